Context: an optimization exercise on an open-source flow, tuned for small area, a short achievable clock period and few clock cycles. The choices shown serve that exercise and are no tape-out recipe.
RTL that was checked went through simulation tests only; none was proved equivalent to the original.
The runs stand in the order in which they began. Some may have run side by side, so a run need not build on the results above it, and the first need not be the original design.
The series may have gaps, and a smaller design here may also do less where the tests do not look.
For runs 3 to 6, 15 to 22 and 25 to 28, only the layout was checked, not whether the RTL still works.

[config.mk]
export PLATFORM = sky130hd
export DESIGN_NAME = conv_feeder
export DESIGN_NICKNAME = conv_feeder
export VERILOG_FILES = /design/flow/design.v
export SDC_FILE = /design/flow/constraint.sdc
export NUM_CORES = 4
export LEC_CHECK = 0
export CAP_MARGIN = 20
export CORE_MARGIN = 2
export CORE_UTILIZATION = 40
export SLEW_MARGIN = 20
[design.v]
package buffer_pkg;
	typedef logic [8-1:0] lane_t;
	typedef logic [4*8-1:0] word_t;
	typedef logic [$clog2(4*32)-1:0] buf_addr_t;
endpackage
package window_pkg;
	typedef logic [$clog2(32+1)-1:0] dim_t;
	typedef enum logic {
		STRIDE_1 = 1'b0,
		STRIDE_2 = 1'b1
	} stride_e;
	typedef enum logic [1:0] {
		WR_IDLE  = 2'd0,
		WR_FILL  = 2'd1,
		WR_DRAIN = 2'd2  
	} wr_state_e;
	typedef enum logic [1:0] {
		RD_IDLE = 2'd0,
		RD_WAIT = 2'd1,  
		RD_SCAN = 2'd2
	} rd_state_e;
endpackage
`timescale 1ns/1ps
module pixel_writer (
	input logic clk,
	input logic rst,
	input logic i_start,
	input window_pkg::dim_t i_cols,
	input window_pkg::dim_t i_rows,
	input logic i_valid,
	input buffer_pkg::word_t i_data,
	output logic o_full,
	output logic o_we,
	output buffer_pkg::buf_addr_t o_waddr,
	output buffer_pkg::word_t o_wdata,
	output logic o_frame_start,
	output window_pkg::dim_t o_rows_done,  
	input window_pkg::dim_t i_rows_freed,  
	input logic i_frame_done
);
	window_pkg::wr_state_e state;
	window_pkg::dim_t cols_q;
	window_pkg::dim_t rows_q;
	window_pkg::dim_t col;
	window_pkg::dim_t row;  
	window_pkg::dim_t ahead;
	logic done_seen;  
	assign o_frame_start = (state == window_pkg::WR_IDLE) && i_start;
	assign o_rows_done = row;
	assign ahead = row - i_rows_freed;
	assign o_full = (state == window_pkg::WR_FILL) &&
		(ahead == window_pkg::dim_t'(4));
	assign o_we = (state == window_pkg::WR_FILL) && i_valid && !o_full;
	assign o_waddr = buffer_pkg::buf_addr_t'((row % 4) * 32 + col);
	assign o_wdata = i_data;
	always_ff @(posedge clk) begin
		if (rst) begin
			state <= window_pkg::WR_IDLE;
			col <= '0;
			row <= '0;
			done_seen <= 1'b0;
		end else begin
			case (state)
				window_pkg::WR_IDLE: if (o_frame_start) begin
					cols_q <= i_cols;  
					rows_q <= i_rows;
					col <= '0;
					row <= '0;
					done_seen <= 1'b0;
					state <= window_pkg::WR_FILL;
				end
				window_pkg::WR_FILL: begin
					if (i_frame_done)
						done_seen <= 1'b1;
					if (o_we) begin
						if (col == window_pkg::dim_t'(cols_q - 1'b1)) begin
							col <= '0;
							row <= row + 1'b1;  
							if (row == window_pkg::dim_t'(rows_q - 1'b1))
								state <= window_pkg::WR_DRAIN;
						end else begin
							col <= col + 1'b1;
						end
					end
				end
				window_pkg::WR_DRAIN: if (i_frame_done || done_seen)
					state <= window_pkg::WR_IDLE;
				default: state <= window_pkg::WR_IDLE;
			endcase
		end
	end
endmodule
`timescale 1ns/1ps
module line_buffer_ram (
	input logic clk,
	input logic i_we,
	input buffer_pkg::buf_addr_t i_waddr,
	input buffer_pkg::word_t i_wdata,
	input logic i_rd_en,
	input buffer_pkg::buf_addr_t i_rd_addr,
	output buffer_pkg::word_t o_rd_data  
);
	buffer_pkg::word_t mem [4*32];
	always_ff @(posedge clk) begin
		if (i_we)
			mem[i_waddr] <= i_wdata;
	end
	always_ff @(posedge clk) begin
		if (i_rd_en)
			o_rd_data <= mem[i_rd_addr];
	end
endmodule
`timescale 1ns/1ps
module window_addr_gen (
	input logic clk,
	input logic rst,
	input window_pkg::dim_t i_cols,
	input window_pkg::dim_t i_rows,
	input window_pkg::stride_e i_stride,
	input logic i_frame_start,
	input window_pkg::dim_t i_rows_done,
	output window_pkg::dim_t o_rows_freed,
	output logic o_frame_done,
	output logic o_rd_en,
	output buffer_pkg::buf_addr_t o_rd_addr,
	output logic o_rd_last
);
	localparam int KW = $clog2(3);
	window_pkg::rd_state_e state;
	window_pkg::dim_t cols_q;
	window_pkg::dim_t rows_q;
	window_pkg::stride_e stride_q;
	window_pkg::dim_t out_cols;
	window_pkg::dim_t out_rows;
	window_pkg::dim_t oy;
	window_pkg::dim_t ox;
	logic [KW-1:0] ky;
	logic [KW-1:0] kx;
	window_pkg::dim_t iy;
	window_pkg::dim_t ix;
	window_pkg::dim_t row_need;
	logic last_col;
	logic last_row;
	buffer_pkg::buf_addr_t tap_addr;
	function automatic window_pkg::dim_t scale(window_pkg::dim_t v, window_pkg::stride_e s);
		scale = (s == window_pkg::STRIDE_2) ? window_pkg::dim_t'(v << 1) : v;
	endfunction
	function automatic window_pkg::dim_t out_len(window_pkg::dim_t n, window_pkg::stride_e s);
		if (s == window_pkg::STRIDE_2)
			out_len = window_pkg::dim_t'(((n - 3) >> 1) + 1);
		else
			out_len = window_pkg::dim_t'(n - 3 + 1);
	endfunction
	assign out_cols = out_len(cols_q, stride_q);
	assign out_rows = out_len(rows_q, stride_q);
	assign iy = scale(oy, stride_q) + window_pkg::dim_t'(ky);
	assign ix = scale(ox, stride_q) + window_pkg::dim_t'(kx);
	assign row_need = scale(oy, stride_q) + window_pkg::dim_t'(3);  
	assign tap_addr = buffer_pkg::buf_addr_t'((iy % 4) * 32 + ix);
	assign last_col = (ox == window_pkg::dim_t'(out_cols - 1'b1));
	assign last_row = (oy == window_pkg::dim_t'(out_rows - 1'b1));
	always_ff @(posedge clk) begin
		if (rst) begin
			state <= window_pkg::RD_IDLE;
			o_rd_en <= 1'b0;
			o_rd_last <= 1'b0;
			o_frame_done <= 1'b0;
			o_rows_freed <= '0;
			oy <= '0;
			ox <= '0;
			ky <= '0;
			kx <= '0;
		end else begin
			o_rd_en <= 1'b0;
			o_rd_last <= 1'b0;
			o_frame_done <= 1'b0;
			case (state)
				window_pkg::RD_IDLE: if (i_frame_start) begin
					cols_q <= i_cols;
					rows_q <= i_rows;
					stride_q <= i_stride;
					oy <= '0;
					ox <= '0;
					ky <= '0;
					kx <= '0;
					o_rows_freed <= '0;
					state <= window_pkg::RD_WAIT;
				end
				window_pkg::RD_WAIT: if (i_rows_done >= row_need)
					state <= window_pkg::RD_SCAN;
				window_pkg::RD_SCAN: begin
					o_rd_en <= 1'b1;
					o_rd_addr <= tap_addr;
					if (kx != (3 - 1)) begin
						kx <= kx + 1'b1;
					end else begin
						kx <= '0;
						if (ky != (3 - 1)) begin
							ky <= ky + 1'b1;
						end else begin
							ky <= '0;
							if (!last_col) begin
								ox <= ox + 1'b1;
							end else begin
								ox <= '0;
								o_rows_freed <= scale(oy + 1'b1, stride_q);
								if (last_row) begin
									o_rd_last <= 1'b1;
									o_frame_done <= 1'b1;
									state <= window_pkg::RD_IDLE;
								end else begin
									oy <= oy + 1'b1;
									state <= window_pkg::RD_WAIT;
								end
							end
						end
					end
				end
				default: state <= window_pkg::RD_IDLE;
			endcase
		end
	end
endmodule
`timescale 1ns/1ps
module lane_skew (
	input logic clk,
	input logic rst,
	input logic i_rd_en,
	input logic i_rd_last,
	input buffer_pkg::word_t i_rd_data,
	output logic o_valid,
	output buffer_pkg::word_t o_lane_data,
	output logic o_done
);
	logic en_q;
	logic last_q;
	always_ff @(posedge clk) begin
		if (rst) begin
			en_q <= 1'b0;
			last_q <= 1'b0;
		end else begin
			en_q <= i_rd_en;
			last_q <= i_rd_last;
		end
	end
	assign o_valid = en_q;  
	assign o_done = last_q;
	for (genvar i = 0; i < 4; i++) begin : g_lane
		buffer_pkg::lane_t lane_in;
		assign lane_in = i_rd_data[i*8 +: 8];
		if (i == 0) begin : g_direct
			assign o_lane_data[i*8 +: 8] = lane_in;
		end else begin : g_delay
			buffer_pkg::lane_t dly [i];
			always_ff @(posedge clk) begin
				dly[0] <= lane_in;
				for (int k = 1; k < i; k++)
					dly[k] <= dly[k-1];
			end
			assign o_lane_data[i*8 +: 8] = dly[i-1];
		end
	end
endmodule
`timescale 1ns/1ps
module conv_feeder (
	input logic clk,
	input logic rst,
	input logic i_start,
	input window_pkg::dim_t i_cols,
	input window_pkg::dim_t i_rows,
	input window_pkg::stride_e i_stride,
	input logic i_valid,
	input buffer_pkg::word_t i_data,
	output logic o_full,
	output logic o_valid,
	output buffer_pkg::word_t o_lane_data,
	output logic o_done
);
	logic we;
	buffer_pkg::buf_addr_t waddr;
	buffer_pkg::word_t wdata;
	logic frame_start;
	window_pkg::dim_t rows_done;
	window_pkg::dim_t rows_freed;
	logic frame_done;
	logic rd_en;
	buffer_pkg::buf_addr_t rd_addr;
	logic rd_last;
	buffer_pkg::word_t rd_data;
	pixel_writer u_writer (
		.clk     (clk),
		.rst     (rst),
		.i_start (i_start),
		.i_cols  (i_cols),
		.i_rows  (i_rows),
		.i_valid (i_valid),
		.i_data  (i_data),
		.o_full  (o_full),
		.o_we    (we),
		.o_waddr (waddr),
		.o_wdata (wdata),
		.o_frame_start (frame_start),
		.o_rows_done   (rows_done),
		.i_rows_freed  (rows_freed),
		.i_frame_done  (frame_done)
	);
	line_buffer_ram u_ram (
		.clk     (clk),
		.i_we    (we),
		.i_waddr (waddr),
		.i_wdata (wdata),
		.i_rd_en   (rd_en),
		.i_rd_addr (rd_addr),
		.o_rd_data (rd_data)
	);
	window_addr_gen u_addr_gen (
		.clk      (clk),
		.rst      (rst),
		.i_cols   (i_cols),  
		.i_rows   (i_rows),
		.i_stride (i_stride),
		.i_frame_start (frame_start),
		.i_rows_done   (rows_done),
		.o_rows_freed  (rows_freed),
		.o_frame_done  (frame_done),
		.o_rd_en       (rd_en),
		.o_rd_addr     (rd_addr),
		.o_rd_last     (rd_last)
	);
	lane_skew u_skew (
		.clk         (clk),
		.rst         (rst),
		.i_rd_en     (rd_en),
		.i_rd_last   (rd_last),
		.i_rd_data   (rd_data),
		.o_valid     (o_valid),
		.o_lane_data (o_lane_data),
		.o_done      (o_done)
	);
endmodule
[run.sh]
#!/bin/bash
# synth_recipe.tcl (not shown) runs the flow's synth.tcl, then flattens the netlist and writes it again
# the make line also repeats each setting of config.mk as NAME=value (left out here)
make -C /OpenROAD-flow-scripts/flow DESIGN_CONFIG=/design/flow/config.mk WORK_HOME=/design/flow/orfs CLKGATE_MAP_FILE= SYNTH_SCRIPT=/design/flow/synth_recipe.tcl finish
[constraint.sdc]
create_clock -name core_clock -period 6.0 [get_ports {clk}]
set_input_delay 1.2000 -clock core_clock [delete_from_list [all_inputs] [get_ports {clk}]]
set_output_delay 1.2000 -clock core_clock [all_outputs]
set_load 0.01 [all_outputs]
==> results of run 1 <==
-- cells in the mapped netlist (all sizes together), types with 6 or more instances --
master / instances
edfxtp: 4160
a2111oi: 7
clkbuf: 251
mux2: 35
a21oi: 39
nand3b: 8
nor3: 22
or3: 10
inv: 31
mux4: 1344
buf: 107
nand3: 29
xnor2: 29
nor2: 177
nor4: 8
nand4: 9
a21o: 6
nand2b: 16
xor2: 21
ha: 27
dfxtp: 91
mux2i: 11
o211ai: 6
nor2b: 16
nand2: 44
or4: 8
o21ai: 32
-- state kept, by name, summed over array words and instances, names as in the netlist, 6 cells and up --
| signal | count |
|---|---|
| u_addr_gen.cols_q | 6 |
| u_addr_gen.o_rd_addr | 7 |
| u_addr_gen.o_rows_freed | 6 |
| u_addr_gen.ox | 6 |
| u_addr_gen.oy | 6 |
| u_addr_gen.rows_q | 6 |
| u_ram.mem | 4096 |
| u_ram.o_rd_data | 32 |
| u_skew.g_lane.g_delay.dly | 48 |
| u_writer.col | 6 |
| u_writer.cols_q | 6 |
| u_writer.row | 6 |
| u_writer.rows_q | 6 |
-- worst min-delay path by stage --
stage | start | end | slack (ns) | cells past startpoint
finish | u_skew.g_lane[3].g_delay.dly[0][7]$_DFF_P_ | u_skew.g_lane[3].g_delay.dly[1][7]$_DFF_P_ | 0.33 | 0
global route | u_skew.g_lane[3].g_delay.dly[0][7]$_DFF_P_ | u_skew.g_lane[3].g_delay.dly[1][7]$_DFF_P_ | 0.33 | 0
CTS | u_skew.g_lane[3].g_delay.dly[1][5]$_DFF_P_ | u_skew.g_lane[3].g_delay.dly[2][5]$_DFF_P_ | 0.33 | 0
detailed placement | u_skew.g_lane[3].g_delay.dly[1][4]$_DFF_P_ | u_skew.g_lane[3].g_delay.dly[2][4]$_DFF_P_ | 0.31 | 0
global placement | u_skew.g_lane[2].g_delay.dly[0][1]$_DFF_P_ | u_skew.g_lane[2].g_delay.dly[1][1]$_DFF_P_ | 0.31 | 0
floorplan | u_skew.g_lane[2].g_delay.dly[0][0]$_DFF_P_ | u_skew.g_lane[2].g_delay.dly[1][0]$_DFF_P_ | 0.31 | 0
-- per-layer routing --
metal	vias up	part of all wire	wire length, um
li1	29900	-	-
met1	41200	0.44	177000
met2	3129	0.45	180000
met3	489	0.086	34700
met4	14	0.023	9210
met5	-	0.00023	92
-- cells by family (layout without fill, tap and decap cells) --
logic type,Yosys count,in the layout,synth area share
buf+inv,392,1240,0.00969
simple gates,377,377,0.0112
mux,1390,1390,0.189
fa+ha+maj,28,28,0.00220
flops,4251,4251,0.778
other cells,0,44,0
xor+xnor,51,51,0.00292
compound gates,154,154,0.00707
-- through the flow --
step / util / hold WS [ns] / cell area, um^2 / setup WS [ns]
3_3_place_gp: 0.427 / 0.314 / 173000 / 1.17
3_5_place_dp: 0.427 / 0.313 / 173000 / 1.22
2_1_floorplan: - / 0.310 / 163000 / 1.86
6_report: 0.461 / 0.326 / 187000 / 1.15
5_1_grt: 0.461 / 0.333 / 187000 / 0.869
4_1_cts: 0.460 / 0.328 / 187000 / 1.06
-- critical path: cells and delay by family (launching register included) --
family          cells  cell delay (ns)
compound gates      3             0.56
buf+inv             2             0.74
simple gates        2             0.57
flops               1             0.52
fa+ha+maj           1             0.31
-- layout make-up --
type,count,area [um^2],area share
Inverter,34,128,0.000682
Multi-Input combinational cell,2000,35600,0.190
Clock inverter,242,2280,0.0122
Timing Repair Buffer,436,4150,0.0222
Antenna cell,44,110,0.000589
Tap cell,5428,6790,0.0363
Sequential cell,4251,127000,0.678
Clock buffer,528,11200,0.0600
==> impl_metrics.yaml, run 1 <==
run_status:
  status: "no timing/DRC/antenna violations"
sta:
  fmax_ghz: 0.206
  final_max_slew_viol_count: 0
  hold_viol_final: 0
  clock_skew_ns: 0.0725
  rsz0062_at_grt: "false"
  final.setup.tns_ns: 0
  worst_slew_pin_slew_ns: 1.18
  period_share: 0.808
  fin_crit_ns: 4.85
  setup_viol: 0
  slew_headroom: 0.211
logic_synthesis:
  synthArstFlopShare: 0
  yosys.cell_types.count: 87
  synth_edf_count: 4160
  syn_inst: 6643
  synth_top_cell_by_area: "edfxtp_1"
  synth_area_mm2: 0.163
  yosysWarnings: 7
  mappedNetlistNets: 6720
  ys_seq_elements: 4251
  synth_ff_type: "edfxtp_1"
  yosysSeqAreaShare: 0.778
  synth_area_leaders: "edfxtp_1 (77%), mux4_2 (19%), dfxtp_1 (1.1%), clkbuf_1 (0.58%), nor2_1 (0.41%)"
  synth_top_area_share: 0.767
  syn_area_per_cell_um2: 24.5
setup_path:
  crit_required_ns: 4.80
  r2r_start: "u_writer.row[1]$_SDFFE_PP0P_"
  cp_slowest_cell: "clkdlybuf4s50_1"
  reg2reg_to: "u_ram.mem[61][2]$_DFFE_PP_"
  worstPathArrival_ns: 3.65
  endpoint: "o_full"
  endpoint_kind: "primary output"
  reg2reg_slack_ns: 1.27
  max_stage_delay_ns: 0.57
  cp_max_fo: 8
  crit_top_cell: "o21ai_1"
  cp-startpoint: "u_writer.row[1]$_SDFFE_PP0P_"
  crit_chain: "ha_1 > nor2b_1 > o21a_1 > o21ai_1 > nor4b_1 > o21ai_1 > inv_1 > clkdlybuf4s50_1"
  reg2reg_depth: 11
  path_class: "reg -> out"
  critPathLaunchType: "flip-flop"
hold_path:
  hold_class: "reg -> reg"
clock_network:
  cts_made_buffers: 424
  cts.reportedPaths.clkPinSlew_ns: 0.06
  cts_buffer_depth: 4
  clock_latency_ns: 0.98
  cts-root-buf: "clkbuf_16"
  cts-resized-gates: 0
  tritoncts: "done"
  hold_buffers: 0
  clock_sinks: 4251
  postCtsSetupBuffers: 0
  ctsHtreeMaxLevel: 5
routing:
  first_iter_violations: 9718
  vias_per_cell: 5.76
  via_count: 74700
  dr.pass1.iters: 5
  drcViolationCount: 0
  drt-total-wl_um: 401000
  ant_nets: 0
  wire_per_inst_um: 31.0
global_routing:
  grt_max_degree: 97
  grtUsageMet1: 0.296
  grt_use_met3: 0.0371
  grt_overflow: 0
  grt_pass1_wl_um: 570000
  use_met2: 0.281
  busiest_layer: "met1"
  grt_pass1_vias: 74100
  antenna_found_initial: 69
  track_usage: 0.192
final_layout:
  stdcell_count: 13000
  nets: 7224
  drive_above_1_share: 0.335
  fillers: 33100
  layout_commonest_cell: "edfxtp_1"
  synthToLayoutAreaGrowth_pct: 14.8
  final_cell_mix: "edfxtp_1 (4160), mux4_2 (1344), clkbuf_16 (432)"
floorplan:
  ios: 84
  start_util: 0.401
  fp.dieH_um: 642
  die_x_um: 642
  core_mm2: 0.406
  dieArea_mm2: 0.412
  rows: 234
placement:
  hpwl_um: 251000
  routabilityCongestion: 0.810
  io_buffers: 83
  dpl.cell_count: 12100
job:
  maxCapViolCount: 0
Testbench counts, summed over its fixed seeds: cycles 112,485.
Power of run 1 is not shown: the default activity estimate is doubtful for this run.
==> run 2, diff against run 1 <==
==> design.v (replaced) <==
package buffer_pkg;
	typedef logic [8-1:0] lane_t;
	typedef logic [4*8-1:0] word_t;
	typedef logic [$clog2(4*32)-1:0] buf_addr_t;
endpackage
package window_pkg;
	typedef logic [$clog2(32+1)-1:0] dim_t;
	typedef enum logic {
		STRIDE_1 = 1'b0,
		STRIDE_2 = 1'b1
	} stride_e;
	typedef enum logic [1:0] {
		WR_IDLE  = 2'd0,
		WR_FILL  = 2'd1,
		WR_DRAIN = 2'd2  
	} wr_state_e;
	typedef enum logic [1:0] {
		RD_IDLE = 2'd0,
		RD_WAIT = 2'd1,  
		RD_SCAN = 2'd2
	} rd_state_e;
endpackage
`timescale 1ns/1ps
module conv_feeder (
	input  logic        clk,
	input  logic        rst,
	input  logic        i_start,
	input  logic [5:0]  i_cols,
	input  logic [5:0]  i_rows,
	input  logic        i_stride,
	input  logic        i_valid,
	input  logic [31:0] i_data,
	output logic        o_full,
	output logic        o_valid,
	output logic [31:0] o_lane_data,
	output logic        o_done
);
	logic       busy;
	logic [5:0] g_cols;
	logic [5:0] g_rows;
	logic       g_s2;
	logic [4:0] g_ocm1;  
	logic [4:0] g_orm1;  
	logic [5:0] a_row;
	logic [5:0] a_col;
	logic       acc_all;   
	logic       acc_all2;  
	logic        in_v;
	logic [31:0] in_d;
	logic [5:0]  p_row;
	logic [5:0]  p_col;
	logic [4:0] tau;
	logic [4:0] e_y;
	logic [4:0] e_x;
	logic [1:0] e_r;  
	logic [1:0] e_c;  
	logic       e_done;
	logic [31:0] bw [3];
	logic [1:0]  b_cnt;
	logic [5:0]  b_col;  
	logic m_wr_en;  
	logic [31:0] ring_a [32];
	logic [31:0] ring_b [32];
	logic idle;
	logic start;
	assign idle = !busy || (e_done && acc_all2);
	assign start = idle && i_start;
	logic [5:0] sx;    
	logic [5:0] col;   
	logic [4:0] d;     
	assign sx = g_s2 ? {e_x, 1'b0} : {1'b0, e_x};
	assign col = sx + {4'd0, e_c};
	assign d = col[4:0] - tau;
	logic last_x, last_y;
	assign last_x = (e_x == g_ocm1);
	assign last_y = (e_y == g_orm1);
	logic t_is_b;  
	assign t_is_b = !g_s2 && e_y[0];
	logic fill_done;
	assign fill_done = (p_row >= 6'd2);
	logic bw_ok;
	assign bw_ok = (b_cnt == 2'd3) && (b_col == sx);
	logic emit;
	always_comb begin
		emit = 1'b0;
		if (busy && !e_done) begin
			case (e_r)
				2'd0: emit = fill_done && (d[2:0] == 3'd3);
				2'd1: emit = bw_ok && (d[2:0] == 3'd0);
				default: emit = bw_ok;
			endcase
		end
	end
	logic win_end;
	assign win_end = emit && (e_r == 2'd2) && (e_c == 2'd2);
	logic bw_wr;
	assign bw_wr = emit && (e_r == 2'd1) &&
		(last_x || (e_c == 2'd0) || (g_s2 && (e_c == 2'd1)));
	logic [5:0] p_dw;  
	logic       p_al;
	assign p_dw = {1'b0, p_col[4:0] - tau};
	assign p_al = (p_dw[2:0] == 3'd0);
	logic [5:0] max_row2;  
	logic [5:0] max_col2;  
	assign max_row2 = {g_orm1, 1'b0} + 6'd2;
	assign max_col2 = {g_ocm1, 1'b0} + 6'd2;
	logic r_fill, r_bot, r_mrow;
	always_comb begin
		r_fill = (p_row < 6'd2);
		r_bot = 1'b0;
		r_mrow = 1'b0;
		if (!r_fill) begin
			if (!g_s2) begin
				r_bot = 1'b1;
			end else if (!p_row[0]) begin
				r_bot = (p_row <= max_row2) && (p_col <= max_col2);
			end else begin
				r_mrow = (p_row < max_row2);
			end
		end
	end
	logic drop_ok;
	assign drop_ok = (b_cnt != 2'd3) || (b_col < sx);
	logic bw_in;    
	logic in_wr;    
	logic consume;
	always_comb begin
		bw_in = 1'b0;
		in_wr = 1'b0;
		consume = 1'b0;
		if (in_v) begin
			if (r_fill) begin
				in_wr = p_al;
				consume = p_al;
			end else if (r_bot) begin
				bw_in = drop_ok;
				consume = drop_ok;
			end else if (r_mrow) begin
				in_wr = p_al && m_wr_en;
				consume = in_wr;
			end else begin
				consume = 1'b1;  
			end
		end
	end
	assign o_full = in_v && !consume;
	logic accept;
	assign accept = i_valid && !o_full && busy && !acc_all;
	logic last_acc;
	assign last_acc = (a_row == g_rows - 6'd1) && (a_col == g_cols - 6'd1);
	logic        w_en;
	logic        w_b;
	logic [1:0]  w_idx;
	logic [31:0] w_data;
	always_comb begin
		if (in_wr) begin
			w_en = 1'b1;
			w_b = (p_row != 6'd0);
			w_idx = p_dw[4:3];
			w_data = in_d;
		end else begin
			w_en = bw_wr;
			w_b = t_is_b;
			w_idx = d[4:3];
			w_data = bw[e_c];
		end
	end
	logic [31:0] rd;
	always_comb begin
		case (e_r)
			2'd0: rd = t_is_b ? ring_b[{d[4:3], 3'd3}] : ring_a[{d[4:3], 3'd3}];
			2'd1: rd = t_is_b ? ring_a[{d[4:3], 3'd0}] : ring_b[{d[4:3], 3'd0}];
			default: rd = bw[e_c];
		endcase
	end
	always_ff @(posedge clk) begin
		for (int k = 0; k < 32; k++) begin
			if ((k % 8) == 7 && w_en && !w_b && w_idx == 2'(((k + 1) / 8) % 4))
				ring_a[k] <= w_data;
			else
				ring_a[k] <= ring_a[(k + 1) % 32];
			if ((k % 8) == 7 && w_en && w_b && w_idx == 2'(((k + 1) / 8) % 4))
				ring_b[k] <= w_data;
			else
				ring_b[k] <= ring_b[(k + 1) % 32];
		end
	end
	always_ff @(posedge clk) begin
		if (rst) begin
			busy <= 1'b0;
			in_v <= 1'b0;
			e_done <= 1'b0;
			acc_all <= 1'b0;
			acc_all2 <= 1'b0;
			tau <= '0;
			m_wr_en <= 1'b0;
			b_cnt <= '0;
		end else begin
			tau <= tau + 5'd1;
			acc_all2 <= acc_all;
			if (start) begin
				busy <= 1'b1;
				g_cols <= i_cols;
				g_rows <= i_rows;
				g_s2 <= i_stride;
				g_ocm1 <= i_stride ? 5'((i_cols - 6'd3) >> 1) : 5'(i_cols - 6'd3);
				g_orm1 <= i_stride ? 5'((i_rows - 6'd3) >> 1) : 5'(i_rows - 6'd3);
				a_row <= '0;
				a_col <= '0;
				acc_all <= 1'b0;
				acc_all2 <= 1'b0;
				in_v <= 1'b0;
				p_row <= '0;
				p_col <= '0;
				tau <= 5'd31;  
				e_y <= '0;
				e_x <= '0;
				e_r <= '0;
				e_c <= '0;
				e_done <= 1'b0;
				b_cnt <= '0;
				b_col <= '0;
				m_wr_en <= 1'b0;
			end else begin
				if (accept) begin
					if (last_acc)
						acc_all <= 1'b1;
					if (a_col == g_cols - 6'd1) begin
						a_col <= '0;
						a_row <= a_row + 6'd1;
					end else begin
						a_col <= a_col + 6'd1;
					end
				end
				if (consume) begin
					if (p_col == g_cols - 6'd1) begin
						p_col <= '0;
						p_row <= p_row + 6'd1;
					end else begin
						p_col <= p_col + 6'd1;
					end
				end
				if (accept)
					in_v <= 1'b1;
				else if (consume)
					in_v <= 1'b0;
				if (emit && last_x && e_r == 2'd1 && e_c == 2'd2)
					m_wr_en <= 1'b1;
				else if (in_wr && r_mrow && p_col == g_cols - 6'd1)
					m_wr_en <= 1'b0;
				if (win_end && last_x) begin
					b_cnt <= '0;
					b_col <= '0;
				end else if (bw_in) begin
					if (b_cnt != 2'd3)
						b_cnt <= b_cnt + 2'd1;
					else
						b_col <= b_col + 6'd1;
				end
				if (emit) begin
					if (e_c != 2'd2) begin
						e_c <= e_c + 2'd1;
					end else begin
						e_c <= '0;
						if (e_r != 2'd2) begin
							e_r <= e_r + 2'd1;
						end else begin
							e_r <= '0;
							if (!last_x) begin
								e_x <= e_x + 5'd1;
							end else begin
								e_x <= '0;
								if (last_y)
									e_done <= 1'b1;
								else
									e_y <= e_y + 5'd1;
							end
						end
					end
				end
			end
		end
	end
	always_ff @(posedge clk) begin
		if (accept)
			in_d <= i_data;
		if (bw_in) begin
			bw[0] <= bw[1];
			bw[1] <= bw[2];
			bw[2] <= in_d;
		end
	end
	logic [31:0] out_q;
	logic        out_v;
	logic        out_last;
	logic [7:0]  l1_q;
	logic [7:0]  l2_q [2];
	logic [7:0]  l3_q [3];
	always_ff @(posedge clk) begin
		if (rst) begin
			out_v <= 1'b0;
			out_last <= 1'b0;
		end else begin
			out_v <= emit;
			out_last <= win_end && last_x && last_y;
		end
	end
	always_ff @(posedge clk) begin
		out_q <= rd;
		l1_q <= out_q[15:8];
		l2_q[0] <= out_q[23:16];
		l2_q[1] <= l2_q[0];
		l3_q[0] <= out_q[31:24];
		l3_q[1] <= l3_q[0];
		l3_q[2] <= l3_q[1];
	end
	assign o_valid = out_v;
	assign o_done = out_last;
	assign o_lane_data = {l3_q[2], l2_q[1], l1_q, out_q[7:0]};
endmodule
==> run 2 against run 1 <==
Critical endpoint unchanged. Critical path depth up 2. Via count is 61% lower. Non-clock buffer count down 296. Die area decreased by 63%. Global-route usage shrank 2.7 points. Fmax decreased by 4.5%. Flip-flop and latch count shrank 1913.
==> impl_metrics.yaml, run 2 <==
run_status:
  status: "no timing/DRC/antenna violations"
global_routing:
  grt_overflow: 0
  track_usage: 0.164
  grt_pass1_vias: 29500
  grt_pass1_wl_um: 187000
  grt_max_degree: 61
  antenna_found_initial: 6
placement:
  dpl.cell_count: 6004
  hpwl_um: 77100
  routabilityCongestion: 0.784
  io_buffers: 83
  dp_slack_ns: 0.987
logic_synthesis:
  syn_area_per_cell_um2: 15.2
  ys_seq_elements: 2338
  yosys.cell_types.count: 80
  yosysWarnings: 6
  yosys-top-cells-count: "dfxtp_1 (2143), nand2_1 (264), mux2_2 (217)"
  synth_top_area_share: 0.709
  synth.most_common_cell: "dfxtp_1"
  synthArstFlopShare: 0
  synth_top_cell_by_area: "dfxtp_1"
  synth_ff_type: "dfxtp_1"
  synth_edf_count: 195
  synth_area_leaders: "dfxtp_1 (71%), edfxtp_1 (9.7%), mux2_2 (4.0%), nand2_1 (1.6%), mux2_1 (1.3%)"
  mappedNetlistNets: 4087
  yosysSeqAreaShare: 0.806
  syn_inst: 3986
  synth_area_mm2: 0.0605
setup_path:
  critPathLaunchType: "flip-flop"
  endpoint_kind: "primary output"
  path_class: "reg -> out"
  crit_chain: "ha_1 > nand3_1 > xor2_1 > ha_1 > nand3_1 > or3_1 > a31oi_1 > nand3_1 > a21oi_1 > clkdlybuf4s50_1"
  cp_max_fo: 4
  worstPathArrival_ns: 3.87
  crit_top_cell: "nand3_1"
  max_stage_delay_ns: 0.60
  crit_required_ns: 4.80
  cp_slowest_cell: "clkdlybuf4s50_1"
sta:
  fmax_ghz: 0.197
  hold_viol_final: 0
  slew_headroom: 0.269
  fin_crit_ns: 5.07
  rsz0062_at_grt: "false"
  clock_skew_ns: 0.0210
  period_share: 0.845
  setup_viol: 0
  final_max_slew_viol_count: 0
  worst_slew_pin_slew_ns: 1.09
  final.setup.tns_ns: 0
  setup_ws_ns: 0.928
clock_network:
  tritoncts: "done"
  cts_buffer_depth: 3
  postCtsSetupBuffers: 0
  hold_buffers: 0
  cts-root-buf: "clkbuf_16"
  clock_sinks: 2338
  cts_made_buffers: 209
  clock_latency_ns: 0.82
  cts.reportedPaths.clkPinSlew_ns: 0.06
  ctsHtreeMaxLevel: 4
  cts-resized-gates: 0
hold_path:
  hold_class: "reg -> reg"
floorplan:
  rows: 142
  fp.dieH_um: 393
  die_x_um: 393
  dieArea_mm2: 0.154
  start_util: 0.403
  core_mm2: 0.150
  ios: 84
routing:
  ant_nets: 0
  first_iter_violations: 1672
  vias_per_cell: 4.60
  drcViolationCount: 0
  drt-total-wl_um: 126000
  wire_per_inst_um: 19.8
  dr.pass1.iters: 5
  via_count: 29400
final_layout:
  stdcell_count: 6386
  largest_registers: "ring_a x1024, ring_b x1024, bw x96"
  drive_above_1_share: 0.150
  synthToLayoutAreaGrowth_pct: 17.2
  fillers: 13000
  layout_commonest_cell: "dfxtp_1"
  final_core_util: 0.473
  final_cell_mix: "dfxtp_1 (2143), nand2_1 (263), clkbuf_16 (224)"
  nets: 4300
job:
  maxCapViolCount: 0
## run 2: cell type report
class	count	area [um^2]	share of cell area
flip-flops and latches	2338	48800	0.688
multi-input cells	1470	11100	0.156
repair buffers	140	1320	0.0186
diodes	1	2.50	0.0000353
clock buffers	317	6290	0.0888
inverters	40	150	0.00212
well taps	2016	2520	0.0356
clock inverters	64	739	0.0104
## run 2: cells by family after synthesis
family / share of synthesized area
compound gates: 0.0439
simple gates: 0.0411
flops: 0.806
fa+ha+maj: 0.0110
buf+inv: 0.0133
mux: 0.0717
xor+xnor: 0.0128
## run 2: per-stage QoR
stage | hold WS [ns] | cell area [um^2]
2_1_floorplan | 0.310 | 60500
3_3_place_gp | 0.310 | 63800
3_5_place_dp | 0.312 | 63800
4_1_cts | 0.305 | 70900
5_1_grt | 0.314 | 70900
6_report | 0.308 | 70900
## run 2: critical path, delay by kind of cell, from the launching register on
| family | cells | cell delay, ns |
|---|---|---|
| xor+xnor | 1 | 0.16 |
| simple gates | 4 | 0.73 |
| compound gates | 2 | 0.59 |
| flops | 1 | 0.46 |
| buf+inv | 1 | 0.60 |
| fa+ha+maj | 2 | 0.52 |
## run 2: per-layer routing
metal | track usage | vias up | share of wire
li1 | - | 14100 | -
met4 | 0.0615 | 0 | 0.027
met1 | 0.228 | 14500 | 0.48
met3 | 0.0286 | 216 | 0.044
met2 | 0.256 | 623 | 0.45
met5 | 0 | - | 0
## run 2: final timing paths
kind,slack (ns),startpoint,end,cells past startpoint
worst max register to register,1.03,g_s2$_DFFE_PP_,out_q[18]$_DFF_P_,13
worst max-delay path,0.93,g_ocm1[0]$_DFFE_PP_,o_full,10
worst min-delay path,0.31,ring_b[13][16]$_DFF_P_,ring_b[12][16]$_DFF_P_,0
worst min register to register,0.31,ring_b[13][16]$_DFF_P_,ring_b[12][16]$_DFF_P_,0
Testbench counts for the RTL of run 2, summed over its fixed seeds: cycles 116,186.
Power of run 2 is not shown: the default activity estimate is doubtful for this run.
==> run 3, diff against run 2 <==
--- a/design.v
+++ b/design.v
@@ -43,11 +43,11 @@
 	logic [4:0] g_orm1;  
-	logic [5:0] a_row;
-	logic [5:0] a_col;
-	logic       acc_all;   
-	logic       acc_all2;  
-	logic        in_v;
-	logic [31:0] in_d;
+	logic acc_all;   
+	logic acc_all2;  
+	logic        s_v;
+	logic [31:0] s_d;
 	logic [5:0]  p_row;
 	logic [5:0]  p_col;
+	logic [4:0]  p_d;  
 	logic [4:0] tau;
+	logic [4:0] e_d;  
 	logic [4:0] e_y;
@@ -68,7 +68,5 @@
 	logic [5:0] sx;    
-	logic [5:0] col;   
 	logic [4:0] d;     
 	assign sx = g_s2 ? {e_x, 1'b0} : {1'b0, e_x};
-	assign col = sx + {4'd0, e_c};
-	assign d = col[4:0] - tau;
+	assign d = e_d;
 	logic last_x, last_y;
@@ -79,5 +77,7 @@
 	logic fill_done;
-	assign fill_done = (p_row >= 6'd2);
+	assign fill_done = (p_row[5:1] != 5'd0);
+	logic b_eq;
 	logic bw_ok;
-	assign bw_ok = (b_cnt == 2'd3) && (b_col == sx);
+	assign b_eq = (b_col == sx);
+	assign bw_ok = (b_cnt == 2'd3) && b_eq;
 	logic emit;
@@ -98,6 +98,8 @@
 		(last_x || (e_c == 2'd0) || (g_s2 && (e_c == 2'd1)));
-	logic [5:0] p_dw;  
-	logic       p_al;
-	assign p_dw = {1'b0, p_col[4:0] - tau};
-	assign p_al = (p_dw[2:0] == 3'd0);
+	logic        pix_v;
+	logic [31:0] pix_d;
+	logic        p_al;
+	assign pix_v = s_v || (i_valid && busy && !acc_all);
+	assign pix_d = s_v ? s_d : i_data;
+	assign p_al = (p_d[2:0] == 3'd0);
 	logic [5:0] max_row2;  
@@ -122,3 +124,3 @@
 	logic drop_ok;
-	assign drop_ok = (b_cnt != 2'd3) || (b_col < sx);
+	assign drop_ok = (b_cnt != 2'd3) || !b_eq;
 	logic bw_in;    
@@ -130,3 +132,3 @@
 		consume = 1'b0;
-		if (in_v) begin
+		if (pix_v) begin
 			if (r_fill) begin
@@ -138,3 +140,3 @@
 			end else if (r_mrow) begin
-				in_wr = p_al && m_wr_en;
+				in_wr = p_al && (m_wr_en || (p_col < sx));
 				consume = in_wr;
@@ -145,22 +147,30 @@
 	end
-	assign o_full = in_v && !consume;
+	assign o_full = s_v;
 	logic accept;
-	assign accept = i_valid && !o_full && busy && !acc_all;
+	assign accept = i_valid && !s_v && busy && !acc_all;
+	logic p_wrap;
 	logic last_acc;
-	assign last_acc = (a_row == g_rows - 6'd1) && (a_col == g_cols - 6'd1);
-	logic        w_en;
-	logic        w_b;
-	logic [1:0]  w_idx;
-	logic [31:0] w_data;
+	assign p_wrap = (p_col == g_cols - 6'd1);
+	assign last_acc = (p_row == g_rows - 6'd1) && p_wrap;
+	logic        wa_en, wb_en;
+	logic [1:0]  wa_idx, wb_idx;
+	logic [31:0] wa_data, wb_data;
+	logic        in_b;
+	assign in_b = (p_row != 6'd0);
 	always_comb begin
-		if (in_wr) begin
-			w_en = 1'b1;
-			w_b = (p_row != 6'd0);
-			w_idx = p_dw[4:3];
-			w_data = in_d;
-		end else begin
-			w_en = bw_wr;
-			w_b = t_is_b;
-			w_idx = d[4:3];
-			w_data = bw[e_c];
+		wa_en = bw_wr && !t_is_b;
+		wa_idx = d[4:3];
+		wa_data = bw[e_c];
+		if (in_wr && !in_b) begin
+			wa_en = 1'b1;
+			wa_idx = p_d[4:3];
+			wa_data = pix_d;
+		end
+		wb_en = bw_wr && t_is_b;
+		wb_idx = d[4:3];
+		wb_data = bw[e_c];
+		if (in_wr && in_b) begin
+			wb_en = 1'b1;
+			wb_idx = p_d[4:3];
+			wb_data = pix_d;
 		end
@@ -177,8 +187,8 @@
 		for (int k = 0; k < 32; k++) begin
-			if ((k % 8) == 7 && w_en && !w_b && w_idx == 2'(((k + 1) / 8) % 4))
-				ring_a[k] <= w_data;
+			if ((k % 8) == 7 && wa_en && wa_idx == 2'(((k + 1) / 8) % 4))
+				ring_a[k] <= wa_data;
 			else
 				ring_a[k] <= ring_a[(k + 1) % 32];
-			if ((k % 8) == 7 && w_en && w_b && w_idx == 2'(((k + 1) / 8) % 4))
-				ring_b[k] <= w_data;
+			if ((k % 8) == 7 && wb_en && wb_idx == 2'(((k + 1) / 8) % 4))
+				ring_b[k] <= wb_data;
 			else
@@ -190,3 +200,3 @@
 			busy <= 1'b0;
-			in_v <= 1'b0;
+			s_v <= 1'b0;
 			e_done <= 1'b0;
@@ -207,10 +217,10 @@
 				g_orm1 <= i_stride ? 5'((i_rows - 6'd3) >> 1) : 5'(i_rows - 6'd3);
-				a_row <= '0;
-				a_col <= '0;
 				acc_all <= 1'b0;
 				acc_all2 <= 1'b0;
-				in_v <= 1'b0;
+				s_v <= 1'b0;
 				p_row <= '0;
 				p_col <= '0;
-				tau <= 5'd31;  
+				tau <= 5'd31;
+				p_d <= 5'd1;   
+				e_d <= 5'd1;
 				e_y <= '0;
@@ -224,24 +234,20 @@
 			end else begin
-				if (accept) begin
-					if (last_acc)
-						acc_all <= 1'b1;
-					if (a_col == g_cols - 6'd1) begin
-						a_col <= '0;
-						a_row <= a_row + 6'd1;
-					end else begin
-						a_col <= a_col + 6'd1;
-					end
-				end
+				if (accept && last_acc)
+					acc_all <= 1'b1;
 				if (consume) begin
-					if (p_col == g_cols - 6'd1) begin
+					if (p_wrap) begin
 						p_col <= '0;
 						p_row <= p_row + 6'd1;
-					end else begin
+						p_d <= ~tau;
+					end
+					else begin
 						p_col <= p_col + 6'd1;
 					end
+				end else begin
+					p_d <= p_d - 5'd1;
 				end
-				if (accept)
-					in_v <= 1'b1;
-				else if (consume)
-					in_v <= 1'b0;
+				if (consume)
+					s_v <= 1'b0;
+				else if (accept)
+					s_v <= 1'b1;
 				if (emit && last_x && e_r == 2'd1 && e_c == 2'd2)
@@ -259,2 +265,4 @@
 				end
+				if (!emit)
+					e_d <= e_d - 5'd1;
 				if (emit) begin
@@ -266,2 +274,3 @@
 							e_r <= e_r + 2'd1;
+							e_d <= e_d - 5'd3;
 						end else begin
@@ -270,4 +279,6 @@
 								e_x <= e_x + 5'd1;
+								e_d <= g_s2 ? e_d - 5'd1 : e_d - 5'd2;
 							end else begin
 								e_x <= '0;
+								e_d <= ~tau;
 								if (last_y)
@@ -284,4 +295,4 @@
 	always_ff @(posedge clk) begin
-		if (accept)
-			in_d <= i_data;
+		if (!s_v)
+			s_d <= i_data;
 		if (bw_in) begin
@@ -289,3 +300,3 @@
 			bw[1] <= bw[2];
-			bw[2] <= in_d;
+			bw[2] <= pix_d;
 		end
==> run 3 against run 2 <==
Still clean on timing, DRC and antenna. Hold slack got worse by 0.023 ns. Global-route usage is 0.12 points lower. Critical path depth up 2. Synthesized cell count rose by 1.7%. Clock-buffer cell count rose by 9. Die area increased by 2.6%. Sequential share of layout area down 2.2 points. Highest routed layer unchanged.
==> impl_metrics.yaml, run 3 <==
run_status:
  status: "no timing/DRC/antenna violations"
hold_path:
  hold_start: "ring_b[26][2]$_DFF_P_"
  hold_end: "ring_b[25][2]$_DFF_P_"
  hold_class: "reg -> reg"
  holdPathStages: 0
routing:
  vias_per_cell: 4.65
  via_count: 30100
  first_iter_violations: 2237
  dr.pass1.iters: 6
  ant_nets: 0
  wire_per_inst_um: 19.9
  drt-total-wl_um: 129000
  drcViolationCount: 0
placement:
  hpwl_um: 73900
  routabilityCongestion: 0.785
  io_buffers: 83
logic_synthesis:
  yosysSeqAreaShare: 0.780
  synth.most_common_cell: "dfxtp_1"
  synth_area_mm2: 0.0620
  synth_edf_count: 161
  yosys.cell_types.count: 74
  yosysWarnings: 6
  yosys-top-cells-count: "dfxtp_1 (2175), nand2_1 (369), edfxtp_1 (161)"
  synth_top_cell_by_area: "dfxtp_1"
  syn_inst: 4055
  synthArstFlopShare: 0
  mappedNetlistNets: 4148
  syn_area_per_cell_um2: 15.3
  synth_area_leaders: "dfxtp_1 (70%), edfxtp_1 (7.8%), mux4_2 (4.6%), mux2_4 (2.9%), nand2_1 (2.2%)"
  synth_top_area_share: 0.702
  synth_ff_type: "dfxtp_1"
  ys_seq_elements: 2336
job:
  maxCapViolCount: 0
clock_network:
  clock_latency_ns: 0.83
  clock_sinks: 2336
  hold_buffers: 0
  postCtsSetupBuffers: 0
  tritoncts: "done"
  cts_made_buffers: 212
  cts_buffer_depth: 3
  cts-root-buf: "clkbuf_16"
  cts-resized-gates: 0
  cts.reportedPaths.clkPinSlew_ns: 0.07
  ctsHtreeMaxLevel: 4
floorplan:
  rows: 144
  dieArea_mm2: 0.158
  ios: 84
  die_x_um: 398
  fp.dieH_um: 398
  start_util: 0.403
  core_mm2: 0.154
setup_path:
  reg2reg_to: "ring_a[23][0]$_DFF_P_"
  max_stage_delay_ns: 0.83
  crit_chain: "mux2i_1 > ha_1 > a21oi_1 > o21ai_1 > a21oi_2 > a31oi_1 > buf_4 > nor3_2 > buf_4 > mux2i_4 > buf_4 > mux2_1"
  crit_top_cell: "buf_4"
  reg2reg_depth: 12
  path_buf_inv: 3
  crit_required_ns: 6.70
  critPathLaunchType: "flip-flop"
  crit_cells: 12
  reg2reg_slack_ns: 1.65
  worstPathArrival_ns: 5.06
  cp_slowest_cell: "edfxtp_1"
  endpoint_kind: "flip-flop"
  cp_top_family: "buffers and inverters"
  path_class: "reg -> reg"
  cp_max_fo: 23
  r2r_start: "g_s2$_DFFE_PP_"
final_layout:
  synthToLayoutAreaGrowth_pct: 17.2
  layout_commonest_cell: "dfxtp_1"
  final_cell_mix: "dfxtp_1 (2174), nand2_1 (369), clkbuf_16 (226)"
  drive_above_1_share: 0.161
  fillers: 13200
  nets: 4331
  largest_registers: "ring_a x1024, ring_b x1024, bw x96"
sta:
  period_share: 0.726
  final_max_slew_viol_count: 0
  worst_slew_pin_slew_ns: 1.18
  fmax_ghz: 0.230
  setup_viol: 0
  fin_crit_ns: 4.35
  clock_skew_ns: 0.0534
  rsz0062_at_grt: "false"
  slew_headroom: 0.211
  hold_viol_final: 0
  final.setup.tns_ns: 0
global_routing:
  antenna_found_initial: 4
  grt_max_degree: 104
  grt_overflow: 0
  grt_pass1_vias: 30500
  track_usage: 0.163
  grt_pass1_wl_um: 192000
## run 3: metrics by stage
step           setup WS (ns)  instance area [um^2]  utilization  hold WS [ns]  instances
6_report                1.65                 72700        0.472         0.285       6466
5_1_grt                 1.35                 72700        0.472         0.291       6465
4_1_cts                 1.61                 72700        0.472         0.286       6464
3_5_place_dp            1.42                 65200        0.423         0.312       6068
3_3_place_gp            1.44                 65200        0.423         0.310       6068
2_1_floorplan          0.732                 62100            -         0.310       4055
## run 3: metal layers
metal,global-route usage,up-vias,routed length [um]
li1,-,14200,-
met5,0,-,0
met4,0.0579,0,3560
met3,0.0340,248,7250
met2,0.253,791,57700
met1,0.225,14800,60200
## run 3: worst max-delay path by stage
stage	from	end	slack (ns)
after floorplan	g_orm1[0]$_DFFE_PP_	b_col[0]$_SDFFCE_PP0P_	0.73
after detailed placement	i_valid	ring_a[23][0]$_DFF_P_	1.42
after global placement	i_valid	ring_a[23][0]$_DFF_P_	1.44
after global routing	g_s2$_DFFE_PP_	ring_a[15][0]$_DFF_P_	1.35
after CTS	g_s2$_DFFE_PP_	ring_a[23][0]$_DFF_P_	1.61
final	g_s2$_DFFE_PP_	ring_a[23][0]$_DFF_P_	1.65
## run 3: kinds of logic (layout without fill, tap and decap cells)
group | Yosys count | count (layout) | share of synthesized area
and+or+nand+nor | 677 | 677 | 0.0474
adders and majority gates | 44 | 44 | 0.00887
AOI/OAI and AO/OA | 368 | 368 | 0.0483
other | 0 | 2 | 0
muxes | 335 | 335 | 0.0903
xor gates and xnor gates | 66 | 66 | 0.00932
DFF | 2336 | 2336 | 0.780
buffers and inverters | 229 | 594 | 0.0161
## run 3: layout make-up
| type | instances | area [um^2] | share of cell area |
|---|---|---|---|
| clock inverters | 70 | 843 | 0.0116 |
| multi-input cells | 1490 | 12800 | 0.177 |
| repair buffers | 129 | 1200 | 0.0165 |
| inverters | 69 | 259 | 0.00356 |
| clock buffers | 326 | 6610 | 0.0909 |
| well taps | 2044 | 2560 | 0.0352 |
| flip-flops and latches | 2336 | 48400 | 0.666 |
| diodes | 2 | 5.00 | 0.0000688 |
## run 3: worst register-to-register path, cell delays in order, from the launching register on
cell	delay [ns]
edfxtp_1	0.83
mux2i_1	0.36
ha_1	0.30
a21oi_1	0.14
o21ai_1	0.10
a21oi_2	0.21
a31oi_1	0.12
buf_4	0.21
nor3_2	0.18
buf_4	0.55
mux2i_4	0.37
buf_4	0.48
mux2_1	0.40
Power of run 3 is not shown: the default activity estimate is doubtful for this run.
==> run 4, diff against run 3 <==
--- a/config.mk
+++ b/config.mk
@@ -10,2 +10,3 @@
 export CORE_UTILIZATION = 40
+export SETUP_SLACK_MARGIN = 3.0
 export SLEW_MARGIN = 20
==> run 4 against run 3 <==
Synthesized cell count unchanged. Largest cell class unchanged. Fmax up 33%. Non-clock buffer count up 125. Final area up 3.6%. Global-route usage up 1.3 points. Clock-buffer cell count down 18. Synthesized area unchanged. Register-to-register slack better by 1.1 ns. Setup slack better by 1.1 ns. Critical path type unchanged. Final cell count up 1.9%.
==> impl_metrics.yaml, run 4 <==
setup_path:
  worstPathArrival_ns: 4.01
  path_buf_inv: 4
  crit_chain: "ha_4 > nand3_2 > xor2_1 > ha_1 > and3_4 > o21ai_2 > and2_4 > a31oi_4 > nor3_4 > buf_6 > buf_6 > mux2i_4 > buf_12 > buf_16 > mux2_4"
  cp_slowest_cell: "edfxtp_1"
  reg2reg_depth: 15
  reg2reg_to: "ring_a[15][25]$_DFF_P_"
  cp_top_family: "simple AND/OR/NAND/NOR gates"
  crit_top_cell: "buf_6"
  max_stage_delay_ns: 0.45
  cp_max_fo: 8
  critPathLaunchType: "flip-flop"
  path_class: "reg -> reg"
  r2r_start: "g_orm1[0]$_DFFE_PP_"
  crit_required_ns: 6.72
  endpoint_kind: "flip-flop"
  reg2reg_slack_ns: 2.72
logic_synthesis:
  synth.most_common_cell: "dfxtp_1"
  synth_area_leaders: "dfxtp_1 (70%), edfxtp_1 (7.8%), mux4_2 (4.6%), mux2_4 (2.9%), nand2_1 (2.2%)"
  yosys.cell_types.count: 74
  ys_seq_elements: 2336
  yosysWarnings: 6
  synth_top_area_share: 0.702
  mappedNetlistNets: 4148
  synthArstFlopShare: 0
  yosys-top-cells-count: "dfxtp_1 (2175), nand2_1 (369), edfxtp_1 (161)"
  synth_ff_type: "dfxtp_1"
  yosysSeqAreaShare: 0.780
  synth_area_mm2: 0.0620
  synth_top_cell_by_area: "dfxtp_1"
  syn_inst: 4055
  syn_area_per_cell_um2: 15.3
  synth_edf_count: 161
sta:
  setup_ws_ns: 2.72
  slew_headroom: 0.257
  clock_skew_ns: 0.0724
  fin_crit_ns: 3.28
  worst_slew_pin_slew_ns: 1.11
  period_share: 0.547
  rsz0062_at_grt: "true"
  hold_viol_final: 0
  fmax_ghz: 0.304
  final_max_slew_viol_count: 0
  final.setup.tns_ns: 0
  setup_viol: 0
floorplan:
  ios: 84
  start_util: 0.403
  fp.dieH_um: 398
  core_mm2: 0.154
  die_x_um: 398
  rows: 144
  dieArea_mm2: 0.158
global_routing:
  use_met2: 0.277
  grt_pass1_wl_um: 203000
  grt_pass1_vias: 30700
  grtUsageMet1: 0.243
  busiest_layer: "met2"
  grt_max_degree: 94
  antenna_found_initial: 4
  grt_overflow: 0
  track_usage: 0.176
  grt_use_met3: 0.0359
routing:
  via_count: 31200
  vias_per_cell: 4.73
  drt-total-wl_um: 143000
  dr.pass1.iters: 5
  ant_nets: 0
  drcViolationCount: 0
  first_iter_violations: 2122
  wire_per_inst_um: 21.7
final_layout:
  layout_commonest_cell: "dfxtp_1"
  nets: 4460
  final_cell_mix: "dfxtp_1 (2173), nand2_1 (363), clkbuf_16 (229)"
  largest_registers: "ring_a x1024, ring_b x1024, bw x96"
  stdcell_count: 6592
  synthToLayoutAreaGrowth_pct: 21.4
  drive_above_1_share: 0.201
placement:
  dp_slack_ns: 1.39
  io_buffers: 83
  routabilityCongestion: 0.773
  hpwl_um: 72300
  dpl.cell_count: 6062
job:
  maxCapViolCount: 0
clock_network:
  clock_latency_ns: 0.85
  cts_buffer_depth: 3
  tritoncts: "done"
  cts_made_buffers: 212
  hold_buffers: 0
  cts.reportedPaths.clkPinSlew_ns: 0.06
  clock_sinks: 2336
  ctsHtreeMaxLevel: 4
  cts-root-buf: "clkbuf_16"
hold_path:
  holdPathStages: 0
  hold_end: "ring_a[3][1]$_DFF_P_"
  hold_start: "ring_a[4][1]$_DFF_P_"
  hold_class: "reg -> reg"
run_status:
  status: "no timing/DRC/antenna violations"
==> run 4: cell counts after synthesis <==
No cell type changed its count.
==> run 4: stage by stage <==
| step | hold slack, ns | area (um^2) | util |
|---|---|---|---|
| after floorplan | 0.310 | 62200 | - |
| after global placement | 0.310 | 65300 | 0.424 |
| after detailed placement | 0.312 | 65300 | 0.424 |
| after CTS | 0.261 | 74600 | 0.484 |
| after global routing | 0.281 | 75300 | 0.489 |
| final | 0.272 | 75300 | 0.489 |
==> run 4: layer usage <==
layer | share of wire | wire length [um]
met5 | 0 | 0
met1 | 0.46 | 65400
met3 | 0.059 | 8470
met4 | 0.029 | 4120
met2 | 0.45 | 64800
==> run 4: area by class of cell <==
| type | instances | area (um^2) |
|---|---|---|
| inverters | 69 | 263 |
| well taps | 2044 | 2560 |
| clock inverters | 82 | 1020 |
| fillers | 12900 | 78700 |
| diodes | 5 | 12.5 |
| flip-flops and latches | 2336 | 48400 |
| repair buffers | 254 | 3440 |
| clock buffers | 308 | 6220 |
| multi-input cells | 1494 | 13400 |
==> run 4: worst max path at each step <==
stage	start	end	slack [ns]	depth (start not counted)
detailed placement	i_valid	ring_b[23][29]$_DFF_P_	1.39	7
floorplan	g_orm1[0]$_DFFE_PP_	b_col[0]$_SDFFCE_PP0P_	0.76	11
global placement	i_valid	ring_b[23][15]$_DFF_P_	1.43	7
global route	g_s2$_DFFE_PP_	ring_a[15][1]$_DFF_P_	2.59	14
CTS	g_orm1[1]$_DFFE_PP_	ring_a[7][25]$_DFF_P_	2.78	13
finish	g_orm1[0]$_DFFE_PP_	ring_a[15][25]$_DFF_P_	2.72	15
==> run 4: worst reg2reg max path, cell delays in order, from the launching register on <==
cell	delay, ns
edfxtp_1	0.45
ha_4	0.21
nand3_2	0.06
xor2_1	0.16
ha_1	0.28
and3_4	0.17
o21ai_2	0.06
and2_4	0.18
a31oi_4	0.11
nor3_4	0.27
buf_6	0.14
buf_6	0.11
mux2i_4	0.33
buf_12	0.17
buf_16	0.20
mux2_4	0.32
==> run 4: kinds of logic after synthesis <==
logic type                 count (synthesis)  share of synthesized area
DFF                                     2336                      0.780
and+or+nand+nor                          677                     0.0474
buffers and inverters                    229                     0.0161
AOI/OAI and AO/OA                        368                     0.0483
muxes                                    335                     0.0903
xor gates and xnor gates                  66                    0.00932
adders and majority gates                 44                    0.00887
==> run 4: timing repair <==
action                     4_1_cts  5_1_grt
setup endpoints to repair      421      423
setup buffers                   78       19
cloned                          25       13
resized for setup              172       58
pin swaps                       54       34
Power of run 4 is not shown: the default activity estimate is doubtful for this run.
==> run 5, diff against run 4 <==
--- a/design.v
+++ b/design.v
@@ -54,2 +54,6 @@
 	logic [4:0] e_x;
+	logic [4:0] x_rem;  
+	logic [4:0] y_rem;  
+	logic       last_x;
+	logic       last_y;
 	logic [1:0] e_r;  
@@ -59,3 +63,3 @@
 	logic [1:0]  b_cnt;
-	logic [5:0]  b_col;  
+	logic [1:0]  b_lag;  
 	logic m_wr_en;  
@@ -71,5 +75,2 @@
 	assign d = e_d;
-	logic last_x, last_y;
-	assign last_x = (e_x == g_ocm1);
-	assign last_y = (e_y == g_orm1);
 	logic t_is_b;  
@@ -80,3 +81,3 @@
 	logic bw_ok;
-	assign b_eq = (b_col == sx);
+	assign b_eq = (b_lag == 2'd0);
 	assign bw_ok = (b_cnt == 2'd3) && b_eq;
@@ -159,2 +160,3 @@
 	assign in_b = (p_row != 6'd0);
+	logic        wa_src, wb_src;  
 	always_comb begin
@@ -162,3 +164,3 @@
 		wa_idx = d[4:3];
-		wa_data = bw[e_c];
+		wa_src = 1'b0;
 		if (in_wr && !in_b) begin
@@ -166,3 +168,3 @@
 			wa_idx = p_d[4:3];
-			wa_data = pix_d;
+			wa_src = 1'b1;
 		end
@@ -170,3 +172,3 @@
 		wb_idx = d[4:3];
-		wb_data = bw[e_c];
+		wb_src = 1'b0;
 		if (in_wr && in_b) begin
@@ -174,5 +176,23 @@
 			wb_idx = p_d[4:3];
-			wb_data = pix_d;
+			wb_src = 1'b1;
 		end
 	end
+	logic [3:0]  qa_sel, qb_sel;
+	logic        qa_src, qb_src;
+	logic [1:0]  q_ec;
+	logic [31:0] q_pix;
+	always_ff @(posedge clk) begin
+		for (int k = 0; k < 4; k++) begin
+			qa_sel[k] <= wa_en && (wa_idx == 2'(k));
+			qb_sel[k] <= wb_en && (wb_idx == 2'(k));
+		end
+		qa_src <= wa_src;
+		qb_src <= wb_src;
+		q_ec <= e_c;
+		q_pix <= pix_d;
+	end
+	logic [31:0] q_bw;
+	assign q_bw = bw[q_ec];
+	assign wa_data = qa_src ? q_pix : q_bw;
+	assign wb_data = qb_src ? q_pix : q_bw;
 	logic [31:0] rd;
@@ -187,3 +207,3 @@
 		for (int k = 0; k < 32; k++) begin
-			if ((k % 8) == 7 && wa_en && wa_idx == 2'(((k + 1) / 8) % 4))
+			if ((k % 8) == 6 && qa_sel[((k + 2) / 8) % 4])
 				ring_a[k] <= wa_data;
@@ -191,3 +211,3 @@
 				ring_a[k] <= ring_a[(k + 1) % 32];
-			if ((k % 8) == 7 && wb_en && wb_idx == 2'(((k + 1) / 8) % 4))
+			if ((k % 8) == 6 && qb_sel[((k + 2) / 8) % 4])
 				ring_b[k] <= wb_data;
@@ -197,2 +217,5 @@
 	end
+	logic [4:0] n_ocm1, n_orm1;
+	assign n_ocm1 = i_stride ? 5'((i_cols - 6'd3) >> 1) : 5'(i_cols - 6'd3);
+	assign n_orm1 = i_stride ? 5'((i_rows - 6'd3) >> 1) : 5'(i_rows - 6'd3);
 	always_ff @(posedge clk) begin
@@ -215,4 +238,4 @@
 				g_s2 <= i_stride;
-				g_ocm1 <= i_stride ? 5'((i_cols - 6'd3) >> 1) : 5'(i_cols - 6'd3);
-				g_orm1 <= i_stride ? 5'((i_rows - 6'd3) >> 1) : 5'(i_rows - 6'd3);
+				g_ocm1 <= n_ocm1;
+				g_orm1 <= n_orm1;
 				acc_all <= 1'b0;
@@ -227,2 +250,6 @@
 				e_x <= '0;
+				x_rem <= n_ocm1;
+				y_rem <= n_orm1;
+				last_x <= (n_ocm1 == 5'd0);
+				last_y <= (n_orm1 == 5'd0);
 				e_r <= '0;
@@ -231,3 +258,3 @@
 				b_cnt <= '0;
-				b_col <= '0;
+				b_lag <= '0;
 				m_wr_en <= 1'b0;
@@ -258,3 +285,5 @@
 					b_cnt <= '0;
-					b_col <= '0;
+					b_lag <= '0;
+				end else if (win_end) begin
+					b_lag <= g_s2 ? 2'd2 : 2'd1;
 				end else if (bw_in) begin
@@ -263,3 +292,3 @@
 					else
-						b_col <= b_col + 6'd1;
+						b_lag <= b_lag - 2'd1;
 				end
@@ -279,2 +308,4 @@
 								e_x <= e_x + 5'd1;
+								x_rem <= x_rem - 5'd1;
+								last_x <= (x_rem == 5'd1);
 								e_d <= g_s2 ? e_d - 5'd1 : e_d - 5'd2;
@@ -282,7 +313,12 @@
 								e_x <= '0;
+								x_rem <= g_ocm1;
+								last_x <= (g_ocm1 == 5'd0);
 								e_d <= ~tau;
-								if (last_y)
+								if (last_y) begin
 									e_done <= 1'b1;
-								else
+								end else begin
 									e_y <= e_y + 5'd1;
+									y_rem <= y_rem - 5'd1;
+									last_y <= (y_rem == 5'd1);
+								end
 							end
==> run 5 against run 4 <==
Still clean on timing, DRC and antenna. Global-route usage is 1.7 points lower. Setup slack improved by 0.31 ns. Hold slack improved by 0.0020 ns.
==> impl_metrics.yaml, run 5 <==
logic_synthesis:
  synth_area_mm2: 0.0612
  synth.most_common_cell: "dfxtp_1"
  yosys.cell_types.count: 73
  synth_top_area_share: 0.716
  yosys-top-cells-count: "dfxtp_1 (2187), nor2_1 (425), a21oi_1 (395)"
  synth_area_leaders: "dfxtp_1 (72%), edfxtp_1 (8.1%), mux4_2 (4.5%), a21oi_1 (3.2%), nor2_1 (2.6%)"
  synthArstFlopShare: 0
  yosysWarnings: 6
  mappedNetlistNets: 4400
  synth_top_cell_by_area: "dfxtp_1"
  syn_area_per_cell_um2: 14.2
  syn_inst: 4301
  synth_ff_type: "dfxtp_1"
  ys_seq_elements: 2352
  yosysSeqAreaShare: 0.797
  synth_edf_count: 165
floorplan:
  core_mm2: 0.152
  dieArea_mm2: 0.156
  fp.dieH_um: 395
  rows: 143
  ios: 84
  start_util: 0.403
  die_x_um: 395
sta:
  period_share: 0.495
  holdWs_ns: 0.274
  setup_ws_ns: 3.03
  slew_headroom: 0.275
  fin_crit_ns: 2.97
  hold_viol_final: 0
  final_max_slew_viol_count: 0
  final.setup.tns_ns: 0
  clock_skew_ns: 0.0778
  worst_slew_pin_slew_ns: 1.09
  setup_viol: 0
  rsz0062_at_grt: "true"
  fmax_ghz: 0.337
routing:
  dr.pass1.iters: 5
  vias_per_cell: 4.62
  first_iter_violations: 2159
  drcViolationCount: 0
  wire_per_inst_um: 18.7
  ant_nets: 0
  drt-total-wl_um: 124000
  via_count: 30700
setup_path:
  max_stage_delay_ns: 0.39
  path_buf_inv: 3
  crit_chain: "ha_2 > nand3_2 > xor2_1 > ha_1 > and3_4 > a211oi_2 > a21oi_2 > o32ai_4 > buf_6 > buf_6 > mux2i_4 > buf_12 > mux2_4"
  cp_top_family: "compound AO/OA/AOI/OAI gates"
  crit_top_cell: "buf_6"
  path_class: "reg -> reg"
  cp_slowest_cell: "edfxtp_1"
  critPathLaunchType: "flip-flop"
  crit_required_ns: 6.57
  crit_cells: 13
  reg2reg_depth: 13
  worstPathArrival_ns: 3.54
  cp_max_fo: 6
  endpoint_kind: "flip-flop"
global_routing:
  antenna_found_initial: 6
  grt_overflow: 0
  track_usage: 0.159
  grt_pass1_wl_um: 187000
  grt_pass1_vias: 30600
  grt_max_degree: 91
placement:
  routabilityCongestion: 0.776
  io_buffers: 83
  dp_slack_ns: 1.89
  hpwl_um: 68500
final_layout:
  layout_commonest_cell: "dfxtp_1"
  nets: 4555
  drive_above_1_share: 0.134
  final_cell_mix: "dfxtp_1 (2172), nor2_1 (422), a21oi_1 (390)"
  largest_registers: "ring_a x1024, ring_b x1024, bw x96"
  synthToLayoutAreaGrowth_pct: 17.0
clock_network:
  cts.reportedPaths.clkPinSlew_ns: 0.07
  ctsHtreeMaxLevel: 4
  cts_made_buffers: 205
  clock_sinks: 2352
  clock_latency_ns: 0.85
  cts-root-buf: "clkbuf_16"
  tritoncts: "done"
  cts_buffer_depth: 3
hold_path:
  holdPathStages: 0
  hold_class: "reg -> reg"
job:
  maxCapViolCount: 0
run_status:
  status: "no timing/DRC/antenna violations"
[run 5: area by class of cell]
class	count	area [um^2]
fill	13000	80300
sequential	2352	48800
multi-input combinational	1724	11700
clock buffer	296	6020
tap	2030	2540
timing repair buffer	130	1320
clock inverter	82	1020
inverter	43	161
antenna	2	5.00
[run 5: what timing repair did]
item	in CTS	in global routing
pin swaps	2	3
setup buffers	17	2
endpoints found under the hold margin	0	0
setup endpoints to repair	161	115
resized for setup	31	14
gates cloned	4	0
hold buffers	0	0
[run 5: metal layers]
layer  vias to the layer above  part of all wire  global-route usage
met2                       666              0.45               0.247
met5                         -                 0                   0
met4                         0             0.028              0.0570
met3                       211             0.050              0.0304
li1                      14900                 -                   -
met1                     15000              0.47               0.222
[run 5: logic make-up (layout without fill, tap and decap cells)]
| kind of cell | Yosys count | count (layout) | synth area share |
|---|---|---|---|
| AND/OR/NAND/NOR | 814 | 817 | 0.0541 |
| adder cells (fa/ha/maj) | 50 | 50 | 0.0102 |
| buffers and inverters | 228 | 551 | 0.0149 |
| other | 0 | 2 | 0 |
| multiplexers | 188 | 188 | 0.0573 |
| AO/OA/AOI/OAI | 616 | 616 | 0.0593 |
| XOR/XNOR | 53 | 53 | 0.00759 |
| flip-flops | 2352 | 2352 | 0.797 |
[run 5: metrics by stage]
| stage | std cells | area (um^2) | util |
|---|---|---|---|
| global placement | 6256 | 64200 | 0.422 |
| finish | 6659 | 71600 | 0.471 |
| floorplan | 4301 | 61200 | - |
| CTS | 6655 | 71500 | 0.471 |
| detailed placement | 6256 | 64200 | 0.422 |
| global route | 6658 | 71600 | 0.471 |
[run 5: worst paths after layout]
path / startpoint / endpoint / slack, ns
hold reg to reg: ring_a[10][8]$_DFF_P_ / ring_a[9][8]$_DFF_P_ / 0.27
setup / recovery: g_ocm1[1]$_DFFE_PP_ / p_d[3]$_SDFFCE_PP0P_ / 3.03
hold / removal: ring_a[10][8]$_DFF_P_ / ring_a[9][8]$_DFF_P_ / 0.27
setup reg to reg: g_ocm1[1]$_DFFE_PP_ / p_d[3]$_SDFFCE_PP0P_ / 3.03
[run 5: worst reg2reg max path: cells and delay by family (launching register included)]
| kind | cells | cell delay, ns |
|---|---|---|
| compound gates | 3 | 0.54 |
| xor+xnor | 1 | 0.15 |
| fa+ha+maj | 2 | 0.49 |
| buf+inv | 3 | 0.39 |
| flops | 1 | 0.39 |
| mux | 2 | 0.53 |
| simple gates | 2 | 0.22 |
Power of run 5 is not shown: the default activity estimate is doubtful for this run.
==> run 6, diff against run 5 <==
--- a/config.mk
+++ b/config.mk
@@ -10,3 +10,3 @@
 export CORE_UTILIZATION = 40
-export SETUP_SLACK_MARGIN = 3.0
+export SETUP_SLACK_MARGIN = 3.5
 export SLEW_MARGIN = 20
==> run 6 against run 5 <==
Sequential share of layout area is 1.4 points lower. Critical path depth is 2 lower. Still clean on timing, DRC and antenna. Synthesized area stayed put. Final cell count is 1.2% higher. Register-to-register slack hardly changed. Fmax hardly changed. Critical path type unchanged.
==> impl_metrics.yaml, run 6 <==
logic_synthesis:
  yosys-top-cells-count: "dfxtp_1 (2187), nor2_1 (425), a21oi_1 (395)"
  synth_area_mm2: 0.0612
  ys_seq_elements: 2352
  yosys.cell_types.count: 73
  synth_top_area_share: 0.716
  synth_ff_type: "dfxtp_1"
  synth.most_common_cell: "dfxtp_1"
  syn_area_per_cell_um2: 14.2
  synth_area_leaders: "dfxtp_1 (72%), edfxtp_1 (8.1%), mux4_2 (4.5%), a21oi_1 (3.2%), nor2_1 (2.6%)"
  synth_top_cell_by_area: "dfxtp_1"
  synthArstFlopShare: 0
  yosysWarnings: 6
  syn_inst: 4301
  yosysSeqAreaShare: 0.797
  synth_edf_count: 165
  mappedNetlistNets: 4400
sta:
  hold_viol_final: 0
  worst_slew_pin_slew_ns: 1.06
  period_share: 0.495
  slew_headroom: 0.293
  clock_skew_ns: 0.0655
  final.setup.tns_ns: 0
  fmax_ghz: 0.336
  fin_crit_ns: 2.97
  setup_viol: 0
  final_max_slew_viol_count: 0
  rsz0062_at_grt: "true"
final_layout:
  drive_above_1_share: 0.164
  final_core_util: 0.481
  multi_input_area_mm2: 0.0119
  synthToLayoutAreaGrowth_pct: 19.4
  design_area_mm2: 0.0731
  final_cell_mix: "dfxtp_1 (2158), nor2_1 (421), a21oi_1 (389)"
  nets: 4630
  stdcell_count: 6736
  largest_registers: "ring_a x1024, ring_b x1024, bw x96"
  fillers: 12900
  seq_area_mm2: 0.0488
  layout_commonest_cell: "dfxtp_1"
routing:
  vias_per_cell: 4.67
  drcViolationCount: 0
  wire_per_inst_um: 19.3
  via_count: 31400
  ant_nets: 0
  drt-total-wl_um: 130000
  dr.pass1.iters: 5
  first_iter_violations: 2247
run_status:
  status: "no timing/DRC/antenna violations"
global_routing:
  antenna_found_initial: 4
  grt_overflow: 0
  grt_pass1_vias: 31400
  grt_max_degree: 70
  track_usage: 0.165
  grt_pass1_wl_um: 193000
clock_network:
  cts.reportedPaths.clkPinSlew_ns: 0.06
  ctsHtreeMaxLevel: 4
  hold_buffers: 0
  cts_buffer_depth: 3
  cts-root-buf: "clkbuf_16"
  tritoncts: "done"
  cts_made_buffers: 206
  clock_latency_ns: 0.82
  clock_sinks: 2352
setup_path:
  r2r_start: "g_orm1[0]$_DFFE_PP_"
  cp_max_fo: 6
  reg2reg_slack_ns: 3.03
  reg2reg_to: "p_col[0]$_SDFFCE_PN0P_"
  cp_top_family: "compound AO/OA/AOI/OAI gates"
  worstPathArrival_ns: 3.46
  path_class: "reg -> reg"
  crit_chain: "ha_2 > nand3_1 > xor2_1 > ha_1 > and3_1 > o21ai_2 > a32oi_2 > o32ai_4 > buf_12 > mux2_4 > a21oi_4"
  critPathLaunchType: "flip-flop"
  crit_required_ns: 6.49
  cp_slowest_cell: "edfxtp_1"
  cp-startpoint: "g_orm1[0]$_DFFE_PP_"
  path_buf_inv: 1
  reg2reg_depth: 11
  endpoint: "p_col[0]$_SDFFCE_PN0P_"
  max_stage_delay_ns: 0.38
  crit_cells: 11
  endpoint_kind: "flip-flop"
placement:
  io_buffers: 83
  dpl.cell_count: 6258
  routabilityCongestion: 0.769
  hpwl_um: 68300
  placed_area_mm2: 0.0642
hold_path:
  hold_class: "reg -> reg"
floorplan:
  rows: 143
  start_util: 0.403
  die_x_um: 395
  ios: 84
  core_mm2: 0.152
  dieArea_mm2: 0.156
  fp.dieH_um: 395
job:
  maxCapViolCount: 0
-- run 6: cell counts after synthesis --
No cell type changed its count.
-- run 6: worst register-to-register path, cell delays in order, from the launching register on --
cell      delay (ns)
edfxtp_1        0.38
ha_2            0.20
nand3_1         0.10
xor2_1          0.17
ha_1            0.30
and3_1          0.19
o21ai_2         0.09
a32oi_2         0.10
o32ai_4         0.34
buf_12          0.19
mux2_4          0.35
a21oi_4         0.27
-- run 6: layout make-up --
class | count | area share
Antenna cell | 1 | 0.0000342
Timing Repair Buffer | 201 | 0.0313
Sequential cell | 2352 | 0.668
Tap cell | 2030 | 0.0348
Clock inverter | 85 | 0.0172
Clock buffer | 297 | 0.0843
Multi-Input combinational cell | 1727 | 0.162
Inverter | 43 | 0.00221
-- run 6: layer usage --
metal	share of wire	track usage	vias to the layer above
met5	0	0	-
met4	0.027	0.0602	0
met3	0.054	0.0332	205
met2	0.45	0.253	838
met1	0.47	0.230	15400
li1	-	-	15000
-- run 6: worst min-delay path by stage --
| stage | cells past startpoint | end | startpoint |
|---|---|---|---|
| 6_report | 0 | ring_b[16][8]$_DFF_P_ | ring_b[17][8]$_DFF_P_ |
| 5_1_grt | 0 | ring_b[16][8]$_DFF_P_ | ring_b[17][8]$_DFF_P_ |
| 4_1_cts | 0 | ring_b[16][8]$_DFF_P_ | ring_b[17][8]$_DFF_P_ |
| 3_5_place_dp | 0 | ring_a[19][11]$_DFF_P_ | ring_a[20][11]$_DFF_P_ |
| 3_3_place_gp | 0 | ring_a[11][15]$_DFF_P_ | ring_a[12][15]$_DFF_P_ |
| 2_1_floorplan | 0 | l1_q[0]$_DFF_P_ | out_q[8]$_DFF_P_ |
-- run 6: logic make-up (layout without fill, tap and decap cells) --
family                     count (synthesis)  in the layout  synth area share
AOI/OAI and AO/OA                        616            616            0.0593
xor gates and xnor gates                  53             53           0.00759
adders and majority gates                 50             50            0.0102
buffers and inverters                    228            626            0.0149
DFF                                     2352           2352             0.797
muxes                                    188            188            0.0573
other                                      0              1                 0
and+or+nand+nor                          814            820            0.0541
-- run 6: metrics by stage --
stage	hold WS (ns)	setup slack (ns)
after global placement	0.310	1.95
after floorplan	0.310	2.90
after global routing	0.273	2.88
final	0.262	3.03
after CTS	0.265	2.98
after detailed placement	0.312	1.85
-- run 6: what timing repair did --
item | in CTS | in global routing
setup buffers | 57 | 22
resized for setup | 227 | 48
setup endpoints to repair | 238 | 203
pin swaps | 11 | 10
cloned | 14 | 2
Power of run 6 is not shown: the default activity estimate is doubtful for this run.
==> run 7, diff against run 6 <==
--- a/design.v
+++ b/design.v
@@ -38,7 +38,6 @@
 	logic       busy;
-	logic [5:0] g_cols;
-	logic [5:0] g_rows;
+	logic [5:0] g_cm1;  
+	logic [5:0] g_rm1;  
 	logic       g_s2;
 	logic [4:0] g_ocm1;  
-	logic [4:0] g_orm1;  
 	logic acc_all;   
@@ -52,4 +51,3 @@
 	logic [4:0] e_d;  
-	logic [4:0] e_y;
-	logic [4:0] e_x;
+	logic       e_odd;  
 	logic [4:0] x_rem;  
@@ -71,10 +69,7 @@
 	assign start = idle && i_start;
-	logic [5:0] sx;    
 	logic [4:0] d;     
-	assign sx = g_s2 ? {e_x, 1'b0} : {1'b0, e_x};
 	assign d = e_d;
 	logic t_is_b;  
-	assign t_is_b = !g_s2 && e_y[0];
-	logic fill_done;
-	assign fill_done = (p_row[5:1] != 5'd0);
+	assign t_is_b = !g_s2 && e_odd;
+	logic fill_done;  
 	logic b_eq;
@@ -105,19 +100,24 @@
 	assign p_al = (p_d[2:0] == 3'd0);
-	logic [5:0] max_row2;  
-	logic [5:0] max_col2;  
-	assign max_row2 = {g_orm1, 1'b0} + 6'd2;
-	assign max_col2 = {g_ocm1, 1'b0} + 6'd2;
+	logic [5:0] g_mrow2;   
+	logic [5:0] g_mcol2;   
+	logic [5:0] g_elim;    
+	logic k_fill, k_bot, k_mrow;
+	logic c_in;    
+	logic c_lt;    
 	logic r_fill, r_bot, r_mrow;
+	assign r_fill = k_fill;
+	assign r_bot = k_bot && c_in;
+	assign r_mrow = k_mrow;
+	logic n_fill, n_bot, n_mrow;
 	always_comb begin
-		r_fill = (p_row < 6'd2);
-		r_bot = 1'b0;
-		r_mrow = 1'b0;
-		if (!r_fill) begin
-			if (!g_s2) begin
-				r_bot = 1'b1;
-			end else if (!p_row[0]) begin
-				r_bot = (p_row <= max_row2) && (p_col <= max_col2);
-			end else begin
-				r_mrow = (p_row < max_row2);
-			end
+		n_fill = (p_row == 6'd0);
+		n_bot = 1'b0;
+		n_mrow = 1'b0;
+		if (!n_fill) begin
+			if (!g_s2)
+				n_bot = 1'b1;
+			else if (p_row[0])
+				n_bot = (p_row < g_mrow2);
+			else
+				n_mrow = (p_row + 6'd1 < g_mrow2);
 		end
@@ -141,3 +141,3 @@
 			end else if (r_mrow) begin
-				in_wr = p_al && (m_wr_en || (p_col < sx));
+				in_wr = p_al && (m_wr_en || (last_x && c_lt));
 				consume = in_wr;
@@ -153,4 +153,4 @@
 	logic last_acc;
-	assign p_wrap = (p_col == g_cols - 6'd1);
-	assign last_acc = (p_row == g_rows - 6'd1) && p_wrap;
+	assign p_wrap = (p_col == g_cm1);
+	assign last_acc = (p_row == g_rm1) && p_wrap;
 	logic        wa_en, wb_en;
@@ -182,3 +182,2 @@
 	logic [1:0]  q_ec;
-	logic [31:0] q_pix;
 	always_ff @(posedge clk) begin
@@ -191,4 +190,5 @@
 		q_ec <= e_c;
-		q_pix <= pix_d;
 	end
+	logic [31:0] q_pix;
+	assign q_pix = s_d;
 	logic [31:0] q_bw;
@@ -235,7 +235,6 @@
 				busy <= 1'b1;
-				g_cols <= i_cols;
-				g_rows <= i_rows;
+				g_cm1 <= i_cols - 6'd1;
+				g_rm1 <= i_rows - 6'd1;
 				g_s2 <= i_stride;
 				g_ocm1 <= n_ocm1;
-				g_orm1 <= n_orm1;
 				acc_all <= 1'b0;
@@ -245,2 +244,11 @@
 				p_col <= '0;
+				k_fill <= 1'b1;
+				k_bot <= 1'b0;
+				k_mrow <= 1'b0;
+				c_in <= 1'b1;
+				c_lt <= (n_ocm1 != 5'd0);
+				fill_done <= 1'b0;
+				g_mrow2 <= {n_orm1, 1'b0} + 6'd2;
+				g_mcol2 <= {n_ocm1, 1'b0} + 6'd2;
+				g_elim <= {n_ocm1, 1'b0};
 				tau <= 5'd31;
@@ -248,4 +256,3 @@
 				e_d <= 5'd1;
-				e_y <= '0;
-				e_x <= '0;
+				e_odd <= 1'b0;
 				x_rem <= n_ocm1;
@@ -268,2 +275,9 @@
 						p_d <= ~tau;
+						k_fill <= n_fill;
+						k_bot <= n_bot;
+						k_mrow <= n_mrow;
+						c_in <= 1'b1;
+						c_lt <= (g_elim != 6'd0);
+						if (p_row == 6'd1)
+							fill_done <= 1'b1;
 					end
@@ -271,2 +285,6 @@
 						p_col <= p_col + 6'd1;
+						if (g_s2 && p_col == g_mcol2)
+							c_in <= 1'b0;
+						if (p_col + 6'd1 == g_elim)
+							c_lt <= 1'b0;
 					end
@@ -281,3 +299,3 @@
 					m_wr_en <= 1'b1;
-				else if (in_wr && r_mrow && p_col == g_cols - 6'd1)
+				else if (in_wr && r_mrow && p_wrap)
 					m_wr_en <= 1'b0;
@@ -307,3 +325,2 @@
 							if (!last_x) begin
-								e_x <= e_x + 5'd1;
 								x_rem <= x_rem - 5'd1;
@@ -312,3 +329,2 @@
 							end else begin
-								e_x <= '0;
 								x_rem <= g_ocm1;
@@ -319,3 +335,3 @@
 								end else begin
-									e_y <= e_y + 5'd1;
+									e_odd <= !e_odd;
 									y_rem <= y_rem - 5'd1;
--- a/config.mk
+++ b/config.mk
@@ -10,3 +10,3 @@
 export CORE_UTILIZATION = 40
-export SETUP_SLACK_MARGIN = 3.5
+export SETUP_SLACK_MARGIN = 4.0
 export SLEW_MARGIN = 20
==> run 7 against run 6 <==
Sequential share of layout area decreased by 2.7 points. Flip-flop and latch count rose by 6. Final cell count is 3.2% higher. Critical path type is now reg -> out.
==> impl_metrics.yaml, run 7 <==
placement:
  io_buffers: 83
  dpl.cell_count: 6334
  dp_slack_ns: 2.36
  hpwl_um: 70200
  routabilityCongestion: 0.770
routing:
  wire_per_inst_um: 21.7
  drcViolationCount: 0
  drt-total-wl_um: 151000
  dr.pass1.iters: 6
  first_iter_violations: 2620
  vias_per_cell: 4.81
  via_count: 33500
  ant_nets: 0
setup_path:
  path_class: "reg -> out"
  r2r_start: "e_d[1]$_SDFFCE_PP0N_"
  cp_max_fo: 1
  crit_chain: "buf_6"
  worstPathArrival_ns: 1.33
  path_buf_inv: 1
  cp_slowest_cell: "dfxtp_4"
  crit_required_ns: 4.80
  critPathLaunchType: "flip-flop"
  cp_top_family: "flip-flops"
  max_stage_delay_ns: 0.41
  cp-startpoint: "out_q[1]$_DFF_P_"
  endpoint_kind: "primary output"
run_status:
  status: "no timing/DRC/antenna violations"
final_layout:
  drive_above_1_share: 0.214
  final_cell_mix: "dfxtp_1 (2153), nor2_1 (349), a21oi_1 (332)"
  synthToLayoutAreaGrowth_pct: 24.2
  layout_commonest_cell: "dfxtp_1"
  nets: 4824
  final_core_util: 0.498
  stdcell_count: 6954
  largest_registers: "ring_a x1024, ring_b x1024, bw x96"
logic_synthesis:
  synth_area_mm2: 0.0616
  yosysSeqAreaShare: 0.794
  mappedNetlistNets: 4472
  synth_area_leaders: "dfxtp_1 (71%), edfxtp_1 (8.3%), mux4_2 (3.1%), a21oi_1 (2.8%), nor2_1 (2.2%)"
  synth_top_area_share: 0.711
  ys_seq_elements: 2358
  syn_inst: 4379
  synthArstFlopShare: 0
  yosysWarnings: 6
  synth.most_common_cell: "dfxtp_1"
  synth_ff_type: "dfxtp_1"
  synth_edf_count: 171
  yosys-top-cells-count: "dfxtp_1 (2187), nor2_1 (362), a21oi_1 (347)"
  syn_area_per_cell_um2: 14.1
  synth_top_cell_by_area: "dfxtp_1"
  yosys.cell_types.count: 74
global_routing:
  track_usage: 0.183
  grt_use_met3: 0.0329
  busiest_layer: "met2"
  grtUsageMet1: 0.262
  grt_max_degree: 65
  grt_pass1_wl_um: 212000
  antenna_found_initial: 8
  use_met2: 0.280
  grt_overflow: 0
  grt_pass1_vias: 33000
sta:
  clock_skew_ns: 0.0322
  final.setup.tns_ns: 0
  hold_viol_final: 0
  setup_ws_ns: 3.47
  worst_slew_pin_slew_ns: 1.08
  final_max_slew_viol_count: 0
  slew_headroom: 0.277
  setup_viol: 0
  rsz0062_at_grt: "true"
  fmax_ghz: 0.395
  period_share: 0.422
  fin_crit_ns: 2.53
clock_network:
  cts_made_buffers: 207
  tritoncts: "done"
  hold_buffers: 0
  ctsHtreeMaxLevel: 4
  cts-root-buf: "clkbuf_16"
  clock_latency_ns: 0.82
  clock_sinks: 2358
  cts_buffer_depth: 3
  cts.reportedPaths.clkPinSlew_ns: 0.07
hold_path:
  hold_start: "ring_a[28][27]$_DFF_P_"
  hold_class: "reg -> reg"
floorplan:
  start_util: 0.401
  ios: 84
  core_mm2: 0.154
  die_x_um: 396
  rows: 144
  dieArea_mm2: 0.157
  fp.dieH_um: 396
job:
  maxCapViolCount: 0
run 7: changes by cell type after synthesis, sizes merged, moves of 12 or more:
| cell | change |
|---|---|
| o21a | +63 |
| nor3 | -12 |
| buf | +15 |
| mux2 | +23 |
| a221oi | +41 |
| mux4 | -38 |
| a22oi | -17 |
| nand2 | +46 |
| nor2 | -64 |
| a21oi | -48 |
run 7: logic make-up after synthesis:
kind of cell,count (synthesis),synth area share
flops,2358,0.794
buf+inv,247,0.0168
compound gates,680,0.0694
xor+xnor,64,0.00910
mux,168,0.0458
fa+ha+maj,44,0.00894
simple gates,818,0.0559
run 7: layout make-up:
cell class | count | area [um^2]
Antenna cell | 1 | 2.50
Clock buffer | 313 | 6360
Clock inverter | 74 | 851
Fill cell | 12900 | 77000
Inverter | 44 | 201
Multi-Input combinational cell | 1781 | 13100
Sequential cell | 2358 | 49000
Tap cell | 2044 | 2560
Timing Repair Buffer | 339 | 4440
run 7: stage by stage:
| step | hold WS, ns | instance area [um^2] |
|---|---|---|
| 5_1_grt | 0.296 | 76500 |
| 6_report | 0.298 | 76500 |
| 2_1_floorplan | 0.310 | 62200 |
| 3_3_place_gp | 0.309 | 65000 |
| 3_5_place_dp | 0.312 | 65000 |
| 4_1_cts | 0.289 | 74900 |
run 7: metal layers:
metal | share of wire | up-vias | wire [um]
li1 | - | 15600 | -
met1 | 0.47 | 16600 | 71200
met2 | 0.44 | 1008 | 65900
met3 | 0.065 | 256 | 9860
met4 | 0.027 | 8 | 4100
met5 | 0.00036 | - | 55
run 7: timing repair:
action	in CTS	in global routing
setup buffers	138	41
endpoints found under the setup margin	561	266
cloned	31	22
pin swaps	46	94
gates resized for setup	363	177
run 7: worst paths after layout:
path	to	slack, ns	cells past startpoint
worst max-delay path	o_lane_data[1]	3.47	1
worst min-delay path	ring_a[27][27]$_DFF_P_	0.30	0
worst max register to register	qa_sel[1]$_DFF_P_	3.67	10
worst min register to register	ring_a[27][27]$_DFF_P_	0.30	0
Testbench counts for the RTL of run 7, summed over its fixed seeds: cycles 114,913.
Power of run 7 is not shown: the default activity estimate is doubtful for this run.
==> run 8, diff against run 7 <==
--- a/config.mk
+++ b/config.mk
@@ -10,3 +10,3 @@
 export CORE_UTILIZATION = 40
-export SETUP_SLACK_MARGIN = 4.0
+export SETUP_SLACK_MARGIN = 3.5
 export SLEW_MARGIN = 20
==> run 8 against run 7 <==
Clock skew grew 0.016 ns. Final cell count decreased by 3.1%. Global-route usage decreased by 2.1 points. Setup slack worse by 0.054 ns. Via count shrank 6.0%. Core utilization down 2.8 points. Final area is 5.6% lower. Critical path type unchanged. First-iteration DRC count shrank 25%. Largest cell class unchanged. Synthesized cell count stayed put. Critical endpoint is now o_full.
==> impl_metrics.yaml, run 8 <==
run_status:
  status: "no timing/DRC/antenna violations"
floorplan:
  ios: 84
  dieArea_mm2: 0.157
  rows: 144
  fp.dieH_um: 396
  core_mm2: 0.154
  die_x_um: 396
  start_util: 0.401
routing:
  via_count: 31400
  wire_per_inst_um: 19.1
  ant_nets: 0
  first_iter_violations: 1970
  vias_per_cell: 4.67
  dr.pass1.iters: 5
  drcViolationCount: 0
  drt-total-wl_um: 129000
logic_synthesis:
  synth_ff_type: "dfxtp_1"
  synth_area_leaders: "dfxtp_1 (71%), edfxtp_1 (8.3%), mux4_2 (3.1%), a21oi_1 (2.8%), nor2_1 (2.2%)"
  ys_seq_elements: 2358
  synth_area_mm2: 0.0616
  synth_edf_count: 171
  synth_top_area_share: 0.711
  syn_inst: 4379
  yosys-top-cells-count: "dfxtp_1 (2187), nor2_1 (362), a21oi_1 (347)"
  synthArstFlopShare: 0
  yosysSeqAreaShare: 0.794
  yosysWarnings: 6
  yosys.cell_types.count: 74
  mappedNetlistNets: 4472
  synth_top_cell_by_area: "dfxtp_1"
  syn_area_per_cell_um2: 14.1
  synth.most_common_cell: "dfxtp_1"
clock_network:
  clock_latency_ns: 0.82
  cts-root-buf: "clkbuf_16"
  cts_made_buffers: 204
  ctsHtreeMaxLevel: 4
  cts.reportedPaths.clkPinSlew_ns: 0.06
  tritoncts: "done"
  cts_buffer_depth: 3
  clock_sinks: 2358
final_layout:
  fillers: 13500
  drive_above_1_share: 0.144
  nets: 4610
  largest_registers: "ring_a x1024, ring_b x1024, bw x96"
  final_cell_mix: "dfxtp_1 (2152), nor2_1 (356), a21oi_1 (343)"
  layout_commonest_cell: "dfxtp_1"
  stdcell_count: 6740
  synthToLayoutAreaGrowth_pct: 17.2
sta:
  slew_headroom: 0.227
  fin_crit_ns: 2.59
  worst_slew_pin_slew_ns: 1.16
  rsz0062_at_grt: "true"
  setup_ws_ns: 3.41
  final.setup.tns_ns: 0
  holdWs_ns: 0.287
  fmax_ghz: 0.386
  hold_viol_final: 0
  final_max_slew_viol_count: 0
  setup_viol: 0
  clock_skew_ns: 0.0481
  period_share: 0.431
hold_path:
  holdPathStages: 0
  hold_class: "reg -> reg"
placement:
  io_buffers: 83
  dp_slack_ns: 2.49
  dpl.cell_count: 6330
  hpwl_um: 69600
  routabilityCongestion: 0.779
setup_path:
  crit_required_ns: 4.80
  reg2reg_depth: 6
  path_class: "reg -> out"
  critPathLaunchType: "flip-flop"
  endpoint_kind: "primary output"
  cp_max_fo: 2
  worstPathArrival_ns: 1.39
global_routing:
  grt_overflow: 0
  grt_max_degree: 76
  antenna_found_initial: 8
  grt_pass1_vias: 31300
  track_usage: 0.161
  grt_pass1_wl_um: 191000
job:
  maxCapViolCount: 0
run 8: cell counts after synthesis:
Identical to the previous run, type by type.
run 8: critical path, cell delays in order, from the launching register on:
cell and delay (ns):
dfxtp_4 0.35, buf_12 0.12, buf_6 0.11
run 8: layer usage:
metal  GRT usage  vias to the layer above  share of wire
li1            -                    15100              -
met1       0.234                    15300           0.49
met3      0.0309                      214          0.054
met2       0.245                      760           0.43
met5           0                        -        0.00018
met4      0.0468                        4          0.020
run 8: cell type report:
| cell class | count | area [um^2] | share of cell area |
|---|---|---|---|
| tap | 2044 | 2560 | 0.0354 |
| sequential | 2358 | 49000 | 0.679 |
| clock inverter | 96 | 1180 | 0.0164 |
| multi-input combinational | 1776 | 11900 | 0.165 |
| timing repair buffer | 133 | 1370 | 0.0190 |
| clock buffer | 288 | 5990 | 0.0830 |
| antenna | 1 | 2.50 | 0.0000347 |
| inverter | 44 | 168 | 0.00232 |
run 8: timing repair:
action | in CTS | in global routing
setup buffers | 8 | 11
cloned | 5 | 1
endpoints found under the setup margin | 125 | 116
hold buffers | 0 | 0
pin swaps | 2 | 4
resized for setup | 208 | 19
run 8: final timing paths:
| kind | start | to | slack [ns] |
|---|---|---|---|
| setup / recovery | s_v$_SDFFE_PP0P_ | o_full | 3.41 |
| hold / removal | ring_b[28][23]$_DFF_P_ | ring_b[27][23]$_DFF_P_ | 0.29 |
| setup reg to reg | e_odd$_SDFFCE_PP0P_ | out_q[7]$_DFF_P_ | 3.54 |
| hold reg to reg | ring_b[28][23]$_DFF_P_ | ring_b[27][23]$_DFF_P_ | 0.29 |
run 8: cells by family after synthesis:
group / share of synthesized area
buf+inv: 0.0168
xor+xnor: 0.00910
fa+ha+maj: 0.00894
simple gates: 0.0559
mux: 0.0458
compound gates: 0.0694
flops: 0.794
run 8: metrics by stage:
step,utilization,cell area (um^2)
after floorplan,-,61800
after global routing,0.470,72200
after detailed placement,0.421,64600
after global placement,0.421,64600
final,0.470,72200
after CTS,0.469,72000
Power of run 8 is not shown: the default activity estimate is doubtful for this run.
==> run 9, diff against run 8 <==
--- a/config.mk
+++ b/config.mk
@@ -10,2 +10,4 @@
 export CORE_UTILIZATION = 40
+export CTS_BUF_LIST = sky130_fd_sc_hd__clkbuf_8
+export CTS_CLUSTER_SIZE = 30
 export SETUP_SLACK_MARGIN = 3.5
==> run 9 against run 8 <==
Die area stayed put. Setup slack lost 0.12 ns. Hold slack got worse by 0.024 ns. Synthesized cell count unchanged. Synthesized area did not move. Via count up 2.4%. Final area fell by 0.48%. Routed wire length increased by 1.3%. Largest cell class unchanged. Highest routed layer unchanged.
==> impl_metrics.yaml, run 9 <==
run_status:
  status: "no timing/DRC/antenna violations"
floorplan:
  fp.dieH_um: 396
  die_x_um: 396
  dieArea_mm2: 0.157
  start_util: 0.401
  ios: 84
  rows: 144
  core_mm2: 0.154
logic_synthesis:
  synth_area_leaders: "dfxtp_1 (71%), edfxtp_1 (8.3%), mux4_2 (3.1%), a21oi_1 (2.8%), nor2_1 (2.2%)"
  synth_top_area_share: 0.711
  synth_top_cell_by_area: "dfxtp_1"
  synthArstFlopShare: 0
  yosys.cell_types.count: 74
  synth_ff_type: "dfxtp_1"
  synth_edf_count: 171
  synth_area_mm2: 0.0616
  mappedNetlistNets: 4472
  ys_seq_elements: 2358
  yosysSeqAreaShare: 0.794
  syn_area_per_cell_um2: 14.1
  syn_inst: 4379
  synth.most_common_cell: "dfxtp_1"
  yosysWarnings: 6
  yosys-top-cells-count: "dfxtp_1 (2187), nor2_1 (362), a21oi_1 (347)"
setup_path:
  r2r_start: "s_v$_SDFFE_PP0P_"
  endpoint_kind: "primary output"
  cp_slowest_cell: "dfxtp_4"
  reg2reg_to: "bw[2][24]$_DFFE_PP_"
  crit_required_ns: 4.80
  endpoint: "o_full"
  path_buf_inv: 2
  reg2reg_slack_ns: 3.42
  path_class: "reg -> out"
  crit_chain: "buf_16 > buf_8"
  cp-startpoint: "s_v$_SDFFE_PP0P_"
  critPathLaunchType: "flip-flop"
  reg2reg_depth: 7
  cp_max_fo: 2
  crit_cells: 2
  worstPathArrival_ns: 1.50
  max_stage_delay_ns: 0.36
  cp_top_family: "flip-flops"
sta:
  fin_crit_ns: 2.70
  slew_headroom: 0.207
  period_share: 0.451
  clock_skew_ns: 0.0886
  rsz0062_at_grt: "true"
  final_max_slew_viol_count: 0
  setup_viol: 0
  hold_viol_final: 0
  fmax_ghz: 0.370
  final.setup.tns_ns: 0
  worst_slew_pin_slew_ns: 1.19
hold_path:
  hold_class: "reg -> reg"
global_routing:
  track_usage: 0.162
  grt_max_degree: 98
  grt_overflow: 0
  grt_pass1_vias: 32300
  antenna_found_initial: 9
  grt_pass1_wl_um: 193000
clock_network:
  cts-root-buf: "clkbuf_8"
  clock_latency_ns: 0.99
  hold_buffers: 0
  ctsHtreeMaxLevel: 5
  tritoncts: "done"
  cts_made_buffers: 350
  clock_sinks: 2358
  cts.reportedPaths.clkPinSlew_ns: 0.06
  cts_buffer_depth: 4
final_layout:
  final_cell_mix: "dfxtp_1 (2151), clkbuf_8 (429), nor2_1 (356)"
  largest_registers: "ring_a x1024, ring_b x1024, bw x96"
  drive_above_1_share: 0.166
  layout_commonest_cell: "dfxtp_1"
  synthToLayoutAreaGrowth_pct: 16.6
  nets: 4759
  fillers: 13600
routing:
  via_count: 32200
  wire_per_inst_um: 18.8
  dr.pass1.iters: 5
  drt-total-wl_um: 131000
  first_iter_violations: 2005
  vias_per_cell: 4.63
  ant_nets: 0
  drcViolationCount: 0
job:
  maxCapViolCount: 0
placement:
  io_buffers: 83
  hpwl_um: 69600
  routabilityCongestion: 0.779
-- run 9: cell counts after synthesis --
Identical to the previous run, type by type.
-- run 9: what timing repair did --
action | CTS | global route
setup buffers | 8 | 14
setup endpoints to repair | 89 | 125
cloned | 3 | 3
gates resized for setup | 205 | 25
pin swaps | 0 | 5
-- run 9: worst reg2reg max path: stages, from the launching register on --
cell,delay (ns)
dfxtp_4,0.37
buf_16,0.10
buf_4,0.10
buf_6,0.30
nor2b_4,0.15
nor4_4,0.38
buf_4,0.24
buf_6,0.51
-- run 9: final cells by class --
cell class,instances,area (um^2),share of cell area
timing repair buffer,136,1420,0.0198
sequential,2358,49000,0.682
antenna,1,2.50,0.0000348
inverter,44,168,0.00233
tap,2044,2560,0.0356
clock buffer,429,5900,0.0822
multi-input combinational,1776,11900,0.166
clock inverter,167,872,0.0121
-- run 9: worst min path at each step --
stage | startpoint | endpoint | slack, ns | cells after the start
global route | ring_b[18][24]$_DFF_P_ | ring_b[17][24]$_DFF_P_ | 0.26 | 0
finish | ring_b[14][23]$_DFF_P_ | ring_b[13][23]$_DFF_P_ | 0.26 | 0
floorplan | out_q[8]$_DFF_P_ | l1_q[0]$_DFF_P_ | 0.31 | 0
global placement | ring_b[28][3]$_DFF_P_ | ring_b[27][3]$_DFF_P_ | 0.31 | 0
detailed placement | l3_q[0][4]$_DFF_P_ | l3_q[1][4]$_DFF_P_ | 0.31 | 0
CTS | ring_b[18][24]$_DFF_P_ | ring_b[17][24]$_DFF_P_ | 0.26 | 0
-- run 9: logic make-up after synthesis --
logic type                 count (synthesis)  share of synthesized area
and+or+nand+nor                          818                     0.0559
adders and majority gates                 44                    0.00894
buffers and inverters                    247                     0.0168
AOI/OAI and AO/OA                        680                     0.0694
muxes                                    168                     0.0458
xor gates and xnor gates                  64                    0.00910
DFF                                     2358                      0.794
-- run 9: stage by stage --
stage / util / hold WS [ns] / instance area [um^2] / setup WS [ns] / std cells
CTS: 0.466 / 0.262 / 71600 / 3.18 / 6937
global placement: 0.421 / 0.310 / 64600 / 2.49 / 6330
detailed placement: 0.421 / 0.312 / 64600 / 2.49 / 6330
global route: 0.468 / 0.263 / 71800 / 3.22 / 6955
finish: 0.468 / 0.263 / 71800 / 3.30 / 6955
floorplan: - / 0.310 / 61800 / 0.674 / 4379
-- run 9: per-layer routing --
metal	up-vias	GRT usage	share of wire	wire length [um]
met5	-	0	0.00018	24
met2	865	0.242	0.44	56900
met4	4	0.0597	0.023	2980
li1	15400	-	-	-
met1	15700	0.233	0.49	63600
met3	237	0.0308	0.054	7050
Power of run 9 is not shown: the default activity estimate is doubtful for this run.
==> run 10, diff against run 9 <==
--- a/config.mk
+++ b/config.mk
@@ -10,4 +10,4 @@
 export CORE_UTILIZATION = 40
-export CTS_BUF_LIST = sky130_fd_sc_hd__clkbuf_8
-export CTS_CLUSTER_SIZE = 30
+export CTS_BUF_LIST = sky130_fd_sc_hd__clkbuf_4 sky130_fd_sc_hd__clkbuf_8 sky130_fd_sc_hd__clkbuf_16
+export CTS_CLUSTER_SIZE = 24
 export SETUP_SLACK_MARGIN = 3.5
==> run 10 against run 9 <==
Still clean. Global-route usage is essentially flat. Fmax grew 4.8%. Final cell count shrank 3.1%. Critical path type unchanged. Critical endpoint unchanged. Largest cell class unchanged.
==> impl_metrics.yaml, run 10 <==
clock_network:
  clock_sinks: 2358
  cts_buffer_depth: 3
  ctsHtreeMaxLevel: 4
  cts_made_buffers: 204
  clock_latency_ns: 0.82
  cts.reportedPaths.clkPinSlew_ns: 0.06
  hold_buffers: 0
  tritoncts: "done"
  cts-root-buf: "clkbuf_16"
global_routing:
  grt_max_degree: 76
  antenna_found_initial: 8
  track_usage: 0.162
  grt_overflow: 0
  grt_pass1_wl_um: 192000
  grt_pass1_vias: 31300
logic_synthesis:
  synth_top_cell_by_area: "dfxtp_1"
  synth_top_area_share: 0.711
  synthArstFlopShare: 0
  synth.most_common_cell: "dfxtp_1"
  ys_seq_elements: 2358
  yosys-top-cells-count: "dfxtp_1 (2187), nor2_1 (362), a21oi_1 (347)"
  synth_edf_count: 171
  synth_area_mm2: 0.0616
  syn_area_per_cell_um2: 14.1
  synth_ff_type: "dfxtp_1"
  yosysSeqAreaShare: 0.794
  mappedNetlistNets: 4472
  yosys.cell_types.count: 74
  yosysWarnings: 6
  synth_area_leaders: "dfxtp_1 (71%), edfxtp_1 (8.3%), mux4_2 (3.1%), a21oi_1 (2.8%), nor2_1 (2.2%)"
  syn_inst: 4379
routing:
  wire_per_inst_um: 19.1
  vias_per_cell: 4.66
  dr.pass1.iters: 6
  drcViolationCount: 0
  ant_nets: 0
  via_count: 31400
  first_iter_violations: 2010
  drt-total-wl_um: 129000
setup_path:
  critPathLaunchType: "flip-flop"
  crit_required_ns: 4.80
  path_class: "reg -> out"
  cp_max_fo: 2
  reg2reg_depth: 6
  worstPathArrival_ns: 1.38
  endpoint_kind: "primary output"
floorplan:
  core_mm2: 0.154
  dieArea_mm2: 0.157
  start_util: 0.401
  fp.dieH_um: 396
  rows: 144
  die_x_um: 396
  ios: 84
final_layout:
  seq_area_mm2: 0.0490
  multi_input_area_mm2: 0.0119
  synthToLayoutAreaGrowth_pct: 17.4
  layout_commonest_cell: "dfxtp_1"
  nets: 4610
  drive_above_1_share: 0.151
  final_cell_mix: "dfxtp_1 (2152), nor2_1 (356), a21oi_1 (343)"
  fillers: 13500
  largest_registers: "ring_a x1024, ring_b x1024, bw x96"
sta:
  period_share: 0.430
  worst_slew_pin_slew_ns: 1.15
  hold_viol_final: 0
  fmax_ghz: 0.387
  fin_crit_ns: 2.58
  setup_viol: 0
  final_max_slew_viol_count: 0
  final.setup.tns_ns: 0
  slew_headroom: 0.231
  clock_skew_ns: 0.0463
  rsz0062_at_grt: "true"
hold_path:
  holdPathStages: 0
  hold_class: "reg -> reg"
job:
  maxCapViolCount: 0
placement:
  hpwl_um: 69600
  io_buffers: 83
  routabilityCongestion: 0.779
run_status:
  status: "no timing/DRC/antenna violations"
==> run 10: cell types whose count changed in the layout (fill, tap and decap cells not counted), moves of 2 or more <==
| cell | before | now |
|---|---|---|
| clkbuf_4 | 0 | 34 |
| inv_1 | 153 | 41 |
| dlygate4sd2_1 | 0 | 3 |
| clkinv_16 | 0 | 5 |
| clkinv_4 | 1 | 3 |
| inv_6 | 2 | 6 |
| clkinv_2 | 33 | 44 |
| clkbuf_16 | 1 | 211 |
| dlymetal6s2s_1 | 3 | 0 |
| clkbuf_8 | 429 | 44 |
| bufinv_16 | 5 | 19 |
| buf_6 | 33 | 31 |
==> run 10: per-stage QoR <==
step	hold WS (ns)	setup WS [ns]	util	instances	cell area (um^2)
2_1_floorplan	0.310	0.674	-	4379	61800
3_3_place_gp	0.310	2.49	0.421	6330	64600
4_1_cts	0.293	3.33	0.470	6727	72100
6_report	0.287	3.42	0.471	6740	72300
5_1_grt	0.301	3.36	0.471	6739	72300
3_5_place_dp	0.312	2.49	0.421	6330	64600
==> run 10: worst paths after layout <==
| path | start | to | slack (ns) |
|---|---|---|---|
| worst max-delay path | s_v$_SDFFE_PP0P_ | o_full | 3.42 |
| worst min-delay path | ring_b[28][23]$_DFF_P_ | ring_b[27][23]$_DFF_P_ | 0.29 |
| worst max register to register | e_odd$_SDFFCE_PP0P_ | out_q[7]$_DFF_P_ | 3.59 |
| worst min register to register | ring_b[28][23]$_DFF_P_ | ring_b[27][23]$_DFF_P_ | 0.29 |
==> run 10: layer usage <==
metal	wire [um]	vias up	track usage
li1	-	15100	-
met1	63500	15300	0.234
met2	56000	740	0.246
met3	6800	219	0.0312
met4	2600	4	0.0468
met5	22	-	0
==> run 10: cell families (layout without fill, tap and decap cells) <==
kind of cell / after synthesis / in the layout / synth area share
buf+inv: 247 / 561 / 0.0168
mux: 168 / 168 / 0.0458
xor+xnor: 64 / 64 / 0.00910
simple gates: 818 / 820 / 0.0559
compound gates: 680 / 680 / 0.0694
fa+ha+maj: 44 / 44 / 0.00894
flops: 2358 / 2358 / 0.794
other cells: 0 / 1 / 0
==> run 10: area by class of cell <==
| type | count | share of cell area |
|---|---|---|
| antenna | 1 | 0.0000346 |
| inverter | 44 | 0.00232 |
| multi-input combinational | 1776 | 0.165 |
| timing repair buffer | 133 | 0.0190 |
| clock inverter | 96 | 0.0164 |
| tap | 2044 | 0.0354 |
| clock buffer | 288 | 0.0846 |
| sequential | 2358 | 0.678 |
==> run 10: worst max-delay path, cell delays in order, from the launching register on <==
cell,delay (ns)
dfxtp_4,0.35
buf_12,0.12
buf_6,0.11
==> run 10: repair_timing <==
action	4_1_cts	5_1_grt
gates cloned	5	1
endpoints found under the setup margin	125	116
setup buffers	8	11
resized for setup	208	19
pin swaps	2	4
Power of run 10 is not shown: the default activity estimate is doubtful for this run.
==> run 11, diff against run 10 <==
--- a/config.mk
+++ b/config.mk
@@ -10,4 +10,4 @@
 export CORE_UTILIZATION = 40
-export CTS_BUF_LIST = sky130_fd_sc_hd__clkbuf_4 sky130_fd_sc_hd__clkbuf_8 sky130_fd_sc_hd__clkbuf_16
-export CTS_CLUSTER_SIZE = 24
+export CTS_CLUSTER_DIAMETER = 120
+export CTS_CLUSTER_SIZE = 30
 export SETUP_SLACK_MARGIN = 3.5
==> run 11 against run 10 <==
Still clean on timing, DRC and antenna. First-iteration DRC count increased by 16%. Register-to-register slack is essentially flat. Critical path depth unchanged. Flip-flop and latch count did not move. Sequential share of layout area increased by 4.8 points. Fmax grew 1.7%. Core utilization down 3.1 points. Critical path type unchanged. Critical endpoint unchanged. Largest cell class unchanged. Highest routed layer unchanged.
==> impl_metrics.yaml, run 11 <==
final_layout:
  nets: 4500
  stdcell_count: 6493
  largest_registers: "ring_a x1024, ring_b x1024, bw x96"
  layout_commonest_cell: "dfxtp_1"
  synthToLayoutAreaGrowth_pct: 9.59
  fillers: 13900
  final_cell_mix: "dfxtp_1 (2160), nor2_1 (356), a21oi_1 (342)"
  drive_above_1_share: 0.0958
setup_path:
  crit_required_ns: 4.80
  crit_chain: "buf_12 > buf_2"
  worstPathArrival_ns: 1.34
  critPathLaunchType: "flip-flop"
  endpoint_kind: "primary output"
  cp_slowest_cell: "dfxtp_4"
  path_class: "reg -> out"
  max_stage_delay_ns: 0.37
  cp_max_fo: 2
logic_synthesis:
  ys_seq_elements: 2358
  synth_top_area_share: 0.711
  yosys.cell_types.count: 74
  synth_edf_count: 171
  yosysWarnings: 6
  syn_inst: 4379
  synth_ff_type: "dfxtp_1"
  synth.most_common_cell: "dfxtp_1"
  mappedNetlistNets: 4472
  synth_area_leaders: "dfxtp_1 (71%), edfxtp_1 (8.3%), mux4_2 (3.1%), a21oi_1 (2.8%), nor2_1 (2.2%)"
  synthArstFlopShare: 0
  yosysSeqAreaShare: 0.794
  syn_area_per_cell_um2: 14.1
  yosys-top-cells-count: "dfxtp_1 (2187), nor2_1 (362), a21oi_1 (347)"
  synth_top_cell_by_area: "dfxtp_1"
  synth_area_mm2: 0.0616
routing:
  vias_per_cell: 4.72
  via_count: 30700
  drt-total-wl_um: 126000
  ant_nets: 0
  wire_per_inst_um: 19.4
  first_iter_violations: 2335
  drcViolationCount: 0
  dr.pass1.iters: 5
global_routing:
  grtUsageMet1: 0.232
  grt_pass1_vias: 29600
  busiest_layer: "met2"
  use_met2: 0.237
  grt_use_met3: 0.0287
  grt_pass1_wl_um: 185000
  track_usage: 0.157
  antenna_found_initial: 11
  grt_overflow: 0
  grt_max_degree: 76
run_status:
  status: "no timing/DRC/antenna violations"
placement:
  dpl.cell_count: 6330
  routabilityCongestion: 0.779
  hpwl_um: 69600
  io_buffers: 83
floorplan:
  die_x_um: 396
  rows: 144
  dieArea_mm2: 0.157
  core_mm2: 0.154
  fp.dieH_um: 396
  ios: 84
  start_util: 0.401
sta:
  slew_headroom: 0.245
  clock_skew_ns: 0.0317
  hold_viol_final: 0
  fin_crit_ns: 2.54
  final_max_slew_viol_count: 0
  setup_viol: 0
  holdWs_ns: 0.317
  rsz0062_at_grt: "true"
  final.setup.tns_ns: 0
  period_share: 0.423
  fmax_ghz: 0.394
  worst_slew_pin_slew_ns: 1.13
clock_network:
  ctsHtreeMaxLevel: 3
  clock_sinks: 2358
  hold_buffers: 0
  cts-root-buf: "clkbuf_16"
  cts_buffer_depth: 3
  clock_latency_ns: 0.74
  tritoncts: "done"
  cts.reportedPaths.clkPinSlew_ns: 0.11
  cts_made_buffers: 88
hold_path:
  hold_class: "reg -> reg"
job:
  maxCapViolCount: 0
==> run 11: logic make-up after synthesis <==
family / count (synthesis) / share of synthesized area
fa+ha+maj: 44 / 0.00894
buf+inv: 247 / 0.0168
compound gates: 680 / 0.0694
mux: 168 / 0.0458
simple gates: 818 / 0.0559
flops: 2358 / 0.794
xor+xnor: 64 / 0.00910
==> run 11: path summary, 6_finish.rpt <==
path                         startpoint                     to  slack, ns  cells past startpoint
setup / recovery       s_v$_SDFFE_PP0P_                 o_full       3.46                      2
hold reg to reg   ring_b[2][30]$_DFF_P_  ring_b[1][30]$_DFF_P_       0.32                      0
hold / removal    ring_b[2][30]$_DFF_P_  ring_b[1][30]$_DFF_P_       0.32                      0
setup reg to reg   e_d[3]$_SDFFCE_PP0N_   e_d[4]$_SDFFCE_PP0N_       3.58                      6
==> run 11: cell type report <==
class                           count  area (um^2)  share of cell area
Timing Repair Buffer              139         1380              0.0204
Multi-Input combinational cell   1776        11900               0.177
Tap cell                         2044         2560              0.0379
Clock buffer                      123         2380              0.0352
Antenna cell                        3         7.51            0.000111
Clock inverter                      6         92.6             0.00137
Sequential cell                  2358        49000               0.726
Inverter                           44          170             0.00252
==> run 11: repair_timing <==
| item | CTS | global route |
|---|---|---|
| resized for setup | 188 | 18 |
| endpoints found under the setup margin | 127 | 147 |
| cloned | 7 | 1 |
| setup buffers | 14 | 9 |
| pin swaps | 2 | 5 |
==> run 11: critical path, delay by kind of cell (launching register included) <==
kind,cells,cell delay (ns)
buffers and inverters,2,0.26
flip-flops,1,0.37
==> run 11: metrics by stage <==
| step | cell area, um^2 | setup WS, ns | utilization |
|---|---|---|---|
| 2_1_floorplan | 61800 | 0.674 | - |
| 3_3_place_gp | 64600 | 2.49 | 0.421 |
| 3_5_place_dp | 64600 | 2.49 | 0.421 |
| 4_1_cts | 67300 | 3.32 | 0.439 |
| 5_1_grt | 67500 | 3.39 | 0.440 |
| 6_report | 67500 | 3.46 | 0.440 |
==> run 11: metal layers <==
metal | vias to the layer above | wire length [um]
met2 | 712 | 54100
met5 | - | 38
li1 | 14800 | -
met3 | 168 | 7210
met1 | 15000 | 61700
met4 | 6 | 2710
Power of run 11 is not shown: the default activity estimate is doubtful for this run.
==> run 12, diff against run 11 <==
--- a/config.mk
+++ b/config.mk
@@ -10,4 +10,4 @@
 export CORE_UTILIZATION = 40
-export CTS_CLUSTER_DIAMETER = 120
-export CTS_CLUSTER_SIZE = 30
+export CTS_CLUSTER_DIAMETER = 100
+export CTS_CLUSTER_SIZE = 34
 export SETUP_SLACK_MARGIN = 3.5
==> run 12 against run 11 <==
Final area is 0.24% lower. Via count is 0.65% lower. Global-route usage hardly changed. Final cell count is 0.14% lower. Sequential share of layout area is 0.17 points higher. Core utilization is 0.11 points lower. Setup slack better by 0.00071 ns.
==> impl_metrics.yaml, run 12 <==
clock_network:
  cts.reportedPaths.clkPinSlew_ns: 0.12
  clock_sinks: 2358
  hold_buffers: 0
  cts_made_buffers: 80
  tritoncts: "done"
  cts_buffer_depth: 3
  ctsHtreeMaxLevel: 3
  clock_latency_ns: 0.72
  cts-root-buf: "clkbuf_16"
logic_synthesis:
  yosysWarnings: 6
  yosys.cell_types.count: 74
  mappedNetlistNets: 4472
  synth_area_mm2: 0.0616
  ys_seq_elements: 2358
  synth_top_cell_by_area: "dfxtp_1"
  synth_area_leaders: "dfxtp_1 (71%), edfxtp_1 (8.3%), mux4_2 (3.1%), a21oi_1 (2.8%), nor2_1 (2.2%)"
  synth_edf_count: 171
  synth_ff_type: "dfxtp_1"
  synthArstFlopShare: 0
  yosys-top-cells-count: "dfxtp_1 (2187), nor2_1 (362), a21oi_1 (347)"
  syn_area_per_cell_um2: 14.1
  synth.most_common_cell: "dfxtp_1"
  syn_inst: 4379
  yosysSeqAreaShare: 0.794
  synth_top_area_share: 0.711
setup_path:
  crit_chain: "buf_12 > buf_2"
  r2r_start: "e_odd$_SDFFCE_PP0P_"
  cp_max_fo: 2
  path_class: "reg -> out"
  critPathLaunchType: "flip-flop"
  endpoint_kind: "primary output"
  cp-startpoint: "s_v$_SDFFE_PP0P_"
  max_stage_delay_ns: 0.37
  cp_slowest_cell: "dfxtp_4"
  crit_required_ns: 4.80
  cp_top_family: "flip-flops"
  path_buf_inv: 2
  worstPathArrival_ns: 1.34
final_layout:
  nets: 4494
  synthToLayoutAreaGrowth_pct: 9.32
  layout_commonest_cell: "dfxtp_1"
  seq_area_mm2: 0.0490
  fillers: 13900
  multi_input_area_mm2: 0.0119
  drive_above_1_share: 0.0953
  design_area_mm2: 0.0673
  final_cell_mix: "dfxtp_1 (2160), nor2_1 (356), a21oi_1 (342)"
  largest_registers: "ring_a x1024, ring_b x1024, bw x96"
floorplan:
  dieArea_mm2: 0.157
  fp.dieH_um: 396
  ios: 84
  die_x_um: 396
  start_util: 0.401
  core_mm2: 0.154
  rows: 144
routing:
  dr.pass1.iters: 8
  ant_nets: 0
  drt-total-wl_um: 125000
  first_iter_violations: 2333
  vias_per_cell: 4.70
  wire_per_inst_um: 19.4
  via_count: 30500
  drcViolationCount: 0
sta:
  setup_viol: 0
  hold_viol_final: 0
  fmax_ghz: 0.394
  clock_skew_ns: 0.0286
  final.setup.tns_ns: 0
  slew_headroom: 0.224
  worst_slew_pin_slew_ns: 1.16
  final_max_slew_viol_count: 0
  fin_crit_ns: 2.54
  period_share: 0.423
  rsz0062_at_grt: "true"
global_routing:
  track_usage: 0.157
  grt_pass1_wl_um: 185000
  grt_pass1_vias: 29600
  antenna_found_initial: 12
  grt_max_degree: 76
  grt_overflow: 0
hold_path:
  hold_start: "ring_a[21][1]$_DFF_P_"
  hold_class: "reg -> reg"
placement:
  placed_area_mm2: 0.0646
  hpwl_um: 69600
  routabilityCongestion: 0.779
  io_buffers: 83
run_status:
  status: "no timing/DRC/antenna violations"
job:
  maxCapViolCount: 0
==> run 12: cell counts after synthesis <==
Identical to the previous run, type by type.
==> run 12: through the flow <==
stage	setup slack, ns	utilization	hold WS [ns]	instances
floorplan	0.674	-	0.310	4379
global placement	2.49	0.421	0.310	6330
detailed placement	2.49	0.421	0.312	6330
CTS	3.32	0.438	0.313	6470
global route	3.40	0.439	0.315	6482
finish	3.46	0.439	0.314	6484
==> run 12: worst paths after layout <==
| kind | to | slack, ns | depth (start not counted) |
|---|---|---|---|
| setup reg to reg | out_q[7]$_DFF_P_ | 3.57 | 6 |
| hold reg to reg | ring_a[20][1]$_DFF_P_ | 0.31 | 0 |
| hold / removal | ring_a[20][1]$_DFF_P_ | 0.31 | 0 |
| setup / recovery | o_full | 3.46 | 2 |
==> run 12: per-layer routing <==
layer / vias up / track usage / share of wire
met3: 161 / 0.0261 / 0.057
met5: - / 0 / 0.00020
met4: 4 / 0.0373 / 0.021
met1: 14900 / 0.233 / 0.49
li1: 14700 / - / -
met2: 700 / 0.238 / 0.43
==> run 12: cell families after synthesis <==
group | after synthesis | synth area share
DFF | 2358 | 0.794
and+or+nand+nor | 818 | 0.0559
AOI/OAI and AO/OA | 680 | 0.0694
buffers and inverters | 247 | 0.0168
muxes | 168 | 0.0458
xor gates and xnor gates | 64 | 0.00910
adders and majority gates | 44 | 0.00894
==> run 12: what timing repair did <==
item / in CTS / in global routing
setup buffers: 14 / 11
endpoints found under the hold margin: 0 / 0
pin swaps: 2 / 5
cloned: 7 / 1
gates resized for setup: 182 / 21
setup endpoints to repair: 128 / 161
==> run 12: area by class of cell <==
cell class                      instances  area share
Tap cell                             2044      0.0380
Clock buffer                          110      0.0320
Timing Repair Buffer                  141      0.0206
Multi-Input combinational cell       1776       0.177
Antenna cell                            2   0.0000743
Clock inverter                          9     0.00219
Inverter                               44     0.00253
Sequential cell                      2358       0.727
Power of run 12 is not shown: the default activity estimate is doubtful for this run.
==> run 13, diff against run 12 <==
--- a/design.v
+++ b/design.v
@@ -148,3 +148,4 @@
 	end
-	assign o_full = s_v;
+	logic full_q;
+	assign o_full = full_q;
 	logic accept;
@@ -224,2 +225,3 @@
 			s_v <= 1'b0;
+			full_q <= 1'b0;
 			e_done <= 1'b0;
@@ -242,2 +244,3 @@
 				s_v <= 1'b0;
+				full_q <= 1'b0;
 				p_row <= '0;
@@ -297,2 +300,3 @@
 					s_v <= 1'b1;
+				full_q <= (!consume && (accept || s_v)) || acc_all || (accept && last_acc);
 				if (emit && last_x && e_r == 2'd1 && e_c == 2'd2)
--- a/config.mk
+++ b/config.mk
@@ -10,4 +10,4 @@
 export CORE_UTILIZATION = 40
-export CTS_CLUSTER_DIAMETER = 100
-export CTS_CLUSTER_SIZE = 34
+export CTS_CLUSTER_DIAMETER = 120
+export CTS_CLUSTER_SIZE = 30
 export SETUP_SLACK_MARGIN = 3.5
==> run 13 against run 12 <==
Still clean. Final area increased by 0.60%. Routed wire length increased by 3.5%. Critical path depth increased by 4. Sequential share of layout area decreased by 0.41 points. Fmax increased by 1.0%.
==> impl_metrics.yaml, run 13 <==
sta:
  fin_crit_ns: 2.51
  worst_slew_pin_slew_ns: 1.14
  slew_headroom: 0.236
  hold_viol_final: 0
  final.setup.tns_ns: 0
  setup_viol: 0
  final_max_slew_viol_count: 0
  rsz0062_at_grt: "true"
  fmax_ghz: 0.398
  clock_skew_ns: 0.0435
  period_share: 0.419
hold_path:
  holdPathStages: 0
  hold_start: "ring_b[12][28]$_DFF_P_"
  hold_class: "reg -> reg"
  hold_end: "ring_b[11][28]$_DFF_P_"
final_layout:
  nets: 4507
  synthToLayoutAreaGrowth_pct: 9.71
  largest_registers: "ring_a x1024, ring_b x1024, bw x96"
  final_cell_mix: "dfxtp_1 (2157), a21oi_1 (345), nor2_1 (334)"
  seq_area_mm2: 0.0490
  drive_above_1_share: 0.101
  layout_commonest_cell: "dfxtp_1"
  multi_input_area_mm2: 0.0120
  final_core_util: 0.441
  fillers: 13700
logic_synthesis:
  synth_area_leaders: "dfxtp_1 (71%), edfxtp_1 (8.3%), a21oi_1 (2.8%), mux4_2 (2.6%), nor2_1 (2.1%)"
  synth_top_cell_by_area: "dfxtp_1"
  syn_area_per_cell_um2: 14.1
  syn_inst: 4373
  yosys-top-cells-count: "dfxtp_1 (2188), a21oi_1 (348), nor2_1 (339)"
  synth_edf_count: 171
  synthArstFlopShare: 0
  synth_top_area_share: 0.709
  ys_seq_elements: 2359
  synth_ff_type: "dfxtp_1"
  synth.most_common_cell: "dfxtp_1"
  yosys.cell_types.count: 71
  mappedNetlistNets: 4466
  synth_area_mm2: 0.0617
  yosysWarnings: 6
  yosysSeqAreaShare: 0.793
setup_path:
  crit_required_ns: 6.40
  reg2reg_depth: 8
  worstPathArrival_ns: 2.91
  reg2reg_slack_ns: 3.53
  r2r_start: "e_r[1]$_SDFFCE_PN0P_"
  endpoint_kind: "flip-flop"
  cp_max_fo: 44
  path_class: "in -> reg"
  reg2reg_to: "qa_sel[0]$_DFF_P_"
  critPathLaunchType: "input pin"
routing:
  wire_per_inst_um: 20.0
  drt-total-wl_um: 130000
  first_iter_violations: 2350
  dr.pass1.iters: 6
  via_count: 30500
  vias_per_cell: 4.70
  drcViolationCount: 0
  ant_nets: 0
clock_network:
  cts_made_buffers: 88
  cts_buffer_depth: 3
  tritoncts: "done"
  ctsHtreeMaxLevel: 3
  cts.reportedPaths.clkPinSlew_ns: 0.11
  cts-root-buf: "clkbuf_16"
  hold_buffers: 0
  clock_sinks: 2359
  clock_latency_ns: 0.75
floorplan:
  core_mm2: 0.154
  dieArea_mm2: 0.158
  ios: 84
  fp.dieH_um: 397
  start_util: 0.402
  rows: 144
  die_x_um: 397
global_routing:
  grt_pass1_wl_um: 190000
  grt_max_degree: 65
  grt_overflow: 0
  grt_pass1_vias: 30000
  antenna_found_initial: 5
  track_usage: 0.162
run_status:
  status: "no timing/DRC/antenna violations"
placement:
  hpwl_um: 70600
  io_buffers: 83
  routabilityCongestion: 0.762
job:
  maxCapViolCount: 0
## run 13: cell types whose count changed in the layout (fill, tap and decap cells not counted), moves of 14 or more
cell | previous run | this run
nand2_1 | 324 | 270
o21ai_0 | 21 | 38
mux4_2 | 84 | 70
nor3_1 | 17 | 32
nor2_1 | 356 | 334
o21ai_1 | 4 | 19
mux2_1 | 0 | 20
## run 13: per-layer routing
metal,global-route usage,wire length [um],vias up
li1,-,-,14800
met1,0.232,62200,14900
met2,0.254,58200,649
met3,0.0250,6260,157
met4,0.0450,3120,6
met5,0,31,-
## run 13: stage by stage
step	cells	hold WS, ns	setup slack (ns)	cell area [um^2]
final	6497	0.312	3.49	67700
after global routing	6495	0.327	3.39	67700
after floorplan	4373	0.310	3.18	61900
after detailed placement	6328	0.312	2.34	64700
after CTS	6479	0.314	3.50	67500
after global placement	6328	0.309	2.38	64700
## run 13: final cells by class
class,count,share of cell area
flip-flops and latches,2359,0.723
multi-input cells,1770,0.178
well taps,2044,0.0378
clock buffers,123,0.0354
repair buffers,151,0.0226
inverters,44,0.00249
clock inverters,4,0.000628
diodes,2,0.0000739
## run 13: kinds of logic after synthesis
group	Yosys count	share of synthesized area
adders and majority gates	44	0.00892
AOI/OAI and AO/OA	707	0.0719
and+or+nand+nor	755	0.0512
DFF	2359	0.793
buffers and inverters	248	0.0179
xor gates and xnor gates	62	0.00879
muxes	198	0.0488
## run 13: what timing repair did
action                                  in CTS  in global routing
resized for setup                          209                 20
pin swaps                                    2                  2
gates cloned                                 9                  2
setup buffers                               15                 13
endpoints found under the setup margin     251                164
## run 13: worst max-delay path, cell delays in order
cell	delay, ns
clkdlybuf4s50_1	0.51
and3b_2	0.25
nor2_2	0.09
nor3_2	0.25
and2_4	0.30
buf_16	0.26
## run 13: worst max-delay path by stage
stage | end | depth (start not counted) | startpoint
after floorplan | bw[0][0]$_DFFE_PP_ | 4 | i_valid
after global placement | g_mcol2[5]$_DFFE_PP_ | 7 | i_stride
after detailed placement | c_lt$_DFFE_PP_ | 5 | i_stride
after CTS | c_lt$_DFFE_PP_ | 7 | i_cols[1]
after global routing | qa_sel[0]$_DFF_P_ | 8 | e_r[1]$_SDFFCE_PN0P_
final | bw[1][7]$_DFFE_PP_ | 6 | i_valid
Testbench counts for the RTL of run 13, summed over its fixed seeds: cycles 114,913.
Power of run 13 is not shown: the default activity estimate is doubtful for this run.
==> run 14, diff against run 13 <==
--- a/config.mk
+++ b/config.mk
@@ -12,3 +12,3 @@
 export CTS_CLUSTER_SIZE = 30
-export SETUP_SLACK_MARGIN = 3.5
+export SETUP_SLACK_MARGIN = 3.7
 export SLEW_MARGIN = 20
==> run 14 against run 13 <==
Largest cell class unchanged. Flip-flop and latch count unchanged. Non-clock buffer count grew 33. Core utilization is 0.62 points higher. Highest routed layer unchanged. Final area is 1.4% higher.
==> impl_metrics.yaml, run 14 <==
sta:
  final_max_slew_viol_count: 0
  final.setup.tns_ns: 0
  worst_slew_pin_slew_ns: 1.06
  period_share: 0.407
  fin_crit_ns: 2.44
  rsz0062_at_grt: "true"
  fmax_ghz: 0.409
  setup_viol: 0
  slew_headroom: 0.295
  clock_skew_ns: 0.0389
  hold_viol_final: 0
logic_synthesis:
  yosys.cell_types.count: 71
  yosysWarnings: 6
  syn_inst: 4373
  synth.most_common_cell: "dfxtp_1"
  ys_seq_elements: 2359
  synthArstFlopShare: 0
  yosys-top-cells-count: "dfxtp_1 (2188), a21oi_1 (348), nor2_1 (339)"
  synth_ff_type: "dfxtp_1"
  syn_area_per_cell_um2: 14.1
  mappedNetlistNets: 4466
  synth_area_mm2: 0.0617
  synth_top_area_share: 0.709
  yosysSeqAreaShare: 0.793
  synth_top_cell_by_area: "dfxtp_1"
  synth_area_leaders: "dfxtp_1 (71%), edfxtp_1 (8.3%), a21oi_1 (2.8%), mux4_2 (2.6%), nor2_1 (2.1%)"
  synth_edf_count: 171
final_layout:
  final_core_util: 0.447
  layout_commonest_cell: "dfxtp_1"
  drive_above_1_share: 0.120
  largest_registers: "ring_a x1024, ring_b x1024, bw x96"
  final_cell_mix: "dfxtp_1 (2154), a21oi_1 (341), nor2_1 (331)"
  diodes: 0
  synthToLayoutAreaGrowth_pct: 11.3
  nets: 4542
floorplan:
  core_mm2: 0.154
  die_x_um: 397
  rows: 144
  ios: 84
  fp.dieH_um: 397
  start_util: 0.402
  dieArea_mm2: 0.158
setup_path:
  max_stage_delay_ns: 0.41
  endpoint_kind: "primary output"
  cp_slowest_cell: "dfxtp_4"
  worstPathArrival_ns: 1.24
  cp_max_fo: 1
  reg2reg_depth: 7
  path_class: "reg -> out"
  critPathLaunchType: "flip-flop"
  cp_top_family: "flip-flops"
  path_buf_inv: 1
  crit_chain: "buf_6"
  crit_cells: 1
  crit_required_ns: 4.80
hold_path:
  hold_class: "reg -> reg"
  holdPathStages: 0
clock_network:
  tritoncts: "done"
  ctsHtreeMaxLevel: 3
  cts_buffer_depth: 3
  cts-root-buf: "clkbuf_16"
  clock_latency_ns: 0.72
  hold_buffers: 0
  clock_sinks: 2359
  cts_made_buffers: 89
  cts.reportedPaths.clkPinSlew_ns: 0.11
placement:
  routabilityCongestion: 0.767
  hpwl_um: 70200
  io_buffers: 83
routing:
  drcViolationCount: 0
  via_count: 30800
  ant_nets: 0
  first_iter_violations: 2145
  dr.pass1.iters: 7
  wire_per_inst_um: 19.8
  drt-total-wl_um: 130000
  vias_per_cell: 4.71
global_routing:
  grt_max_degree: 65
  grt_overflow: 0
  grt_pass1_wl_um: 187000
  antenna_found_initial: 10
  track_usage: 0.158
  grt_pass1_vias: 29700
job:
  maxCapViolCount: 0
run_status:
  status: "no timing/DRC/antenna violations"
[run 14: changes by cell type in the layout (fill, tap and decap cells not counted), moves of 4 or more]
cell / previous run / this run
buf_6: 8 / 31
dlygate4sd2_1: 1 / 6
buf_12: 5 / 9
a21oi_1: 345 / 341
inv_2: 1 / 7
clkdlybuf4s50_1: 44 / 38
ha_1: 33 / 27
ha_4: 6 / 11
buf_4: 47 / 64
buf_2: 31 / 12
inv_1: 41 / 34
a221oi_1: 52 / 35
a221oi_2: 5 / 21
[run 14: timing repair]
item / in CTS / in global routing
setup endpoints to repair: 260 / 215
pin swaps: 7 / 10
setup buffers: 24 / 32
cloned: 9 / 8
resized for setup: 250 / 67
endpoints found under the hold margin: 0 / 0
[run 14: per-layer routing]
layer | track usage | up-vias | share of wire
li1 | - | 14900 | -
met1 | 0.231 | 15200 | 0.48
met2 | 0.244 | 609 | 0.45
met3 | 0.0237 | 140 | 0.048
met4 | 0.0454 | 8 | 0.020
met5 | 0 | - | 0.00042
[run 14: logic make-up after synthesis]
logic type      after synthesis  synth area share
flops                      2359             0.793
fa+ha+maj                    44           0.00892
simple gates                755            0.0512
xor+xnor                     62           0.00879
buf+inv                     248            0.0179
compound gates              707            0.0719
mux                         198            0.0488
[run 14: area by class of cell]
| cell class | count | area (um^2) |
|---|---|---|
| Timing Repair Buffer | 184 | 2050 |
| Inverter | 44 | 175 |
| Clock inverter | 9 | 148 |
| Fill cell | 13600 | 85000 |
| Sequential cell | 2359 | 49000 |
| Tap cell | 2044 | 2560 |
| Multi-Input combinational cell | 1771 | 12400 |
| Clock buffer | 122 | 2370 |
[run 14: through the flow]
stage | hold slack [ns] | instances | setup WS [ns] | instance area, um^2
finish | 0.288 | 6533 | 3.56 | 68700
CTS | 0.297 | 6492 | 3.50 | 68000
global placement | 0.310 | 6328 | 2.19 | 64800
detailed placement | 0.312 | 6328 | 2.14 | 64800
floorplan | 0.310 | 4373 | 3.18 | 62100
global route | 0.287 | 6533 | 3.50 | 68700
[run 14: worst reg2reg max path: stages, from the launching register on]
cell and delay [ns]:
edfxtp_1 0.55, nor2b_4 0.30, buf_4 0.20, buf_6 0.19, mux2_2 0.35, o21ai_1 0.19
o32ai_1 0.11, or3_1 0.37
[run 14: final timing paths]
check / slack [ns] / to / start
worst max-delay path: 3.56 / o_lane_data[0] / out_q[0]$_DFF_P_
worst min-delay path: 0.29 / ring_b[27][15]$_DFF_P_ / ring_b[28][15]$_DFF_P_
worst max register to register: 3.63 / out_q[19]$_DFF_P_ / g_s2$_DFFE_PP_
worst min register to register: 0.29 / ring_b[27][15]$_DFF_P_ / ring_b[28][15]$_DFF_P_
Power of run 14 is not shown: the default activity estimate is doubtful for this run.
==> run 15, diff against run 14 <==
--- a/design.v
+++ b/design.v
@@ -38,4 +38,8 @@
 	logic       busy;
+	logic [5:0] g_cols;
+	logic [5:0] g_rows;
+	logic [1:0] g_init;  
 	logic [5:0] g_cm1;  
 	logic [5:0] g_rm1;  
+	logic [4:0] g_orm1;  
 	logic       g_s2;
@@ -218,5 +222,11 @@
 	end
-	logic [4:0] n_ocm1, n_orm1;
-	assign n_ocm1 = i_stride ? 5'((i_cols - 6'd3) >> 1) : 5'(i_cols - 6'd3);
-	assign n_orm1 = i_stride ? 5'((i_rows - 6'd3) >> 1) : 5'(i_rows - 6'd3);
+	always_ff @(posedge clk) begin
+		g_cm1 <= g_cols - 6'd1;
+		g_rm1 <= g_rows - 6'd1;
+		g_ocm1 <= g_s2 ? 5'((g_cols - 6'd3) >> 1) : 5'(g_cols - 6'd3);
+		g_orm1 <= g_s2 ? 5'((g_rows - 6'd3) >> 1) : 5'(g_rows - 6'd3);
+		g_mrow2 <= {g_orm1, 1'b0} + 6'd2;
+		g_mcol2 <= {g_ocm1, 1'b0} + 6'd2;
+		g_elim <= {g_ocm1, 1'b0};
+	end
 	always_ff @(posedge clk) begin
@@ -232,2 +242,3 @@
 			b_cnt <= '0;
+			g_init <= '0;
 		end else begin
@@ -235,8 +246,14 @@
 			acc_all2 <= acc_all;
+			g_init <= {g_init[0], 1'b0};
+			if (g_init[1]) begin
+				x_rem <= g_ocm1;
+				y_rem <= g_orm1;
+				last_x <= (g_ocm1 == 5'd0);
+				last_y <= (g_orm1 == 5'd0);
+			end
 			if (start) begin
 				busy <= 1'b1;
-				g_cm1 <= i_cols - 6'd1;
-				g_rm1 <= i_rows - 6'd1;
+				g_cols <= i_cols;
+				g_rows <= i_rows;
 				g_s2 <= i_stride;
-				g_ocm1 <= n_ocm1;
 				acc_all <= 1'b0;
@@ -251,7 +268,3 @@
 				c_in <= 1'b1;
-				c_lt <= (n_ocm1 != 5'd0);
 				fill_done <= 1'b0;
-				g_mrow2 <= {n_orm1, 1'b0} + 6'd2;
-				g_mcol2 <= {n_ocm1, 1'b0} + 6'd2;
-				g_elim <= {n_ocm1, 1'b0};
 				tau <= 5'd31;
@@ -260,6 +273,3 @@
 				e_odd <= 1'b0;
-				x_rem <= n_ocm1;
-				y_rem <= n_orm1;
-				last_x <= (n_ocm1 == 5'd0);
-				last_y <= (n_orm1 == 5'd0);
+				g_init <= 2'b01;
 				e_r <= '0;
--- a/config.mk
+++ b/config.mk
@@ -12,3 +12,3 @@
 export CTS_CLUSTER_SIZE = 30
-export SETUP_SLACK_MARGIN = 3.7
+export SETUP_SLACK_MARGIN = 3.8
 export SLEW_MARGIN = 20
==> run 15 against run 14 <==
Synthesized area is 0.62% higher. Final cell count is 2.6% higher. Register-to-register slack worse by 0.02 ns. Routed wire length is 18% higher. Still clean on timing, DRC and antenna. Clock skew is 0.00055 ns lower. Synthesized cell count is 1.6% higher. Via count is 8.0% higher. Global-route usage is 2.3 points higher. Largest cell class unchanged. Core utilization is 1.3 points higher.
==> impl_metrics.yaml, run 15 <==
run_status:
  status: "no timing/DRC/antenna violations"
floorplan:
  ios: 84
  rows: 144
  fp.dieH_um: 398
  core_mm2: 0.154
  dieArea_mm2: 0.159
  die_x_um: 398
  start_util: 0.403
setup_path:
  cp_top_family: "flip-flops"
  cp_slowest_cell: "dfxtp_4"
  reg2reg_depth: 10
  crit_chain: "buf_6"
  r2r_start: "e_d[0]$_SDFFCE_PP1N_"
  reg2reg_slack_ns: 3.61
  worstPathArrival_ns: 1.25
  path_class: "reg -> out"
  critPathLaunchType: "flip-flop"
  crit_required_ns: 4.80
  cp_max_fo: 1
  endpoint_kind: "primary output"
  max_stage_delay_ns: 0.41
  path_buf_inv: 1
  reg2reg_to: "y_rem[3]$_DFFE_PN_"
logic_synthesis:
  syn_inst: 4442
  synth.most_common_cell: "dfxtp_1"
  synth_xor_area_frac: 0.00818
  synth_compound_area_frac: 0.0830
  synth_top_cell_by_area: "dfxtp_1"
  synth_area_leaders: "dfxtp_1 (72%), edfxtp_1 (7.5%), a21oi_1 (2.7%), mux2_2 (2.5%), nor2_1 (2.2%)"
  synthAdderAreaFrac: 0.00886
  yosysWarnings: 6
  synth_top_area_share: 0.718
  yosysSeqAreaShare: 0.793
  synth-simple-area-share: 0.0487
  synth_edf_count: 156
  syn_area_per_cell_um2: 14.0
  synth_comb_area_leader: "compound AO/OA/AOI/OAI gates"
  mappedNetlistNets: 4535
  synth_area_mm2: 0.0621
  synth_mux_area_frac: 0.0390
  yosys.cell_types.count: 80
  synthArstFlopShare: 0
  yosys-top-cells-count: "dfxtp_1 (2227), nor2_1 (371), a21oi_1 (339)"
  ys_seq_elements: 2383
  synth_ff_type: "dfxtp_1"
sta:
  worst_slew_pin_slew_ns: 1.12
  final.setup.tns_ns: 0
  final_max_slew_viol_count: 0
  slew_headroom: 0.251
  hold_viol_final: 0
  rsz0062_at_grt: "true"
  period_share: 0.408
  clock_skew_ns: 0.0383
  fin_crit_ns: 2.45
  fmax_ghz: 0.409
  setup_viol: 0
placement:
  hpwl_um: 71600
  routabilityCongestion: 0.779
  io_buffers: 83
final_layout:
  largest_registers: "ring_a x1024, ring_b x1024, bw x96"
  final_cell_mix: "dfxtp_1 (2186), nor2_1 (365), a21oi_1 (334)"
  drive_above_1_share: 0.142
  layout_commonest_cell: "dfxtp_1"
  synthToLayoutAreaGrowth_pct: 14.1
  nets: 4714
  final_core_util: 0.460
routing:
  vias_per_cell: 4.96
  wire_per_inst_um: 22.8
  first_iter_violations: 3407
  via_count: 33200
  drcViolationCount: 0
  drt-total-wl_um: 153000
  ant_nets: 0
  dr.pass1.iters: 6
clock_network:
  ctsHtreeMaxLevel: 3
  clock_latency_ns: 0.75
  cts.reportedPaths.clkPinSlew_ns: 0.11
  clock_sinks: 2383
  tritoncts: "done"
  cts-root-buf: "clkbuf_16"
  hold_buffers: 0
  cts_made_buffers: 89
  cts_buffer_depth: 3
global_routing:
  antenna_found_initial: 10
  grt_pass1_wl_um: 211000
  grt_overflow: 0
  grt_pass1_vias: 31400
  track_usage: 0.181
  grt_max_degree: 67
hold_path:
  holdPathStages: 0
  hold_end: "ring_a[27][12]$_DFF_P_"
  hold_start: "ring_a[28][12]$_DFF_P_"
  hold_class: "reg -> reg"
job:
  maxCapViolCount: 0
==> run 15: cell types whose count changed after synthesis, sizes merged, moves of 23 or more <==
cell    change
mux4       -56
mux2       +42
nor2       +33
dfxtp      +39
o211ai     +23
a222oi     +42
nand2      -64
==> run 15: stage by stage <==
step	hold slack [ns]	worst slack [ns]	area (um^2)	instances
floorplan	0.310	1.07	62300	4442
global placement	0.310	2.64	65000	6384
detailed placement	0.312	2.60	65000	6384
CTS	0.310	3.51	69300	6609
global route	0.321	3.50	70900	6700
finish	0.316	3.55	70900	6703
==> run 15: worst max path at each step <==
stage	start	to	slack, ns	cells past startpoint
after floorplan	i_valid	bw[0][0]$_DFFE_PP_	1.07	3
after global placement	e_d[3]$_SDFFCE_PP0N_	out_q[20]$_DFF_P_	2.64	8
after detailed placement	e_d[3]$_SDFFCE_PP0N_	out_q[1]$_DFF_P_	2.60	8
after CTS	out_q[2]$_DFF_P_	o_lane_data[2]	3.51	1
after global routing	out_q[5]$_DFF_P_	o_lane_data[5]	3.50	1
final	out_q[2]$_DFF_P_	o_lane_data[2]	3.55	1
==> run 15: logic make-up (layout without fill, tap and decap cells) <==
logic type,after synthesis,after routing
buffers and inverters,261,471
muxes,206,206
and+or+nand+nor,716,719
adders and majority gates,44,44
xor gates and xnor gates,58,58
other,0,3
DFF,2383,2383
AOI/OAI and AO/OA,774,775
==> run 15: final cells by class <==
type | count | area [um^2]
Antenna cell | 3 | 7.51
Tap cell | 2044 | 2560
Sequential cell | 2383 | 49400
Clock buffer | 123 | 2400
Timing Repair inverter | 1 | 5.00
Timing Repair Buffer | 296 | 3930
Inverter | 48 | 204
Multi-Input combinational cell | 1802 | 12400
Fill cell | 13700 | 83300
Clock inverter | 3 | 45.0
==> run 15: what timing repair did <==
action                     in CTS  in global routing
resized for setup             289                129
setup endpoints to repair     243                354
cloned                         32                 17
pin swaps                      29                 73
setup buffers                  67                 74
==> run 15: metal layers <==
layer,up-vias,GRT usage,share of wire
met5,-,0,0
met4,0,0.0412,0.020
met3,181,0.0268,0.066
met2,1023,0.272,0.44
met1,16600,0.275,0.48
li1,15500,-,-
Power of run 15 is not shown: the default activity estimate is doubtful for this run.
==> run 16, diff against run 15 <==
--- a/config.mk
+++ b/config.mk
@@ -9,3 +9,3 @@
 export CORE_MARGIN = 2
-export CORE_UTILIZATION = 40
+export CORE_UTILIZATION = 55
 export CTS_CLUSTER_DIAMETER = 120
==> run 16 against run 15 <==
Routed wire length is 6.8% lower. Core utilization is 16 points higher. Hold slack better by 0.0037 ns. Global-route usage is 5.1 points higher. Clock skew is 0.017 ns lower. Final area is 2.0% lower. Sequential share of layout area is 1.4 points higher. First-iteration DRC count is 16% lower. Fmax is 0.11% lower. Critical path type unchanged. Largest cell class unchanged.
==> impl_metrics.yaml, run 16 <==
logic_synthesis:
  synth_top_cell_by_area: "dfxtp_1"
  yosysWarnings: 6
  synth.most_common_cell: "dfxtp_1"
  synth_area_mm2: 0.0621
  yosys.cell_types.count: 80
  syn_area_per_cell_um2: 14.0
  synth_ff_type: "dfxtp_1"
  synth_top_area_share: 0.718
  synth_edf_count: 156
  yosysSeqAreaShare: 0.793
  yosys-top-cells-count: "dfxtp_1 (2227), nor2_1 (371), a21oi_1 (339)"
  synth_area_leaders: "dfxtp_1 (72%), edfxtp_1 (7.5%), a21oi_1 (2.7%), mux2_2 (2.5%), nor2_1 (2.2%)"
  ys_seq_elements: 2383
  mappedNetlistNets: 4535
  synthArstFlopShare: 0
  syn_inst: 4442
setup_path:
  critPathLaunchType: "flip-flop"
  cp_top_family: "flip-flops"
  crit_required_ns: 4.80
  endpoint_kind: "primary output"
  path_class: "reg -> out"
  cp_slowest_cell: "dfxtp_4"
  crit_chain: "buf_6"
  worstPathArrival_ns: 1.25
  path_buf_inv: 1
  max_stage_delay_ns: 0.41
  cp_max_fo: 1
final_layout:
  drive_above_1_share: 0.132
  largest_registers: "ring_a x1024, ring_b x1024, bw x96"
  fillers: 8712
  multi_input_area_mm2: 0.0122
  layout_commonest_cell: "dfxtp_1"
  nets: 4691
  seq_area_mm2: 0.0493
  final_cell_mix: "dfxtp_1 (2194), nor2_1 (367), a21oi_1 (336)"
  synthToLayoutAreaGrowth_pct: 11.8
global_routing:
  grt_pass1_wl_um: 198000
  grt_max_degree: 70
  antenna_found_initial: 3
  grt_pass1_vias: 30400
  track_usage: 0.232
  grt_overflow: 0
routing:
  wire_per_inst_um: 23.2
  drt-total-wl_um: 142000
  drcViolationCount: 0
  dr.pass1.iters: 5
  vias_per_cell: 5.30
  ant_nets: 0
  via_count: 32500
  first_iter_violations: 2849
sta:
  fmax_ghz: 0.408
  final_max_slew_viol_count: 0
  setup_ws_ns: 3.55
  clock_skew_ns: 0.0218
  final.setup.tns_ns: 0
  period_share: 0.408
  hold_viol_final: 0
  slew_headroom: 0.253
  setup_viol: 0
  rsz0062_at_grt: "true"
  holdWs_ns: 0.320
  fin_crit_ns: 2.45
  worst_slew_pin_slew_ns: 1.12
job:
  maxCapViolCount: 0
clock_network:
  clock_latency_ns: 0.72
  cts_buffer_depth: 3
  cts-root-buf: "clkbuf_16"
  cts_made_buffers: 89
  ctsHtreeMaxLevel: 3
  clock_sinks: 2383
  tritoncts: "done"
  hold_buffers: 0
  cts.reportedPaths.clkPinSlew_ns: 0.10
placement:
  hpwl_um: 69900
  dp_slack_ns: 2.26
  io_buffers: 83
  routabilityCongestion: 0.769
floorplan:
  start_util: 0.553
  core_mm2: 0.112
  rows: 123
  ios: 84
  dieArea_mm2: 0.116
  die_x_um: 340
  fp.dieH_um: 340
run_status:
  status: "no timing/DRC/antenna violations"
hold_path:
  hold_class: "reg -> reg"
[run 16: cell counts after synthesis]
Identical to the previous run, type by type.
[run 16: final cells by class]
type | count | area share
clock buffers | 125 | 0.0346
diodes | 2 | 0.0000721
repair inverters | 2 | 0.000234
multi-input cells | 1800 | 0.176
repair buffers | 274 | 0.0475
well taps | 1500 | 0.0270
inverters | 48 | 0.00294
flip-flops and latches | 2383 | 0.710
clock inverters | 6 | 0.00124
[run 16: layer usage]
layer | wire (um) | GRT usage
met1 | 68000 | 0.349
met2 | 62400 | 0.358
met3 | 8710 | 0.0341
met4 | 3330 | 0.0499
met5 | 0 | 0
[run 16: path summary, 6_finish.rpt]
path / start / endpoint / slack (ns) / depth (start not counted)
worst min-delay path: ring_a[9][13]$_DFF_P_ / ring_a[8][13]$_DFF_P_ / 0.32 / 0
worst max register to register: e_r[0]$_SDFFCE_PN0P_ / x_rem[2]$_DFFE_PN_ / 3.72 / 9
worst min register to register: ring_a[9][13]$_DFF_P_ / ring_a[8][13]$_DFF_P_ / 0.32 / 0
worst max-delay path: out_q[5]$_DFF_P_ / o_lane_data[5] / 3.55 / 1
[run 16: cells by family (layout without fill, tap and decap cells)]
| family | Yosys count | in the layout | share of synthesized area |
|---|---|---|---|
| flip-flops | 2383 | 2383 | 0.793 |
| AO/OA/AOI/OAI | 774 | 775 | 0.0830 |
| AND/OR/NAND/NOR | 716 | 717 | 0.0487 |
| buffers and inverters | 261 | 455 | 0.0193 |
| multiplexers | 206 | 206 | 0.0390 |
| XOR/XNOR | 58 | 58 | 0.00818 |
| adder cells (fa/ha/maj) | 44 | 44 | 0.00886 |
| other | 0 | 2 | 0 |
[run 16: through the flow]
step            util  std cells  area (um^2)
2_1_floorplan      -       4442        62300
3_3_place_gp   0.572       5844        64300
3_5_place_dp   0.572       5844        64300
4_1_cts        0.608       6069        68300
5_1_grt        0.618       6138        69400
6_report       0.618       6140        69400
[run 16: what timing repair did]
action / in CTS / in global routing
cloned: 18 / 12
pin swaps: 31 / 45
setup buffers: 76 / 57
gates resized for setup: 289 / 88
endpoints found under the setup margin: 451 / 209
Power of run 16 is not shown: the default activity estimate is doubtful for this run.
==> run 17, diff against run 16 <==
--- a/design.v
+++ b/design.v
@@ -38,8 +38,4 @@
 	logic       busy;
-	logic [5:0] g_cols;
-	logic [5:0] g_rows;
-	logic [1:0] g_init;  
 	logic [5:0] g_cm1;  
 	logic [5:0] g_rm1;  
-	logic [4:0] g_orm1;  
 	logic       g_s2;
@@ -222,11 +218,5 @@
 	end
-	always_ff @(posedge clk) begin
-		g_cm1 <= g_cols - 6'd1;
-		g_rm1 <= g_rows - 6'd1;
-		g_ocm1 <= g_s2 ? 5'((g_cols - 6'd3) >> 1) : 5'(g_cols - 6'd3);
-		g_orm1 <= g_s2 ? 5'((g_rows - 6'd3) >> 1) : 5'(g_rows - 6'd3);
-		g_mrow2 <= {g_orm1, 1'b0} + 6'd2;
-		g_mcol2 <= {g_ocm1, 1'b0} + 6'd2;
-		g_elim <= {g_ocm1, 1'b0};
-	end
+	logic [4:0] n_ocm1, n_orm1;
+	assign n_ocm1 = i_stride ? 5'((i_cols - 6'd3) >> 1) : 5'(i_cols - 6'd3);
+	assign n_orm1 = i_stride ? 5'((i_rows - 6'd3) >> 1) : 5'(i_rows - 6'd3);
 	always_ff @(posedge clk) begin
@@ -242,3 +232,2 @@
 			b_cnt <= '0;
-			g_init <= '0;
 		end else begin
@@ -246,14 +235,8 @@
 			acc_all2 <= acc_all;
-			g_init <= {g_init[0], 1'b0};
-			if (g_init[1]) begin
-				x_rem <= g_ocm1;
-				y_rem <= g_orm1;
-				last_x <= (g_ocm1 == 5'd0);
-				last_y <= (g_orm1 == 5'd0);
-			end
 			if (start) begin
 				busy <= 1'b1;
-				g_cols <= i_cols;
-				g_rows <= i_rows;
+				g_cm1 <= i_cols - 6'd1;
+				g_rm1 <= i_rows - 6'd1;
 				g_s2 <= i_stride;
+				g_ocm1 <= n_ocm1;
 				acc_all <= 1'b0;
@@ -268,8 +251,15 @@
 				c_in <= 1'b1;
+				c_lt <= (n_ocm1 != 5'd0);
 				fill_done <= 1'b0;
-				tau <= 5'd31;
-				p_d <= 5'd1;   
-				e_d <= 5'd1;
+				g_mrow2 <= {n_orm1, 1'b0} + 6'd2;
+				g_mcol2 <= {n_ocm1, 1'b0} + 6'd2;
+				g_elim <= {n_ocm1, 1'b0};
+				tau <= 5'd0;   
+				p_d <= 5'd0;
+				e_d <= 5'd0;
 				e_odd <= 1'b0;
-				g_init <= 2'b01;
+				x_rem <= n_ocm1;
+				y_rem <= n_orm1;
+				last_x <= (n_ocm1 == 5'd0);
+				last_y <= (n_orm1 == 5'd0);
 				e_r <= '0;
--- a/config.mk
+++ b/config.mk
@@ -9,6 +9,6 @@
 export CORE_MARGIN = 2
-export CORE_UTILIZATION = 55
+export CORE_UTILIZATION = 40
 export CTS_CLUSTER_DIAMETER = 120
 export CTS_CLUSTER_SIZE = 30
-export SETUP_SLACK_MARGIN = 3.8
+export SETUP_SLACK_MARGIN = 3.7
 export SLEW_MARGIN = 20
==> run 17 against run 16 <==
Hold slack got worse by 0.0015 ns. Critical path type unchanged. Non-clock buffer count decreased by 81. Final area decreased by 1.2%. Critical path depth unchanged. Via count fell by 3.2%. Global-route usage shrank 7.0 points.
==> impl_metrics.yaml, run 17 <==
run_status:
  status: "no timing/DRC/antenna violations"
clock_network:
  ctsHtreeMaxLevel: 3
  tritoncts: "done"
  cts_buffer_depth: 3
  clock_sinks: 2359
  clock_latency_ns: 0.73
  cts.reportedPaths.clkPinSlew_ns: 0.11
  cts_made_buffers: 89
  cts-root-buf: "clkbuf_16"
global_routing:
  track_usage: 0.162
  grt_max_degree: 91
  grt_pass1_wl_um: 191000
  grt_overflow: 0
  antenna_found_initial: 9
  grt_pass1_vias: 30200
hold_path:
  hold_end: "ring_b[16][30]$_DFF_P_"
  hold_start: "ring_b[17][30]$_DFF_P_"
  holdPathStages: 0
  hold_class: "reg -> reg"
logic_synthesis:
  yosys-top-cells-count: "dfxtp_1 (2188), nor2_1 (359), a21oi_1 (338)"
  synth_area_mm2: 0.0616
  mappedNetlistNets: 4481
  synth_area_leaders: "dfxtp_1 (71%), edfxtp_1 (8.3%), a21oi_1 (2.7%), mux4_2 (2.2%), nor2_1 (2.2%)"
  yosysSeqAreaShare: 0.795
  synth_xor_area_frac: 0.00867
  syn_inst: 4388
  synth_mux_area_frac: 0.0435
  synth-simple-area-share: 0.0525
  synthArstFlopShare: 0
  yosys.cell_types.count: 75
  synth_comb_area_leader: "compound AO/OA/AOI/OAI gates"
  synth_compound_area_frac: 0.0746
  synthAdderAreaFrac: 0.00894
  synth_edf_count: 171
  yosysWarnings: 6
  synth_top_cell_by_area: "dfxtp_1"
  synth_ff_type: "dfxtp_1"
  synth.most_common_cell: "dfxtp_1"
  synth_top_area_share: 0.711
  syn_area_per_cell_um2: 14.0
  ys_seq_elements: 2359
sta:
  clock_skew_ns: 0.0411
  fmax_ghz: 0.402
  rsz0062_at_grt: "true"
  setup_viol: 0
  worst_slew_pin_slew_ns: 1.16
  hold_viol_final: 0
  period_share: 0.415
  fin_crit_ns: 2.49
  final.setup.tns_ns: 0
  final_max_slew_viol_count: 0
  slew_headroom: 0.225
setup_path:
  endpoint_kind: "primary output"
  reg2reg_to: "ring_a[6][12]$_DFF_P_"
  reg2reg_slack_ns: 3.71
  cp_slowest_cell: "dfxtp_4"
  worstPathArrival_ns: 1.29
  critPathLaunchType: "flip-flop"
  r2r_start: "q_ec[0]$_DFF_P_"
  max_stage_delay_ns: 0.42
  cp_max_fo: 1
  crit_required_ns: 4.80
  cp_top_family: "flip-flops"
  crit_cells: 1
  reg2reg_depth: 7
  path_class: "reg -> out"
  path_buf_inv: 1
  crit_chain: "buf_6"
final_layout:
  nets: 4562
  layout_commonest_cell: "dfxtp_1"
  final_cell_mix: "dfxtp_1 (2150), nor2_1 (350), a21oi_1 (336)"
  fillers: 13700
  drive_above_1_share: 0.118
  largest_registers: "ring_a x1024, ring_b x1024, bw x96"
  multi_input_area_mm2: 0.0122
  seq_area_mm2: 0.0490
  synthToLayoutAreaGrowth_pct: 11.4
  diodes: 0
routing:
  dr.pass1.iters: 7
  first_iter_violations: 2539
  ant_nets: 0
  wire_per_inst_um: 20.3
  via_count: 31500
  drt-total-wl_um: 133000
  drcViolationCount: 0
  vias_per_cell: 4.80
floorplan:
  dieArea_mm2: 0.157
  rows: 144
  core_mm2: 0.154
  die_x_um: 396
  ios: 84
  start_util: 0.401
  fp.dieH_um: 396
job:
  maxCapViolCount: 0
placement:
  routabilityCongestion: 0.777
  io_buffers: 83
  hpwl_um: 71400
## run 17: cell types whose count changed in the layout (fill, tap and decap cells not counted), moves of 15 or more
| cell | before | now |
|---|---|---|
| nor2_1 | 367 | 350 |
| mux2i_1 | 42 | 25 |
| mux4_2 | 14 | 60 |
| o211ai_1 | 48 | 31 |
| a222oi_1 | 42 | 24 |
| mux2_2 | 133 | 91 |
| buf_4 | 109 | 72 |
| a221oi_1 | 54 | 39 |
| edfxtp_1 | 156 | 171 |
| nand2_1 | 200 | 289 |
| dfxtp_1 | 2194 | 2150 |
## run 17: area by class of cell
type | count | share of cell area
sequential | 2359 | 0.715
multi-input combinational | 1780 | 0.177
tap | 2044 | 0.0373
clock buffer | 125 | 0.0347
timing repair buffer | 193 | 0.0313
inverter | 46 | 0.00266
clock inverter | 7 | 0.00184
## run 17: kinds of logic after synthesis
family,after synthesis
compound gates,711
xor+xnor,61
fa+ha+maj,44
buf+inv,253
flops,2359
mux,181
simple gates,779
## run 17: worst max-delay path by stage
| stage | from | to | slack (ns) |
|---|---|---|---|
| 6_report | out_q[5]$_DFF_P_ | o_lane_data[5] | 3.51 |
| 5_1_grt | out_q[5]$_DFF_P_ | o_lane_data[5] | 3.46 |
| 4_1_cts | out_q[5]$_DFF_P_ | o_lane_data[5] | 3.46 |
| 3_5_place_dp | i_start | e_c[0]$_SDFFCE_PN0P_ | 2.32 |
| 3_3_place_gp | i_start | e_c[0]$_SDFFCE_PN0P_ | 2.35 |
| 2_1_floorplan | i_valid | b_lag[0]$_SDFFCE_PP0P_ | 0.59 |
## run 17: through the flow
stage	utilization	area, um^2	hold WS, ns	instances	setup WS [ns]
floorplan	-	62000	0.310	4388	0.592
global placement	0.422	64700	0.310	6335	2.35
detailed placement	0.422	64700	0.312	6335	2.32
CTS	0.443	68100	0.314	6522	3.46
global route	0.447	68600	0.326	6554	3.46
finish	0.447	68600	0.318	6554	3.51
## run 17: metal layers
layer / vias up / track usage / part of all wire
met5: - / 0 / 0
met4: 0 / 0.0375 / 0.023
met3: 167 / 0.0219 / 0.052
met2: 782 / 0.245 / 0.43
met1: 15600 / 0.246 / 0.50
li1: 15000 / - / -
## run 17: what timing repair did
action	CTS	global route
setup buffers	44	28
gates cloned	11	4
hold buffers	0	0
pin swaps	14	13
setup endpoints to repair	273	229
gates resized for setup	258	55
Power of run 17 is not shown: the default activity estimate is doubtful for this run.
==> run 18, diff against run 17 <==
--- a/design.v
+++ b/design.v
@@ -38,4 +38,8 @@
 	logic       busy;
+	logic [5:0] g_cols;
+	logic [5:0] g_rows;
+	logic [1:0] g_init;  
 	logic [5:0] g_cm1;  
 	logic [5:0] g_rm1;  
+	logic [4:0] g_orm1;  
 	logic       g_s2;
@@ -218,5 +222,9 @@
 	end
-	logic [4:0] n_ocm1, n_orm1;
-	assign n_ocm1 = i_stride ? 5'((i_cols - 6'd3) >> 1) : 5'(i_cols - 6'd3);
-	assign n_orm1 = i_stride ? 5'((i_rows - 6'd3) >> 1) : 5'(i_rows - 6'd3);
+	always_ff @(posedge clk) begin
+		g_ocm1 <= g_s2 ? 5'((g_cols - 6'd3) >> 1) : 5'(g_cols - 6'd3);
+		g_orm1 <= g_s2 ? 5'((g_rows - 6'd3) >> 1) : 5'(g_rows - 6'd3);
+		g_mrow2 <= {g_orm1, 1'b0} + 6'd2;
+		g_mcol2 <= {g_ocm1, 1'b0} + 6'd2;
+		g_elim <= {g_ocm1, 1'b0};
+	end
 	always_ff @(posedge clk) begin
@@ -232,2 +240,3 @@
 			b_cnt <= '0;
+			g_init <= '0;
 		end else begin
@@ -235,8 +244,16 @@
 			acc_all2 <= acc_all;
+			g_init <= {g_init[0], 1'b0};
+			if (g_init[1]) begin
+				x_rem <= g_ocm1;
+				y_rem <= g_orm1;
+				last_x <= (g_ocm1 == 5'd0);
+				last_y <= (g_orm1 == 5'd0);
+			end
 			if (start) begin
 				busy <= 1'b1;
-				g_cm1 <= i_cols - 6'd1;
+				g_cols <= i_cols;
+				g_rows <= i_rows;
+				g_cm1 <= i_cols - 6'd1;  
 				g_rm1 <= i_rows - 6'd1;
 				g_s2 <= i_stride;
-				g_ocm1 <= n_ocm1;
 				acc_all <= 1'b0;
@@ -251,7 +268,3 @@
 				c_in <= 1'b1;
-				c_lt <= (n_ocm1 != 5'd0);
 				fill_done <= 1'b0;
-				g_mrow2 <= {n_orm1, 1'b0} + 6'd2;
-				g_mcol2 <= {n_ocm1, 1'b0} + 6'd2;
-				g_elim <= {n_ocm1, 1'b0};
 				tau <= 5'd0;   
@@ -260,6 +273,3 @@
 				e_odd <= 1'b0;
-				x_rem <= n_ocm1;
-				y_rem <= n_orm1;
-				last_x <= (n_ocm1 == 5'd0);
-				last_y <= (n_orm1 == 5'd0);
+				g_init <= 2'b01;
 				e_r <= '0;
==> run 18 against run 17 <==
Clock skew fell by 0.0016 ns. Via count rose by 0.24%. Core utilization barely moved. Hold slack got worse by 0.013 ns. Setup slack improved by 0.026 ns. Final area rose by 0.46%. Non-clock buffer count fell by 5. Final cell count barely moved. Die area rose by 0.79%. Critical path type unchanged. Largest cell class unchanged.
==> impl_metrics.yaml, run 18 <==
logic_synthesis:
  mappedNetlistNets: 4477
  syn_inst: 4384
  syn_area_per_cell_um2: 14.2
  synth_xor_area_frac: 0.00818
  yosys.cell_types.count: 75
  synth_edf_count: 168
  synth.most_common_cell: "dfxtp_1"
  synthArstFlopShare: 0
  yosys-top-cells-count: "dfxtp_1 (2215), nor2_1 (375), a21oi_1 (342)"
  synth_area_mm2: 0.0621
  synth_area_leaders: "dfxtp_1 (71%), edfxtp_1 (8.1%), a21oi_1 (2.8%), nor2_1 (2.3%), mux4_2 (2.1%)"
  synth_comb_area_leader: "compound AO/OA/AOI/OAI gates"
  ys_seq_elements: 2383
  synth_top_cell_by_area: "dfxtp_1"
  synth_top_area_share: 0.714
  synth_compound_area_frac: 0.0748
  synth_mux_area_frac: 0.0472
  yosysSeqAreaShare: 0.795
  synth-simple-area-share: 0.0491
  synth_ff_type: "dfxtp_1"
  yosysWarnings: 6
  synthAdderAreaFrac: 0.00887
setup_path:
  path_buf_inv: 1
  cp_top_family: "flip-flops"
  reg2reg_slack_ns: 3.58
  cp-startpoint: "out_q[0]$_DFF_P_"
  worstPathArrival_ns: 1.26
  cp_slowest_cell: "dfxtp_4"
  max_stage_delay_ns: 0.42
  path_class: "reg -> out"
  endpoint_kind: "primary output"
  r2r_start: "e_r[0]$_SDFFCE_PN0P_"
  crit_chain: "buf_6"
  critPathLaunchType: "flip-flop"
  cp_max_fo: 1
  crit_required_ns: 4.80
sta:
  final_max_slew_viol_count: 0
  fmax_ghz: 0.406
  rsz0062_at_grt: "true"
  setup_viol: 0
  fin_crit_ns: 2.46
  clock_skew_ns: 0.0396
  worst_slew_pin_slew_ns: 1.17
  final.setup.tns_ns: 0
  period_share: 0.411
  holdWs_ns: 0.306
  slew_headroom: 0.221
  hold_viol_final: 0
routing:
  dr.max_layer_used: "met4"
  wire_per_inst_um: 20.5
  ant_nets: 0
  wl_met2_um: 57100
  drt-total-wl_um: 134000
  drcViolationCount: 0
  vias_per_cell: 4.82
  drt-met1-wl_um: 66000
  via_count: 31500
  dr.pass1.iters: 5
  first_iter_violations: 2446
  wl_met3_um: 7770
clock_network:
  clock_latency_ns: 0.73
  clock_sinks: 2383
  hold_buffers: 0
  cts_buffer_depth: 3
  ctsHtreeMaxLevel: 3
  tritoncts: "done"
  cts.reportedPaths.clkPinSlew_ns: 0.11
  cts_made_buffers: 89
  cts-root-buf: "clkbuf_16"
final_layout:
  diodes: 0
  synthToLayoutAreaGrowth_pct: 11.0
  largest_registers: "ring_a x1024, ring_b x1024, bw x96"
  nets: 4561
  final_core_util: 0.447
  drive_above_1_share: 0.114
  design_area_mm2: 0.0689
  seq_area_mm2: 0.0495
  multi_input_area_mm2: 0.0121
  layout_commonest_cell: "dfxtp_1"
  fillers: 13700
  final_cell_mix: "dfxtp_1 (2175), nor2_1 (370), a21oi_1 (338)"
floorplan:
  start_util: 0.403
  rows: 144
  fp.dieH_um: 398
  core_mm2: 0.154
  dieArea_mm2: 0.158
  ios: 84
  die_x_um: 398
job:
  maxCapViolCount: 0
placement:
  placed_area_mm2: 0.0651
  io_buffers: 83
  routabilityCongestion: 0.771
  hpwl_um: 73000
hold_path:
  hold_start: "ring_b[4][26]$_DFF_P_"
  hold_class: "reg -> reg"
global_routing:
  grt_max_degree: 65
  track_usage: 0.162
  grt_overflow: 0
  grt_pass1_wl_um: 192000
  antenna_found_initial: 7
  grt_pass1_vias: 30300
run_status:
  status: "no timing/DRC/antenna violations"
run 18: cell types whose count changed in the layout (fill, tap and decap cells not counted), sizes merged, moves of 11 or more:
cell | before | now
mux2i | 29 | 46
nor3 | 29 | 50
a221o | 5 | 18
a221oi | 40 | 56
dfxtp | 2188 | 2215
mux2 | 92 | 103
a222oi | 24 | 2
nor2 | 362 | 377
clkdlybuf4s50 | 36 | 47
o211ai | 31 | 7
a211oi | 9 | 32
nand2 | 291 | 177
run 18: layer usage:
layer / vias up / track usage
met4: 0 / 0.0388
met1: 15600 / 0.243
met5: - / 0
li1: 15000 / -
met3: 184 / 0.0268
met2: 770 / 0.244
run 18: worst paths after layout:
kind,end,cells past startpoint
worst max-delay path,o_lane_data[0],1
worst min-delay path,ring_b[3][26]$_DFF_P_,0
worst max register to register,x_rem[2]$_DFFE_PN_,7
worst min register to register,ring_b[3][26]$_DFF_P_,0
run 18: timing repair:
item,4_1_cts,5_1_grt
pin swaps,11,11
setup buffers,36,26
endpoints found under the hold margin,0,0
gates cloned,8,3
endpoints found under the setup margin,298,277
resized for setup,276,55
run 18: per-stage QoR:
step / instances / worst slack, ns
after floorplan: 4384 / 1.04
after global placement: 6348 / 2.59
after detailed placement: 6348 / 2.53
after CTS: 6521 / 3.48
after global routing: 6550 / 3.46
final: 6550 / 3.54
run 18: cell families after synthesis:
logic type,count (synthesis)
AO/OA/AOI/OAI,725
XOR/XNOR,58
adder cells (fa/ha/maj),44
buffers and inverters,249
flip-flops,2383
multiplexers,207
AND/OR/NAND/NOR,718
run 18: final cells by class:
class / instances / area share
Sequential cell: 2383 / 0.718
Multi-Input combinational cell: 1756 / 0.176
Tap cell: 2044 / 0.0371
Clock buffer: 123 / 0.0342
Timing Repair Buffer: 188 / 0.0299
Inverter: 49 / 0.00280
Clock inverter: 6 / 0.00183
Timing Repair inverter: 1 / 0.0000726
Power of run 18 is not shown: the default activity estimate is doubtful for this run.
==> run 19, diff against run 18 <==
--- a/design.v
+++ b/design.v
@@ -60,4 +60,11 @@
 	logic       last_y;
-	logic [1:0] e_r;  
-	logic [1:0] e_c;  
+	logic [8:0] e_pos;  
+	logic [1:0] e_r;    
+	logic [1:0] e_c;    
+	logic r0, r1, r2;
+	assign r0 = e_pos[0] || e_pos[1] || e_pos[2];
+	assign r1 = e_pos[3] || e_pos[4] || e_pos[5];
+	assign r2 = e_pos[6] || e_pos[7] || e_pos[8];
+	assign e_r = {r2, r1};
+	assign e_c = {e_pos[2] || e_pos[5] || e_pos[8], e_pos[1] || e_pos[4] || e_pos[7]};
 	logic       e_done;
@@ -85,15 +92,12 @@
 		emit = 1'b0;
-		if (busy && !e_done) begin
-			case (e_r)
-				2'd0: emit = fill_done && (d[2:0] == 3'd3);
-				2'd1: emit = bw_ok && (d[2:0] == 3'd0);
-				default: emit = bw_ok;
-			endcase
-		end
+		if (busy && !e_done)
+			emit = (r0 && fill_done && (d[2:0] == 3'd3)) ||
+				(r1 && bw_ok && (d[2:0] == 3'd0)) ||
+				(r2 && bw_ok);
 	end
 	logic win_end;
-	assign win_end = emit && (e_r == 2'd2) && (e_c == 2'd2);
+	assign win_end = emit && e_pos[8];
 	logic bw_wr;
-	assign bw_wr = emit && (e_r == 2'd1) &&
-		(last_x || (e_c == 2'd0) || (g_s2 && (e_c == 2'd1)));
+	assign bw_wr = emit && (e_pos[3] || (e_pos[4] && (g_s2 || last_x)) ||
+		(e_pos[5] && last_x));
 	logic        pix_v;
@@ -204,7 +208,8 @@
 	always_comb begin
-		case (e_r)
-			2'd0: rd = t_is_b ? ring_b[{d[4:3], 3'd3}] : ring_a[{d[4:3], 3'd3}];
-			2'd1: rd = t_is_b ? ring_a[{d[4:3], 3'd0}] : ring_b[{d[4:3], 3'd0}];
-			default: rd = bw[e_c];
-		endcase
+		if (r0)
+			rd = t_is_b ? ring_b[{d[4:3], 3'd3}] : ring_a[{d[4:3], 3'd3}];
+		else if (r1)
+			rd = t_is_b ? ring_a[{d[4:3], 3'd0}] : ring_b[{d[4:3], 3'd0}];
+		else
+			rd = bw[e_c];
 	end
@@ -274,4 +279,3 @@
 				g_init <= 2'b01;
-				e_r <= '0;
-				e_c <= '0;
+				e_pos <= 9'd1;
 				e_done <= 1'b0;
@@ -311,3 +315,3 @@
 				full_q <= (!consume && (accept || s_v)) || acc_all || (accept && last_acc);
-				if (emit && last_x && e_r == 2'd1 && e_c == 2'd2)
+				if (emit && last_x && e_pos[5])
 					m_wr_en <= 1'b1;
@@ -329,11 +333,6 @@
 				if (emit) begin
-					if (e_c != 2'd2) begin
-						e_c <= e_c + 2'd1;
-					end else begin
-						e_c <= '0;
-						if (e_r != 2'd2) begin
-							e_r <= e_r + 2'd1;
-							e_d <= e_d - 5'd3;
-						end else begin
-							e_r <= '0;
+					e_pos <= {e_pos[7:0], e_pos[8]};
+					if (e_pos[2] || e_pos[5]) begin
+						e_d <= e_d - 5'd3;
+					end else if (e_pos[8]) begin
 							if (!last_x) begin
@@ -354,3 +353,2 @@
 							end
-						end
 					end
==> run 19 against run 18 <==
Flip-flop and latch count up 5. Critical path depth unchanged. Register-to-register slack better by 0.06 ns. Critical path type unchanged.
==> impl_metrics.yaml, run 19 <==
hold_path:
  hold_start: "ring_a[25][30]$_DFF_P_"
  hold_end: "ring_a[24][30]$_DFF_P_"
  hold_class: "reg -> reg"
  holdPathStages: 0
placement:
  io_buffers: 83
  hpwl_um: 72800
  routabilityCongestion: 0.769
logic_synthesis:
  synthArstFlopShare: 0
  synth_top_area_share: 0.710
  synth_area_leaders: "dfxtp_1 (71%), edfxtp_1 (8.3%), a21oi_1 (3.1%), mux4_2 (2.7%), nor2_1 (2.2%)"
  synth_ff_type: "dfxtp_1"
  yosys-top-cells-count: "dfxtp_1 (2215), a21oi_1 (384), nor2_1 (372)"
  synth.most_common_cell: "dfxtp_1"
  synth_top_cell_by_area: "dfxtp_1"
  yosysSeqAreaShare: 0.793
  yosys.cell_types.count: 73
  synth_area_mm2: 0.0625
  synth_edf_count: 173
  ys_seq_elements: 2388
  mappedNetlistNets: 4538
  syn_inst: 4449
  yosysWarnings: 6
  syn_area_per_cell_um2: 14.0
setup_path:
  crit_cells: 1
  endpoint_kind: "primary output"
  reg2reg_depth: 9
  max_stage_delay_ns: 0.38
  path_class: "reg -> out"
  crit_required_ns: 4.80
  reg2reg_slack_ns: 3.64
  cp_max_fo: 1
  path_buf_inv: 1
  crit_chain: "buf_6"
  critPathLaunchType: "flip-flop"
  cp_top_family: "flip-flops"
  reg2reg_to: "y_rem[2]$_DFFE_PN_"
  r2r_start: "e_d[1]$_SDFFCE_PP0N_"
  worstPathArrival_ns: 1.27
  cp_slowest_cell: "dfxtp_4"
routing:
  dr.pass1.iters: 5
  vias_per_cell: 4.76
  via_count: 31600
  first_iter_violations: 2555
  ant_nets: 0
  drcViolationCount: 0
  wire_per_inst_um: 20.2
  drt-total-wl_um: 134000
floorplan:
  start_util: 0.401
  ios: 84
  dieArea_mm2: 0.159
  fp.dieH_um: 399
  core_mm2: 0.156
  die_x_um: 399
  rows: 145
sta:
  fmax_ghz: 0.406
  final_max_slew_viol_count: 0
  worst_slew_pin_slew_ns: 1.09
  slew_headroom: 0.272
  setup_viol: 0
  fin_crit_ns: 2.47
  final.setup.tns_ns: 0
  hold_viol_final: 0
  clock_skew_ns: 0.0657
  rsz0062_at_grt: "true"
  period_share: 0.411
clock_network:
  clock_latency_ns: 0.77
  ctsHtreeMaxLevel: 3
  hold_buffers: 0
  cts_buffer_depth: 3
  cts_made_buffers: 90
  tritoncts: "done"
  cts.reportedPaths.clkPinSlew_ns: 0.12
  clock_sinks: 2388
  cts-root-buf: "clkbuf_16"
global_routing:
  track_usage: 0.165
  antenna_found_initial: 9
  grt_overflow: 0
  grt_max_degree: 72
  grt_pass1_wl_um: 194000
  grt_pass1_vias: 30200
run_status:
  status: "no timing/DRC/antenna violations"
final_layout:
  synthToLayoutAreaGrowth_pct: 10.9
  final_core_util: 0.445
  seq_area_mm2: 0.0496
  final_cell_mix: "dfxtp_1 (2181), a21oi_1 (379), nor2_1 (365)"
  largest_registers: "ring_a x1024, ring_b x1024, bw x96"
  drive_above_1_share: 0.104
  layout_commonest_cell: "dfxtp_1"
  nets: 4623
  fillers: 13900
  multi_input_area_mm2: 0.0122
job:
  maxCapViolCount: 0
==> run 19: changes by cell type after synthesis, sizes merged, moves of 24 or more <==
cell	delta
nor3	-32
nand2	+29
a221oi	-55
clkbuf	-24
o21ai	+49
buf	+32
mux2	-57
a21oi	+43
==> run 19: area by class of cell <==
class                      instances  share of cell area
tap                             2058              0.0372
timing repair buffer             196              0.0313
antenna                            1           0.0000361
inverter                          44             0.00267
clock inverter                     9             0.00220
multi-input combinational       1813               0.176
timing repair inverter             1            0.000108
sequential                      2388               0.716
clock buffer                     128              0.0350
==> run 19: per-stage QoR <==
stage                     setup slack [ns]  instance area, um^2  hold slack [ns]  std cells
after floorplan                       2.29                62500            0.310       4449
after global placement                2.39                65400            0.310       6418
after detailed placement              2.31                65400            0.312       6418
after CTS                             3.48                68700            0.281       6600
after global routing                  3.49                69300            0.293       6637
final                                 3.53                69300            0.286       6638
==> run 19: worst max path at each step <==
stage	end	from
floorplan	b_lag[0]$_SDFFCE_PP0P_	i_valid
global placement	bw[0][17]$_DFFE_PP_	i_valid
detailed placement	p_row[1]$_SDFFCE_PP0P_	i_valid
CTS	o_done	out_last$_SDFF_PP0_
global route	o_done	out_last$_SDFF_PP0_
finish	o_done	out_last$_SDFF_PP0_
==> run 19: repair_timing <==
action,4_1_cts,5_1_grt
pin swaps,13,15
endpoints found under the setup margin,383,242
gates cloned,10,4
setup buffers,35,33
gates resized for setup,248,66
==> run 19: metal layers <==
| metal | GRT usage | routed length [um] | vias up |
|---|---|---|---|
| met1 | 0.239 | 64800 | 15500 |
| met2 | 0.252 | 58900 | 716 |
| met5 | 0 | 27 | - |
| met3 | 0.0268 | 6990 | 173 |
| met4 | 0.0500 | 3540 | 4 |
| li1 | - | - | 15200 |
==> run 19: logic make-up after synthesis <==
logic type | count (synthesis) | synth area share
buffers and inverters | 252 | 0.0182
muxes | 172 | 0.0439
adders and majority gates | 40 | 0.00801
and+or+nand+nor | 749 | 0.0522
xor gates and xnor gates | 62 | 0.00869
DFF | 2388 | 0.793
AOI/OAI and AO/OA | 786 | 0.0761
Power of run 19 is not shown: the default activity estimate is doubtful for this run.
==> run 20, diff against run 19 <==
--- a/config.mk
+++ b/config.mk
@@ -12,3 +12,3 @@
 export CTS_CLUSTER_SIZE = 30
-export SETUP_SLACK_MARGIN = 3.7
+export SETUP_SLACK_MARGIN = 3.8
 export SLEW_MARGIN = 20
==> run 20 against run 19 <==
Routed wire length grew 4.9%. Global-route usage grew 0.53 points. Final area increased by 1.4%. Critical path type unchanged. Register-to-register slack better by 0.07 ns. Synthesized cell count did not move. Still clean on timing, DRC and antenna. Final cell count is 0.83% higher. Clock skew fell by 0.032 ns. Sequential share of layout area is 1.0 points lower. Via count rose by 1.5%. Clock-buffer cell count shrank 2. Setup slack better by 0.043 ns.
==> impl_metrics.yaml, run 20 <==
routing:
  drcViolationCount: 0
  first_iter_violations: 2694
  vias_per_cell: 4.79
  drt-total-wl_um: 141000
  via_count: 32100
  dr.pass1.iters: 5
  wire_per_inst_um: 21.0
  ant_nets: 0
sta:
  fin_crit_ns: 2.42
  worst_slew_pin_slew_ns: 1.08
  rsz0062_at_grt: "true"
  slew_headroom: 0.278
  fmax_ghz: 0.413
  final_max_slew_viol_count: 0
  clock_skew_ns: 0.0339
  hold_viol_final: 0
  period_share: 0.404
  final.setup.tns_ns: 0
  setup_viol: 0
setup_path:
  endpoint_kind: "primary output"
  max_stage_delay_ns: 0.37
  path_class: "reg -> out"
  cp_slowest_cell: "dfxtp_4"
  critPathLaunchType: "flip-flop"
  reg2reg_depth: 7
  worstPathArrival_ns: 1.22
  crit_required_ns: 4.80
  r2r_start: "e_d[0]$_SDFFCE_PP0N_"
  cp-startpoint: "out_q[2]$_DFF_P_"
  reg2reg_slack_ns: 3.71
  cp_top_family: "flip-flops"
  crit_chain: "buf_6"
  cp_max_fo: 1
  path_buf_inv: 1
  crit_cells: 1
  reg2reg_to: "y_rem[2]$_DFFE_PN_"
  endpoint: "o_lane_data[2]"
global_routing:
  grt_overflow: 0
  grt_pass1_vias: 30900
  grt_pass1_wl_um: 199000
  antenna_found_initial: 7
  track_usage: 0.170
  grt_max_degree: 65
clock_network:
  clock_sinks: 2388
  cts_buffer_depth: 3
  cts.reportedPaths.clkPinSlew_ns: 0.12
  ctsHtreeMaxLevel: 3
  cts-root-buf: "clkbuf_16"
  cts_made_buffers: 89
  clock_latency_ns: 0.74
  hold_buffers: 0
  tritoncts: "done"
logic_synthesis:
  ys_seq_elements: 2388
  synthArstFlopShare: 0
  synth_edf_count: 173
  yosysWarnings: 6
  mappedNetlistNets: 4538
  syn_inst: 4449
  yosysSeqAreaShare: 0.793
  synth_top_cell_by_area: "dfxtp_1"
  synth_ff_type: "dfxtp_1"
  synth_area_mm2: 0.0625
  yosys.cell_types.count: 73
  synth_area_leaders: "dfxtp_1 (71%), edfxtp_1 (8.3%), a21oi_1 (3.1%), mux4_2 (2.7%), nor2_1 (2.2%)"
  yosys-top-cells-count: "dfxtp_1 (2215), a21oi_1 (384), nor2_1 (372)"
  synth_top_area_share: 0.710
  syn_area_per_cell_um2: 14.0
  synth.most_common_cell: "dfxtp_1"
final_layout:
  layout_commonest_cell: "dfxtp_1"
  drive_above_1_share: 0.122
  largest_registers: "ring_a x1024, ring_b x1024, bw x96"
  synthToLayoutAreaGrowth_pct: 12.5
  fillers: 13800
  final_cell_mix: "dfxtp_1 (2182), a21oi_1 (375), nor2_1 (365)"
  stdcell_count: 6693
  nets: 4681
floorplan:
  die_x_um: 399
  ios: 84
  core_mm2: 0.156
  fp.dieH_um: 399
  rows: 145
  dieArea_mm2: 0.159
  start_util: 0.401
job:
  maxCapViolCount: 0
placement:
  io_buffers: 83
  routabilityCongestion: 0.770
  hpwl_um: 71800
  dpl.cell_count: 6417
run_status:
  status: "no timing/DRC/antenna violations"
hold_path:
  hold_class: "reg -> reg"
run 20: cell type report:
cell class              instances  area [um^2]  share of cell area
diodes                          1         2.50           0.0000356
clock buffers                 126         2390              0.0340
clock inverters                 7         92.6             0.00132
inverters                      44          184             0.00262
multi-input cells            1814        12400               0.176
flip-flops and latches       2388        49600               0.706
well taps                    2058         2570              0.0366
repair buffers                253         3050              0.0434
repair inverters                2         16.3            0.000231
run 20: repair_timing:
item / in CTS / in global routing
setup buffers: 64 / 46
pin swaps: 35 / 59
cloned: 20 / 12
setup endpoints to repair: 306 / 251
resized for setup: 297 / 99
run 20: cells by family (layout without fill, tap and decap cells):
| family | after synthesis | count (layout) | synth area share |
|---|---|---|---|
| flip-flops | 2388 | 2388 | 0.793 |
| AO/OA/AOI/OAI | 786 | 787 | 0.0761 |
| AND/OR/NAND/NOR | 749 | 753 | 0.0522 |
| buffers and inverters | 252 | 432 | 0.0182 |
| multiplexers | 172 | 172 | 0.0439 |
| XOR/XNOR | 62 | 62 | 0.00869 |
| adder cells (fa/ha/maj) | 40 | 40 | 0.00801 |
| other | 0 | 1 | 0 |
run 20: per-layer routing:
layer,part of all wire,track usage,vias to the layer above
met1,0.48,0.245,15800
met3,0.052,0.0259,166
met4,0.028,0.0605,4
li1,-,-,15300
met5,0.00016,0,-
met2,0.44,0.260,793
run 20: per-stage QoR:
step	hold WS, ns	util	setup slack (ns)	area, um^2
global route	0.312	0.452	3.54	70300
detailed placement	0.312	0.420	2.34	65400
CTS	0.314	0.445	3.52	69300
floorplan	0.310	-	2.29	62500
finish	0.314	0.452	3.58	70300
global placement	0.310	0.420	2.38	65400
run 20: worst min path at each step:
stage | start | endpoint | cells after the start
2_1_floorplan | out_q[8]$_DFF_P_ | l1_q[0]$_DFF_P_ | 0
3_3_place_gp | ring_a[13][5]$_DFF_P_ | ring_a[12][5]$_DFF_P_ | 0
3_5_place_dp | ring_a[17][2]$_DFF_P_ | ring_a[16][2]$_DFF_P_ | 0
4_1_cts | ring_a[18][8]$_DFF_P_ | ring_a[17][8]$_DFF_P_ | 0
5_1_grt | ring_a[18][8]$_DFF_P_ | ring_a[17][8]$_DFF_P_ | 0
6_report | ring_a[4][8]$_DFF_P_ | ring_a[3][8]$_DFF_P_ | 0
Power of run 20 is not shown: the default activity estimate is doubtful for this run.
==> run 21, diff against run 20 <==
--- a/design.v
+++ b/design.v
@@ -38,4 +38,2 @@
 	logic       busy;
-	logic [5:0] g_cols;
-	logic [5:0] g_rows;
 	logic [1:0] g_init;  
@@ -228,4 +226,4 @@
 	always_ff @(posedge clk) begin
-		g_ocm1 <= g_s2 ? 5'((g_cols - 6'd3) >> 1) : 5'(g_cols - 6'd3);
-		g_orm1 <= g_s2 ? 5'((g_rows - 6'd3) >> 1) : 5'(g_rows - 6'd3);
+		g_ocm1 <= g_s2 ? 5'((g_cm1 - 6'd2) >> 1) : 5'(g_cm1 - 6'd2);
+		g_orm1 <= g_s2 ? 5'((g_rm1 - 6'd2) >> 1) : 5'(g_rm1 - 6'd2);
 		g_mrow2 <= {g_orm1, 1'b0} + 6'd2;
@@ -258,4 +256,2 @@
 				busy <= 1'b1;
-				g_cols <= i_cols;
-				g_rows <= i_rows;
 				g_cm1 <= i_cols - 6'd1;  
--- a/config.mk
+++ b/config.mk
@@ -12,3 +12,3 @@
 export CTS_CLUSTER_SIZE = 30
-export SETUP_SLACK_MARGIN = 3.8
+export SETUP_SLACK_MARGIN = 3.7
 export SLEW_MARGIN = 20
==> run 21 against run 20 <==
Still clean on timing, DRC and antenna. Via count decreased by 2.2%. Non-clock buffer count shrank 73. Clock-buffer cell count up 5. First-iteration DRC count shrank 8.4%. Hold slack worse by 0.0072 ns. Critical path depth stayed put. Synthesized area is 1.1% lower. Core utilization fell by 0.64 points. Global-route usage shrank 0.50 points. Flip-flop and latch count is 12 lower. Critical endpoint is now o_lane_data[4].
==> impl_metrics.yaml, run 21 <==
floorplan:
  dieArea_mm2: 0.158
  start_util: 0.402
  core_mm2: 0.154
  ios: 84
  rows: 144
  die_x_um: 397
  fp.dieH_um: 397
setup_path:
  endpoint_kind: "primary output"
  r2r_start: "e_d[1]$_SDFFCE_PP0N_"
  worstPathArrival_ns: 1.28
  cp_max_fo: 1
  reg2reg_to: "y_rem[2]$_DFFE_PN_"
  reg2reg_slack_ns: 3.67
  crit_chain: "buf_6"
  endpoint: "o_lane_data[4]"
  cp_top_family: "flip-flops"
  path_class: "reg -> out"
  path_buf_inv: 1
  crit_cells: 1
  critPathLaunchType: "flip-flop"
  max_stage_delay_ns: 0.43
  cp_slowest_cell: "dfxtp_4"
  reg2reg_depth: 8
  cp-startpoint: "out_q[4]$_DFF_P_"
  crit_required_ns: 4.80
sta:
  fmax_ghz: 0.403
  final_max_slew_viol_count: 0
  worst_slew_pin_slew_ns: 1.15
  slew_headroom: 0.233
  period_share: 0.414
  hold_viol_final: 0
  fin_crit_ns: 2.48
  final.setup.tns_ns: 0
  clock_skew_ns: 0.0282
  rsz0062_at_grt: "true"
  setup_viol: 0
placement:
  routabilityCongestion: 0.759
  io_buffers: 83
  hpwl_um: 71500
logic_synthesis:
  synth_top_cell_by_area: "dfxtp_1"
  synth_area_leaders: "dfxtp_1 (72%), edfxtp_1 (7.8%), a21oi_1 (3.0%), mux4_2 (2.7%), nor2_1 (2.3%)"
  synth_edf_count: 161
  syn_area_per_cell_um2: 14.0
  syn_inst: 4399
  ys_seq_elements: 2376
  synth_top_area_share: 0.718
  yosys-top-cells-count: "dfxtp_1 (2215), nor2_1 (371), a21oi_1 (370)"
  synth_ff_type: "dfxtp_1"
  mappedNetlistNets: 4488
  yosysSeqAreaShare: 0.796
  synth_area_mm2: 0.0618
  yosys.cell_types.count: 77
  yosysWarnings: 6
  synth.most_common_cell: "dfxtp_1"
  synthArstFlopShare: 0
routing:
  ant_nets: 0
  first_iter_violations: 2468
  drt-total-wl_um: 134000
  via_count: 31400
  drcViolationCount: 0
  vias_per_cell: 4.78
  dr.pass1.iters: 5
  wire_per_inst_um: 20.4
global_routing:
  use_met2: 0.253
  track_usage: 0.165
  busiest_layer: "met2"
  antenna_found_initial: 9
  grt_max_degree: 65
  grt_pass1_wl_um: 194000
  grt_overflow: 0
  grtUsageMet1: 0.247
  grt_pass1_vias: 30100
  grt_use_met3: 0.0222
final_layout:
  drive_above_1_share: 0.0989
  fillers: 13700
  final_cell_mix: "dfxtp_1 (2184), a21oi_1 (368), nor2_1 (365)"
  largest_registers: "ring_a x1024, ring_b x1024, bw x96"
  layout_commonest_cell: "dfxtp_1"
  nets: 4559
  synthToLayoutAreaGrowth_pct: 10.8
  diodes: 0
  multi_input_area_mm2: 0.0119
  seq_area_mm2: 0.0493
clock_network:
  ctsHtreeMaxLevel: 3
  tritoncts: "done"
  cts_made_buffers: 90
  clock_latency_ns: 0.74
  clock_sinks: 2376
  cts_buffer_depth: 3
  hold_buffers: 0
  cts.reportedPaths.clkPinSlew_ns: 0.11
  cts-root-buf: "clkbuf_16"
job:
  maxCapViolCount: 0
run_status:
  status: "no timing/DRC/antenna violations"
hold_path:
  hold_class: "reg -> reg"
run 21: changes by cell type in the layout (fill, tap and decap cells not counted), moves of 18 or more:
cell | previous run | this run
buf_4 | 103 | 62
a22oi_1 | 52 | 91
nand2_1 | 200 | 223
o21ai_0 | 51 | 33
run 21: how the worst min path moves through the flow:
stage                            from                     end  slack (ns)  cells after the start
6_report       ring_a[14][14]$_DFF_P_  ring_a[13][14]$_DFF_P_        0.31                      0
5_1_grt        ring_a[14][14]$_DFF_P_  ring_a[13][14]$_DFF_P_        0.31                      0
4_1_cts        ring_a[14][14]$_DFF_P_  ring_a[13][14]$_DFF_P_        0.31                      0
3_5_place_dp    ring_a[1][12]$_DFF_P_   ring_a[0][12]$_DFF_P_        0.31                      0
3_3_place_gp    ring_a[17][1]$_DFF_P_   ring_a[16][1]$_DFF_P_        0.31                      0
2_1_floorplan        out_q[8]$_DFF_P_         l1_q[0]$_DFF_P_        0.31                      0
run 21: cells by family after synthesis:
| logic type | Yosys count | share of synthesized area |
|---|---|---|
| fa+ha+maj | 40 | 0.00810 |
| flops | 2376 | 0.796 |
| compound gates | 769 | 0.0766 |
| buf+inv | 250 | 0.0169 |
| xor+xnor | 61 | 0.00865 |
| simple gates | 733 | 0.0505 |
| mux | 170 | 0.0433 |
run 21: through the flow:
stage | cell area (um^2) | cells | setup slack (ns) | util | hold WS (ns)
after floorplan | 61900 | 4399 | 0.530 | - | 0.310
after global placement | 64700 | 6356 | 2.24 | 0.421 | 0.310
after detailed placement | 64700 | 6356 | 2.16 | 0.421 | 0.312
after CTS | 68100 | 6547 | 3.46 | 0.443 | 0.306
after global routing | 68400 | 6563 | 3.46 | 0.445 | 0.315
final | 68400 | 6563 | 3.52 | 0.445 | 0.306
run 21: cell type report:
| type | instances | area share |
|---|---|---|
| Sequential cell | 2376 | 0.720 |
| Multi-Input combinational cell | 1775 | 0.174 |
| Tap cell | 2044 | 0.0374 |
| Clock buffer | 131 | 0.0352 |
| Timing Repair Buffer | 180 | 0.0282 |
| Inverter | 46 | 0.00289 |
| Clock inverter | 10 | 0.00230 |
| Timing Repair inverter | 1 | 0.000110 |
run 21: routing by layer:
layer  share of wire  wire (um)
met1            0.49      65600
met2            0.44      58900
met5               0          0
met4           0.020       2650
met3           0.049       6550
run 21: timing repair:
action	4_1_cts	5_1_grt
gates resized for setup	246	43
pin swaps	8	7
setup buffers	41	14
endpoints found under the setup margin	239	172
gates cloned	9	2
Power of run 21 is not shown: the default activity estimate is doubtful for this run.
==> run 22, diff against run 21 <==
--- a/config.mk
+++ b/config.mk
@@ -11,3 +11,3 @@
 export CTS_CLUSTER_DIAMETER = 120
-export CTS_CLUSTER_SIZE = 30
+export CTS_CLUSTER_SIZE = 28
 export SETUP_SLACK_MARGIN = 3.7
==> run 22 against run 21 <==
Still clean. Largest cell class unchanged. Sequential share of layout area decreased by 0.070 points. Die area unchanged. Synthesized cell count unchanged. Highest routed layer unchanged.
==> impl_metrics.yaml, run 22 <==
sta:
  period_share: 0.414
  clock_skew_ns: 0.0305
  rsz0062_at_grt: "true"
  hold_viol_final: 0
  slew_headroom: 0.230
  fmax_ghz: 0.403
  final_max_slew_viol_count: 0
  final.setup.tns_ns: 0
  fin_crit_ns: 2.48
  setup_viol: 0
  worst_slew_pin_slew_ns: 1.16
final_layout:
  largest_registers: "ring_a x1024, ring_b x1024, bw x96"
  final_cell_mix: "dfxtp_1 (2184), a21oi_1 (368), nor2_1 (364)"
  fillers: 13700
  synthToLayoutAreaGrowth_pct: 10.9
  nets: 4564
  layout_commonest_cell: "dfxtp_1"
  drive_above_1_share: 0.100
routing:
  dr.pass1.iters: 5
  via_count: 31300
  drcViolationCount: 0
  ant_nets: 0
  first_iter_violations: 2333
  vias_per_cell: 4.76
  drt-total-wl_um: 133000
  wire_per_inst_um: 20.3
floorplan:
  dieArea_mm2: 0.158
  start_util: 0.402
  rows: 144
  ios: 84
  fp.dieH_um: 397
  core_mm2: 0.154
  die_x_um: 397
logic_synthesis:
  synth_top_cell_by_area: "dfxtp_1"
  syn_area_per_cell_um2: 14.0
  ys_seq_elements: 2376
  yosysSeqAreaShare: 0.796
  synth_top_area_share: 0.718
  synth.most_common_cell: "dfxtp_1"
  synth_area_leaders: "dfxtp_1 (72%), edfxtp_1 (7.8%), a21oi_1 (3.0%), mux4_2 (2.7%), nor2_1 (2.3%)"
  syn_inst: 4399
  synthArstFlopShare: 0
  yosys.cell_types.count: 77
  mappedNetlistNets: 4488
  synth_edf_count: 161
  synth_area_mm2: 0.0618
  synth_ff_type: "dfxtp_1"
  yosys-top-cells-count: "dfxtp_1 (2215), nor2_1 (371), a21oi_1 (370)"
  yosysWarnings: 6
clock_network:
  cts.reportedPaths.clkPinSlew_ns: 0.11
  clock_latency_ns: 0.74
  cts_buffer_depth: 3
  cts_made_buffers: 95
  clock_sinks: 2376
  cts-root-buf: "clkbuf_16"
  tritoncts: "done"
  ctsHtreeMaxLevel: 3
placement:
  routabilityCongestion: 0.759
  io_buffers: 83
  hpwl_um: 71500
setup_path:
  worstPathArrival_ns: 1.28
  endpoint_kind: "primary output"
  cp_top_family: "flip-flops"
  max_stage_delay_ns: 0.43
  crit_chain: "buf_6"
  critPathLaunchType: "flip-flop"
  cp_max_fo: 1
  crit_required_ns: 4.80
  cp_slowest_cell: "dfxtp_4"
  path_class: "reg -> out"
  path_buf_inv: 1
run_status:
  status: "no timing/DRC/antenna violations"
global_routing:
  grt_pass1_vias: 30100
  grt_max_degree: 65
  grt_pass1_wl_um: 193000
  track_usage: 0.164
  antenna_found_initial: 7
  grt_overflow: 0
job:
  maxCapViolCount: 0
hold_path:
  hold_class: "reg -> reg"
==> run 22: cells by family after synthesis <==
group                      after synthesis  synth area share
AOI/OAI and AO/OA                      769            0.0766
xor gates and xnor gates                61           0.00865
adders and majority gates               40           0.00810
buffers and inverters                  250            0.0169
DFF                                   2376             0.796
muxes                                  170            0.0433
and+or+nand+nor                        733            0.0505
==> run 22: worst paths after layout <==
check	from	end	slack, ns	cells past startpoint
setup / recovery	out_q[4]$_DFF_P_	o_lane_data[4]	3.52	1
hold / removal	ring_a[14][14]$_DFF_P_	ring_a[13][14]$_DFF_P_	0.31	0
setup reg to reg	e_d[1]$_SDFFCE_PP0N_	y_rem[3]$_DFFE_PN_	3.68	8
hold reg to reg	ring_a[14][14]$_DFF_P_	ring_a[13][14]$_DFF_P_	0.31	0
==> run 22: repair_timing <==
item                       4_1_cts  5_1_grt
hold buffers                     0        0
setup buffers                   44       12
cloned                           7        3
gates resized for setup        242       45
pin swaps                       11        7
setup endpoints to repair      238      161
==> run 22: per-stage QoR <==
stage                     utilization  area (um^2)  hold slack (ns)  setup WS (ns)  std cells
after floorplan                     -        61900            0.310          0.530       4399
after global placement          0.421        64700            0.310           2.24       6356
after detailed placement        0.421        64700            0.312           2.16       6356
after CTS                       0.443        68100            0.299           3.46       6553
after global routing            0.446        68500            0.316           3.45       6568
final                           0.446        68500            0.305           3.52       6570
==> run 22: layout make-up <==
class                      instances  area (um^2)  share of cell area
clock buffer                     136         2550              0.0373
sequential                      2376        49300               0.719
multi-input combinational       1775        11900               0.174
antenna                            2         5.00           0.0000731
clock inverter                    10          121             0.00177
tap                             2044         2560              0.0373
timing repair buffer             180         1870              0.0274
inverter                          46          198             0.00289
timing repair inverter             1         7.51            0.000110
==> run 22: metal layers <==
metal  track usage  part of all wire
met5             0                 0
met4        0.0367             0.019
met3        0.0244             0.050
met2         0.251              0.44
met1         0.245              0.49
Power of run 22 is not shown: the default activity estimate is doubtful for this run.
==> run 23, diff against run 22 <==
==> design.v: back to that of run 13 <==
--- a/config.mk
+++ b/config.mk
@@ -11,4 +11,5 @@
 export CTS_CLUSTER_DIAMETER = 120
-export CTS_CLUSTER_SIZE = 28
+export CTS_CLUSTER_SIZE = 30
 export SETUP_SLACK_MARGIN = 3.7
 export SLEW_MARGIN = 20
+export TNS_END_PERCENT = 20
==> run 23 against run 22 <==
Critical path depth is the same. First-iteration DRC count shrank 4.9%. Setup slack gained 0.055 ns. Largest cell class unchanged.
==> impl_metrics.yaml, run 23 <==
run_status:
  status: "no timing/DRC/antenna violations"
floorplan:
  fp.dieH_um: 397
  die_x_um: 397
  rows: 144
  start_util: 0.402
  ios: 84
  core_mm2: 0.154
  dieArea_mm2: 0.158
clock_network:
  ctsHtreeMaxLevel: 3
  cts.reportedPaths.clkPinSlew_ns: 0.11
  cts_made_buffers: 88
  hold_buffers: 0
  tritoncts: "done"
  cts-root-buf: "clkbuf_16"
  cts_buffer_depth: 3
  clock_sinks: 2359
  clock_latency_ns: 0.73
logic_synthesis:
  synth_top_area_share: 0.709
  synth_top_cell_by_area: "dfxtp_1"
  yosysSeqAreaShare: 0.793
  mappedNetlistNets: 4466
  yosys-top-cells-count: "dfxtp_1 (2188), a21oi_1 (348), nor2_1 (339)"
  synthArstFlopShare: 0
  synth_ff_type: "dfxtp_1"
  syn_inst: 4373
  ys_seq_elements: 2359
  yosys.cell_types.count: 71
  synth_area_leaders: "dfxtp_1 (71%), edfxtp_1 (8.3%), a21oi_1 (2.8%), mux4_2 (2.6%), nor2_1 (2.1%)"
  synth.most_common_cell: "dfxtp_1"
  yosysWarnings: 6
  synth_edf_count: 171
  syn_area_per_cell_um2: 14.1
  synth_area_mm2: 0.0617
routing:
  ant_nets: 0
  drt-total-wl_um: 126000
  first_iter_violations: 2219
  wire_per_inst_um: 19.4
  dr.pass1.iters: 6
  via_count: 30700
  drcViolationCount: 0
  vias_per_cell: 4.72
setup_path:
  reg2reg_depth: 6
  max_stage_delay_ns: 0.39
  r2r_start: "g_s2$_DFFE_PP_"
  reg2reg_slack_ns: 3.60
  worstPathArrival_ns: 1.23
  endpoint_kind: "primary output"
  reg2reg_to: "out_q[31]$_DFF_P_"
  path_buf_inv: 1
  crit_required_ns: 4.80
  path_class: "reg -> out"
  cp_max_fo: 1
  critPathLaunchType: "flip-flop"
  cp_top_family: "flip-flops"
  crit_chain: "buf_6"
  cp_slowest_cell: "dfxtp_2"
global_routing:
  grt_overflow: 0
  grt_max_degree: 65
  track_usage: 0.158
  grt_pass1_wl_um: 187000
  antenna_found_initial: 2
  grt_pass1_vias: 29500
final_layout:
  final_cell_mix: "dfxtp_1 (2159), a21oi_1 (344), nor2_1 (332)"
  nets: 4507
  layout_commonest_cell: "dfxtp_1"
  largest_registers: "ring_a x1024, ring_b x1024, bw x96"
  synthToLayoutAreaGrowth_pct: 9.65
  drive_above_1_share: 0.102
  fillers: 13700
placement:
  io_buffers: 83
  routabilityCongestion: 0.786
  hpwl_um: 70000
  dp_slack_ns: 2.06
sta:
  setup_ws_ns: 3.57
  final_max_slew_viol_count: 0
  fmax_ghz: 0.412
  period_share: 0.405
  final.setup.tns_ns: 0
  setup_viol: 0
  hold_viol_final: 0
  rsz0062_at_grt: "true"
  worst_slew_pin_slew_ns: 1.03
  fin_crit_ns: 2.43
  slew_headroom: 0.310
  clock_skew_ns: 0.0297
hold_path:
  holdPathStages: 0
  hold_class: "reg -> reg"
  hold_start: "ring_a[25][30]$_DFF_P_"
  hold_end: "ring_a[24][30]$_DFF_P_"
job:
  maxCapViolCount: 0
[run 23: worst max-delay path by stage]
stage	start	end	cells past startpoint	slack [ns]
after floorplan	i_valid	bw[0][0]$_DFFE_PP_	4	3.18
after global placement	i_valid	bw[0][10]$_DFFE_PP_	6	2.14
after detailed placement	i_valid	bw[1][2]$_DFFE_PP_	6	2.06
after CTS	l2_q[1][2]$_DFF_P_	o_lane_data[18]	1	3.52
after global routing	g_s2$_DFFE_PP_	out_q[1]$_DFF_P_	7	3.52
final	out_v$_SDFF_PP0_	o_valid	1	3.57
[run 23: stage by stage]
step	instance area (um^2)	util	std cells	hold slack [ns]
6_report	67700	0.441	6498	0.322
5_1_grt	67700	0.441	6496	0.330
4_1_cts	67600	0.440	6487	0.321
3_5_place_dp	64600	0.420	6328	0.312
3_3_place_gp	64600	0.420	6328	0.310
2_1_floorplan	61800	-	4373	0.310
[run 23: layout make-up]
class                      instances  area, um^2  area share
antenna                            2        5.00   0.0000739
clock buffer                     125        2430      0.0358
clock inverter                     3        41.3    0.000610
inverter                          44         165     0.00244
multi-input combinational       1772       12000       0.178
sequential                      2359       49000       0.724
tap                             2044        2560      0.0378
timing repair buffer             149        1470      0.0218
[run 23: cell families (layout without fill, tap and decap cells)]
kind of cell    after synthesis  count (layout)  share of synthesized area
compound gates              707             707                     0.0719
xor+xnor                     62              62                    0.00879
fa+ha+maj                    44              44                    0.00892
buf+inv                     248             321                     0.0179
flops                      2359            2359                      0.793
mux                         198             198                     0.0488
other cells                   0               2                          0
simple gates                755             761                     0.0512
[run 23: timing repair]
| action | in CTS | in global routing |
|---|---|---|
| pin swaps | 7 | 5 |
| cloned | 10 | 1 |
| setup buffers | 21 | 7 |
| setup endpoints to repair | 280 | 228 |
| gates resized for setup | 232 | 26 |
[run 23: worst reg2reg max path, cell delays in order (launching register included)]
cell	delay [ns]
edfxtp_1	0.55
nor2b_4	0.33
buf_4	0.36
mux2_2	0.39
a22oi_1	0.19
o22ai_1	0.12
a311o_1	0.35
[run 23: routing by layer]
| layer | wire length, um | GRT usage | vias to the layer above |
|---|---|---|---|
| met1 | 62300 | 0.234 | 15100 |
| li1 | - | - | 14800 |
| met4 | 2790 | 0.0456 | 0 |
| met3 | 5900 | 0.0206 | 149 |
| met2 | 55200 | 0.243 | 637 |
| met5 | 0 | 0 | - |
Testbench counts for the RTL of run 23, summed over its fixed seeds: cycles 114,913.
Power of run 23 is not shown: the default activity estimate is doubtful for this run.
==> run 24, diff against run 23 <==
--- a/config.mk
+++ b/config.mk
@@ -14,2 +14,2 @@
 export SLEW_MARGIN = 20
-export TNS_END_PERCENT = 20
+export TNS_END_PERCENT = 5
==> run 24 against run 23 <==
Via count fell by 0.44%. Sequential share of layout area rose by 0.10 points. Critical path depth rose by 5. Routed wire length fell by 0.57%. Final cell count fell by 0.15%. Critical path type is now reg -> reg. Register-to-register slack got worse by 0.08 ns. Critical endpoint is now last_y$_DFFE_PP_. Non-clock buffer count fell by 8. Hold slack improved by 0.0010 ns. Still clean on timing, DRC and antenna. Largest cell class unchanged.
==> impl_metrics.yaml, run 24 <==
clock_network:
  clock_latency_ns: 0.73
  clock_sinks: 2359
  tritoncts: "done"
  ctsHtreeMaxLevel: 3
  cts_made_buffers: 88
  cts_buffer_depth: 3
  cts.reportedPaths.clkPinSlew_ns: 0.12
  cts-root-buf: "clkbuf_16"
  hold_buffers: 0
logic_synthesis:
  synthArstFlopShare: 0
  synth_top_area_share: 0.709
  synth.most_common_cell: "dfxtp_1"
  synth_area_leaders: "dfxtp_1 (71%), edfxtp_1 (8.3%), a21oi_1 (2.8%), mux4_2 (2.6%), nor2_1 (2.1%)"
  yosys.cell_types.count: 71
  mappedNetlistNets: 4466
  synth_area_mm2: 0.0617
  synth_ff_type: "dfxtp_1"
  synth_edf_count: 171
  yosysWarnings: 6
  yosysSeqAreaShare: 0.793
  syn_inst: 4373
  ys_seq_elements: 2359
  synth_top_cell_by_area: "dfxtp_1"
  syn_area_per_cell_um2: 14.1
  yosys-top-cells-count: "dfxtp_1 (2188), a21oi_1 (348), nor2_1 (339)"
routing:
  drt-total-wl_um: 125000
  dr.pass1.iters: 5
  ant_nets: 0
  via_count: 30500
  first_iter_violations: 2251
  drcViolationCount: 0
  vias_per_cell: 4.71
  wire_per_inst_um: 19.3
setup_path:
  r2r_start: "e_c[0]$_SDFFCE_PN0P_"
  reg2reg_slack_ns: 3.52
  path_class: "reg -> reg"
  reg2reg_to: "last_y$_DFFE_PP_"
  cp_max_fo: 17
  crit_required_ns: 6.45
  critPathLaunchType: "flip-flop"
  endpoint_kind: "flip-flop"
  worstPathArrival_ns: 2.93
  reg2reg_depth: 6
global_routing:
  track_usage: 0.157
  grt_pass1_wl_um: 186000
  antenna_found_initial: 2
  grt_pass1_vias: 29500
  grt_max_degree: 65
  grt_overflow: 0
sta:
  final.setup.tns_ns: 0
  rsz0062_at_grt: "true"
  hold_viol_final: 0
  worst_slew_pin_slew_ns: 1.05
  period_share: 0.414
  slew_headroom: 0.298
  holdWs_ns: 0.323
  fin_crit_ns: 2.48
  fmax_ghz: 0.403
  setup_viol: 0
  final_max_slew_viol_count: 0
  clock_skew_ns: 0.0251
floorplan:
  rows: 144
  start_util: 0.402
  core_mm2: 0.154
  fp.dieH_um: 397
  dieArea_mm2: 0.158
  ios: 84
  die_x_um: 397
hold_path:
  holdPathStages: 0
  hold_start: "l3_q[0][4]$_DFF_P_"
  hold_class: "reg -> reg"
  hold_end: "l3_q[1][4]$_DFF_P_"
placement:
  hpwl_um: 70000
  io_buffers: 83
  routabilityCongestion: 0.786
job:
  maxCapViolCount: 0
final_layout:
  largest_registers: "ring_a x1024, ring_b x1024, bw x96"
  drive_above_1_share: 0.0995
  nets: 4498
  layout_commonest_cell: "dfxtp_1"
  synthToLayoutAreaGrowth_pct: 9.50
  final_cell_mix: "dfxtp_1 (2159), a21oi_1 (344), nor2_1 (333)"
run_status:
  status: "no timing/DRC/antenna violations"
run 24: final cells by class:
| cell class | instances | area, um^2 |
|---|---|---|
| clock inverters | 3 | 41.3 |
| flip-flops and latches | 2359 | 49000 |
| diodes | 1 | 2.50 |
| multi-input cells | 1771 | 12000 |
| repair buffers | 141 | 1400 |
| inverters | 44 | 165 |
| fillers | 13700 | 86100 |
| clock buffers | 125 | 2430 |
| well taps | 2044 | 2560 |
run 24: kinds of logic after synthesis:
kind of cell	Yosys count	synth area share
buffers and inverters	248	0.0179
AND/OR/NAND/NOR	755	0.0512
AO/OA/AOI/OAI	707	0.0719
adder cells (fa/ha/maj)	44	0.00892
multiplexers	198	0.0488
XOR/XNOR	62	0.00879
flip-flops	2359	0.793
run 24: metrics by stage:
step | instance area, um^2 | utilization | std cells | worst slack [ns]
floorplan | 61800 | - | 4373 | 3.18
global placement | 64600 | 0.420 | 6328 | 2.14
detailed placement | 64600 | 0.420 | 6328 | 2.06
CTS | 67500 | 0.439 | 6482 | 3.52
global route | 67600 | 0.440 | 6487 | 3.44
finish | 67600 | 0.440 | 6488 | 3.52
run 24: worst max-delay path: stages, from the launching register on:
cell	delay (ns)
edfxtp_1	0.49
inv_1	0.20
ha_4	0.42
nand2_1	0.29
nor2_2	0.31
o211ai_1	0.28
a21oi_1	0.22
run 24: worst max-delay path by stage:
stage | start | to | slack, ns | depth (start not counted)
after floorplan | i_valid | bw[0][0]$_DFFE_PP_ | 3.18 | 4
after global placement | i_valid | bw[0][10]$_DFFE_PP_ | 2.14 | 6
after detailed placement | i_valid | bw[1][2]$_DFFE_PP_ | 2.06 | 6
after CTS | l2_q[1][2]$_DFF_P_ | o_lane_data[18] | 3.52 | 1
after global routing | i_start | p_d[4]$_SDFFCE_PP0P_ | 3.44 | 5
final | e_c[0]$_SDFFCE_PN0P_ | last_y$_DFFE_PP_ | 3.52 | 6
run 24: repair_timing:
action / 4_1_cts / 5_1_grt
resized for setup: 229 / 22
pin swaps: 6 / 3
setup buffers: 18 / 2
endpoints found under the setup margin: 280 / 229
gates cloned: 8 / 2
run 24: routing by layer:
layer	GRT usage	vias up	wire (um)
li1	-	14800	-
met4	0.0433	0	2460
met3	0.0198	136	6060
met1	0.233	15000	61700
met2	0.242	635	55200
met5	0	-	0
Power of run 24 is not shown: the default activity estimate is doubtful for this run.
==> run 25, diff against run 24 <==
--- a/design.v
+++ b/design.v
@@ -38,4 +38,6 @@
 	logic       busy;
+	logic [1:0] g_init;  
 	logic [5:0] g_cm1;  
 	logic [5:0] g_rm1;  
+	logic [4:0] g_orm1;  
 	logic       g_s2;
@@ -56,4 +58,11 @@
 	logic       last_y;
-	logic [1:0] e_r;  
-	logic [1:0] e_c;  
+	logic [8:0] e_pos;  
+	logic [1:0] e_r;    
+	logic [1:0] e_c;    
+	logic r0, r1, r2;
+	assign r0 = e_pos[0] || e_pos[1] || e_pos[2];
+	assign r1 = e_pos[3] || e_pos[4] || e_pos[5];
+	assign r2 = e_pos[6] || e_pos[7] || e_pos[8];
+	assign e_r = {r2, r1};
+	assign e_c = {e_pos[2] || e_pos[5] || e_pos[8], e_pos[1] || e_pos[4] || e_pos[7]};
 	logic       e_done;
@@ -62,3 +71,8 @@
 	logic [1:0]  b_lag;  
-	logic m_wr_en;  
+	logic [1:0]  w_rel;
+	logic [2:0]  w_pend;
+	logic [4:0]  w_d;
+	logic [1:0] m_grant;
+	logic m_wr_en;
+	assign m_wr_en = (m_grant != 2'd0);
 	logic [31:0] ring_a [32];
@@ -78,2 +92,4 @@
 	assign bw_ok = (b_cnt == 2'd3) && b_eq;
+	logic m_ok;
+	assign m_ok = !g_s2 || !m_wr_en || (k_mrow && (p_col >= 6'd3));
 	logic emit;
@@ -81,15 +97,12 @@
 		emit = 1'b0;
-		if (busy && !e_done) begin
-			case (e_r)
-				2'd0: emit = fill_done && (d[2:0] == 3'd3);
-				2'd1: emit = bw_ok && (d[2:0] == 3'd0);
-				default: emit = bw_ok;
-			endcase
-		end
+		if (busy && !e_done)
+			emit = (r0 && fill_done && (d[2:0] == 3'd3)) ||
+				(r1 && m_ok && (d[2:0] == 3'd0)) ||
+				(r2 && bw_ok && !(e_pos[8] && last_x && (w_pend != 3'd0)));
 	end
 	logic win_end;
-	assign win_end = emit && (e_r == 2'd2) && (e_c == 2'd2);
+	assign win_end = emit && e_pos[8];
 	logic bw_wr;
-	assign bw_wr = emit && (e_r == 2'd1) &&
-		(last_x || (e_c == 2'd0) || (g_s2 && (e_c == 2'd1)));
+	assign bw_wr = (b_cnt == 2'd3) && (w_rel != 2'd3) && (w_pend != 3'd0) &&
+		(w_d[2:0] == 3'd0);
 	logic        pix_v;
@@ -125,3 +138,3 @@
 	logic drop_ok;
-	assign drop_ok = (b_cnt != 2'd3) || !b_eq;
+	assign drop_ok = (b_cnt != 2'd3) || (!b_eq && (w_rel != 2'd0));
 	logic bw_in;    
@@ -164,3 +177,3 @@
 		wa_en = bw_wr && !t_is_b;
-		wa_idx = d[4:3];
+		wa_idx = w_d[4:3];
 		wa_src = 1'b0;
@@ -172,3 +185,3 @@
 		wb_en = bw_wr && t_is_b;
-		wb_idx = d[4:3];
+		wb_idx = w_d[4:3];
 		wb_src = 1'b0;
@@ -190,3 +203,3 @@
 		qb_src <= wb_src;
-		q_ec <= e_c;
+		q_ec <= (bw_in && (b_cnt == 2'd3)) ? w_rel - 2'd1 : w_rel;
 	end
@@ -200,7 +213,8 @@
 	always_comb begin
-		case (e_r)
-			2'd0: rd = t_is_b ? ring_b[{d[4:3], 3'd3}] : ring_a[{d[4:3], 3'd3}];
-			2'd1: rd = t_is_b ? ring_a[{d[4:3], 3'd0}] : ring_b[{d[4:3], 3'd0}];
-			default: rd = bw[e_c];
-		endcase
+		if (r0)
+			rd = t_is_b ? ring_b[{d[4:3], 3'd3}] : ring_a[{d[4:3], 3'd3}];
+		else if (r1)
+			rd = t_is_b ? ring_a[{d[4:3], 3'd0}] : ring_b[{d[4:3], 3'd0}];
+		else
+			rd = bw[e_c];
 	end
@@ -218,5 +232,9 @@
 	end
-	logic [4:0] n_ocm1, n_orm1;
-	assign n_ocm1 = i_stride ? 5'((i_cols - 6'd3) >> 1) : 5'(i_cols - 6'd3);
-	assign n_orm1 = i_stride ? 5'((i_rows - 6'd3) >> 1) : 5'(i_rows - 6'd3);
+	always_ff @(posedge clk) begin
+		g_ocm1 <= g_s2 ? 5'((g_cm1 - 6'd2) >> 1) : 5'(g_cm1 - 6'd2);
+		g_orm1 <= g_s2 ? 5'((g_rm1 - 6'd2) >> 1) : 5'(g_rm1 - 6'd2);
+		g_mrow2 <= {g_orm1, 1'b0} + 6'd2;
+		g_mcol2 <= {g_ocm1, 1'b0} + 6'd2;
+		g_elim <= {g_ocm1, 1'b0};
+	end
 	always_ff @(posedge clk) begin
@@ -230,4 +248,5 @@
 			tau <= '0;
-			m_wr_en <= 1'b0;
+			m_grant <= '0;
 			b_cnt <= '0;
+			g_init <= '0;
 		end else begin
@@ -235,8 +254,14 @@
 			acc_all2 <= acc_all;
+			g_init <= {g_init[0], 1'b0};
+			if (g_init[1]) begin
+				x_rem <= g_ocm1;
+				y_rem <= g_orm1;
+				last_x <= (g_ocm1 == 5'd0);
+				last_y <= (g_orm1 == 5'd0);
+			end
 			if (start) begin
 				busy <= 1'b1;
-				g_cm1 <= i_cols - 6'd1;
+				g_cm1 <= i_cols - 6'd1;  
 				g_rm1 <= i_rows - 6'd1;
 				g_s2 <= i_stride;
-				g_ocm1 <= n_ocm1;
 				acc_all <= 1'b0;
@@ -251,17 +276,9 @@
 				c_in <= 1'b1;
-				c_lt <= (n_ocm1 != 5'd0);
 				fill_done <= 1'b0;
-				g_mrow2 <= {n_orm1, 1'b0} + 6'd2;
-				g_mcol2 <= {n_ocm1, 1'b0} + 6'd2;
-				g_elim <= {n_ocm1, 1'b0};
-				tau <= 5'd31;
-				p_d <= 5'd1;   
-				e_d <= 5'd1;
+				tau <= 5'd0;   
+				p_d <= 5'd0;
+				e_d <= 5'd0;
 				e_odd <= 1'b0;
-				x_rem <= n_ocm1;
-				y_rem <= n_orm1;
-				last_x <= (n_ocm1 == 5'd0);
-				last_y <= (n_orm1 == 5'd0);
-				e_r <= '0;
-				e_c <= '0;
+				g_init <= 2'b01;
+				e_pos <= 9'd1;
 				e_done <= 1'b0;
@@ -269,3 +286,6 @@
 				b_lag <= '0;
-				m_wr_en <= 1'b0;
+				w_rel <= '0;
+				w_pend <= '0;
+				w_d <= 5'd0;
+				m_grant <= '0;
 			end else begin
@@ -301,6 +321,6 @@
 				full_q <= (!consume && (accept || s_v)) || acc_all || (accept && last_acc);
-				if (emit && last_x && e_r == 2'd1 && e_c == 2'd2)
-					m_wr_en <= 1'b1;
-				else if (in_wr && r_mrow && p_wrap)
-					m_wr_en <= 1'b0;
+				if ((emit && last_x && e_pos[5]) && !(in_wr && r_mrow && p_wrap))
+					m_grant <= m_grant + 2'd1;
+				else if (!(emit && last_x && e_pos[5]) && (in_wr && r_mrow && p_wrap))
+					m_grant <= m_grant - 2'd1;
 				if (win_end && last_x) begin
@@ -316,2 +336,16 @@
 				end
+				if (win_end && last_x) begin
+					w_rel <= '0;
+					w_pend <= '0;
+					w_d <= ~tau;
+				end else begin
+					if (bw_wr && !(bw_in && b_cnt == 2'd3))
+						w_rel <= w_rel + 2'd1;
+					else if (!bw_wr && bw_in && b_cnt == 2'd3)
+						w_rel <= w_rel - 2'd1;
+					w_pend <= w_pend - {2'd0, bw_wr} +
+						((emit && e_pos[2]) ? (last_x ? 3'd3 : (g_s2 ? 3'd2 : 3'd1)) : 3'd0);
+					if (!bw_wr)
+						w_d <= w_d - 5'd1;
+				end
 				if (!emit)
@@ -319,11 +353,6 @@
 				if (emit) begin
-					if (e_c != 2'd2) begin
-						e_c <= e_c + 2'd1;
-					end else begin
-						e_c <= '0;
-						if (e_r != 2'd2) begin
-							e_r <= e_r + 2'd1;
-							e_d <= e_d - 5'd3;
-						end else begin
-							e_r <= '0;
+					e_pos <= {e_pos[7:0], e_pos[8]};
+					if (e_pos[2] || e_pos[5]) begin
+						e_d <= e_d - 5'd3;
+					end else if (e_pos[8]) begin
 							if (!last_x) begin
@@ -344,3 +373,2 @@
 							end
-						end
 					end
--- a/config.mk
+++ b/config.mk
@@ -14,2 +14 @@
 export SLEW_MARGIN = 20
-export TNS_END_PERCENT = 5
==> run 25 against run 24 <==
Still clean. Clock-buffer cell count increased by 1. First-iteration DRC count grew 5.5%. Flip-flop and latch count is 28 higher. Critical path depth grew 3. Final cell count rose by 2.1%. Fmax down 8.8%. Synthesized area grew 0.62%. Via count increased by 2.9%. Final area up 3.3%. Synthesized cell count is 0.94% higher. Highest routed layer unchanged.
==> impl_metrics.yaml, run 25 <==
run_status:
  status: "no timing/DRC/antenna violations"
final_layout:
  design_area_mm2: 0.0698
  fillers: 13700
  layout_commonest_cell: "dfxtp_1"
  stdcell_count: 6625
  nets: 4636
  drive_above_1_share: 0.128
  synthToLayoutAreaGrowth_pct: 12.4
  final_cell_mix: "dfxtp_1 (2180), nor2_1 (440), a21oi_1 (391)"
  largest_registers: "ring_a x1024, ring_b x1024, bw x96"
global_routing:
  track_usage: 0.161
  grt_overflow: 0
  antenna_found_initial: 1
  grt_max_degree: 65
  grt_pass1_vias: 30800
  grt_pass1_wl_um: 192000
sta:
  clock_skew_ns: 0.0315
  setup_viol: 0
  hold_viol_final: 0
  rsz0062_at_grt: "true"
  setup_ws_ns: 3.28
  worst_slew_pin_slew_ns: 1.20
  period_share: 0.454
  fin_crit_ns: 2.72
  fmax_ghz: 0.367
  slew_headroom: 0.203
  final_max_slew_viol_count: 0
  final.setup.tns_ns: 0
setup_path:
  reg2reg_depth: 9
  reg2reg_slack_ns: 3.28
  worstPathArrival_ns: 3.23
  reg2reg_to: "w_pend[2]$_SDFFCE_PP0N_"
  endpoint_kind: "flip-flop"
  critPathLaunchType: "flip-flop"
  path_class: "reg -> reg"
  cp_max_fo: 7
  r2r_start: "p_col[2]$_SDFFCE_PN0P_"
  crit_required_ns: 6.51
logic_synthesis:
  yosysWarnings: 6
  synth_ff_type: "dfxtp_1"
  synth_top_cell_by_area: "dfxtp_1"
  syn_inst: 4414
  synth_top_area_share: 0.714
  yosys-top-cells-count: "dfxtp_1 (2216), nor2_1 (447), a21oi_1 (440)"
  mappedNetlistNets: 4512
  synthArstFlopShare: 0
  ys_seq_elements: 2387
  syn_area_per_cell_um2: 14.1
  synth_area_leaders: "dfxtp_1 (71%), edfxtp_1 (8.3%), a21oi_1 (3.5%), mux4_2 (3.0%), nor2_1 (2.7%)"
  synth.most_common_cell: "dfxtp_1"
  synth_edf_count: 171
  yosysSeqAreaShare: 0.797
  yosys.cell_types.count: 64
  synth_area_mm2: 0.0621
routing:
  ant_nets: 0
  drt-total-wl_um: 132000
  dr.pass1.iters: 5
  vias_per_cell: 4.74
  wire_per_inst_um: 19.9
  via_count: 31400
  drcViolationCount: 0
  first_iter_violations: 2375
hold_path:
  hold_start: "ring_b[25][25]$_DFF_P_"
  hold_end: "ring_b[24][25]$_DFF_P_"
  holdPathStages: 0
  hold_class: "reg -> reg"
clock_network:
  clock_sinks: 2387
  cts-root-buf: "clkbuf_16"
  ctsHtreeMaxLevel: 3
  tritoncts: "done"
  hold_buffers: 0
  cts_buffer_depth: 3
  cts.reportedPaths.clkPinSlew_ns: 0.12
  clock_latency_ns: 0.74
  cts_made_buffers: 89
job:
  maxCapViolCount: 0
floorplan:
  ios: 84
  core_mm2: 0.154
  die_x_um: 398
  dieArea_mm2: 0.158
  start_util: 0.403
  fp.dieH_um: 398
  rows: 144
placement:
  io_buffers: 83
  dpl.cell_count: 6384
  placed_area_mm2: 0.0652
  dp_slack_ns: 2.24
  routabilityCongestion: 0.753
  hpwl_um: 70900
-- run 25: how the worst max path moves through the flow --
stage / end / start / slack (ns) / cells after the start
floorplan: w_rel[0]$_SDFFCE_PP0P_ / i_valid / 0.26 / 6
global placement: p_row[1]$_SDFFCE_PP0P_ / i_valid / 2.20 / 6
detailed placement: w_rel[0]$_SDFFCE_PP0P_ / i_valid / 2.24 / 8
CTS: w_pend[2]$_SDFFCE_PP0N_ / p_col[1]$_SDFFCE_PN0P_ / 3.40 / 10
global route: w_pend[2]$_SDFFCE_PP0N_ / w_rel[0]$_SDFFCE_PP0P_ / 3.19 / 12
finish: w_pend[2]$_SDFFCE_PP0N_ / p_col[2]$_SDFFCE_PN0P_ / 3.28 / 9
-- run 25: critical path, stage by stage (launching register included) --
cell      delay, ns
edfxtp_1       0.51
o31a_1         0.34
o311ai_4       0.36
a21boi_4       0.11
o211ai_1       0.10
ha_1           0.29
fa_2           0.42
xnor2_2        0.15
xnor2_1        0.17
nor2_1         0.05
-- run 25: metal layers --
metal  vias up  share of wire  routed length [um]  track usage
met4         0          0.020                2690       0.0401
met3       138          0.047                6240       0.0203
met1     15500           0.47               62400        0.230
li1      15100              -                   -            -
met5         -              0                   0            0
met2       655           0.46               60300        0.261
-- run 25: cell type report --
| class | count | area [um^2] | area share |
|---|---|---|---|
| Tap cell | 2044 | 2560 | 0.0366 |
| Inverter | 53 | 216 | 0.00310 |
| Antenna cell | 3 | 7.51 | 0.000108 |
| Clock buffer | 126 | 2450 | 0.0351 |
| Clock inverter | 5 | 82.6 | 0.00118 |
| Sequential cell | 2387 | 49600 | 0.710 |
| Multi-Input combinational cell | 1783 | 12400 | 0.178 |
| Timing Repair Buffer | 224 | 2520 | 0.0362 |
-- run 25: through the flow --
step / util / hold slack (ns)
detailed placement: 0.423 / 0.312
CTS: 0.447 / 0.308
global placement: 0.423 / 0.310
finish: 0.453 / 0.309
floorplan: - / 0.310
global route: 0.453 / 0.303
-- run 25: logic make-up after synthesis --
kind of cell    count (synthesis)  synth area share
xor+xnor                       73            0.0103
compound gates                758            0.0722
mux                           176            0.0460
simple gates                  723            0.0487
buf+inv                       248            0.0162
fa+ha+maj                      49           0.00999
flops                        2387             0.797
-- run 25: timing repair --
| item | in CTS | in global routing |
|---|---|---|
| gates resized for setup | 283 | 114 |
| setup buffers | 60 | 32 |
| pin swaps | 28 | 28 |
| endpoints found under the setup margin | 405 | 315 |
| gates cloned | 9 | 6 |
Power of run 25 is not shown: the default activity estimate is doubtful for this run.
==> run 26, diff against run 25 <==
--- a/config.mk
+++ b/config.mk
@@ -12,3 +12,3 @@
 export CTS_CLUSTER_SIZE = 30
-export SETUP_SLACK_MARGIN = 3.7
+export SETUP_SLACK_MARGIN = 3.8
 export SLEW_MARGIN = 20
==> run 26 against run 25 <==
Synthesized area is the same. Clock skew grew 0.0029 ns. Highest routed layer unchanged. Critical endpoint unchanged. Clock-buffer cell count grew 4. Flip-flop and latch count is the same. Sequential share of layout area shrank 1.4 points. Die area is the same.
==> impl_metrics.yaml, run 26 <==
clock_network:
  clock_sinks: 2387
  ctsHtreeMaxLevel: 3
  cts_buffer_depth: 3
  cts_made_buffers: 90
  clock_latency_ns: 0.73
  hold_buffers: 0
  cts-root-buf: "clkbuf_16"
  tritoncts: "done"
  cts.reportedPaths.clkPinSlew_ns: 0.12
placement:
  io_buffers: 83
  routabilityCongestion: 0.753
  hpwl_um: 71300
global_routing:
  grt_max_degree: 65
  grt_overflow: 0
  track_usage: 0.167
  antenna_found_initial: 5
  grt_pass1_vias: 30800
  grt_pass1_wl_um: 197000
sta:
  period_share: 0.434
  clock_skew_ns: 0.0344
  hold_viol_final: 0
  final_max_slew_viol_count: 0
  fmax_ghz: 0.384
  final.setup.tns_ns: 0
  setup_viol: 0
  rsz0062_at_grt: "true"
  slew_headroom: 0.237
  fin_crit_ns: 2.60
  worst_slew_pin_slew_ns: 1.15
logic_synthesis:
  yosysSeqAreaShare: 0.797
  synth_top_cell_by_area: "dfxtp_1"
  synth_ff_type: "dfxtp_1"
  yosysWarnings: 6
  mappedNetlistNets: 4512
  synth_top_area_share: 0.714
  yosys-top-cells-count: "dfxtp_1 (2216), nor2_1 (447), a21oi_1 (440)"
  yosys.cell_types.count: 64
  ys_seq_elements: 2387
  synth_edf_count: 171
  syn_inst: 4414
  syn_area_per_cell_um2: 14.1
  synth_area_mm2: 0.0621
  synth.most_common_cell: "dfxtp_1"
  synthArstFlopShare: 0
  synth_area_leaders: "dfxtp_1 (71%), edfxtp_1 (8.3%), a21oi_1 (3.5%), mux4_2 (3.0%), nor2_1 (2.7%)"
final_layout:
  nets: 4699
  final_cell_mix: "dfxtp_1 (2185), nor2_1 (432), a21oi_1 (380)"
  fillers: 13600
  drive_above_1_share: 0.159
  largest_registers: "ring_a x1024, ring_b x1024, bw x96"
  layout_commonest_cell: "dfxtp_1"
  synthToLayoutAreaGrowth_pct: 14.6
setup_path:
  path_class: "reg -> reg"
  critPathLaunchType: "flip-flop"
  cp_slowest_cell: "edfxtp_1"
  crit_chain: "or3_4 > a32oi_4 > a21boi_4 > o211ai_1 > ha_1 > fa_2 > xnor2_2 > xnor2_1 > nor2_1"
  max_stage_delay_ns: 0.46
  endpoint_kind: "flip-flop"
  cp_max_fo: 4
  worstPathArrival_ns: 3.11
  reg2reg_slack_ns: 3.40
  crit_required_ns: 6.50
routing:
  ant_nets: 0
  dr.pass1.iters: 5
  first_iter_violations: 2157
  drcViolationCount: 0
  drt-total-wl_um: 138000
  vias_per_cell: 4.77
  via_count: 32000
  wire_per_inst_um: 20.6
floorplan:
  die_x_um: 398
  rows: 144
  dieArea_mm2: 0.158
  start_util: 0.403
  core_mm2: 0.154
  ios: 84
  fp.dieH_um: 398
hold_path:
  hold_class: "reg -> reg"
run_status:
  status: "no timing/DRC/antenna violations"
job:
  maxCapViolCount: 0
run 26: changes by cell type in the layout (fill, tap and decap cells not counted), moves of 9 or more:
cell      before  now
o21ai_0       72   26
a221oi_2       2   22
a21oi_2       44   53
buf_4         79  110
o21ai_2        3   12
nand2_1      125  114
a221oi_1      27    7
a22oi_1       81   62
o21ai_1        1   36
a21oi_1      391  380
a22oi_2        0   19
buf_12        24   33
run 26: path summary, 6_finish.rpt:
path | from | to | cells after the start
max | e_pos[0]$_SDFFCE_PP1P_ | w_pend[2]$_SDFFCE_PP0N_ | 9
min | ring_b[29][9]$_DFF_P_ | ring_b[28][9]$_DFF_P_ | 0
max reg2reg | e_pos[0]$_SDFFCE_PP1P_ | w_pend[2]$_SDFFCE_PP0N_ | 9
min reg2reg | ring_b[29][9]$_DFF_P_ | ring_b[28][9]$_DFF_P_ | 0
run 26: per-stage QoR:
step                hold WS, ns  worst slack [ns]  std cells  utilization  instance area, um^2
floorplan                 0.310             0.263       4414            -                62300
global placement          0.310              2.16       6383        0.423                65300
detailed placement        0.312              2.12       6383        0.423                65300
CTS                       0.313              3.38       6619        0.451                69600
global route              0.318              3.33       6692        0.462                71200
finish                    0.316              3.40       6695        0.462                71200
run 26: cell type report:
type / count / area (um^2) / share of cell area
flip-flops and latches: 2387 / 49600 / 0.696
multi-input cells: 1781 / 12900 / 0.181
repair buffers: 287 / 3380 / 0.0474
well taps: 2044 / 2560 / 0.0359
clock buffers: 130 / 2420 / 0.0340
inverters: 53 / 220 / 0.00309
clock inverters: 9 / 129 / 0.00181
repair inverters: 1 / 7.51 / 0.000105
diodes: 3 / 7.51 / 0.000105
run 26: timing repair:
item | 4_1_cts | 5_1_grt
resized for setup | 337 | 229
setup endpoints to repair | 476 | 447
setup buffers | 82 | 63
pin swaps | 34 | 106
gates cloned | 15 | 10
run 26: logic make-up (layout without fill, tap and decap cells):
kind of cell	after synthesis	count (layout)	synth area share
DFF	2387	2387	0.797
AOI/OAI and AO/OA	758	758	0.0722
and+or+nand+nor	723	725	0.0487
buffers and inverters	248	480	0.0162
muxes	176	176	0.0460
xor gates and xnor gates	73	73	0.0103
adders and majority gates	49	49	0.00999
other	0	3	0
run 26: metal layers:
metal,GRT usage,share of wire,up-vias
met4,0.0517,0.027,0
met2,0.266,0.46,686
li1,-,-,15300
met5,0,0,-
met1,0.239,0.47,15800
met3,0.0197,0.043,186
run 26: critical path: cells and delay by family (launching register included):
| kind | cells | cell delay (ns) |
|---|---|---|
| DFF | 1 | 0.46 |
| AOI/OAI and AO/OA | 3 | 0.51 |
| adders and majority gates | 2 | 0.64 |
| xor gates and xnor gates | 2 | 0.28 |
| and+or+nand+nor | 2 | 0.47 |
Power of run 26 is not shown: the default activity estimate is doubtful for this run.
==> run 27, diff against run 26 <==
--- a/design.v
+++ b/design.v
@@ -93,3 +93,4 @@
 	logic m_ok;
-	assign m_ok = !g_s2 || !m_wr_en || (k_mrow && (p_col >= 6'd3));
+	logic c_ge3;  
+	assign m_ok = !g_s2 || !m_wr_en || (k_mrow && c_ge3);
 	logic emit;
@@ -102,2 +103,7 @@
 	end
+	logic       t_freed;
+	logic [2:0] w_pend_dec, w_pend_inc;
+	assign t_freed = busy && !e_done && e_pos[2] && fill_done && (d[2:0] == 3'd3);
+	assign w_pend_dec = bw_wr ? w_pend - 3'd1 : w_pend;
+	assign w_pend_inc = w_pend_dec + (last_x ? 3'd3 : (g_s2 ? 3'd2 : 3'd1));
 	logic win_end;
@@ -276,2 +282,3 @@
 				c_in <= 1'b1;
+				c_ge3 <= 1'b0;
 				fill_done <= 1'b0;
@@ -302,2 +309,3 @@
 						c_in <= 1'b1;
+						c_ge3 <= 1'b0;
 						c_lt <= (g_elim != 6'd0);
@@ -308,2 +316,4 @@
 						p_col <= p_col + 6'd1;
+						if (p_col == 6'd2)
+							c_ge3 <= 1'b1;
 						if (g_s2 && p_col == g_mcol2)
@@ -345,4 +355,3 @@
 						w_rel <= w_rel - 2'd1;
-					w_pend <= w_pend - {2'd0, bw_wr} +
-						((emit && e_pos[2]) ? (last_x ? 3'd3 : (g_s2 ? 3'd2 : 3'd1)) : 3'd0);
+					w_pend <= t_freed ? w_pend_inc : w_pend_dec;
 					if (!bw_wr)
--- a/config.mk
+++ b/config.mk
@@ -12,3 +12,3 @@
 export CTS_CLUSTER_SIZE = 30
-export SETUP_SLACK_MARGIN = 3.8
+export SETUP_SLACK_MARGIN = 3.7
 export SLEW_MARGIN = 20
==> run 27 against run 26 <==
Via count down 2.0%. Global-route usage shrank 0.34 points. Fmax is 6.0% higher. First-iteration DRC count up 12%. Routed wire length decreased by 1.6%. Critical path depth shrank 8. Flip-flop and latch count is 1 higher. Clock-buffer cell count grew 2.
==> impl_metrics.yaml, run 27 <==
floorplan:
  rows: 144
  die_x_um: 398
  start_util: 0.403
  ios: 84
  fp.dieH_um: 398
  core_mm2: 0.154
  dieArea_mm2: 0.159
routing:
  via_count: 31300
  wire_per_inst_um: 20.6
  drcViolationCount: 0
  drt-total-wl_um: 136000
  vias_per_cell: 4.74
  ant_nets: 0
  first_iter_violations: 2412
  dr.pass1.iters: 5
setup_path:
  cp_slowest_cell: "dfxtp_4"
  reg2reg_depth: 9
  cp-startpoint: "l3_q[2][6]$_DFF_P_"
  worstPathArrival_ns: 1.26
  cp_max_fo: 1
  critPathLaunchType: "flip-flop"
  path_buf_inv: 1
  reg2reg_slack_ns: 3.56
  cp_top_family: "flip-flops"
  path_class: "reg -> out"
  r2r_start: "e_d[0]$_SDFFCE_PP0N_"
  endpoint: "o_lane_data[30]"
  reg2reg_to: "y_rem[2]$_DFFE_PN_"
  crit_required_ns: 4.80
  max_stage_delay_ns: 0.38
  crit_cells: 1
  endpoint_kind: "primary output"
  crit_chain: "buf_6"
placement:
  routabilityCongestion: 0.760
  io_buffers: 83
  dp_slack_ns: 2.00
  hpwl_um: 70900
sta:
  setup_viol: 0
  final.setup.tns_ns: 0
  setup_ws_ns: 3.54
  rsz0062_at_grt: "true"
  final_max_slew_viol_count: 0
  period_share: 0.410
  fin_crit_ns: 2.46
  fmax_ghz: 0.407
  hold_viol_final: 0
  slew_headroom: 0.235
  clock_skew_ns: 0.0354
  worst_slew_pin_slew_ns: 1.15
hold_path:
  hold_class: "reg -> reg"
  hold_start: "ring_b[18][28]$_DFF_P_"
logic_synthesis:
  synthArstFlopShare: 0
  yosys.cell_types.count: 62
  synth.most_common_cell: "dfxtp_1"
  synth_area_leaders: "dfxtp_1 (71%), edfxtp_1 (8.3%), mux4_2 (4.1%), a21oi_1 (3.7%), nor2_1 (2.6%)"
  yosysWarnings: 6
  syn_area_per_cell_um2: 14.3
  yosysSeqAreaShare: 0.797
  synth_ff_type: "dfxtp_1"
  mappedNetlistNets: 4444
  yosys-top-cells-count: "dfxtp_1 (2216), a21oi_1 (455), nor2_1 (432)"
  syn_inst: 4345
  ys_seq_elements: 2388
  synth_top_area_share: 0.714
  synth_edf_count: 172
  synth_area_mm2: 0.0621
  synth_top_cell_by_area: "dfxtp_1"
global_routing:
  grt_overflow: 0
  grtUsageMet1: 0.235
  grt_use_met3: 0.0250
  antenna_found_initial: 6
  grt_max_degree: 65
  busiest_layer: "met2"
  grt_pass1_vias: 29900
  use_met2: 0.257
  grt_pass1_wl_um: 192000
  track_usage: 0.164
clock_network:
  cts.reportedPaths.clkPinSlew_ns: 0.11
  tritoncts: "done"
  cts_buffer_depth: 3
  clock_sinks: 2388
  cts-root-buf: "clkbuf_16"
  ctsHtreeMaxLevel: 3
  cts_made_buffers: 91
  clock_latency_ns: 0.75
run_status:
  status: "no timing/DRC/antenna violations"
job:
  maxCapViolCount: 0
final_layout:
  largest_registers: "ring_a x1024, ring_b x1024, bw x96"
  final_cell_mix: "dfxtp_1 (2177), a21oi_1 (426), nor2_1 (419)"
  drive_above_1_share: 0.157
  nets: 4607
  fillers: 13500
  synthToLayoutAreaGrowth_pct: 13.9
  layout_commonest_cell: "dfxtp_1"
[run 27: changes by cell type after synthesis, sizes merged, moves of 15 or more]
cell,previous run,this run
a211oi,17,43
a221oi,29,4
a31o,17,0
and2,6,21
mux4,84,112
nand3,45,25
nor2,447,432
nor2b,24,8
o211ai,28,0
[run 27: stage by stage]
stage,hold slack [ns],std cells,area (um^2),utilization
after floorplan,0.310,4345,62300,-
after global placement,0.310,6314,65300,0.423
after detailed placement,0.312,6314,65300,0.423
after CTS,0.310,6557,69300,0.449
after global routing,0.316,6602,70800,0.459
final,0.310,6604,70800,0.459
[run 27: worst reg2reg max path, stage by stage (launching register included)]
cell and delay, ns:
edfxtp_1 0.45, buf_6 0.14, buf_6 0.11, ha_4 0.16, ha_4 0.15, and3_4 0.19
o311ai_4 0.25, or3_4 0.24, mux2_4 0.31, o221a_1 0.21
[run 27: how the worst min path moves through the flow]
| stage | cells past startpoint | slack [ns] | end |
|---|---|---|---|
| after global placement | 0 | 0.31 | ring_a[28][0]$_DFF_P_ |
| final | 0 | 0.31 | ring_b[17][28]$_DFF_P_ |
| after detailed placement | 0 | 0.31 | ring_a[0][15]$_DFF_P_ |
| after floorplan | 0 | 0.31 | l1_q[0]$_DFF_P_ |
| after CTS | 0 | 0.31 | ring_b[17][28]$_DFF_P_ |
| after global routing | 0 | 0.32 | ring_a[19][19]$_DFF_P_ |
[run 27: per-layer routing]
| layer | up-vias | wire length [um] |
|---|---|---|
| met1 | 15500 | 64400 |
| met2 | 689 | 61900 |
| li1 | 14900 | - |
| met5 | - | 27 |
| met3 | 152 | 6850 |
| met4 | 4 | 2630 |
[run 27: logic make-up (layout without fill, tap and decap cells)]
kind of cell             after synthesis  in the layout  share of synthesized area
XOR/XNOR                              76             76                     0.0107
multiplexers                         200            200                     0.0556
AND/OR/NAND/NOR                      693            697                     0.0466
other                                  0              2                          0
buffers and inverters                243            452                     0.0156
flip-flops                          2388           2388                      0.797
adder cells (fa/ha/maj)               50             50                     0.0102
AO/OA/AOI/OAI                        695            695                     0.0643
[run 27: area by class of cell]
type	count	area [um^2]	area share
diodes	2	5.00	0.0000707
clock buffers	132	2460	0.0348
clock inverters	11	145	0.00205
inverters	54	228	0.00322
multi-input cells	1718	12800	0.181
flip-flops and latches	2388	49600	0.701
well taps	2044	2560	0.0361
repair buffers	254	2980	0.0421
repair inverters	1	7.51	0.000106
[run 27: what timing repair did]
action	4_1_cts	5_1_grt
setup endpoints to repair	461	359
pin swaps	37	86
resized for setup	290	257
hold buffers	0	0
setup buffers	86	35
cloned	14	10
Power of run 27 is not shown: the default activity estimate is doubtful for this run.
==> run 28, diff against run 27 <==
--- a/config.mk
+++ b/config.mk
@@ -12,3 +12,3 @@
 export CTS_CLUSTER_SIZE = 30
-export SETUP_SLACK_MARGIN = 3.7
+export SETUP_SLACK_MARGIN = 3.8
 export SLEW_MARGIN = 20
==> run 28 against run 27 <==
Still clean. Register-to-register slack barely moved. Sequential share of layout area down 0.40 points. Synthesized cell count did not move. Core utilization up 0.25 points. Flip-flop and latch count is the same.
==> impl_metrics.yaml, run 28 <==
global_routing:
  grt_overflow: 0
  track_usage: 0.170
  antenna_found_initial: 9
  grt_pass1_wl_um: 198000
  grt_max_degree: 65
  grt_pass1_vias: 30200
final_layout:
  final_cell_mix: "dfxtp_1 (2182), nor2_1 (422), a21oi_1 (386)"
  drive_above_1_share: 0.163
  largest_registers: "ring_a x1024, ring_b x1024, bw x96"
  fillers: 13500
  synthToLayoutAreaGrowth_pct: 14.5
  multi_input_area_mm2: 0.0129
  layout_commonest_cell: "dfxtp_1"
  diodes: 0
  seq_area_mm2: 0.0496
  nets: 4604
clock_network:
  cts.reportedPaths.clkPinSlew_ns: 0.12
  cts-root-buf: "clkbuf_16"
  cts_made_buffers: 89
  clock_sinks: 2388
  tritoncts: "done"
  cts_buffer_depth: 3
  clock_latency_ns: 0.73
  ctsHtreeMaxLevel: 3
setup_path:
  endpoint: "y_rem[2]$_DFFE_PN_"
  critPathLaunchType: "flip-flop"
  path_buf_inv: 0
  cp_slowest_cell: "edfxtp_1"
  r2r_start: "e_pos[8]$_SDFFCE_PP0P_"
  cp_max_fo: 7
  cp_top_family: "simple AND/OR/NAND/NOR gates"
  path_class: "reg -> reg"
  crit_chain: "and2_2 > a211oi_4 > o311ai_4 > or3_4 > mux2_4 > o221a_1"
  worstPathArrival_ns: 2.92
  reg2reg_to: "y_rem[2]$_DFFE_PN_"
  cp-startpoint: "e_pos[8]$_SDFFCE_PP0P_"
  reg2reg_depth: 6
  crit_required_ns: 6.49
  crit_cells: 6
  reg2reg_slack_ns: 3.57
  endpoint_kind: "flip-flop"
  max_stage_delay_ns: 0.47
routing:
  via_count: 31400
  ant_nets: 0
  drt-total-wl_um: 138000
  drcViolationCount: 0
  dr.pass1.iters: 8
  vias_per_cell: 4.77
  wire_per_inst_um: 21.0
  first_iter_violations: 2261
floorplan:
  ios: 84
  fp.dieH_um: 398
  start_util: 0.403
  dieArea_mm2: 0.159
  rows: 144
  die_x_um: 398
  core_mm2: 0.154
sta:
  period_share: 0.406
  rsz0062_at_grt: "true"
  slew_headroom: 0.148
  final_max_slew_viol_count: 0
  worst_slew_pin_slew_ns: 1.28
  fin_crit_ns: 2.43
  fmax_ghz: 0.411
  setup_viol: 0
  final.setup.tns_ns: 0
  clock_skew_ns: 0.0295
  hold_viol_final: 0
logic_synthesis:
  ys_seq_elements: 2388
  mappedNetlistNets: 4444
  synth_top_cell_by_area: "dfxtp_1"
  synth_area_leaders: "dfxtp_1 (71%), edfxtp_1 (8.3%), mux4_2 (4.1%), a21oi_1 (3.7%), nor2_1 (2.6%)"
  synth_top_area_share: 0.714
  syn_inst: 4345
  synth_area_mm2: 0.0621
  synth_edf_count: 172
  synthArstFlopShare: 0
  yosys.cell_types.count: 62
  syn_area_per_cell_um2: 14.3
  synth.most_common_cell: "dfxtp_1"
  yosysWarnings: 6
  yosysSeqAreaShare: 0.797
  synth_ff_type: "dfxtp_1"
  yosys-top-cells-count: "dfxtp_1 (2216), a21oi_1 (455), nor2_1 (432)"
placement:
  hpwl_um: 68800
  routabilityCongestion: 0.761
  io_buffers: 83
hold_path:
  hold_class: "reg -> reg"
  holdPathStages: 0
job:
  maxCapViolCount: 0
run_status:
  status: "no timing/DRC/antenna violations"
[run 28: cell counts after synthesis]
Identical to the previous run, type by type.
[run 28: cell families (layout without fill, tap and decap cells)]
group | Yosys count | count (layout) | share of synthesized area
buffers and inverters | 243 | 447 | 0.0156
AND/OR/NAND/NOR | 693 | 694 | 0.0466
flip-flops | 2388 | 2388 | 0.797
AO/OA/AOI/OAI | 695 | 696 | 0.0643
XOR/XNOR | 76 | 76 | 0.0107
multiplexers | 200 | 200 | 0.0556
adder cells (fa/ha/maj) | 50 | 50 | 0.0102
[run 28: final cells by class]
type                            instances  area share
Sequential cell                      2388       0.697
Multi-Input combinational cell       1716       0.182
Timing Repair Buffer                  255      0.0464
Tap cell                             2044      0.0359
Clock buffer                          135      0.0352
Inverter                               54     0.00338
Clock inverter                          2    0.000404
Timing Repair inverter                  1    0.000105
[run 28: worst min path at each step]
| stage | start | to | slack, ns |
|---|---|---|---|
| after floorplan | out_q[8]$_DFF_P_ | l1_q[0]$_DFF_P_ | 0.31 |
| after global placement | ring_a[6][31]$_DFF_P_ | ring_a[5][31]$_DFF_P_ | 0.31 |
| after detailed placement | ring_a[1][30]$_DFF_P_ | ring_a[0][30]$_DFF_P_ | 0.31 |
| after CTS | ring_a[17][8]$_DFF_P_ | ring_a[16][8]$_DFF_P_ | 0.32 |
| after global routing | ring_a[17][8]$_DFF_P_ | ring_a[16][8]$_DFF_P_ | 0.32 |
| final | ring_a[17][8]$_DFF_P_ | ring_a[16][8]$_DFF_P_ | 0.31 |
[run 28: per-layer routing]
layer  share of wire  vias to the layer above  global-route usage
met1            0.48                    15600               0.247
li1                -                    14900                   -
met4           0.024                        8              0.0460
met2            0.45                      688               0.266
met5         0.00038                        -                   0
met3           0.047                      183              0.0229
[run 28: worst reg2reg max path: stages, from the launching register on]
cell      delay [ns]
edfxtp_1        0.47
and2_2          0.30
a211oi_4        0.32
o311ai_4        0.15
or3_4           0.45
mux2_4          0.32
o221a_1         0.20
[run 28: through the flow]
stage               worst slack, ns  instances   util  hold slack, ns  cell area (um^2)
global route                   3.50       6595  0.461           0.321             71200
finish                         3.57       6595  0.461           0.309             71200
floorplan                    0.0980       4345      -           0.310             62400
detailed placement             2.16       6315  0.423           0.312             65300
global placement               2.19       6315  0.423           0.310             65300
CTS                            3.49       6561  0.453           0.323             69900
[run 28: repair_timing]
action,4_1_cts,5_1_grt
hold buffers,0,0
setup endpoints to repair,553,483
pin swaps,57,44
setup buffers,85,28
resized for setup,376,196
gates cloned,24,6
Power of run 28 is not shown: the default activity estimate is doubtful for this run.

re-timing with driven ports:
No port has a modelled driver above. Below, the same layouts with a new extraction and two added sets of constraints.
Step 1: set_driving_cell puts a clkbuf_16 on clk and a buf_2 on each other input, an assumption about the parent block.
Step 2, shift: input delay + t, output delay - t, t = (earliest + latest rising clock arrival at the registers) / 2. This alone moves slack from input paths to output paths.
Three values: ideal ports, drivers, drivers and shift; two values: the first two.
| run | t, ns | setup slack, ns | clock arrival spread, ns | worst data-port slew with drivers (ns) |
|---|---|---|---|---|
| run 1 | 1.062 | 1.155 / 1.040 / 1.210 | 0.079 / 0.079 | 0.13 |
| run 2 | 0.893 | 0.928 / 0.849 / 1.033 | 0.025 / 0.025 | 0.09 |
| run 3 | 0.881 | 1.647 / 1.647 / 1.433 | 0.055 / 0.055 | 0.08 |
| run 4 | 0.888 | 2.716 / 2.716 / 1.968 | 0.075 / 0.076 | 0.09 |
| run 5 | 0.878 | 3.029 / 3.019 / 2.431 | 0.094 / 0.094 | 0.13 |
| run 6 | 0.873 | 3.027 / 3.027 / 2.294 | 0.082 / 0.081 | 0.08 |
| run 7 | 0.883 | 3.466 / 3.388 / 3.153 | 0.038 / 0.037 | 0.17 |
| run 8 | 0.871 | 3.412 / 3.336 / 2.757 | 0.052 / 0.053 | 0.14 |
| run 9 | 1.011 | 3.295 / 3.222 / 2.379 | 0.094 / 0.094 | 0.15 |
| run 10 | 0.867 | 3.418 / 3.343 / 2.773 | 0.051 / 0.050 | 0.14 |
| run 11 | 0.801 | 3.462 / 3.386 / 2.793 | 0.040 / 0.040 | 0.16 |
| run 12 | 0.786 | 3.462 / 3.387 / 2.807 | 0.041 / 0.041 | 0.16 |
| run 13 | 0.798 | 3.489 / 3.490 / 2.740 | 0.048 / 0.048 | 0.15 |
| run 14 | 0.788 | 3.556 / 3.481 / 3.004 | 0.058 / 0.059 | 0.13 |
| run 15 | 0.798 | 3.554 / 3.483 / 3.026 | 0.046 / 0.047 | 0.14 |
| run 16 | 0.783 | 3.552 / 3.479 / 3.087 | 0.028 / 0.028 | 0.06 |
| run 17 | 0.794 | 3.511 / 3.435 / 3.023 | 0.054 / 0.054 | 0.06 |
| run 18 | 0.795 | 3.537 / 3.460 / 2.963 | 0.059 / 0.059 | 0.06 |
| run 19 | 0.814 | 3.535 / 3.457 / 3.021 | 0.076 / 0.076 | 0.11 |
| run 20 | 0.806 | 3.578 / 3.493 / 3.119 | 0.039 / 0.039 | 0.12 |
| run 21 | 0.803 | 3.516 / 3.438 / 3.021 | 0.035 / 0.035 | 0.09 |
| run 22 | 0.797 | 3.517 / 3.442 / 3.011 | 0.038 / 0.038 | 0.09 |
| run 23 | 0.791 | 3.573 / 3.498 / 2.974 | 0.030 / 0.030 | 0.14 |
| run 24 | 0.790 | 3.517 / 3.500 / 2.822 | 0.028 / 0.028 | 0.13 |
| run 25 | 0.787 | 3.276 / 3.276 / 2.960 | 0.034 / 0.034 | 0.04 |
| run 26 | 0.790 | 3.396 / 3.396 / 3.110 | 0.038 / 0.039 | 0.12 |
| run 27 | 0.810 | 3.542 / 3.468 / 2.974 | 0.041 / 0.042 | 0.10 |
| run 28 | 0.790 | 3.566 / 3.502 / 2.919 | 0.037 / 0.037 | 0.11 |
After both steps every run listed still meets setup and hold. The setup slack of run 9, which loses most, moves by -0.073 ns with the drivers and by -0.916 ns with both steps.
